From an optimization exercise on the open Yosys and OpenROAD flow, aimed at a short achievable clock period and few clock cycles; shortcuts taken in it are not production practice. Only simulation tests tie the RTL to the original design; equivalence was not proved. The runs stand in the order in which they began. Some may have run side by side, so a run need not build on the results above it, and the first need not be the original design. Not every run is shown, and edits may drop behaviour that the tests do not exercise. The flow treats the clock pin as an ideal source, which a real chip does not have. Power figures rest on the tool's default switching activity, not on a simulated workload.

<file path="flow/design.v">
package proc_pkg;
    localparam int word_width     = 32;
    localparam int reg_addr_width = 5;
    localparam logic [4:0] op_rtype = 5'd0;
    localparam logic [4:0] op_j     = 5'd1;
    localparam logic [4:0] op_bne   = 5'd2;
    localparam logic [4:0] op_jal   = 5'd3;
    localparam logic [4:0] op_jr    = 5'd4;
    localparam logic [4:0] op_addi  = 5'd5;
    localparam logic [4:0] op_blt   = 5'd6;
    localparam logic [4:0] op_sw    = 5'd7;
    localparam logic [4:0] op_lw    = 5'd8;
    localparam logic [4:0] op_setx  = 5'd21;
    localparam logic [4:0] op_bex   = 5'd22;
endpackage
`timescale 1ns/1ps
import proc_pkg::*;
module processor (
    input  logic        clock,
    input  logic        reset,
    output logic [31:0] address_imem,
    input  logic [31:0] q_imem,
    output logic [31:0] address_dmem,
    output logic [31:0] data,
    output logic        wren,
    input  logic [31:0] q_dmem
);
    logic [31:0] pc, ras;
    logic        fd_valid, fd_pred_taken;
    logic [31:0] fd_ir, fd_pc1, fd_pred_next;
    logic        dx_valid;
    logic        dx_add, dx_sub, dx_and, dx_or, dx_sll, dx_sra, dx_addi, dx_mem;
    logic        dx_lw, dx_sw, dx_bne, dx_blt, dx_bex, dx_jr, dx_const_op, dx_writes;
    logic        dx_pred_taken;
    logic [31:0] dx_a, dx_opb, dx_b, dx_const, dx_alt, dx_pred_next;
    logic [4:0]  dx_shamt, dx_dest;
    logic [1:0]  dx_code;
    logic        fa_nom, fa_30, fa_w;
    logic        fo_nom, fo_30, fo_w;
    logic        fb_nom, fb_30, fb_w;
    logic        xm_we, xm_wnom, xm_exc, xm_lw, xm_wren;
    logic [4:0]  xm_dest;
    logic [1:0]  xm_code;
    logic [31:0] xm_alu, xm_sd;
    logic        mw_we;
    logic [4:0]  mw_dest;
    logic [31:0] mw_result;
    logic [31:0] regs [1:31];
    logic        stall, redirect;
    logic [31:0] redirect_pc;
    logic [4:0]  f_op;
    logic [31:0] pc1, f_btgt, f_jtgt, f_next;
    logic        f_pred_taken;
    assign address_imem = pc;
    assign f_op   = q_imem[31:27];
    assign pc1    = pc + 32'd1;
    assign f_btgt = pc1 + {{15{q_imem[16]}}, q_imem[16:0]};
    assign f_jtgt = {5'd0, q_imem[26:0]};
    always_comb begin
        f_pred_taken = 1'b0;
        f_next       = pc1;
        case (f_op)
            op_j, op_jal, op_bex: begin
                f_pred_taken = 1'b1;
                f_next       = f_jtgt;
            end
            op_bne: begin
                f_pred_taken = 1'b1;
                f_next       = f_btgt;
            end
            op_blt: begin
                f_pred_taken = q_imem[16];
                f_next       = q_imem[16] ? f_btgt : pc1;
            end
            op_jr: begin
                f_pred_taken = 1'b1;
                f_next       = ras;
            end
            default: ;
        endcase
    end
    always_ff @(posedge clock) begin
        if (reset) begin
            pc            <= '0;
            ras           <= '0;
            fd_valid      <= 1'b0;
            fd_ir         <= '0;
            fd_pc1        <= '0;
            fd_pred_taken <= 1'b0;
            fd_pred_next  <= '0;
        end else if (redirect) begin
            pc            <= redirect_pc;
            fd_valid      <= 1'b0;
        end else if (!stall) begin
            pc            <= f_next;
            if (f_op == op_jal) ras <= pc1;
            fd_valid      <= 1'b1;
            fd_ir         <= q_imem;
            fd_pc1        <= pc1;
            fd_pred_taken <= f_pred_taken;
            fd_pred_next  <= f_next;
        end
    end
    logic [4:0]  d_op, d_rd, d_rs, d_rt, d_fn, d_b, d_dest;
    logic [31:0] d_imm, d_ra, d_rb;
    logic        d_uses_rs, d_uses_b, d_use_imm, d_writes;
    logic        d_r;
    assign d_op  = fd_ir[31:27];
    assign d_rd  = fd_ir[26:22];
    assign d_rs  = fd_ir[21:17];
    assign d_rt  = fd_ir[16:12];
    assign d_fn  = fd_ir[6:2];
    assign d_imm = {{15{fd_ir[16]}}, fd_ir[16:0]};
    assign d_r   = d_op == op_rtype;
    assign d_uses_rs = d_r || d_op == op_addi || d_op == op_sw || d_op == op_lw ||
                       d_op == op_bne || d_op == op_blt;
    assign d_uses_b  = d_r || d_op == op_sw || d_op == op_bne || d_op == op_blt ||
                       d_op == op_jr || d_op == op_bex;
    assign d_use_imm = d_op == op_addi || d_op == op_sw || d_op == op_lw;
    assign d_b       = d_r ? d_rt : (d_op == op_bex) ? 5'd30 : d_rd;
    assign d_writes  = d_r || d_op == op_addi || d_op == op_lw || d_op == op_jal || d_op == op_setx;
    assign d_dest    = (d_op == op_jal) ? 5'd31 : (d_op == op_setx) ? 5'd30 : d_rd;
    assign d_ra = (d_rs == 5'd0) ? 32'd0 :
                  (mw_we && mw_dest == d_rs) ? mw_result : regs[d_rs];
    assign d_rb = (d_b == 5'd0) ? 32'd0 :
                  (mw_we && mw_dest == d_b) ? mw_result : regs[d_b];
    assign stall = fd_valid && dx_valid && dx_lw && dx_dest != 5'd0 &&
                   ((d_uses_rs && d_rs == dx_dest) || (d_uses_b && d_b == dx_dest));
    always_ff @(posedge clock) begin
        if (reset || redirect || stall || !fd_valid) begin
            dx_valid <= 1'b0;
        end else begin
            dx_valid <= 1'b1;
        end
        dx_add      <= d_r && d_fn == 5'd0;
        dx_sub      <= d_r && d_fn == 5'd1;
        dx_and      <= d_r && d_fn == 5'd2;
        dx_or       <= d_r && d_fn == 5'd3;
        dx_sll      <= d_r && d_fn == 5'd4;
        dx_sra      <= d_r && d_fn == 5'd5;
        dx_addi     <= d_op == op_addi;
        dx_mem      <= d_op == op_lw || d_op == op_sw;
        dx_lw       <= d_op == op_lw;
        dx_sw       <= d_op == op_sw;
        dx_bne      <= d_op == op_bne;
        dx_blt      <= d_op == op_blt;
        dx_bex      <= d_op == op_bex;
        dx_jr       <= d_op == op_jr;
        dx_const_op <= d_op == op_jal || d_op == op_setx;
        dx_writes   <= d_writes;
        dx_dest     <= d_dest;
        dx_shamt    <= fd_ir[11:7];
        dx_code     <= (d_op == op_addi) ? 2'd2 : (d_fn == 5'd1) ? 2'd3 : 2'd1;
        dx_a        <= d_ra;
        dx_opb      <= d_use_imm ? d_imm : d_rb;
        dx_b        <= d_rb;
        dx_const    <= (d_op == op_jal) ? fd_pc1 : {5'd0, fd_ir[26:0]};
        dx_alt      <= fd_pred_taken ? fd_pc1 : fd_pc1 + d_imm;
        dx_pred_taken <= fd_pred_taken;
        dx_pred_next  <= fd_pred_next;
        fa_nom <= d_rs != 5'd0 && d_rs == dx_dest;
        fa_30  <= d_rs == 5'd30;
        fa_w   <= d_rs != 5'd0 && xm_we && d_rs == xm_dest;
        fo_nom <= !d_use_imm && d_b != 5'd0 && d_b == dx_dest;
        fo_30  <= !d_use_imm && d_b == 5'd30;
        fo_w   <= !d_use_imm && d_b != 5'd0 && xm_we && d_b == xm_dest;
        fb_nom <= d_b != 5'd0 && d_b == dx_dest;
        fb_30  <= d_b == 5'd30;
        fb_w   <= d_b != 5'd0 && xm_we && d_b == xm_dest;
    end
    logic [31:0] x_a, x_opb, x_b, x_code32;
    logic [31:0] x_sum, x_diff, x_result;
    logic        x_ovf_add, x_ovf_sub, x_exc, x_taken, x_cond;
    assign x_code32 = {30'd0, xm_code};
    assign x_a   = (xm_wnom && fa_nom) ? xm_alu : (xm_exc && fa_30) ? x_code32 :
                   fa_w ? mw_result : dx_a;
    assign x_opb = (xm_wnom && fo_nom) ? xm_alu : (xm_exc && fo_30) ? x_code32 :
                   fo_w ? mw_result : dx_opb;
    assign x_b   = (xm_wnom && fb_nom) ? xm_alu : (xm_exc && fb_30) ? x_code32 :
                   fb_w ? mw_result : dx_b;
    assign x_sum  = x_a + x_opb;
    assign x_diff = x_a - x_opb;
    always_comb begin
        x_result = '0;
        if (dx_add || dx_addi || dx_mem) x_result = x_sum;
        if (dx_sub)      x_result = x_diff;
        if (dx_and)      x_result = x_a & x_opb;
        if (dx_or)       x_result = x_a | x_opb;
        if (dx_sll)      x_result = x_a << dx_shamt;
        if (dx_sra)      x_result = $signed(x_a) >>> dx_shamt;
        if (dx_const_op) x_result = dx_const;
    end
    assign x_ovf_add = (x_a[31] == x_opb[31]) && (x_sum[31] != x_a[31]);
    assign x_ovf_sub = (x_a[31] != x_opb[31]) && (x_diff[31] != x_a[31]);
    assign x_exc     = ((dx_add || dx_addi) && x_ovf_add) || (dx_sub && x_ovf_sub);
    assign x_cond  = dx_bne || dx_blt || dx_bex;
    assign x_taken = (dx_bne && x_b != x_a) ||
                     (dx_blt && $signed(x_b) < $signed(x_a)) ||
                     (dx_bex && x_b != 32'd0);
    assign redirect    = dx_valid && ((x_cond && x_taken != dx_pred_taken) ||
                                      (dx_jr && x_b != dx_pred_next));
    assign redirect_pc = dx_jr ? x_b : dx_alt;
    always_ff @(posedge clock) begin
        if (reset || !dx_valid) begin
            xm_we   <= 1'b0;
            xm_wnom <= 1'b0;
            xm_exc  <= 1'b0;
            xm_lw   <= 1'b0;
            xm_wren <= 1'b0;
        end else begin
            xm_we   <= x_exc || (dx_writes && dx_dest != 5'd0);
            xm_wnom <= !x_exc && dx_writes && !dx_lw && dx_dest != 5'd0;
            xm_exc  <= x_exc;
            xm_lw   <= dx_lw;
            xm_wren <= dx_sw;
        end
        xm_dest <= x_exc ? 5'd30 : dx_dest;
        xm_code <= dx_code;
        xm_alu  <= x_result;
        xm_sd   <= x_b;
    end
    assign address_dmem = xm_alu;
    assign data         = xm_sd;
    assign wren         = xm_wren;
    always_ff @(posedge clock) begin
        if (reset) begin
            mw_we <= 1'b0;
        end else begin
            mw_we <= xm_we;
        end
        mw_dest   <= xm_dest;
        mw_result <= xm_lw ? q_dmem : xm_exc ? x_code32 : xm_alu;
    end
    always_ff @(posedge clock) begin
        if (reset) begin
            for (int i = 1; i < 32; i++)
                regs[i] <= '0;
        end else if (mw_we) begin
            regs[mw_dest] <= mw_result;
        end
    end
endmodule
</file>
<file path="flow/run.sh">
#!/bin/bash
# synth_recipe.tcl (not shown) runs the flow's synth.tcl, then flattens the netlist and writes it again
# the make line also repeats each setting of config.mk as NAME=value (left out here)
make -C /OpenROAD-flow-scripts/flow DESIGN_CONFIG=/design/flow/config.mk WORK_HOME=/design/flow/orfs CLKGATE_MAP_FILE= SYNTH_SCRIPT=/design/flow/synth_recipe.tcl finish
</file>
<file path="flow/config.mk">
export PLATFORM = sky130hd
export DESIGN_NAME = processor
export DESIGN_NICKNAME = processor
export VERILOG_FILES = /design/flow/design.v
export SDC_FILE = /design/flow/constraint.sdc
export NUM_CORES = 4
export LEC_CHECK = 0
export CAP_MARGIN = 20
export CORE_MARGIN = 2
export CORE_UTILIZATION = 40
export SLEW_MARGIN = 20
</file>
<file path="flow/constraint.sdc">
create_clock -name core_clock -period 10.0 [get_ports {clock}]
set_input_delay 2.0000 -clock core_clock [delete_from_list [all_inputs] [get_ports {clock}]]
set_output_delay 2.0000 -clock core_clock [all_outputs]
set_load 0.01 [all_outputs]
</file>
==> results of run 1 <==
==> cells in the mapped netlist (79+ instances only) <==
library cell	count	area share (%)
clkbuf_1	593	2.5
edfxtp_1	1024	35
a211oi_1	213	1.8
xnor2_1	79	0.78
dfxtp_1	512	12
nor3_1	79	0.45
mux4_2	335	8.6
mux2i_1	300	3.4
nand2_1	1222	5.2
and2_1	1070	7.6
nand3_1	561	3.2
a311oi_1	168	1.7
ha_1	190	2.7
nor2_1	471	2.0
a21oi_1	237	1.3
buf_2	103	0.58
inv_1	166	0.71
o21ai_0	319	1.8
==> worst reg2reg max path: stages (launching register included) <==
cell,delay [ns]
dfxtp_1,0.30
buf_4,0.24
a22o_1,0.25
buf_4,0.24
o2bb2ai_1,0.95
inv_1,0.41
ha_1,0.42
and3_1,0.18
nand4_1,0.14
or4_1,0.62
o31a_1,0.38
nand2_1,0.08
o311ai_0,0.14
o31ai_2,0.89
a211o_1,0.91
inv_1,0.42
a221o_1,0.41
==> routing by layer <==
layer  GRT usage [%]  vias to the layer above  part of all wire [%]  wire length [µm]
li1                -                    31100                     -                 -
met4            21.4                       12                   7.1             28000
met2            54.6                     4863                    46            181000
met1            42.3                    36300                    37            145000
met3            7.79                     1202                    10             40600
met5               0                        -                 0.023                91
==> cell usage in the layout, fill, tap and decap left out, types with 33 or more instances in the layout <==
cell type,count
nand2_1,1221
nor2_4,33
a21o_1,77
nor2_1,436
xor2_1,72
a31oi_1,57
nand3_1,560
mux2i_1,299
inv_1,166
a311oi_1,168
mux2_2,51
o21ai_0,309
clkbuf_1,43
clkbuf_16,177
nor4_1,36
and2_1,1070
a211oi_1,213
dfxtp_1,493
xnor2_1,79
buf_4,208
mux4_2,335
a21oi_1,234
ha_1,190
nand2b_1,73
a2bb2oi_1,34
clkdlybuf4s50_1,161
nor3_1,76
edfxtp_1,1024
==> metrics by stage <==
step	utilization (%)	setup slack, ns	cell area [µm²]
floorplan	-	5.33	88200
global placement	42.2	2.96	92600
detailed placement	42.2	3.09	92700
CTS	44.8	3.11	98300
global route	44.8	2.78	98300
finish	44.8	2.95	98300
==> layout make-up <==
type | instances | area [µm²]
diodes | 19 | 47.5
clock buffers | 236 | 4790
clock inverters | 81 | 803
fillers | 20400 | 121000
inverters | 173 | 649
multi-input cells | 6212 | 43900
flip-flops and latches | 1536 | 41000
well taps | 2871 | 3590
repair buffers | 385 | 3470
==> power by group <==
part	internal [µW]	switching, µW
logic	1650	3760
clock network	3600	2810
registers	7240	531
==> logic make-up after synthesis <==
family	share of synthesized area (%)
muxes	12.6
AOI/OAI and AO/OA	11.7
and+or+nand+nor	20.7
buffers and inverters	4.27
xor gates and xnor gates	1.50
adders and majority gates	2.79
DFF	46.5
==> path summary, 6_finish.rpt <==
path	from	to	slack, ns	depth (start not counted)
max	xm_exc	pc[17]	2.95	16
min	dx_code[1]	xm_code[1]	0.33	0
max reg2reg	xm_exc	pc[17]	2.95	16
min reg2reg	dx_code[1]	xm_code[1]	0.33	0
==> reports/results.ini, run 1 <==
[route]
first_pass_iters=9
drt_iter0_markers=10900
finalWirelength_um=395000
wl_per_cell_um=34.3
dr_total_vias=73500
drc=0
ant_nets=0
viasPerCell=6.38

[power]
vdd_ir_drop_max_uv=176
leakagePower_uw=0.0364
p_per_area_mw_per_mm2=199
power_uw=19600

[final_layout]
drive_gt1_share_pct=12.0
syn2layout_area_growth_pct=11.5
final_cells=11500
nets=8742
top_register=regs
largest_register_ffs=1024

[synth]
syn-cell-area_mm2=0.0882
ys_ff_latch=1536
synth_warnings=1
yosysUniqueCellTypes=92
synth-edff-count=1024
synth_nets=8965
synthFlopType=edfxtp_1
netlist_instances=8705
synthArstFlopShare_pct=0
synth_area_per_cell_um2=10.1
ys_seq_area_share_pct=46.5

[timing]
rsz0062_at_grt=false
setup_viol_count_final=0
slew_headroom_pct=18.5
fmax_mhz=142
fin_crit_ns=7.05
clock_skew_ns=0.0722
tightest_slew_ns=1.21
timing.hold.ws_ns=0.326
tns_ns=0
final_hold_viol_count=0
fin_crit_sh_pct=70.5
maxSlewViolCount=0

[critical_path]
critPathKind=register to register
critPathRequiredTime_ns=10.70
cp_max_fo=39
worstSetupStartpointType=register
crit_chain=buf_4 -> a22o_1 -> buf_4 -> o2bb2ai_1 -> inv_1 -> ha_1 -> and3_1 -> nand4_1 -> or4_1 -> o31a_1 -> nand2_1 -> o311ai_0 -> o31ai_2 -> a211o_1 -> inv_1 -> a221o_1
critPathCaptureType=register
path_delay_family=compound AO/OA/AOI/OAI gates
cp.arrival_ns=7.75
crit_path_max_incr_delay_ns=0.93
crit_path_top_delay_cell=o2bb2ai_1
path_buf_inv=4

[grt]
antenna_found_initial=43
grt_pass1_vias=70200
grt_use_total_pct=34.4
grt_pass1_wl_um=547000
grt_max_degree=171
grt-ovfl-total=0

[placed_design]
port_buffers=162
place_congestion=1.01
dp_hpwl_um=254000
dp.cells=11200

[clocking]
clock-sinks=1536
numCtsBuffers=174
cts_tree=built
cts-root-buf=clkbuf_16
cts.htree.levels=4
clock_path_buffers=3
hold_buffers=0
ctsResizeCount=0
insertion_delay_ns=0.86
cts.reportedPaths.clkPinSlew_ns=0.06
post_cts_buffers=0

[die]
design.die.area_mm2=0.224
dieHeight_um=474
core.rowCount=172
core_area_mm2=0.220
dieWidth_um=474
ioPinCount=163
start_util_pct=40.2

[job]
maxCapViolCount=0

[worst_hold_path]
hold_class=register to register

[outcome]
outcome=timing/DRC/antenna clean

Testbench counts, summed over its fixed seeds: cycles 40,684.
==> run 2, diff against run 1 <==
--- a/flow/design.v
+++ b/flow/design.v
@@ -54,7 +54,13 @@
     assign address_imem = pc;
     assign f_op   = q_imem[31:27];
     assign pc1    = pc + 32'd1;
-    assign f_btgt = pc1 + {{15{q_imem[16]}}, q_imem[16:0]};
+    logic [17:0] f_lo;
+    logic [14:0] f_hi, f_hi_p, f_hi_m;
+    assign f_lo   = {1'b0, pc1[16:0]} + {1'b0, q_imem[16:0]};
+    assign f_hi_p = pc1[31:17] + 15'd1;
+    assign f_hi_m = pc1[31:17] - 15'd1;
+    assign f_hi   = (q_imem[16] == f_lo[17]) ? pc1[31:17] : f_lo[17] ? f_hi_p : f_hi_m;
+    assign f_btgt = {f_hi, f_lo[16:0]};
     assign f_jtgt = {5'd0, q_imem[26:0]};
     always_comb begin
         f_pred_taken = 1'b0;
@@ -81,20 +87,20 @@
     end
     always_ff @(posedge clock) begin
         if (reset) begin
-            pc            <= '0;
-            ras           <= '0;
-            fd_valid      <= 1'b0;
-            fd_ir         <= '0;
-            fd_pc1        <= '0;
-            fd_pred_taken <= 1'b0;
-            fd_pred_next  <= '0;
+            pc       <= '0;
+            ras      <= '0;
+            fd_valid <= 1'b0;
         end else if (redirect) begin
-            pc            <= redirect_pc;
-            fd_valid      <= 1'b0;
+            pc       <= redirect_pc;
+            fd_valid <= 1'b0;
         end else if (!stall) begin
-            pc            <= f_next;
+            pc       <= f_next;
             if (f_op == op_jal) ras <= pc1;
-            fd_valid      <= 1'b1;
+            fd_valid <= 1'b1;
+        end
+    end
+    always_ff @(posedge clock) begin
+        if (!stall) begin
             fd_ir         <= q_imem;
             fd_pc1        <= pc1;
             fd_pred_taken <= f_pred_taken;
--- a/flow/config.mk
+++ b/flow/config.mk
@@ -5,7 +5,10 @@
 export SDC_FILE = /design/flow/constraint.sdc
 export NUM_CORES = 4
 export LEC_CHECK = 0
+export ABC_CLOCK_PERIOD_IN_PS = 3000
 export CAP_MARGIN = 20
 export CORE_MARGIN = 2
 export CORE_UTILIZATION = 40
+export SETUP_SLACK_MARGIN = 5
 export SLEW_MARGIN = 20
+export TNS_END_PERCENT = 100
==> reports/results.ini, run 2 <==
[clocking]
cts_tree=built
cts-root-buf=clkbuf_16
cts.htree.levels=4  ; unchanged
hold_buffers=0  ; unchanged
insertion_delay_ns=0.86  ; about the same
numCtsBuffers=173  ; -0.57%
cts.reportedPaths.clkPinSlew_ns=0.06  ; about the same
clock_path_buffers=3  ; unchanged
clock-sinks=1536  ; unchanged

[power]
p_int_uw=12400  ; -1.2%
pwr-share-seq_pct=42.1  ; +2.5 points
p_sw_uw=5890  ; -17%
p_comb_share_pct=22.6  ; -5.0 points
clock_power_share_pct=35.4  ; +2.7 points
vdd_ir_drop_max_uv=120  ; -32%
netSwitchingFraction_pct=32.3  ; -4.0 points
p_per_area_mw_per_mm2=181  ; -9.3%
leakagePower_uw=0.0374  ; +2.8%

[timing]
fmax_mhz=194  ; +37%
final_hold_viol_count=0  ; unchanged
clock_skew_ns=0.0463  ; -0.0260 ns
fin_crit_sh_pct=51.5  ; -19 points
finalWorstSetupSlack_ns=4.85  ; +1.90 ns
fin_crit_ns=5.15  ; -1.90 ns
maxSlewViolCount=0  ; unchanged
timing.hold.ws_ns=0.323  ; -0.00252 ns
setup_viol_count_final=0  ; unchanged
slew_headroom_pct=18.4  ; -0.13 points
tns_ns=0  ; unchanged
tightest_slew_ns=1.22  ; +0.0135 ns
rsz0062_at_grt=true

[final_layout]
top_register=regs
syn2layout_area_growth_pct=13.8
multi_input_area_mm2=0.0447  ; +1.8%
n_fill_cell=20000  ; -1.9%
final_common_cell=edfxtp_1
largest_register_ffs=1024  ; unchanged
nets=8223  ; -5.9%
register_area_mm2=0.0421  ; +2.5%
utilization_pct=45.8  ; +1.1 points
layout_common_cells=1,121 x edfxtp_1, 1,010 x and2_1, 1,010 x nand2_1
final_cells=11100  ; -3.8%
drive_gt1_share_pct=16.4  ; +4.4 points

[route]
wl_per_cell_um=32.2  ; -6.1%
ant_nets=0  ; unchanged
dr_total_vias=70500  ; -4.1%
viasPerCell=6.37  ; -0.30%
highest_layer=met5
finalWirelength_um=357000  ; -9.7%
wl_met1_um=143000  ; -1.8%
drc=0  ; unchanged
first_pass_iters=9  ; unchanged
drt_iter0_markers=11100  ; +2.4%
wl_met3_um=42900  ; +5.9%
dr_wl_met2_um=151000  ; -17%

[die]
dieWidth_um=475  ; +0.23%
design.die.area_mm2=0.225  ; +0.46%
ioPinCount=163  ; unchanged
dieHeight_um=475  ; +0.23%
start_util_pct=40.3  ; +0.11 points
core.rowCount=172  ; unchanged
core_area_mm2=0.220  ; +0.20%

[synth]
synthTopCellsByCount=1,121 x edfxtp_1, 1,019 x nand2_1, 1,016 x and2_1
syn-cell-area_mm2=0.0886  ; +0.46%
synth_nets=8335  ; -7.0%
ys_seq_area_share_pct=47.4  ; +0.88 points
synth_top_area_share_pct=38.0  ; +3.1 points
ys_ff_latch=1536  ; unchanged
synth.most_common_cell=edfxtp_1
synthTopCellsByArea=edfxtp_1 38%, mux4_2 10%, dfxtp_1 9.4%, and2_1 7.2%, mux2i_1 4.7%
synth_area_per_cell_um2=11.0  ; +8.2%
yosysUniqueCellTypes=99  ; +7.6%
netlist_instances=8085  ; -7.1%
synth_area_leader_cell=edfxtp_1
synth_warnings=1  ; unchanged
synthArstFlopShare_pct=0  ; unchanged
synth-edff-count=1121  ; +9.5%
synthFlopType=edfxtp_1

[critical_path]
rr_startpoint=pc[0]
crit_path_top_delay_cell=a2111oi_4
critPathCapture=pc[28]
crit_path_max_incr_delay_ns=0.38  ; -0.55 ns
critPathRequiredTime_ns=10.74  ; +0.04 ns
cp.arrival_ns=5.88  ; -1.87 ns
startpoint=q_imem[1]
crit_chain=buf_8 -> ha_4 -> a211oi_4 -> o21ai_2 -> a21oi_2 -> nor3b_4 -> o311a_4 -> nor2_4 -> buf_4 -> ha_2 -> a21oi_4 -> a31oi_4 -> a2111oi_4 -> nand4_1 -> buf_4 -> o32ai_4 -> xnor2_2 -> o211ai_1 -> a32o_1
critPathCaptureType=register
critPathKind=input pin to register
timing.rr.end=pc[28]
ff2ff_setup_slack_ns=4.93  ; +1.98 ns
worst-r2r-cell-count=22  ; +6
cp_max_fo=5  ; -87%
critPathMostFrequentCell=buf_4
worstSetupStartpointType=input pin

[job]
maxCapViolCount=0  ; unchanged

[grt]
grt_pass1_wl_um=503000  ; -8.2%
grt_use_total_pct=30.9  ; -3.5 points
antenna_found_initial=22  ; -49%
grt-ovfl-total=0  ; unchanged
grt_pass1_vias=67300  ; -4.1%
grt_max_degree=117  ; -32%

[placed_design]
port_buffers=162  ; unchanged
dp_hpwl_um=231000  ; -9.0%
place_congestion=1.00  ; -0.56%
dpl_worst_slack_ns=3.25  ; +0.161 ns
dp.cells=10700  ; -4.3%

[outcome]
outcome=timing/DRC/antenna clean

[worst_hold_path]
hold_class=register to register

run 2: cell types whose count changed in the layout (fill, tap and decap cells not counted), moves of 52 or more:
cell,change
dfxtp_1,-108
o311ai_0,+52
and3_1,+143
nand3_1,-456
nor2_1,-145
o31ai_1,+63
mux2i_1,+101
nand2_1,-211
a211oi_1,-111
o21ai_0,-65
and2_1,-60
mux4_2,+78
edfxtp_1,+97
run 2: power groups by stage:
stage / Combinational [µW] / Clock (µW) / Sequential (µW)
after floorplan: 2310 / 0 / 7560
after global placement: 3830 / 0 / 7750
after detailed placement: 3860 / 0 / 7760
after CTS: 3940 / 6500 / 7630
after global routing: 4290 / 6740 / 7680
final: 4110 / 6450 / 7670
run 2: cell families after synthesis:
kind of cell,share of synthesized area (%)
adders and majority gates,2.65
muxes,16.1
and+or+nand+nor,17.3
AOI/OAI and AO/OA,11.1
xor gates and xnor gates,1.40
DFF,47.4
buffers and inverters,4.03
run 2: layer usage:
layer	up-vias	track usage, %
met5	-	0
met4	4	15.2
met3	794	7.41
met2	4739	44.8
met1	35300	43.1
li1	29700	-
run 2: metrics by stage:
step	area (µm²)	total power, µW
2_1_floorplan	88800	9870
3_3_place_gp	93700	11600
3_5_place_dp	93700	11600
4_1_cts	100000	18100
5_1_grt	101000	18700
6_report	101000	18200
run 2: final cells by class:
| type | count | area share, % |
|---|---|---|
| Antenna cell | 7 | 0.0174 |
| Clock buffer | 235 | 4.74 |
| Sequential cell | 1536 | 41.7 |
| Tap cell | 2958 | 3.67 |
| Timing Repair Buffer | 447 | 4.05 |
| Inverter | 169 | 0.634 |
| Multi-Input combinational cell | 5646 | 44.3 |
| Clock inverter | 74 | 0.838 |
run 2: critical path, delay by kind of cell:
kind                     cells  cell delay [ns]
buffers and inverters        3             0.48
AO/OA/AOI/OAI               10             2.15
XOR/XNOR                     1             0.16
AND/OR/NAND/NOR              3             0.54
adder cells (fa/ha/maj)      2             0.53
run 2: timing repair:
item                                    CTS  global route
pin swaps                                37            39
setup buffers                            40            14
cloned                                    4             2
endpoints found under the setup margin  217           123
gates resized for setup                 178            90
run 2: worst min-delay path by stage:
stage                from          to  cells after the start
6_report       dx_code[0]  xm_code[0]                      0
5_1_grt        dx_code[1]  xm_code[1]                      0
4_1_cts        dx_code[0]  xm_code[0]                      0
3_5_place_dp   dx_code[0]  xm_code[0]                      0
3_3_place_gp   dx_code[0]  xm_code[0]                      0
2_1_floorplan  dx_code[0]  xm_code[0]                      0
Testbench counts for the RTL of run 2, summed over its fixed seeds: cycles 40,684.
==> run 3, diff against run 2 <==
==> flow/design.v (replaced) <==
package proc_pkg;
    localparam int word_width     = 32;
    localparam int reg_addr_width = 5;
    localparam logic [4:0] op_rtype = 5'd0;
    localparam logic [4:0] op_j     = 5'd1;
    localparam logic [4:0] op_bne   = 5'd2;
    localparam logic [4:0] op_jal   = 5'd3;
    localparam logic [4:0] op_jr    = 5'd4;
    localparam logic [4:0] op_addi  = 5'd5;
    localparam logic [4:0] op_blt   = 5'd6;
    localparam logic [4:0] op_sw    = 5'd7;
    localparam logic [4:0] op_lw    = 5'd8;
    localparam logic [4:0] op_setx  = 5'd21;
    localparam logic [4:0] op_bex   = 5'd22;
endpackage
`timescale 1ns/1ps
import proc_pkg::*;
module processor (
    input  logic        clock,
    input  logic        reset,
    output logic [31:0] address_imem,
    input  logic [31:0] q_imem,
    output logic [31:0] address_dmem,
    output logic [31:0] data,
    output logic        wren,
    input  logic [31:0] q_dmem
);
    logic [31:0] pc, ras;
    logic        fd_valid, fd_pred_taken;
    logic        fd_uses_rs, fd_uses_b, fd_use_imm, fd_writes;
    logic [4:0]  fd_b, fd_dest;
    logic [31:0] fd_ir, fd_pc1, fd_ras;
    logic        dx_valid;
    logic        dx_add, dx_sub, dx_and, dx_or, dx_sll, dx_sra, dx_addi, dx_mem;
    logic        dx_lw, dx_sw, dx_bne, dx_blt, dx_bex, dx_jr, dx_const_op, dx_we;
    logic        dx_pred_taken;
    logic [31:0] dx_a, dx_opb, dx_b, dx_const, dx_alt, dx_ras;
    logic [4:0]  dx_shamt, dx_dest;
    logic [1:0]  dx_code;
    logic        fa_m, fa_x, fa_w;
    logic        fo_m, fo_x, fo_w;
    logic        fb_m, fb_x, fb_w;
    logic        xm_we, xm_exc, xm_lw, xm_wren;
    logic [4:0]  xm_dest;
    logic [1:0]  xm_code;
    logic [31:0] xm_alu, xm_sd;
    logic        mw_we;
    logic [4:0]  mw_dest;
    logic [31:0] mw_result;
    logic [31:0] regs [1:31];
    logic        stall, redirect;
    logic [31:0] redirect_pc;
    logic [4:0]  f_op, f_rd, f_rt;
    logic [31:0] pc1, f_btgt, f_jtgt;
    logic        f_is_br, f_is_jd, f_is_jr, f_r;
    assign address_imem = pc;
    assign f_op = q_imem[31:27];
    assign f_rd = q_imem[26:22];
    assign f_rt = q_imem[16:12];
    assign f_r  = f_op == op_rtype;
    assign pc1  = pc + 32'd1;
    logic [16:0] kg [0:5];
    logic [16:0] kp [0:5];
    logic [16:0] f_lo;
    logic [14:0] f_hi, f_hi_p, f_hi_m;
    always_comb begin
        kg[0] = pc1[16:0] & q_imem[16:0];
        kp[0] = pc1[16:0] ^ q_imem[16:0];
        for (int k = 0; k < 5; k++) begin
            for (int i = 0; i < 17; i++) begin
                if (i >= (1 << k)) begin
                    kg[k+1][i] = kg[k][i] | (kp[k][i] & kg[k][i - (1 << k)]);
                    kp[k+1][i] = kp[k][i] & kp[k][i - (1 << k)];
                end else begin
                    kg[k+1][i] = kg[k][i];
                    kp[k+1][i] = kp[k][i];
                end
            end
        end
        f_lo = kp[0] ^ {kg[5][15:0], 1'b0};
    end
    assign f_hi_p = pc1[31:17] + 15'd1;
    assign f_hi_m = pc1[31:17] - 15'd1;
    assign f_hi   = (q_imem[16] == kg[5][16]) ? pc1[31:17] : kg[5][16] ? f_hi_p : f_hi_m;
    assign f_btgt = {f_hi, f_lo};
    assign f_jtgt = {5'd0, q_imem[26:0]};
    assign f_is_jd = f_op == op_j || f_op == op_jal || f_op == op_bex;
    assign f_is_br = f_op == op_bne || (f_op == op_blt && q_imem[16]);
    assign f_is_jr = f_op == op_jr;
    logic        s_red, s_hold, s_norm;
    logic [31:0] pc_d;
    assign s_red  = !reset && redirect;
    assign s_hold = !reset && !redirect && stall;
    assign s_norm = !reset && !redirect && !stall;
    assign pc_d = ({32{s_red}} & redirect_pc) |
                  ({32{s_hold}} & pc) |
                  ({32{s_norm && f_is_br}} & f_btgt) |
                  ({32{s_norm && f_is_jd}} & f_jtgt) |
                  ({32{s_norm && f_is_jr}} & ras) |
                  ({32{s_norm && !f_is_br && !f_is_jd && !f_is_jr}} & pc1);
    always_ff @(posedge clock) begin
        pc <= pc_d;
        if (reset)
            ras <= '0;
        else if (f_op == op_jal)
            ras <= pc1;
        if (reset || redirect)
            fd_valid <= 1'b0;
        else if (!stall)
            fd_valid <= 1'b1;
    end
    always_ff @(posedge clock) begin
        if (!stall) begin
            fd_ir         <= q_imem;
            fd_pc1        <= pc1;
            fd_ras        <= ras;
            fd_pred_taken <= f_is_br || f_is_jd || f_is_jr;
            fd_uses_rs    <= f_r || f_op == op_addi || f_op == op_sw || f_op == op_lw ||
                             f_op == op_bne || f_op == op_blt;
            fd_uses_b     <= f_r || f_op == op_sw || f_op == op_bne || f_op == op_blt ||
                             f_op == op_jr || f_op == op_bex;
            fd_use_imm    <= f_op == op_addi || f_op == op_sw || f_op == op_lw;
            fd_b          <= f_r ? f_rt : (f_op == op_bex) ? 5'd30 : f_rd;
            fd_writes     <= f_r || f_op == op_addi || f_op == op_lw || f_op == op_jal ||
                             f_op == op_setx;
            fd_dest       <= (f_op == op_jal) ? 5'd31 : (f_op == op_setx) ? 5'd30 : f_rd;
        end
    end
    logic [4:0]  d_op, d_rs, d_fn;
    logic [31:0] d_imm, d_ra, d_rb;
    logic        d_r, d_go, d_we;
    logic        xm_we_act;
    logic [4:0]  xm_dest_act;
    assign d_op  = fd_ir[31:27];
    assign d_rs  = fd_ir[21:17];
    assign d_fn  = fd_ir[6:2];
    assign d_imm = {{15{fd_ir[16]}}, fd_ir[16:0]};
    assign d_r   = d_op == op_rtype;
    assign d_we  = fd_writes && fd_dest != 5'd0;
    assign d_ra = (d_rs == 5'd0) ? 32'd0 :
                  (mw_we && mw_dest == d_rs) ? mw_result : regs[d_rs];
    assign d_rb = (fd_b == 5'd0) ? 32'd0 :
                  (mw_we && mw_dest == fd_b) ? mw_result : regs[fd_b];
    assign stall = fd_valid && dx_valid && dx_lw && dx_dest != 5'd0 &&
                   ((fd_uses_rs && d_rs == dx_dest) || (fd_uses_b && fd_b == dx_dest));
    assign d_go = fd_valid && !stall && !redirect;
    assign xm_we_act   = xm_we || xm_exc;
    assign xm_dest_act = xm_exc ? 5'd30 : xm_dest;
    logic dx_fwd_m, dx_fwd_x;
    assign dx_fwd_m = dx_valid && dx_we && !dx_lw;
    assign dx_fwd_x = dx_valid && (dx_add || dx_sub || dx_addi);
    always_ff @(posedge clock) begin
        dx_valid    <= !reset && d_go;
        dx_add      <= d_r && d_fn == 5'd0;
        dx_sub      <= d_r && d_fn == 5'd1;
        dx_and      <= d_r && d_fn == 5'd2;
        dx_or       <= d_r && d_fn == 5'd3;
        dx_sll      <= d_r && d_fn == 5'd4;
        dx_sra      <= d_r && d_fn == 5'd5;
        dx_addi     <= d_op == op_addi;
        dx_mem      <= d_op == op_lw || d_op == op_sw;
        dx_lw       <= d_op == op_lw;
        dx_sw       <= d_op == op_sw;
        dx_bne      <= d_op == op_bne;
        dx_blt      <= d_op == op_blt;
        dx_bex      <= d_op == op_bex;
        dx_jr       <= d_op == op_jr;
        dx_const_op <= d_op == op_jal || d_op == op_setx;
        dx_we       <= d_we;
        dx_dest     <= fd_dest;
        dx_shamt    <= fd_ir[11:7];
        dx_code     <= (d_op == op_addi) ? 2'd2 : (d_fn == 5'd1) ? 2'd3 : 2'd1;
        dx_a        <= d_ra;
        dx_opb      <= fd_use_imm ? d_imm : d_rb;
        dx_b        <= d_rb;
        dx_const    <= (d_op == op_jal) ? fd_pc1 : {5'd0, fd_ir[26:0]};
        dx_alt      <= fd_pred_taken ? fd_pc1 : fd_pc1 + d_imm;
        dx_pred_taken <= fd_pred_taken;
        dx_ras      <= fd_ras;
        fa_m <= dx_fwd_m && d_rs != 5'd0 && d_rs == dx_dest;
        fa_x <= dx_fwd_x && d_rs == 5'd30;
        fa_w <= xm_we_act && d_rs != 5'd0 && d_rs == xm_dest_act;
        fo_m <= !fd_use_imm && dx_fwd_m && fd_b != 5'd0 && fd_b == dx_dest;
        fo_x <= !fd_use_imm && dx_fwd_x && fd_b == 5'd30;
        fo_w <= !fd_use_imm && xm_we_act && fd_b != 5'd0 && fd_b == xm_dest_act;
        fb_m <= dx_fwd_m && fd_b != 5'd0 && fd_b == dx_dest;
        fb_x <= dx_fwd_x && fd_b == 5'd30;
        fb_w <= xm_we_act && fd_b != 5'd0 && fd_b == xm_dest_act;
    end
    logic [31:0] x_a, x_opb, x_b, x_code32;
    logic [31:0] x_sum, x_diff, x_result;
    logic        x_ovf_add, x_ovf_sub, x_exc, x_taken, x_cond;
    assign x_code32 = {30'd0, xm_code};
    assign x_a   = xm_exc ? (fa_x ? x_code32 : fa_w ? mw_result : dx_a) :
                            (fa_m ? xm_alu   : fa_w ? mw_result : dx_a);
    assign x_opb = xm_exc ? (fo_x ? x_code32 : fo_w ? mw_result : dx_opb) :
                            (fo_m ? xm_alu   : fo_w ? mw_result : dx_opb);
    assign x_b   = xm_exc ? (fb_x ? x_code32 : fb_w ? mw_result : dx_b) :
                            (fb_m ? xm_alu   : fb_w ? mw_result : dx_b);
    assign x_sum  = x_a + x_opb;
    assign x_diff = x_a - x_opb;
    always_comb begin
        x_result = '0;
        if (dx_add || dx_addi || dx_mem) x_result = x_sum;
        if (dx_sub)      x_result = x_diff;
        if (dx_and)      x_result = x_a & x_opb;
        if (dx_or)       x_result = x_a | x_opb;
        if (dx_sll)      x_result = x_a << dx_shamt;
        if (dx_sra)      x_result = $signed(x_a) >>> dx_shamt;
        if (dx_const_op) x_result = dx_const;
    end
    assign x_ovf_add = (x_a[31] == x_opb[31]) && (x_sum[31] != x_a[31]);
    assign x_ovf_sub = (x_a[31] != x_opb[31]) && (x_diff[31] != x_a[31]);
    assign x_exc     = dx_valid && (((dx_add || dx_addi) && x_ovf_add) || (dx_sub && x_ovf_sub));
    assign x_cond  = dx_bne || dx_blt || dx_bex;
    assign x_taken = (dx_bne && x_b != x_a) ||
                     (dx_blt && $signed(x_b) < $signed(x_a)) ||
                     (dx_bex && x_b != 32'd0);
    assign redirect    = dx_valid && ((x_cond && x_taken != dx_pred_taken) ||
                                      (dx_jr && x_b != dx_ras));
    assign redirect_pc = dx_jr ? x_b : dx_alt;
    always_ff @(posedge clock) begin
        xm_we   <= !reset && dx_valid && dx_we;
        xm_exc  <= !reset && x_exc;
        xm_lw   <= !reset && dx_valid && dx_lw;
        xm_wren <= !reset && dx_valid && dx_sw;
        xm_dest <= dx_dest;
        xm_code <= dx_code;
        xm_alu  <= x_result;
        xm_sd   <= x_b;
    end
    assign address_dmem = xm_alu;
    assign data         = xm_sd;
    assign wren         = xm_wren;
    always_ff @(posedge clock) begin
        mw_we     <= !reset && xm_we_act;
        mw_dest   <= xm_dest_act;
        mw_result <= xm_lw ? q_dmem : xm_exc ? x_code32 : xm_alu;
    end
    always_ff @(posedge clock) begin
        if (reset) begin
            for (int i = 1; i < 32; i++)
                regs[i] <= '0;
        end else if (mw_we) begin
            regs[mw_dest] <= mw_result;
        end
    end
endmodule
==> reports/results.ini, run 3 <==
[route]
finalWirelength_um=324000  ; -9.1%
drc=0  ; unchanged
viasPerCell=6.25  ; -1.8%
first_pass_iters=7  ; -2
ant_nets=0  ; unchanged
drt_iter0_markers=7884  ; -29%
dr_total_vias=60900  ; -14%
wl_per_cell_um=33.3  ; +3.2%

[grt]
grt_use_total_pct=29.0  ; -1.9 points
grt_pass1_wl_um=454000  ; -9.7%
grt_max_degree=114  ; -2.6%
antenna_found_initial=21  ; -4.5%
grt_pass1_vias=59900  ; -11%
grt-ovfl-total=0  ; unchanged

[placed_design]
port_buffers=162  ; unchanged
dp_hpwl_um=217000  ; -5.9%
dp.cells=9405  ; -12%
place_congestion=1.00  ; +0.26%
dpl-instance-area_mm2=0.0911  ; -2.7%

[die]
ioPinCount=163  ; unchanged
dieHeight_um=469  ; -1.3%
design.die.area_mm2=0.220  ; -2.5%
start_util_pct=40.3  ; about the same
dieWidth_um=469  ; -1.3%
core_area_mm2=0.215  ; -2.4%
core.rowCount=170  ; -1.2%

[critical_path]
crit_chain=clkbuf_8 -> mux2_4 -> a2bb2oi_2 -> inv_1 -> ha_1 -> nor3_1 -> or3b_1 -> a21o_1 -> a211o_1 -> o22a_1 -> xnor2_1 -> a211oi_1 -> o21ai_0 -> a21oi_2 -> o31ai_1
ff2ff_setup_slack_ns=5.00  ; +0.07 ns
path_delay_family=compound AO/OA/AOI/OAI gates
crit_path_max_incr_delay_ns=0.49  ; +0.11 ns
worst-r2r-cell-count=15  ; -32%
critPathCaptureType=register
cp_max_fo=24  ; +19
critPathKind=register to register
rr_startpoint=fa_m
critPathRequiredTime_ns=10.69  ; -0.05 ns
path_buf_inv=2  ; -1
crit_path_top_delay_cell=or3b_1
worstSetupStartpointType=register
cp.arrival_ns=5.69  ; -0.19 ns
cp.depth=15  ; -4
startpoint=fa_m
timing.rr.end=xm_alu[17]
critPathCapture=xm_alu[17]

[timing]
slew_headroom_pct=0.635  ; -18 points
fin_crit_ns=5.00  ; -0.148 ns
tightest_slew_ns=1.49  ; +0.266 ns
rsz0062_at_grt=true
maxSlewViolCount=0  ; unchanged
fin_crit_sh_pct=50.0  ; -1.5 points
tns_ns=0  ; unchanged
final_hold_viol_count=0  ; unchanged
clock_skew_ns=0.0748  ; +0.0285 ns
fmax_mhz=200  ; +3.0%
setup_viol_count_final=0  ; unchanged
timing.hold.ws_ns=0.330  ; +0.00701 ns

[power]
p_int_uw=12300  ; -0.49%
p_per_area_mw_per_mm2=184  ; +1.7%
power_uw=18000  ; -1.2%
vdd_ir_drop_max_uv=189  ; +57%
leakagePower_uw=0.0357  ; -4.6%
pwr-share-seq_pct=43.1  ; +1.0 points
netSwitchingFraction_pct=31.8  ; -0.50 points
clock_power_share_pct=34.6  ; -0.8 points
p_comb_share_pct=22.3  ; -0.3 points
p_sw_uw=5720  ; -2.8%

[final_layout]
final_area_mm2=0.0979  ; -2.9%
drive_gt1_share_pct=22.0  ; +5.6 points
layout_common_cells=1,135 x edfxtp_1, 1,014 x and2_1, 649 x mux4_2
syn2layout_area_growth_pct=13.4
register_area_mm2=0.0425  ; +1.1%
final_cells=9755  ; -12%
multi_input_area_mm2=0.0423  ; -5.3%
top_register=regs
final_common_cell=edfxtp_1
nets=7021  ; -15%
largest_register_ffs=1024  ; unchanged
n_fill_cell=19000  ; -4.8%

[synth]
synth.most_common_cell=edfxtp_1
ys_seq_area_share_pct=49.2  ; +1.8 points
synthArstFlopShare_pct=0  ; unchanged
synth-edff-count=1135  ; +1.2%
synth_area_per_cell_um2=12.6  ; +15%
synth_area_leader_cell=edfxtp_1
synthTopCellsByCount=1,135 x edfxtp_1, 1,015 x and2_1, 649 x mux4_2
synthTopCellsByArea=edfxtp_1 39%, mux4_2 17%, dfxtp_1 9.7%, and2_1 7.3%, mux2i_1 2.8%
ys_ff_latch=1554  ; +1.2%
syn-cell-area_mm2=0.0864  ; -2.5%
synth_warnings=3  ; +2
synth_nets=7088  ; -15%
yosysUniqueCellTypes=95  ; -4.0%
netlist_instances=6840  ; -15%
synthFlopType=edfxtp_1
synth_top_area_share_pct=39.4  ; +1.5 points

[clocking]
cts.htree.levels=4  ; unchanged
clock_path_buffers=3  ; unchanged
cts_tree=built
cts-root-buf=clkbuf_16
cts.reportedPaths.clkPinSlew_ns=0.07  ; about the same
clock-sinks=1554  ; +1.2%
numCtsBuffers=168  ; -2.9%
insertion_delay_ns=0.84  ; -0.02 ns

[outcome]
violations=capacitance limit
outcome=finished with violations

[worst_hold_path]
hold_class=register to register

[job]
maxCapViolCount=1  ; +1

==> run 3: cell count changes in the layout (fill, tap and decap cells not counted), moves of 56 or more <==
cell,previous run,this run
a311oi_1,169,6
and3_1,164,23
buf_4,251,186
mux2_2,74,146
mux2i_1,400,231
mux4_2,413,649
nand2_1,1010,306
o31ai_1,80,24
==> run 3: worst reg2reg max path: cells and delay by family (launching register included) <==
kind            cells  cell delay [ns]
buf+inv             2             0.55
simple gates        2             0.76
mux                 1             0.45
flops               1             0.33
compound gates      8             2.36
xor+xnor            1             0.14
fa+ha+maj           1             0.29
==> run 3: cell families after synthesis <==
group | synth area share [%]
and+or+nand+nor | 13.3
muxes | 21.6
DFF | 49.2
AOI/OAI and AO/OA | 8.34
adders and majority gates | 2.67
buffers and inverters | 3.44
xor gates and xnor gates | 1.50
==> run 3: power by group through the flow <==
stage                     Sequential, µW  Combinational [µW]  Clock [µW]
after floorplan                     7630                2330           0
after global placement              7850                3810           0
after detailed placement            7860                3830           0
after CTS                           7740                3890        6300
after global routing                7780                4220        6540
final                               7760                4020        6230
==> run 3: metal layers <==
metal  vias to the layer above  routed length [µm]  GRT usage, %
met2                      3197              156000          47.8
met1                     31300              124000          37.1
met5                         -                  13             0
li1                      25700                   -             -
met4                         2               17700          13.5
met3                       737               26800          5.16
==> run 3: layout make-up <==
class                           count  area share (%)
Antenna cell                        9          0.0230
Clock inverter                     79           0.800
Clock buffer                      226            4.70
Tap cell                         2838            3.63
Timing Repair Buffer              374            3.62
Sequential cell                  1554            43.4
Inverter                          150           0.586
Multi-Input combinational cell   4525            43.2
==> run 3: per-stage QoR <==
step / setup WS (ns) / util (%)
after detailed placement: 3.69 / 42.4
after global placement: 3.59 / 42.4
after CTS: 4.92 / 45.3
final: 5.00 / 45.6
after floorplan: 5.01 / -
after global routing: 4.96 / 45.6
==> run 3: what timing repair did <==
item,4_1_cts,5_1_grt
pin swaps,7,21
endpoints found under the setup margin,91,84
hold buffers,0,0
resized for setup,108,86
setup buffers,15,13
cloned,3,5
==> run 3: worst min-delay path by stage <==
stage	depth (start not counted)	slack, ns	to	from
CTS	0	0.33	xm_code[0]	dx_code[0]
finish	0	0.33	xm_code[0]	dx_code[0]
global route	0	0.34	dx_ras[3]	fd_ras[3]
detailed placement	0	0.32	xm_code[0]	dx_code[0]
global placement	0	0.32	xm_code[0]	dx_code[0]
floorplan	0	0.31	xm_code[0]	dx_code[0]
Testbench counts for the RTL of run 3, summed over its fixed seeds: cycles 40,684.
==> run 4, diff against run 3 <==
--- a/flow/design.v
+++ b/flow/design.v
@@ -29,17 +29,18 @@
     logic        fd_valid, fd_pred_taken;
     logic        fd_uses_rs, fd_uses_b, fd_use_imm, fd_writes;
     logic [4:0]  fd_b, fd_dest;
-    logic [31:0] fd_ir, fd_pc1, fd_ras;
+    logic [31:0] fd_ir, fd_pc, fd_pc1, fd_ras;
     logic        dx_valid;
     logic        dx_add, dx_sub, dx_and, dx_or, dx_sll, dx_sra, dx_addi, dx_mem;
     logic        dx_lw, dx_sw, dx_bne, dx_blt, dx_bex, dx_jr, dx_const_op, dx_we;
     logic        dx_pred_taken;
-    logic [31:0] dx_a, dx_opb, dx_b, dx_const, dx_alt, dx_ras;
+    logic [31:0] dx_a, dx_opb, dx_b, dx_const, dx_alt, dx_ras, dx_pc;
+    logic        dx_dep;
     logic [4:0]  dx_shamt, dx_dest;
     logic [1:0]  dx_code;
-    logic        fa_m, fa_x, fa_w;
-    logic        fo_m, fo_x, fo_w;
-    logic        fb_m, fb_x, fb_w;
+    logic        fa_m, fa_w, fa_d;
+    logic        fo_m, fo_w, fo_d;
+    logic        fb_m, fb_w, fb_d;
     logic        xm_we, xm_exc, xm_lw, xm_wren;
     logic [4:0]  xm_dest;
     logic [1:0]  xm_code;
@@ -48,8 +49,8 @@
     logic [4:0]  mw_dest;
     logic [31:0] mw_result;
     logic [31:0] regs [1:31];
-    logic        stall, redirect;
-    logic [31:0] redirect_pc;
+    logic        stall, redirect, replay, flush, reset_r;
+    logic [31:0] redirect_pc, flush_pc;
     logic [4:0]  f_op, f_rd, f_rt;
     logic [31:0] pc1, f_btgt, f_jtgt;
     logic        f_is_br, f_is_jd, f_is_jr, f_r;
@@ -89,10 +90,10 @@
     assign f_is_jr = f_op == op_jr;
     logic        s_red, s_hold, s_norm;
     logic [31:0] pc_d;
-    assign s_red  = !reset && redirect;
-    assign s_hold = !reset && !redirect && stall;
-    assign s_norm = !reset && !redirect && !stall;
-    assign pc_d = ({32{s_red}} & redirect_pc) |
+    assign s_red  = !reset && flush;
+    assign s_hold = !reset && !flush && stall;
+    assign s_norm = !reset && !flush && !stall;
+    assign pc_d = ({32{s_red}} & flush_pc) |
                   ({32{s_hold}} & pc) |
                   ({32{s_norm && f_is_br}} & f_btgt) |
                   ({32{s_norm && f_is_jd}} & f_jtgt) |
@@ -104,7 +105,7 @@
             ras <= '0;
         else if (f_op == op_jal)
             ras <= pc1;
-        if (reset || redirect)
+        if (reset || flush)
             fd_valid <= 1'b0;
         else if (!stall)
             fd_valid <= 1'b1;
@@ -112,6 +113,7 @@
     always_ff @(posedge clock) begin
         if (!stall) begin
             fd_ir         <= q_imem;
+            fd_pc         <= pc;
             fd_pc1        <= pc1;
             fd_ras        <= ras;
             fd_pred_taken <= f_is_br || f_is_jd || f_is_jr;
@@ -143,12 +145,21 @@
                   (mw_we && mw_dest == fd_b) ? mw_result : regs[fd_b];
     assign stall = fd_valid && dx_valid && dx_lw && dx_dest != 5'd0 &&
                    ((fd_uses_rs && d_rs == dx_dest) || (fd_uses_b && fd_b == dx_dest));
-    assign d_go = fd_valid && !stall && !redirect;
+    assign d_go = fd_valid && !stall && !flush;
     assign xm_we_act   = xm_we || xm_exc;
     assign xm_dest_act = xm_exc ? 5'd30 : xm_dest;
     logic dx_fwd_m, dx_fwd_x;
     assign dx_fwd_m = dx_valid && dx_we && !dx_lw;
     assign dx_fwd_x = dx_valid && (dx_add || dx_sub || dx_addi);
+    logic a_m, a_x, a_w, o_m, o_w, b_m, b_x, b_w;
+    assign a_m = fd_uses_rs && dx_fwd_m && d_rs != 5'd0 && d_rs == dx_dest;
+    assign a_x = fd_uses_rs && dx_fwd_x && d_rs == 5'd30;
+    assign a_w = xm_we_act && d_rs != 5'd0 && d_rs == xm_dest_act;
+    assign b_m = fd_uses_b && dx_fwd_m && fd_b != 5'd0 && fd_b == dx_dest;
+    assign b_x = fd_uses_b && dx_fwd_x && fd_b == 5'd30;
+    assign b_w = xm_we_act && fd_b != 5'd0 && fd_b == xm_dest_act;
+    assign o_m = !fd_use_imm && b_m;
+    assign o_w = !fd_use_imm && b_w;
     always_ff @(posedge clock) begin
         dx_valid    <= !reset && d_go;
         dx_add      <= d_r && d_fn == 5'd0;
@@ -177,26 +188,28 @@
         dx_alt      <= fd_pred_taken ? fd_pc1 : fd_pc1 + d_imm;
         dx_pred_taken <= fd_pred_taken;
         dx_ras      <= fd_ras;
-        fa_m <= dx_fwd_m && d_rs != 5'd0 && d_rs == dx_dest;
-        fa_x <= dx_fwd_x && d_rs == 5'd30;
-        fa_w <= xm_we_act && d_rs != 5'd0 && d_rs == xm_dest_act;
-        fo_m <= !fd_use_imm && dx_fwd_m && fd_b != 5'd0 && fd_b == dx_dest;
-        fo_x <= !fd_use_imm && dx_fwd_x && fd_b == 5'd30;
-        fo_w <= !fd_use_imm && xm_we_act && fd_b != 5'd0 && fd_b == xm_dest_act;
-        fb_m <= dx_fwd_m && fd_b != 5'd0 && fd_b == dx_dest;
-        fb_x <= dx_fwd_x && fd_b == 5'd30;
-        fb_w <= xm_we_act && fd_b != 5'd0 && fd_b == xm_dest_act;
+        dx_pc       <= fd_pc;
+        fa_m <= a_m;
+        fa_w <= a_w && !a_m;
+        fa_d <= !a_m && !a_w;
+        fo_m <= o_m;
+        fo_w <= o_w && !o_m;
+        fo_d <= !o_m && !o_w;
+        fb_m <= b_m;
+        fb_w <= b_w && !b_m;
+        fb_d <= !b_m && !b_w;
+        dx_dep <= a_m || a_x || b_m || b_x;
     end
     logic [31:0] x_a, x_opb, x_b, x_code32;
     logic [31:0] x_sum, x_diff, x_result;
     logic        x_ovf_add, x_ovf_sub, x_exc, x_taken, x_cond;
     assign x_code32 = {30'd0, xm_code};
-    assign x_a   = xm_exc ? (fa_x ? x_code32 : fa_w ? mw_result : dx_a) :
-                            (fa_m ? xm_alu   : fa_w ? mw_result : dx_a);
-    assign x_opb = xm_exc ? (fo_x ? x_code32 : fo_w ? mw_result : dx_opb) :
-                            (fo_m ? xm_alu   : fo_w ? mw_result : dx_opb);
-    assign x_b   = xm_exc ? (fb_x ? x_code32 : fb_w ? mw_result : dx_b) :
-                            (fb_m ? xm_alu   : fb_w ? mw_result : dx_b);
+    assign x_a   = ({32{fa_m}} & xm_alu) | ({32{fa_w}} & mw_result) | ({32{fa_d}} & dx_a);
+    assign x_opb = ({32{fo_m}} & xm_alu) | ({32{fo_w}} & mw_result) | ({32{fo_d}} & dx_opb);
+    assign x_b   = ({32{fb_m}} & xm_alu) | ({32{fb_w}} & mw_result) | ({32{fb_d}} & dx_b);
+    logic x_ok;
+    assign replay = dx_valid && xm_exc && dx_dep;
+    assign x_ok   = dx_valid && !xm_exc || dx_valid && !dx_dep;
     assign x_sum  = x_a + x_opb;
     assign x_diff = x_a - x_opb;
     always_comb begin
@@ -211,19 +224,21 @@
     end
     assign x_ovf_add = (x_a[31] == x_opb[31]) && (x_sum[31] != x_a[31]);
     assign x_ovf_sub = (x_a[31] != x_opb[31]) && (x_diff[31] != x_a[31]);
-    assign x_exc     = dx_valid && (((dx_add || dx_addi) && x_ovf_add) || (dx_sub && x_ovf_sub));
+    assign x_exc     = x_ok && (((dx_add || dx_addi) && x_ovf_add) || (dx_sub && x_ovf_sub));
     assign x_cond  = dx_bne || dx_blt || dx_bex;
     assign x_taken = (dx_bne && x_b != x_a) ||
                      (dx_blt && $signed(x_b) < $signed(x_a)) ||
                      (dx_bex && x_b != 32'd0);
-    assign redirect    = dx_valid && ((x_cond && x_taken != dx_pred_taken) ||
-                                      (dx_jr && x_b != dx_ras));
+    assign redirect    = x_ok && ((x_cond && x_taken != dx_pred_taken) ||
+                                  (dx_jr && x_b != dx_ras));
     assign redirect_pc = dx_jr ? x_b : dx_alt;
-    always_ff @(posedge clock) begin
-        xm_we   <= !reset && dx_valid && dx_we;
+    assign flush       = replay || redirect;
+    assign flush_pc    = replay ? dx_pc : redirect_pc;
+    always_ff @(posedge clock) begin
+        xm_we   <= !reset && x_ok && dx_we;
         xm_exc  <= !reset && x_exc;
-        xm_lw   <= !reset && dx_valid && dx_lw;
-        xm_wren <= !reset && dx_valid && dx_sw;
+        xm_lw   <= !reset && x_ok && dx_lw;
+        xm_wren <= !reset && x_ok && dx_sw;
         xm_dest <= dx_dest;
         xm_code <= dx_code;
         xm_alu  <= x_result;
@@ -238,7 +253,10 @@
         mw_result <= xm_lw ? q_dmem : xm_exc ? x_code32 : xm_alu;
     end
     always_ff @(posedge clock) begin
-        if (reset) begin
+        reset_r <= reset;
+    end
+    always_ff @(posedge clock) begin
+        if (reset_r) begin
             for (int i = 1; i < 32; i++)
                 regs[i] <= '0;
         end else if (mw_we) begin
==> flow/flow/run.sh (new file) <==
#!/bin/bash
set -euo pipefail
bash standard.sh SETUP_SLACK_MARGIN=6.5 finish > standard_flow.log 2>&1
==> flow/standard.sh (new file) <==
#!/bin/bash
# synth_recipe.tcl (not shown) runs the flow's synth.tcl, then flattens the netlist and writes it again
# the make line also repeats each setting of config.mk as NAME=value (left out here)
make -C /OpenROAD-flow-scripts/flow DESIGN_CONFIG=/design/flow/config.mk WORK_HOME=/design/flow/orfs CLKGATE_MAP_FILE= SYNTH_SCRIPT=/design/flow/synth_recipe.tcl "${@:-finish}"
--- a/flow/config.mk
+++ b/flow/config.mk
@@ -9,6 +9,5 @@
 export CAP_MARGIN = 20
 export CORE_MARGIN = 2
 export CORE_UTILIZATION = 40
-export SETUP_SLACK_MARGIN = 5
 export SLEW_MARGIN = 20
 export TNS_END_PERCENT = 100
removed: flow/run.sh
==> reports/results.ini, run 4 <==
[final_layout]
final_area_mm2=0.104  ; +6.6%
layout_common_cells=1,167 x edfxtp_1, 1,006 x and2_1, 642 x mux4_2
nets=7467  ; +6.4%
n_fill_cell=18800  ; -1.3%
drive_gt1_share_pct=30.8  ; +8.7 points
register_area_mm2=0.0444  ; +4.4%
final_common_cell=edfxtp_1
top_register=regs
syn2layout_area_growth_pct=20.0
largest_register_ffs=1024  ; unchanged
multi_input_area_mm2=0.0429  ; +1.3%
utilization_pct=48.2  ; +2.5 points

[job]
maxCapViolCount=0  ; -1

[grt]
grt_pass1_vias=63000  ; +5.2%
met1_usage_pct=37.6  ; +0.56 points
antenna_found_initial=17  ; -19%
grt-ovfl-total=0  ; unchanged
use_met3_pct=6.03  ; +0.87 points
grt_pass1_wl_um=471000  ; +3.8%
grt_use_total_pct=29.6  ; +0.62 points
use_met2_pct=47.5  ; -0.26 points
grt_max_degree=125  ; +9.6%
grt_most_used_layer=met2

[placed_design]
port_buffers=162  ; unchanged
dpl_worst_slack_ns=2.87  ; -0.821 ns
dpl-instance-area_mm2=0.0923  ; +1.3%
dp_hpwl_um=211000  ; -3.0%
place_congestion=0.962  ; -4.2%

[die]
core_area_mm2=0.217  ; +0.99%
core.rowCount=171  ; +0.59%
dieWidth_um=470  ; +0.35%
design.die.area_mm2=0.221  ; +0.71%
start_util_pct=40.2  ; -0.11 points
dieHeight_um=470  ; +0.35%
ioPinCount=163  ; unchanged

[synth]
yosysUniqueCellTypes=89  ; -6.3%
synthFlopType=edfxtp_1
ys_seq_area_share_pct=50.7  ; +1.5 points
synth_area_per_cell_um2=12.6  ; about the same
ys_ff_latch=1620  ; +4.2%
synthArstFlopShare_pct=0  ; unchanged
synthTopCellsByCount=1,167 x edfxtp_1, 1,010 x and2_1, 642 x mux4_2
synthTopCellsByArea=edfxtp_1 40%, mux4_2 17%, dfxtp_1 10%, and2_1 7.3%, ha_1 2.7%
synth.most_common_cell=edfxtp_1
synth_top_area_share_pct=40.3  ; +0.82 points
syn-cell-area_mm2=0.0870  ; +0.72%
netlist_instances=6894  ; +0.79%
synth_warnings=3  ; unchanged
synth-edff-count=1167  ; +2.8%
synth_area_leader_cell=edfxtp_1
synth_nets=7154  ; +0.93%

[critical_path]
ff2ff_setup_slack_ns=4.75  ; -0.25 ns
critPathRequiredTime_ns=10.71  ; +0.02 ns
crit_chain=buf_8 -> ha_4 -> o21ai_2 -> a21oi_2 -> nand2_2 -> o21a_1 -> a211oi_4 -> nor2_2 -> a211o_4 -> fa_2 -> a21o_1 -> a21oi_4 -> o21bai_4 -> a2111oi_4 -> nor3_2 -> a41o_1 -> nor4_4 -> nor4_2 -> a21oi_2 -> nand3b_1 -> o211ai_2
path_delay_family=compound AO/OA/AOI/OAI gates
crit_path_top_delay_cell=fa_2
crit_path_max_incr_delay_ns=0.41  ; -0.08 ns
cp_max_fo=4  ; -83%
critPathMostFrequentCell=a21oi_2
worstSetupStartpointType=input pin
critPathKind=input pin to register
critPathCaptureType=register
path_buf_inv=1  ; -1
cp.arrival_ns=5.99  ; +0.30 ns

[timing]
tns_ns=0  ; unchanged
slew_headroom_pct=31.1  ; +30 points
final_hold_viol_count=0  ; unchanged
fmax_mhz=189  ; -5.4%
clock_skew_ns=0.0488  ; -0.0260 ns
rsz0062_at_grt=true
setup_viol_count_final=0  ; unchanged
finalWorstSetupSlack_ns=4.71  ; -0.287 ns
fin_crit_sh_pct=52.9  ; +2.9 points
fin_crit_ns=5.29  ; +0.287 ns
tightest_slew_ns=1.03  ; -0.456 ns
maxSlewViolCount=0  ; unchanged

[route]
drc=0  ; unchanged
wl_per_cell_um=32.9  ; -1.2%
finalWirelength_um=335000  ; +3.4%
first_pass_iters=9  ; +2
viasPerCell=6.25  ; about the same
drt_iter0_markers=9080  ; +15%
ant_nets=0  ; unchanged
dr_total_vias=63800  ; +4.7%

[clocking]
cts.htree.levels=4  ; unchanged
clock-sinks=1620  ; +4.2%
hold_buffers=0  ; unchanged
insertion_delay_ns=0.85  ; about the same
cts-root-buf=clkbuf_16
cts.reportedPaths.clkPinSlew_ns=0.08  ; about the same
cts_tree=built
clock_path_buffers=3  ; unchanged
numCtsBuffers=174  ; +3.6%

[power]
pwr-share-seq_pct=41.2  ; -1.9 points
clock_power_share_pct=33.2  ; -1.4 points
p_sw_uw=6220  ; +8.7%
p_per_area_mw_per_mm2=188  ; +2.5%
p_int_uw=13500  ; +9.5%
leakagePower_uw=0.0391  ; +9.4%
p_comb_share_pct=25.6  ; +3.3 points
power_uw=19700  ; +9.2%
vdd_ir_drop_max_uv=181  ; -4.1%
netSwitchingFraction_pct=31.6  ; -0.14 points

[outcome]
outcome=timing/DRC/antenna clean

[worst_hold_path]
hold_class=register to register

[run 4: cell count changes after synthesis, moves of 34 or more]
cell / before / now
dfxtp_1: 419 / 453
a222oi_1: 20 / 96
mux2_2: 147 / 100
mux2i_1: 239 / 137
o2bb2ai_1: 47 / 11
nor2_1: 351 / 442
a21oi_1: 194 / 287
inv_1: 137 / 181
[run 4: final timing paths]
check,from,end,cells after the start
hold reg to reg,fd_pc[22],dx_pc[22],0
hold / removal,fd_pc[22],dx_pc[22],0
setup / recovery,q_imem[5],pc[31],21
setup reg to reg,pc[2],pc[31],23
[run 4: worst reg2reg max path, cell delays in order, from the launching register on]
cell and delay [ns]:
dfxtp_4 0.40, and3_1 0.16, nand3_1 0.10, xnor2_1 0.55, ha_4 0.27, o21ai_2 0.06, a21oi_2 0.20, nand2_2 0.09
o21a_1 0.24, a211oi_4 0.29, nor2_2 0.07, a211o_4 0.40, fa_2 0.41, a21o_1 0.20, a21oi_4 0.17, o21bai_4 0.10
a2111oi_4 0.31, nor3_2 0.10, a41o_1 0.24, nor4_4 0.26, nor4_2 0.09, a21oi_2 0.17, nand3b_1 0.14, o211ai_2 0.09
[run 4: area by class of cell]
| class | count | share of cell area, % |
|---|---|---|
| Clock buffer | 229 | 4.69 |
| Tap cell | 2854 | 3.42 |
| Inverter | 184 | 0.696 |
| Sequential cell | 1620 | 42.5 |
| Antenna cell | 8 | 0.0192 |
| Multi-Input combinational cell | 4477 | 41.1 |
| Clock inverter | 87 | 0.794 |
| Timing Repair Buffer | 750 | 6.76 |
[run 4: stage by stage]
step | hold slack, ns | instances
final | 0.323 | 10200
after global routing | 0.330 | 10200
after CTS | 0.318 | 10100
after detailed placement | 0.319 | 9524
after global placement | 0.314 | 9521
after floorplan | 0.310 | 6894
[run 4: power groups by stage]
| stage | Sequential (µW) | Clock, µW | Combinational, µW |
|---|---|---|---|
| final | 8100 | 6540 | 5040 |
| after global routing | 8130 | 6830 | 5290 |
| after CTS | 8080 | 6590 | 4610 |
| after detailed placement | 8230 | 0 | 3970 |
| after global placement | 8210 | 0 | 3950 |
| after floorplan | 8000 | 0 | 2500 |
[run 4: layer usage]
layer | vias up | routed length [µm] | share of wire [%]
li1 | 26700 | - | -
met1 | 32800 | 127000 | 38
met2 | 3529 | 157000 | 47
met3 | 798 | 30700 | 9.1
met4 | 8 | 20700 | 6.2
met5 | - | 58 | 0.017
[run 4: kinds of logic (layout without fill, tap and decap cells)]
kind of cell / count (synthesis) / in the layout / share of synthesized area (%)
fa+ha+maj: 194 / 194 / 2.83
mux: 879 / 879 / 19.5
compound gates: 1117 / 1120 / 8.84
simple gates: 2130 / 2130 / 13.1
xor+xnor: 154 / 154 / 1.55
flops: 1620 / 1620 / 50.7
other cells: 0 / 8 / 0
buf+inv: 800 / 1250 / 3.52
[run 4: repair_timing]
item / 4_1_cts / 5_1_grt
setup buffers: 274 / 69
cloned: 15 / 3
setup endpoints to repair: 727 / 97
pin swaps: 209 / 166
gates resized for setup: 959 / 225
Testbench counts for the RTL of run 4, summed over its fixed seeds: cycles 40,804.
==> run 5, diff against run 4 <==
--- a/flow/design.v
+++ b/flow/design.v
@@ -33,14 +33,13 @@
     logic        dx_valid;
     logic        dx_add, dx_sub, dx_and, dx_or, dx_sll, dx_sra, dx_addi, dx_mem;
     logic        dx_lw, dx_sw, dx_bne, dx_blt, dx_bex, dx_jr, dx_const_op, dx_we;
-    logic        dx_pred_taken;
-    logic [31:0] dx_a, dx_opb, dx_b, dx_const, dx_alt, dx_ras, dx_pc;
+    logic        dx_r_eq, dx_r_ge, dx_r_lt, dx_r_z, dx_r_jr;
+    logic        dx_sumop, dx_other;
+    logic [31:0] dx_a, dx_opb, dx_b, dx_const, dx_alt, dx_alt1, dx_ras, dx_pc, dx_pc1;
     logic        dx_dep;
     logic [4:0]  dx_shamt, dx_dest;
     logic [1:0]  dx_code;
-    logic        fa_m, fa_w, fa_d;
-    logic        fo_m, fo_w, fo_d;
-    logic        fb_m, fb_w, fb_d;
+    logic        fa_m, fo_m, fb_m;
     logic        xm_we, xm_exc, xm_lw, xm_wren;
     logic [4:0]  xm_dest;
     logic [1:0]  xm_code;
@@ -49,62 +48,80 @@
     logic [4:0]  mw_dest;
     logic [31:0] mw_result;
     logic [31:0] regs [1:31];
-    logic        stall, redirect, replay, flush, reset_r;
-    logic [31:0] redirect_pc, flush_pc;
+    logic        stall, redirect, replay, flush, reset_r, kill;
+    logic [31:0] redirect_pc, flush_pc, flush_pc1, kill_pc, kill_pc1;
     logic [4:0]  f_op, f_rd, f_rt;
-    logic [31:0] pc1, f_btgt, f_jtgt;
+    logic [31:0] pc1, ras1, f_btgt, f_btgt1, f_jtgt, f_jtgt1;
     logic        f_is_br, f_is_jd, f_is_jr, f_r;
     assign address_imem = pc;
     assign f_op = q_imem[31:27];
     assign f_rd = q_imem[26:22];
     assign f_rt = q_imem[16:12];
     assign f_r  = f_op == op_rtype;
-    assign pc1  = pc + 32'd1;
     logic [16:0] kg [0:5];
     logic [16:0] kp [0:5];
-    logic [16:0] f_lo;
-    logic [14:0] f_hi, f_hi_p, f_hi_m;
+    logic [16:0] kh [0:5];
+    logic [16:0] f_lo, f_lo1;
+    logic [14:0] f_hi_p, f_hi_m;
     always_comb begin
         kg[0] = pc1[16:0] & q_imem[16:0];
         kp[0] = pc1[16:0] ^ q_imem[16:0];
+        kh[0] = kg[0] | {16'd0, kp[0][0]};
         for (int k = 0; k < 5; k++) begin
             for (int i = 0; i < 17; i++) begin
                 if (i >= (1 << k)) begin
                     kg[k+1][i] = kg[k][i] | (kp[k][i] & kg[k][i - (1 << k)]);
+                    kh[k+1][i] = kh[k][i] | (kp[k][i] & kh[k][i - (1 << k)]);
                     kp[k+1][i] = kp[k][i] & kp[k][i - (1 << k)];
                 end else begin
                     kg[k+1][i] = kg[k][i];
+                    kh[k+1][i] = kh[k][i];
                     kp[k+1][i] = kp[k][i];
                 end
             end
         end
-        f_lo = kp[0] ^ {kg[5][15:0], 1'b0};
-    end
-    assign f_hi_p = pc1[31:17] + 15'd1;
-    assign f_hi_m = pc1[31:17] - 15'd1;
-    assign f_hi   = (q_imem[16] == kg[5][16]) ? pc1[31:17] : kg[5][16] ? f_hi_p : f_hi_m;
-    assign f_btgt = {f_hi, f_lo};
-    assign f_jtgt = {5'd0, q_imem[26:0]};
+        f_lo  = kp[0] ^ {kg[5][15:0], 1'b0};
+        f_lo1 = kp[0] ^ {kh[5][15:0], 1'b1};
+    end
+    assign f_hi_p  = pc1[31:17] + 15'd1;
+    assign f_hi_m  = pc1[31:17] - 15'd1;
+    assign f_btgt  = {(q_imem[16] == kg[5][16]) ? pc1[31:17] : kg[5][16] ? f_hi_p : f_hi_m, f_lo};
+    assign f_btgt1 = {(q_imem[16] == kh[5][16]) ? pc1[31:17] : kh[5][16] ? f_hi_p : f_hi_m, f_lo1};
+    assign f_jtgt  = {5'd0, q_imem[26:0]};
+    assign f_jtgt1 = {5'd0, q_imem[26:0]} + 32'd1;
     assign f_is_jd = f_op == op_j || f_op == op_jal || f_op == op_bex;
     assign f_is_br = f_op == op_bne || (f_op == op_blt && q_imem[16]);
     assign f_is_jr = f_op == op_jr;
-    logic        s_red, s_hold, s_norm;
-    logic [31:0] pc_d;
+    logic        s_red, s_hold, s_norm, s_seq;
+    logic [31:0] pc_d, pc1_d, pc1_inc;
     assign s_red  = !reset && flush;
     assign s_hold = !reset && !flush && stall;
     assign s_norm = !reset && !flush && !stall;
+    assign s_seq  = s_norm && !f_is_br && !f_is_jd && !f_is_jr;
+    assign pc1_inc = pc1 + 32'd1;
     assign pc_d = ({32{s_red}} & flush_pc) |
                   ({32{s_hold}} & pc) |
                   ({32{s_norm && f_is_br}} & f_btgt) |
                   ({32{s_norm && f_is_jd}} & f_jtgt) |
                   ({32{s_norm && f_is_jr}} & ras) |
-                  ({32{s_norm && !f_is_br && !f_is_jd && !f_is_jr}} & pc1);
-    always_ff @(posedge clock) begin
-        pc <= pc_d;
-        if (reset)
-            ras <= '0;
-        else if (f_op == op_jal)
-            ras <= pc1;
+                  ({32{s_seq}} & pc1);
+    assign pc1_d = ({32{s_red}} & flush_pc1) |
+                   ({32{s_hold}} & pc1) |
+                   ({32{s_norm && f_is_br}} & f_btgt1) |
+                   ({32{s_norm && f_is_jd}} & f_jtgt1) |
+                   ({32{s_norm && f_is_jr}} & ras1) |
+                   ({32{s_seq}} & pc1_inc) |
+                   {31'd0, reset};
+    always_ff @(posedge clock) begin
+        pc  <= pc_d;
+        pc1 <= pc1_d;
+        if (reset) begin
+            ras  <= '0;
+            ras1 <= 32'd1;
+        end else if (f_op == op_jal) begin
+            ras  <= pc1;
+            ras1 <= pc1_inc;
+        end
         if (reset || flush)
             fd_valid <= 1'b0;
         else if (!stall)
@@ -139,9 +156,13 @@
     assign d_imm = {{15{fd_ir[16]}}, fd_ir[16:0]};
     assign d_r   = d_op == op_rtype;
     assign d_we  = fd_writes && fd_dest != 5'd0;
+    logic [31:0] m_result;
+    assign m_result = xm_lw ? q_dmem : xm_exc ? {30'd0, xm_code} : xm_alu;
     assign d_ra = (d_rs == 5'd0) ? 32'd0 :
+                  (xm_we_act && xm_dest_act == d_rs) ? m_result :
                   (mw_we && mw_dest == d_rs) ? mw_result : regs[d_rs];
     assign d_rb = (fd_b == 5'd0) ? 32'd0 :
+                  (xm_we_act && xm_dest_act == fd_b) ? m_result :
                   (mw_we && mw_dest == fd_b) ? mw_result : regs[fd_b];
     assign stall = fd_valid && dx_valid && dx_lw && dx_dest != 5'd0 &&
                    ((fd_uses_rs && d_rs == dx_dest) || (fd_uses_b && fd_b == dx_dest));
@@ -151,15 +172,12 @@
     logic dx_fwd_m, dx_fwd_x;
     assign dx_fwd_m = dx_valid && dx_we && !dx_lw;
     assign dx_fwd_x = dx_valid && (dx_add || dx_sub || dx_addi);
-    logic a_m, a_x, a_w, o_m, o_w, b_m, b_x, b_w;
+    logic a_m, a_x, o_m, b_m, b_x;
     assign a_m = fd_uses_rs && dx_fwd_m && d_rs != 5'd0 && d_rs == dx_dest;
     assign a_x = fd_uses_rs && dx_fwd_x && d_rs == 5'd30;
-    assign a_w = xm_we_act && d_rs != 5'd0 && d_rs == xm_dest_act;
     assign b_m = fd_uses_b && dx_fwd_m && fd_b != 5'd0 && fd_b == dx_dest;
     assign b_x = fd_uses_b && dx_fwd_x && fd_b == 5'd30;
-    assign b_w = xm_we_act && fd_b != 5'd0 && fd_b == xm_dest_act;
     assign o_m = !fd_use_imm && b_m;
-    assign o_w = !fd_use_imm && b_w;
     always_ff @(posedge clock) begin
         dx_valid    <= !reset && d_go;
         dx_add      <= d_r && d_fn == 5'd0;
@@ -186,54 +204,60 @@
         dx_b        <= d_rb;
         dx_const    <= (d_op == op_jal) ? fd_pc1 : {5'd0, fd_ir[26:0]};
         dx_alt      <= fd_pred_taken ? fd_pc1 : fd_pc1 + d_imm;
-        dx_pred_taken <= fd_pred_taken;
+        dx_alt1     <= fd_pred_taken ? fd_pc1 + 32'd1 : fd_pc1 + d_imm + 32'd1;
+        dx_pc1      <= fd_pc1;
+        dx_r_eq     <= !reset && d_go && d_op == op_bne;
+        dx_r_ge     <= !reset && d_go && d_op == op_blt && fd_pred_taken;
+        dx_r_lt     <= !reset && d_go && d_op == op_blt && !fd_pred_taken;
+        dx_r_z      <= !reset && d_go && d_op == op_bex;
+        dx_r_jr     <= !reset && d_go && d_op == op_jr;
+        dx_sumop    <= (d_r && d_fn == 5'd0) || d_op == op_addi || d_op == op_lw || d_op == op_sw;
         dx_ras      <= fd_ras;
         dx_pc       <= fd_pc;
         fa_m <= a_m;
-        fa_w <= a_w && !a_m;
-        fa_d <= !a_m && !a_w;
         fo_m <= o_m;
-        fo_w <= o_w && !o_m;
-        fo_d <= !o_m && !o_w;
         fb_m <= b_m;
-        fb_w <= b_w && !b_m;
-        fb_d <= !b_m && !b_w;
         dx_dep <= a_m || a_x || b_m || b_x;
     end
     logic [31:0] x_a, x_opb, x_b, x_code32;
-    logic [31:0] x_sum, x_diff, x_result;
-    logic        x_ovf_add, x_ovf_sub, x_exc, x_taken, x_cond;
+    logic [31:0] x_sum, x_diff, x_other;
+    logic        x_ovf_add, x_ovf_sub, x_exc, x_eq, x_lt, x_bz, x_jr_ok;
     assign x_code32 = {30'd0, xm_code};
-    assign x_a   = ({32{fa_m}} & xm_alu) | ({32{fa_w}} & mw_result) | ({32{fa_d}} & dx_a);
-    assign x_opb = ({32{fo_m}} & xm_alu) | ({32{fo_w}} & mw_result) | ({32{fo_d}} & dx_opb);
-    assign x_b   = ({32{fb_m}} & xm_alu) | ({32{fb_w}} & mw_result) | ({32{fb_d}} & dx_b);
+    assign x_a   = fa_m ? xm_alu : dx_a;
+    assign x_opb = fo_m ? xm_alu : dx_opb;
+    assign x_b   = fb_m ? xm_alu : dx_b;
     logic x_ok;
-    assign replay = dx_valid && xm_exc && dx_dep;
-    assign x_ok   = dx_valid && !xm_exc || dx_valid && !dx_dep;
+    assign replay = !kill && dx_valid && xm_exc && dx_dep;
+    assign x_ok   = !kill && (dx_valid && !xm_exc || dx_valid && !dx_dep);
     assign x_sum  = x_a + x_opb;
     assign x_diff = x_a - x_opb;
     always_comb begin
-        x_result = '0;
-        if (dx_add || dx_addi || dx_mem) x_result = x_sum;
-        if (dx_sub)      x_result = x_diff;
-        if (dx_and)      x_result = x_a & x_opb;
-        if (dx_or)       x_result = x_a | x_opb;
-        if (dx_sll)      x_result = x_a << dx_shamt;
-        if (dx_sra)      x_result = $signed(x_a) >>> dx_shamt;
-        if (dx_const_op) x_result = dx_const;
+        x_other = '0;
+        if (dx_and)      x_other = x_a & x_opb;
+        if (dx_or)       x_other = x_a | x_opb;
+        if (dx_sll)      x_other = x_a << dx_shamt;
+        if (dx_sra)      x_other = $signed(x_a) >>> dx_shamt;
+        if (dx_const_op) x_other = dx_const;
     end
     assign x_ovf_add = (x_a[31] == x_opb[31]) && (x_sum[31] != x_a[31]);
     assign x_ovf_sub = (x_a[31] != x_opb[31]) && (x_diff[31] != x_a[31]);
     assign x_exc     = x_ok && (((dx_add || dx_addi) && x_ovf_add) || (dx_sub && x_ovf_sub));
-    assign x_cond  = dx_bne || dx_blt || dx_bex;
-    assign x_taken = (dx_bne && x_b != x_a) ||
-                     (dx_blt && $signed(x_b) < $signed(x_a)) ||
-                     (dx_bex && x_b != 32'd0);
-    assign redirect    = x_ok && ((x_cond && x_taken != dx_pred_taken) ||
-                                  (dx_jr && x_b != dx_ras));
+    assign x_eq    = x_b == x_a;
+    assign x_lt    = $signed(x_b) < $signed(x_a);
+    assign x_bz    = x_b == 32'd0;
+    assign x_jr_ok = x_b == dx_ras;
+    assign redirect = !kill && !(xm_exc && dx_dep) &&
+                      ((dx_r_eq && x_eq) || (dx_r_ge && !x_lt) || (dx_r_lt && x_lt) ||
+                       (dx_r_z && x_bz) || (dx_r_jr && !x_jr_ok));
     assign redirect_pc = dx_jr ? x_b : dx_alt;
-    assign flush       = replay || redirect;
-    assign flush_pc    = replay ? dx_pc : redirect_pc;
+    assign flush       = kill || replay;
+    assign flush_pc    = kill ? kill_pc : dx_pc;
+    assign flush_pc1   = kill ? kill_pc1 : dx_pc1;
+    always_ff @(posedge clock) begin
+        kill     <= !reset && redirect;
+        kill_pc  <= redirect_pc;
+        kill_pc1 <= dx_jr ? x_b + 32'd1 : dx_alt1;
+    end
     always_ff @(posedge clock) begin
         xm_we   <= !reset && x_ok && dx_we;
         xm_exc  <= !reset && x_exc;
@@ -241,7 +265,7 @@
         xm_wren <= !reset && x_ok && dx_sw;
         xm_dest <= dx_dest;
         xm_code <= dx_code;
-        xm_alu  <= x_result;
+        xm_alu  <= dx_sumop ? x_sum : dx_sub ? x_diff : x_other;
         xm_sd   <= x_b;
     end
     assign address_dmem = xm_alu;
@@ -250,7 +274,7 @@
     always_ff @(posedge clock) begin
         mw_we     <= !reset && xm_we_act;
         mw_dest   <= xm_dest_act;
-        mw_result <= xm_lw ? q_dmem : xm_exc ? x_code32 : xm_alu;
+        mw_result <= m_result;
     end
     always_ff @(posedge clock) begin
         reset_r <= reset;
==> flow/flow/run.sh (replaced) <==
#!/bin/bash
set -euo pipefail
W=$(pwd)
mkdir -p "$W/tmp" "$W/home"
export TMPDIR="$W/tmp" HOME="$W/home"
bash standard.sh SETUP_SLACK_MARGIN=6.5 finish > standard_flow.log 2>&1
==> reports/results.ini, run 5 <==
[power]
pwr-share-seq_pct=44.1  ; +2.9 points
p_sw_uw=6280  ; +0.95%
leakagePower_uw=0.0420  ; +7.5%
vdd_ir_drop_max_uv=179  ; -0.92%
p_comb_share_pct=20.3  ; -5.3 points
p_int_uw=14100  ; +5.1%
netSwitchingFraction_pct=30.8  ; -0.86 points
clock_power_share_pct=35.6  ; +2.4 points
p_per_area_mw_per_mm2=179  ; -4.9%

[synth]
synthArstFlopShare_pct=0  ; unchanged
synth.most_common_cell=edfxtp_1
netlist_instances=7956  ; +15%
yosysUniqueCellTypes=91  ; +2.2%
synth_area_leader_cell=edfxtp_1
synth_warnings=4  ; +1
synth_nets=8210  ; +15%
ys_seq_area_share_pct=49.5  ; -1.2 points
synth-edff-count=1167  ; unchanged
synth_top_area_share_pct=36.2  ; -4.0 points
ys_ff_latch=1808  ; +12%
synth_area_per_cell_um2=12.2  ; -3.7%
synthFlopType=edfxtp_1
synthTopCellsByCount=1,167 x edfxtp_1, 1,002 x and2_1, 692 x mux4_2
syn-cell-area_mm2=0.0967  ; +11%
synthTopCellsByArea=edfxtp_1 36%, mux4_2 16%, dfxtp_1 13%, and2_1 6.5%, mux2i_1 3.1%

[clocking]
numCtsBuffers=196  ; +13%
cts.reportedPaths.clkPinSlew_ns=0.06  ; -0.02 ns
clock_path_buffers=3  ; unchanged
clock-sinks=1808  ; +12%
hold_buffers=0  ; unchanged
cts-root-buf=clkbuf_16
cts.htree.levels=4  ; unchanged
cts_tree=built
insertion_delay_ns=0.88  ; +0.03 ns

[route]
drc=0  ; unchanged
finalWirelength_um=366000  ; +9.0%
ant_nets=0  ; unchanged
wl_per_cell_um=31.9  ; -3.1%
dr_total_vias=70700  ; +11%
drt_iter0_markers=8853  ; -2.5%
first_pass_iters=6  ; -3
viasPerCell=6.16  ; -1.5%

[die]
core.rowCount=180  ; +5.3%
dieWidth_um=496  ; +5.4%
design.die.area_mm2=0.246  ; +11%
dieHeight_um=496  ; +5.4%
core_area_mm2=0.241  ; +11%
start_util_pct=40.2  ; +0.043 points
ioPinCount=163  ; unchanged

[placed_design]
port_buffers=162  ; unchanged
dp_hpwl_um=229000  ; +8.8%
dpl-instance-area_mm2=0.102  ; +11%
place_congestion=0.998  ; +3.7%

[timing]
fmax_mhz=242  ; +28%
tns_ns=0  ; unchanged
final_hold_viol_count=0  ; unchanged
slew_headroom_pct=22.7  ; -8.4 points
timing.hold.ws_ns=0.326  ; +0.00300 ns
setup_viol_count_final=0  ; unchanged
clock_skew_ns=0.0666  ; +0.0178 ns
tightest_slew_ns=1.16  ; +0.125 ns
fin_crit_sh_pct=41.3  ; -12 points
rsz0062_at_grt=true
maxSlewViolCount=0  ; unchanged
fin_crit_ns=4.13  ; -1.16 ns

[outcome]
outcome=timing/DRC/antenna clean

[critical_path]
critPathCaptureType=register
critPathRequiredTime_ns=10.73  ; +0.02 ns
critPathKind=register to register
cp_max_fo=7  ; +3
cp.arrival_ns=4.86  ; -1.13 ns
critPathMostFrequentCell=a221o_1
crit_chain=buf_12 -> mux2i_4 -> buf_4 -> ha_4 -> clkinv_2 -> o21ai_2 -> a2111oi_2 -> a221o_1 -> a311o_1 -> o41a_1 -> a221o_1 -> a221oi_4 -> o31ai_4 -> o311a_1 -> a311oi_2
crit_path_top_delay_cell=dfxtp_4
crit_path_max_incr_delay_ns=0.40  ; about the same
path_buf_inv=3  ; +2
worstSetupStartpointType=register
path_delay_family=compound AO/OA/AOI/OAI gates

[grt]
antenna_found_initial=25  ; +8
grt_pass1_vias=69600  ; +10%
grt-ovfl-total=0  ; unchanged
grt_max_degree=93  ; -26%
grt_pass1_wl_um=509000  ; +8.0%
grt_use_total_pct=28.9  ; -0.66 points

[final_layout]
utilization_pct=47.4  ; -0.80 points
largest_register_ffs=1024  ; unchanged
drive_gt1_share_pct=27.2  ; -3.6 points
layout_common_cells=1,167 x edfxtp_1, 1,000 x and2_1, 692 x mux4_2
final_common_cell=edfxtp_1
final_area_mm2=0.114  ; +9.1%
nets=8377  ; +12%
syn2layout_area_growth_pct=17.9
top_register=regs

[worst_hold_path]
hold_class=register to register

[job]
maxCapViolCount=0  ; unchanged

==> run 5: changes by cell type in the layout (fill, tap and decap cells not counted), moves of 50 or more <==
cell / before / now
a211oi_1: 132 / 60
a21oi_1: 241 / 381
a221oi_1: 14 / 70
a222oi_1: 96 / 17
buf_4: 443 / 366
buf_6: 122 / 66
dfxtp_1: 353 / 522
mux2i_1: 132 / 245
mux4_2: 642 / 692
nand2_1: 280 / 341
nor2_1: 387 / 547
xnor2_1: 90 / 173
==> run 5: kinds of logic after synthesis <==
logic type / synth area share [%]
flip-flops: 49.5
AND/OR/NAND/NOR: 13.3
XOR/XNOR: 2.25
adder cells (fa/ha/maj): 2.47
buffers and inverters: 3.60
AO/OA/AOI/OAI: 8.45
multiplexers: 20.4
==> run 5: final cells by class <==
| type | instances | area (µm²) |
|---|---|---|
| fill | 21200 | 127000 |
| sequential | 1808 | 48200 |
| multi-input combinational | 5233 | 48000 |
| timing repair buffer | 647 | 6430 |
| clock buffer | 257 | 5330 |
| tap | 3185 | 3990 |
| clock inverter | 107 | 1070 |
| inverter | 237 | 927 |
| antenna | 10 | 25.0 |
==> run 5: final timing paths <==
path              startpoint        end  slack, ns  cells after the start
hold reg to reg    fd_pc[11]  dx_pc[11]       0.33                      0
setup reg to reg        fa_m     xm_exc       5.87                     15
setup / recovery        fa_m     xm_exc       5.87                     15
hold / removal     fd_pc[11]  dx_pc[11]       0.33                      0
==> run 5: per-stage QoR <==
stage	setup WS (ns)	std cells	total power (µW)
after detailed placement	4.64	10800	12600
after CTS	5.80	11400	20200
after global routing	5.77	11500	21000
after floorplan	5.99	7956	11100
after global placement	4.60	10800	12600
final	5.87	11500	20400
==> run 5: layer usage <==
metal  wire, µm  up-vias  track usage (%)
met5         41        -                0
met4      23200        6             15.2
li1           -    30000                -
met3      33800      838             5.86
met1     137000    36100             36.6
met2     172000     3825             46.9
==> run 5: repair_timing <==
action,4_1_cts,5_1_grt
setup buffers,196,89
gates resized for setup,811,265
pin swaps,76,116
cloned,12,9
setup endpoints to repair,634,296
==> run 5: power groups by stage <==
stage	logic (µW)	clock network, µW	registers (µW)
3_5_place_dp	3430	0	9180
6_report	4140	7280	9010
4_1_cts	3850	7340	8980
3_3_place_gp	3420	0	9150
5_1_grt	4330	7640	9050
2_1_floorplan	2320	0	8740
==> run 5: worst register-to-register path, cell delays in order, from the launching register on <==
cell       delay (ns)
dfxtp_4          0.40
buf_12           0.17
mux2i_4          0.20
buf_4            0.17
ha_4             0.29
clkinv_2         0.08
o21ai_2          0.16
a2111oi_2        0.08
a221o_1          0.38
a311o_1          0.41
o41a_1           0.40
a221o_1          0.38
a221oi_4         0.33
o31ai_4          0.09
o311a_1          0.31
a311oi_2         0.17
Testbench counts for the RTL of run 5, summed over its fixed seeds: cycles 42,125.
==> run 6, diff against run 5 <==
--- a/flow/design.v
+++ b/flow/design.v
@@ -48,8 +48,8 @@
     logic [4:0]  mw_dest;
     logic [31:0] mw_result;
     logic [31:0] regs [1:31];
-    logic        stall, redirect, replay, flush, reset_r, kill;
-    logic [31:0] redirect_pc, flush_pc, flush_pc1, kill_pc, kill_pc1;
+    logic        stall, redirect, replay, flush, reset_r;
+    logic [31:0] redirect_pc, flush_pc, flush_pc1;
     logic [4:0]  f_op, f_rd, f_rt;
     logic [31:0] pc1, ras1, f_btgt, f_btgt1, f_jtgt, f_jtgt1;
     logic        f_is_br, f_is_jd, f_is_jr, f_r;
@@ -227,8 +227,8 @@
     assign x_opb = fo_m ? xm_alu : dx_opb;
     assign x_b   = fb_m ? xm_alu : dx_b;
     logic x_ok;
-    assign replay = !kill && dx_valid && xm_exc && dx_dep;
-    assign x_ok   = !kill && (dx_valid && !xm_exc || dx_valid && !dx_dep);
+    assign replay = dx_valid && xm_exc && dx_dep;
+    assign x_ok   = dx_valid && !xm_exc || dx_valid && !dx_dep;
     assign x_sum  = x_a + x_opb;
     assign x_diff = x_a - x_opb;
     always_comb begin
@@ -246,18 +246,13 @@
     assign x_lt    = $signed(x_b) < $signed(x_a);
     assign x_bz    = x_b == 32'd0;
     assign x_jr_ok = x_b == dx_ras;
-    assign redirect = !kill && !(xm_exc && dx_dep) &&
+    assign redirect = !(xm_exc && dx_dep) &&
                       ((dx_r_eq && x_eq) || (dx_r_ge && !x_lt) || (dx_r_lt && x_lt) ||
                        (dx_r_z && x_bz) || (dx_r_jr && !x_jr_ok));
     assign redirect_pc = dx_jr ? x_b : dx_alt;
-    assign flush       = kill || replay;
-    assign flush_pc    = kill ? kill_pc : dx_pc;
-    assign flush_pc1   = kill ? kill_pc1 : dx_pc1;
-    always_ff @(posedge clock) begin
-        kill     <= !reset && redirect;
-        kill_pc  <= redirect_pc;
-        kill_pc1 <= dx_jr ? x_b + 32'd1 : dx_alt1;
-    end
+    assign flush       = replay || redirect;
+    assign flush_pc    = replay ? dx_pc : redirect_pc;
+    assign flush_pc1   = replay ? dx_pc1 : dx_jr ? x_b + 32'd1 : dx_alt1;
     always_ff @(posedge clock) begin
         xm_we   <= !reset && x_ok && dx_we;
         xm_exc  <= !reset && x_exc;
==> reports/results.ini, run 6 <==
[power]
pwr-share-seq_pct=41.9  ; -2.2 points
p_per_area_mw_per_mm2=182  ; +1.3%
vdd_ir_drop_max_uv=201  ; +12%
leakagePower_uw=0.0429  ; +2.0%
p_comb_share_pct=22.4  ; +2.1 points
power_uw=21000  ; +2.9%
netSwitchingFraction_pct=31.5  ; +0.75 points
p_sw_uw=6630  ; +5.4%
clock_power_share_pct=35.6  ; about the same
p_int_uw=14400  ; +1.8%

[synth]
synth_nets=8208  ; -0.024%
yosysUniqueCellTypes=101  ; +11%
synth_warnings=4  ; unchanged
synthTopCellsByCount=1,167 x edfxtp_1, 1,010 x and2_1, 678 x mux4_2
netlist_instances=7954  ; -0.025%
synth_area_per_cell_um2=12.0  ; -1.3%
ys_ff_latch=1743  ; -3.6%
synthArstFlopShare_pct=0  ; unchanged
synth_top_area_share_pct=36.7  ; +0.50 points
ys_seq_area_share_pct=48.8  ; -0.68 points
synth_area_leader_cell=edfxtp_1
syn-cell-area_mm2=0.0954  ; -1.4%
synth-edff-count=1167  ; unchanged
synthFlopType=edfxtp_1
synthTopCellsByArea=edfxtp_1 37%, mux4_2 16%, dfxtp_1 12%, and2_1 6.6%, mux2i_1 2.6%
synth.most_common_cell=edfxtp_1

[job]
maxCapViolCount=0  ; unchanged

[final_layout]
top_register=regs
largest_register_ffs=1024  ; unchanged
drive_gt1_share_pct=30.2  ; +3.1 points
nets=8453  ; +0.91%
final_common_cell=edfxtp_1
layout_common_cells=1,167 x edfxtp_1, 1,005 x and2_1, 678 x mux4_2
syn2layout_area_growth_pct=21.4

[critical_path]
worstSetupStartpointType=register
ff2ff_setup_slack_ns=5.99  ; +0.11 ns
cp_max_fo=7  ; unchanged
timing.rr.end=pc1[19]
critPathCaptureType=register
critPathKind=register to register
critPathCapture=pc1[19]
critPathRequiredTime_ns=10.74  ; about the same
cp.arrival_ns=4.75  ; -0.11 ns
startpoint=fb_m
worst-r2r-cell-count=21  ; +6
rr_startpoint=fb_m

[timing]
fin_crit_ns=4.01  ; -0.114 ns
fmax_mhz=249  ; +2.8%
final_hold_viol_count=0  ; unchanged
fin_crit_sh_pct=40.1  ; -1.1 points
slew_headroom_pct=11.0  ; -12 points
maxSlewViolCount=0  ; unchanged
setup_viol_count_final=0  ; unchanged
clock_skew_ns=0.0934  ; +0.0268 ns
tns_ns=0  ; unchanged
rsz0062_at_grt=true
tightest_slew_ns=1.32  ; +0.163 ns

[grt]
grt_max_degree=107  ; +15%
grt_pass1_vias=71200  ; +2.2%
grt_pass1_wl_um=538000  ; +5.7%
grt_use_total_pct=31.0  ; +2.1 points
antenna_found_initial=20  ; -20%
grt-ovfl-total=0  ; unchanged

[clocking]
insertion_delay_ns=0.87  ; about the same
hold_buffers=0  ; unchanged
numCtsBuffers=189  ; -3.6%
cts_tree=built
clock_path_buffers=3  ; unchanged
cts-root-buf=clkbuf_16
cts.reportedPaths.clkPinSlew_ns=0.06  ; about the same
cts.htree.levels=4  ; unchanged
clock-sinks=1743  ; -3.6%

[route]
first_pass_iters=8  ; +2
ant_nets=0  ; unchanged
drc=0  ; unchanged
viasPerCell=6.27  ; +1.9%
drt_iter0_markers=8850  ; -0.034%
wl_per_cell_um=33.5  ; +5.3%
dr_total_vias=72400  ; +2.4%
finalWirelength_um=387000  ; +5.8%

[placed_design]
place_congestion=0.955  ; -4.2%
port_buffers=162  ; unchanged
dp_hpwl_um=241000  ; +5.2%

[die]
start_util_pct=40.2  ; about the same
ioPinCount=163  ; unchanged
dieWidth_um=492  ; -0.68%
core_area_mm2=0.237  ; -1.3%
dieHeight_um=492  ; -0.68%
core.rowCount=179  ; -0.56%
design.die.area_mm2=0.242  ; -1.4%

[outcome]
outcome=timing/DRC/antenna clean

[worst_hold_path]
hold_class=register to register

run 6: changes by cell type after synthesis, moves of 17 or more:
cell      before  now
nor2_1       593  637
inv_1        231  208
a211oi_1      73  126
o21ai_0      236  187
dfxtp_1      641  576
mux2i_1      301  251
mux2_2       102   85
nand2_1      352  389
a21oi_1      435  457
buf_2         23   46
run 6: logic make-up after synthesis:
kind of cell | count (synthesis) | synth area share, %
AOI/OAI and AO/OA | 1308 | 8.97
buffers and inverters | 902 | 3.68
muxes | 1025 | 19.8
xor gates and xnor gates | 225 | 2.07
adders and majority gates | 188 | 2.51
DFF | 1743 | 48.8
and+or+nand+nor | 2563 | 14.1
run 6: metal layers:
metal | part of all wire [%] | vias up | global-route usage (%) | wire length [µm]
met2 | 47 | 4286 | 49.7 | 181000
met1 | 36 | 36800 | 38.2 | 140000
met3 | 9.6 | 1069 | 6.73 | 37300
met5 | 0.018 | - | 0 | 69
li1 | - | 30200 | - | -
met4 | 7.4 | 12 | 19.3 | 28800
run 6: area by class of cell:
class | instances | area (µm²)
fill | 20700 | 122000
sequential | 1743 | 46900
clock buffer | 238 | 5150
timing repair buffer | 742 | 7990
antenna | 17 | 42.5
multi-input combinational | 5311 | 49400
clock inverter | 111 | 1460
tap | 3167 | 3960
inverter | 212 | 843
run 6: worst max-delay path, cell delays in order (launching register included):
cell,delay (ns)
dfxtp_4,0.47
buf_12,0.14
buf_16,0.16
mux2i_4,0.27
inv_2,0.09
ha_4,0.28
nand4_1,0.12
buf_4,0.18
nor3_4,0.19
a21boi_4,0.28
o31ai_4,0.10
a22oi_2,0.17
nand2b_4,0.19
o21ai_4,0.07
buf_12,0.15
and2_4,0.17
buf_16,0.15
buf_12,0.13
buf_8,0.12
o2bb2ai_4,0.11
a221oi_2,0.21
o311ai_1,0.13
run 6: how the worst min path moves through the flow:
stage / start / end / slack [ns] / cells past startpoint
after detailed placement: dx_code[1] / xm_code[1] / 0.31 / 0
after global routing: fd_ras[22] / dx_ras[22] / 0.32 / 0
after CTS: fd_ras[23] / dx_ras[23] / 0.31 / 0
after global placement: dx_code[0] / xm_code[0] / 0.31 / 0
final: fd_ras[22] / dx_ras[22] / 0.32 / 0
after floorplan: dx_code[0] / xm_code[0] / 0.31 / 0
run 6: power by group through the flow:
stage	clock [µW]	sequential, µW	combinational [µW]
floorplan	0	8520	2470
global placement	0	8950	3700
detailed placement	0	8970	3690
CTS	7530	8780	4330
global route	7810	8860	4910
finish	7490	8820	4720
run 6: per-stage QoR:
stage          worst slack [ns]  cells  instance area, µm²  hold slack [ns]  utilization, %
6_report                   5.99  11500              116000            0.317            48.8
4_1_cts                    6.04  11400              114000            0.312            47.8
5_1_grt                    5.86  11500              116000            0.322            48.8
3_5_place_dp               4.24  10800              100000            0.314            42.3
2_1_floorplan              5.70   7954               96100            0.310               -
3_3_place_gp               4.31  10800              100000            0.312            42.3
run 6: repair_timing:
action | in CTS | in global routing
gates resized for setup | 1162 | 261
setup buffers | 280 | 92
cloned | 39 | 10
endpoints found under the setup margin | 647 | 235
pin swaps | 174 | 138
Testbench counts for the RTL of run 6, summed over its fixed seeds: cycles 40,804.
==> run 7, diff against run 6 <==
--- a/flow/design.v
+++ b/flow/design.v
@@ -29,7 +29,7 @@
     logic        fd_valid, fd_pred_taken;
     logic        fd_uses_rs, fd_uses_b, fd_use_imm, fd_writes;
     logic [4:0]  fd_b, fd_dest;
-    logic [31:0] fd_ir, fd_pc, fd_pc1, fd_ras;
+    logic [31:0] fd_ir, fd_pc, fd_pc1, fd_pc2, fd_ras;
     logic        dx_valid;
     logic        dx_add, dx_sub, dx_and, dx_or, dx_sll, dx_sra, dx_addi, dx_mem;
     logic        dx_lw, dx_sw, dx_bne, dx_blt, dx_bex, dx_jr, dx_const_op, dx_we;
@@ -39,8 +39,10 @@
     logic        dx_dep;
     logic [4:0]  dx_shamt, dx_dest;
     logic [1:0]  dx_code;
-    logic        fa_m, fo_m, fb_m;
-    logic        xm_we, xm_exc, xm_lw, xm_wren;
+    logic        fa_m, fo_mp, fo_mn, fo_d, fb_m;
+    logic        dx_cx;
+    logic        xm_we, xm_exc, xm_lw, xm_wren, xm_cx, xm_a31, xm_o31;
+    logic [31:0] xm_alu_n;
     logic [4:0]  xm_dest;
     logic [1:0]  xm_code;
     logic [31:0] xm_alu, xm_sd;
@@ -49,7 +51,7 @@
     logic [31:0] mw_result;
     logic [31:0] regs [1:31];
     logic        stall, redirect, replay, flush, reset_r;
-    logic [31:0] redirect_pc, flush_pc, flush_pc1;
+    logic [31:0] redirect_pc, redirect_pc1;
     logic [4:0]  f_op, f_rd, f_rt;
     logic [31:0] pc1, ras1, f_btgt, f_btgt1, f_jtgt, f_jtgt1;
     logic        f_is_br, f_is_jd, f_is_jr, f_r;
@@ -94,18 +96,23 @@
     assign f_is_jr = f_op == op_jr;
     logic        s_red, s_hold, s_norm, s_seq;
     logic [31:0] pc_d, pc1_d, pc1_inc;
-    assign s_red  = !reset && flush;
-    assign s_hold = !reset && !flush && stall;
-    assign s_norm = !reset && !flush && !stall;
+    logic red_go;
+    assign red_go = !reset && redirect;
+    assign s_red  = !reset && replay;
+    assign s_hold = !reset && !replay && stall;
+    assign s_norm = !reset && !replay && !stall;
     assign s_seq  = s_norm && !f_is_br && !f_is_jd && !f_is_jr;
     assign pc1_inc = pc1 + 32'd1;
-    assign pc_d = ({32{s_red}} & flush_pc) |
+    logic [31:0] pc_nr, pc1_nr;
+    assign pc_d  = red_go ? redirect_pc : pc_nr;
+    assign pc1_d = red_go ? redirect_pc1 : pc1_nr;
+    assign pc_nr = ({32{s_red}} & dx_pc) |
                   ({32{s_hold}} & pc) |
                   ({32{s_norm && f_is_br}} & f_btgt) |
                   ({32{s_norm && f_is_jd}} & f_jtgt) |
                   ({32{s_norm && f_is_jr}} & ras) |
                   ({32{s_seq}} & pc1);
-    assign pc1_d = ({32{s_red}} & flush_pc1) |
+    assign pc1_nr = ({32{s_red}} & dx_pc1) |
                    ({32{s_hold}} & pc1) |
                    ({32{s_norm && f_is_br}} & f_btgt1) |
                    ({32{s_norm && f_is_jd}} & f_jtgt1) |
@@ -132,6 +139,7 @@
             fd_ir         <= q_imem;
             fd_pc         <= pc;
             fd_pc1        <= pc1;
+            fd_pc2        <= pc1_inc;
             fd_ras        <= ras;
             fd_pred_taken <= f_is_br || f_is_jd || f_is_jr;
             fd_uses_rs    <= f_r || f_op == op_addi || f_op == op_sw || f_op == op_lw ||
@@ -157,6 +165,7 @@
     assign d_r   = d_op == op_rtype;
     assign d_we  = fd_writes && fd_dest != 5'd0;
     logic [31:0] m_result;
+    assign xm_exc   = xm_cx && (xm_a31 == xm_o31) && (xm_alu[31] != xm_a31);
     assign m_result = xm_lw ? q_dmem : xm_exc ? {30'd0, xm_code} : xm_alu;
     assign d_ra = (d_rs == 5'd0) ? 32'd0 :
                   (xm_we_act && xm_dest_act == d_rs) ? m_result :
@@ -200,11 +209,12 @@
         dx_shamt    <= fd_ir[11:7];
         dx_code     <= (d_op == op_addi) ? 2'd2 : (d_fn == 5'd1) ? 2'd3 : 2'd1;
         dx_a        <= d_ra;
-        dx_opb      <= fd_use_imm ? d_imm : d_rb;
+        dx_opb      <= fd_use_imm ? d_imm : (d_r && d_fn == 5'd1) ? ~d_rb : d_rb;
+        dx_cx       <= (d_r && (d_fn == 5'd0 || d_fn == 5'd1)) || d_op == op_addi;
         dx_b        <= d_rb;
         dx_const    <= (d_op == op_jal) ? fd_pc1 : {5'd0, fd_ir[26:0]};
         dx_alt      <= fd_pred_taken ? fd_pc1 : fd_pc1 + d_imm;
-        dx_alt1     <= fd_pred_taken ? fd_pc1 + 32'd1 : fd_pc1 + d_imm + 32'd1;
+        dx_alt1     <= fd_pred_taken ? fd_pc2 : fd_pc2 + d_imm;
         dx_pc1      <= fd_pc1;
         dx_r_eq     <= !reset && d_go && d_op == op_bne;
         dx_r_ge     <= !reset && d_go && d_op == op_blt && fd_pred_taken;
@@ -215,22 +225,23 @@
         dx_ras      <= fd_ras;
         dx_pc       <= fd_pc;
         fa_m <= a_m;
-        fo_m <= o_m;
+        fo_mp <= o_m && !(d_r && d_fn == 5'd1);
+        fo_mn <= o_m && (d_r && d_fn == 5'd1);
+        fo_d  <= !o_m;
         fb_m <= b_m;
         dx_dep <= a_m || a_x || b_m || b_x;
     end
     logic [31:0] x_a, x_opb, x_b, x_code32;
-    logic [31:0] x_sum, x_diff, x_other;
-    logic        x_ovf_add, x_ovf_sub, x_exc, x_eq, x_lt, x_bz, x_jr_ok;
+    logic [31:0] x_sum, x_other;
+    logic        x_eq, x_lt, x_bz, x_jr_ok;
     assign x_code32 = {30'd0, xm_code};
     assign x_a   = fa_m ? xm_alu : dx_a;
-    assign x_opb = fo_m ? xm_alu : dx_opb;
+    assign x_opb = ({32{fo_mp}} & xm_alu) | ({32{fo_mn}} & xm_alu_n) | ({32{fo_d}} & dx_opb);
     assign x_b   = fb_m ? xm_alu : dx_b;
     logic x_ok;
     assign replay = dx_valid && xm_exc && dx_dep;
     assign x_ok   = dx_valid && !xm_exc || dx_valid && !dx_dep;
-    assign x_sum  = x_a + x_opb;
-    assign x_diff = x_a - x_opb;
+    assign x_sum  = x_a + x_opb + {31'd0, dx_sub};
     always_comb begin
         x_other = '0;
         if (dx_and)      x_other = x_a & x_opb;
@@ -239,11 +250,22 @@
         if (dx_sra)      x_other = $signed(x_a) >>> dx_shamt;
         if (dx_const_op) x_other = dx_const;
     end
-    assign x_ovf_add = (x_a[31] == x_opb[31]) && (x_sum[31] != x_a[31]);
-    assign x_ovf_sub = (x_a[31] != x_opb[31]) && (x_diff[31] != x_a[31]);
-    assign x_exc     = x_ok && (((dx_add || dx_addi) && x_ovf_add) || (dx_sub && x_ovf_sub));
     assign x_eq    = x_b == x_a;
-    assign x_lt    = $signed(x_b) < $signed(x_a);
+    logic [31:0] cl [0:5];
+    logic [31:0] ce [0:5];
+    always_comb begin
+        cl[0] = ~(x_b ^ 32'h8000_0000) & (x_a ^ 32'h8000_0000);
+        ce[0] = ~(x_b ^ x_a);
+        for (int k = 0; k < 5; k++) begin
+            cl[k+1] = '0;
+            ce[k+1] = '0;
+            for (int i = 0; i < (32 >> (k + 1)); i++) begin
+                cl[k+1][i] = cl[k][2*i+1] | (ce[k][2*i+1] & cl[k][2*i]);
+                ce[k+1][i] = ce[k][2*i+1] & ce[k][2*i];
+            end
+        end
+    end
+    assign x_lt    = cl[5][0];
     assign x_bz    = x_b == 32'd0;
     assign x_jr_ok = x_b == dx_ras;
     assign redirect = !(xm_exc && dx_dep) &&
@@ -251,16 +273,18 @@
                        (dx_r_z && x_bz) || (dx_r_jr && !x_jr_ok));
     assign redirect_pc = dx_jr ? x_b : dx_alt;
     assign flush       = replay || redirect;
-    assign flush_pc    = replay ? dx_pc : redirect_pc;
-    assign flush_pc1   = replay ? dx_pc1 : dx_jr ? x_b + 32'd1 : dx_alt1;
+    assign redirect_pc1 = dx_jr ? x_b + 32'd1 : dx_alt1;
     always_ff @(posedge clock) begin
         xm_we   <= !reset && x_ok && dx_we;
-        xm_exc  <= !reset && x_exc;
+        xm_cx   <= !reset && x_ok && dx_cx;
+        xm_a31  <= x_a[31];
+        xm_o31  <= x_opb[31];
         xm_lw   <= !reset && x_ok && dx_lw;
         xm_wren <= !reset && x_ok && dx_sw;
         xm_dest <= dx_dest;
         xm_code <= dx_code;
-        xm_alu  <= dx_sumop ? x_sum : dx_sub ? x_diff : x_other;
+        xm_alu   <= (dx_sumop || dx_sub) ? x_sum : x_other;
+        xm_alu_n <= ~((dx_sumop || dx_sub) ? x_sum : x_other);
         xm_sd   <= x_b;
     end
     assign address_dmem = xm_alu;
==> reports/results.ini, run 7 <==
[critical_path]
ff2ff_setup_slack_ns=6.04  ; +0.05 ns
critPathRequiredTime_ns=10.69  ; -0.05 ns
critPathCaptureType=register
startpoint=fa_m
critPathKind=register to register
rr_startpoint=fa_m
cp_max_fo=9  ; +2
cp.arrival_ns=4.65  ; -0.10 ns
worstSetupStartpointType=register

[route]
dr_total_vias=71800  ; -0.84%
ant_nets=0  ; unchanged
highest_layer=met5
dr_wl_met2_um=175000  ; -3.0%
viasPerCell=6.26  ; -0.27%
first_pass_iters=10  ; +2
drc=0  ; unchanged
finalWirelength_um=381000  ; -1.6%
drt_iter0_markers=10400  ; +18%
wl_per_cell_um=33.2  ; -1.0%
wl_met1_um=141000  ; +0.45%
wl_met3_um=38300  ; +2.8%

[synth]
synth_xor_xnor_area_share_pct=2.42  ; +0.35 points
ys_ff_latch=1812  ; +4.0%
syn-cell-area_mm2=0.0974  ; +2.2%
synth_mux_area_share_pct=20.1  ; +0.26 points
synth_comb_area_leader=multiplexers
ys_seq_area_share_pct=49.6  ; +0.72 points
synthFlopType=edfxtp_1
synthArstFlopShare_pct=0  ; unchanged
yosysUniqueCellTypes=100  ; -0.99%
synthTopCellsByCount=1,199 x edfxtp_1, 1,008 x and2_1, 691 x mux4_2
synth_nets=8236  ; +0.34%
synth_compound_area_share_pct=8.54  ; -0.43 points
synth-simple-area-share_pct=13.5  ; -0.67 points
synth_adder_area_share_pct=2.46  ; -0.045 points
synth-edff-count=1199  ; +2.7%
synthTopCellsByArea=edfxtp_1 37%, mux4_2 16%, dfxtp_1 13%, and2_1 6.5%, mux2i_1 2.5%
synth.most_common_cell=edfxtp_1
synth_top_area_share_pct=37.0  ; +0.21 points
synth_area_per_cell_um2=12.2  ; +1.8%
synth_warnings=6  ; +2
netlist_instances=7982  ; +0.35%
synth_area_leader_cell=edfxtp_1

[die]
design.die.area_mm2=0.247  ; +2.1%
dieWidth_um=497  ; +1.1%
start_util_pct=40.1  ; -0.044 points
dieHeight_um=497  ; +1.1%
core_area_mm2=0.243  ; +2.3%
ioPinCount=163  ; unchanged
core.rowCount=181  ; +1.1%

[placed_design]
place_congestion=0.980  ; +2.5%
dp_hpwl_um=243000  ; +0.67%
port_buffers=162  ; unchanged
dpl-instance-area_mm2=0.103  ; +2.1%

[timing]
clock_skew_ns=0.0965  ; +0.00309 ns
maxSlewViolCount=0  ; unchanged
rsz0062_at_grt=true
fin_crit_sh_pct=39.6  ; -0.54 points
tightest_slew_ns=1.09  ; -0.235 ns
slew_headroom_pct=26.8  ; +16 points
tns_ns=0  ; unchanged
setup_viol_count_final=0  ; unchanged
final_hold_viol_count=0  ; unchanged
fmax_mhz=253  ; +1.4%
fin_crit_ns=3.96  ; -0.0536 ns

[final_layout]
n_fill_cell=21500  ; +3.9%
final_area_mm2=0.114  ; -1.5%
largest_register_ffs=1024  ; unchanged
syn2layout_area_growth_pct=17.1
layout_common_cells=1,199 x edfxtp_1, 1,004 x and2_1, 691 x mux4_2
drive_gt1_share_pct=25.4  ; -4.8 points
top_register=regs
nets=8345  ; -1.3%
final_common_cell=edfxtp_1

[clocking]
numCtsBuffers=197  ; +4.2%
clock_path_buffers=3  ; unchanged
cts.reportedPaths.clkPinSlew_ns=0.06  ; about the same
cts.htree.levels=4  ; unchanged
clock-sinks=1812  ; +4.0%
hold_buffers=0  ; unchanged
cts-root-buf=clkbuf_16
cts_tree=built
insertion_delay_ns=0.90  ; +0.03 ns

[power]
p_per_area_mw_per_mm2=175  ; -3.9%
vdd_ir_drop_max_uv=186  ; -7.1%
leakagePower_uw=0.0426  ; -0.65%

[grt]
antenna_found_initial=27  ; +35%
grt_pass1_wl_um=533000  ; -0.95%
grt_use_total_pct=30.0  ; -1.0 points
grt_pass1_vias=70300  ; -1.2%
grt_max_degree=93  ; -13%
grt-ovfl-total=0  ; unchanged

[worst_hold_path]
min_from=dx_code[0]
hold_class=register to register

[job]
maxCapViolCount=0  ; unchanged

[outcome]
outcome=timing/DRC/antenna clean

-- run 7: cell types whose count changed in the layout (fill, tap and decap cells not counted), sizes merged, moves of 60 or more --
cell,delta
nand2,+107
nor2,-88
o21ai,+94
a211oi,-60
buf,-189
a222oi,+77
-- run 7: cell type report --
class / instances / area, µm² / share of cell area (%)
diodes: 12 / 30.0 / 0.0263
clock inverters: 99 / 1120 / 0.985
flip-flops and latches: 1812 / 48500 / 42.6
multi-input cells: 5309 / 48100 / 42.2
clock buffers: 270 / 5420 / 4.75
inverters: 195 / 754 / 0.662
repair buffers: 576 / 6090 / 5.34
well taps: 3202 / 4010 / 3.51
-- run 7: kinds of logic after synthesis --
family,count (synthesis)
buffers and inverters,861
multiplexers,1055
AO/OA/AOI/OAI,1278
AND/OR/NAND/NOR,2519
flip-flops,1812
XOR/XNOR,269
adder cells (fa/ha/maj),188
-- run 7: metal layers --
| metal | up-vias | GRT usage (%) |
|---|---|---|
| met2 | 4250 | 47.3 |
| met5 | - | 0 |
| met1 | 36500 | 37.8 |
| met3 | 1006 | 6.75 |
| met4 | 12 | 17.6 |
| li1 | 30000 | - |
-- run 7: per-stage QoR --
step	hold slack, ns	setup slack, ns	power, µW	utilization [%]	instances
6_report	0.305	6.04	19900	47.0	11500
5_1_grt	0.321	6.04	20500	47.0	11500
4_1_cts	0.304	6.07	19700	46.3	11400
3_5_place_dp	0.316	3.95	12200	42.2	10900
3_3_place_gp	0.312	3.96	12100	42.2	10900
2_1_floorplan	0.310	5.53	10800	-	7982
-- run 7: power breakdown --
part	switching, µW	internal, µW
sequential	478	8380
clock	3270	4150
combinational	2130	1500
total	5880	14000
-- run 7: worst paths after layout --
path                            cells after the start          to
worst min register to register                      0  xm_code[0]
worst min-delay path                                0  xm_code[0]
worst max-delay path                               18      pc1[0]
worst max register to register                     18      pc1[0]
-- run 7: worst max-delay path, stage by stage (launching register included) --
cell and delay, ns:
dfxtp_4 0.43, buf_12 0.13, clkbuf_16 0.16, mux2i_1 0.21
buf_4 0.20, inv_1 0.23, ha_1 0.38, nand2_1 0.07
nor2_1 0.17, nand3_2 0.17, o2bb2ai_1 0.21, o221a_4 0.24
a211oi_4 0.26, buf_12 0.16, nor3_4 0.05, buf_12 0.18
clkbuf_16 0.18, a2111oi_4 0.23, a31oi_1 0.08
-- run 7: repair_timing --
item                                    in CTS  in global routing
gates resized for setup                    761                186
pin swaps                                   55                 65
endpoints found under the hold margin        0                  0
endpoints found under the setup margin     927                465
setup buffers                              159                 57
gates cloned                                15                  7
Testbench counts for the RTL of run 7, summed over its fixed seeds: cycles 40,804.
==> run 8, diff against run 7 <==
--- a/flow/design.v
+++ b/flow/design.v
@@ -29,7 +29,7 @@
     logic        fd_valid, fd_pred_taken;
     logic        fd_uses_rs, fd_uses_b, fd_use_imm, fd_writes;
     logic [4:0]  fd_b, fd_dest;
-    logic [31:0] fd_ir, fd_pc, fd_pc1, fd_pc2, fd_ras;
+    logic [31:0] fd_ir, fd_pc, fd_pc1, fd_pc2, fd_ras, fd_btgt, fd_btgt1;
     logic        dx_valid;
     logic        dx_add, dx_sub, dx_and, dx_or, dx_sll, dx_sra, dx_addi, dx_mem;
     logic        dx_lw, dx_sw, dx_bne, dx_blt, dx_bex, dx_jr, dx_const_op, dx_we;
@@ -87,8 +87,11 @@
     end
     assign f_hi_p  = pc1[31:17] + 15'd1;
     assign f_hi_m  = pc1[31:17] - 15'd1;
-    assign f_btgt  = {(q_imem[16] == kg[5][16]) ? pc1[31:17] : kg[5][16] ? f_hi_p : f_hi_m, f_lo};
-    assign f_btgt1 = {(q_imem[16] == kh[5][16]) ? pc1[31:17] : kh[5][16] ? f_hi_p : f_hi_m, f_lo1};
+    logic [14:0] f_hc1, f_hc0;
+    assign f_hc1   = q_imem[16] ? pc1[31:17] : f_hi_p;
+    assign f_hc0   = q_imem[16] ? f_hi_m : pc1[31:17];
+    assign f_btgt  = {kg[5][16] ? f_hc1 : f_hc0, f_lo};
+    assign f_btgt1 = {kh[5][16] ? f_hc1 : f_hc0, f_lo1};
     assign f_jtgt  = {5'd0, q_imem[26:0]};
     assign f_jtgt1 = {5'd0, q_imem[26:0]} + 32'd1;
     assign f_is_jd = f_op == op_j || f_op == op_jal || f_op == op_bex;
@@ -106,15 +109,18 @@
     logic [31:0] pc_nr, pc1_nr;
     assign pc_d  = red_go ? redirect_pc : pc_nr;
     assign pc1_d = red_go ? redirect_pc1 : pc1_nr;
-    assign pc_nr = ({32{s_red}} & dx_pc) |
+    logic        s_br;
+    logic [31:0] pc_ot, pc1_ot;
+    assign s_br   = s_norm && f_is_br;
+    assign pc_nr  = s_br ? f_btgt : pc_ot;
+    assign pc1_nr = s_br ? f_btgt1 : pc1_ot;
+    assign pc_ot = ({32{s_red}} & dx_pc) |
                   ({32{s_hold}} & pc) |
-                  ({32{s_norm && f_is_br}} & f_btgt) |
                   ({32{s_norm && f_is_jd}} & f_jtgt) |
                   ({32{s_norm && f_is_jr}} & ras) |
                   ({32{s_seq}} & pc1);
-    assign pc1_nr = ({32{s_red}} & dx_pc1) |
+    assign pc1_ot = ({32{s_red}} & dx_pc1) |
                    ({32{s_hold}} & pc1) |
-                   ({32{s_norm && f_is_br}} & f_btgt1) |
                    ({32{s_norm && f_is_jd}} & f_jtgt1) |
                    ({32{s_norm && f_is_jr}} & ras1) |
                    ({32{s_seq}} & pc1_inc) |
@@ -140,6 +146,8 @@
             fd_pc         <= pc;
             fd_pc1        <= pc1;
             fd_pc2        <= pc1_inc;
+            fd_btgt       <= f_btgt;
+            fd_btgt1      <= f_btgt1;
             fd_ras        <= ras;
             fd_pred_taken <= f_is_br || f_is_jd || f_is_jr;
             fd_uses_rs    <= f_r || f_op == op_addi || f_op == op_sw || f_op == op_lw ||
@@ -213,8 +221,8 @@
         dx_cx       <= (d_r && (d_fn == 5'd0 || d_fn == 5'd1)) || d_op == op_addi;
         dx_b        <= d_rb;
         dx_const    <= (d_op == op_jal) ? fd_pc1 : {5'd0, fd_ir[26:0]};
-        dx_alt      <= fd_pred_taken ? fd_pc1 : fd_pc1 + d_imm;
-        dx_alt1     <= fd_pred_taken ? fd_pc2 : fd_pc2 + d_imm;
+        dx_alt      <= fd_pred_taken ? fd_pc1 : fd_btgt;
+        dx_alt1     <= fd_pred_taken ? fd_pc2 : fd_btgt1;
         dx_pc1      <= fd_pc1;
         dx_r_eq     <= !reset && d_go && d_op == op_bne;
         dx_r_ge     <= !reset && d_go && d_op == op_blt && fd_pred_taken;
==> reports/results.ini, run 8 <==
[outcome]
outcome=timing/DRC/antenna clean

[power]
vdd_ir_drop_max_uv=202  ; +8.6%
leakagePower_uw=0.0422  ; -1.0%
p_comb_share_pct=16.9  ; -1.3 points
netSwitchingFraction_pct=28.8  ; -0.77 points
clock_power_share_pct=37.5  ; +0.2 points
pwr-share-seq_pct=45.7  ; +1.2 points
p_int_uw=14500  ; +3.5%
p_per_area_mw_per_mm2=179  ; +2.4%
p_sw_uw=5860  ; -0.31%

[final_layout]
top_register=regs
syn2layout_area_growth_pct=17.2  ; about the same
layout_common_cells=1,263 x edfxtp_1, 1,007 x and2_1, 713 x mux4_2
final_cells=11100  ; -3.5%
largest_register_ffs=1024  ; unchanged
drive_gt1_share_pct=28.1  ; +2.7 points
register_area_mm2=0.0505  ; +4.0%
final_common_cell=edfxtp_1
n_fill_cell=21100  ; -1.7%
final_area_mm2=0.114  ; about the same
multi_input_area_mm2=0.0457  ; -5.0%
nets=7874  ; -5.6%

[timing]
tightest_slew_ns=1.26  ; +0.179 ns
clock_skew_ns=0.0950  ; -0.00150 ns
timing.hold.ws_ns=0.278  ; -0.0275 ns
tns_ns=0  ; unchanged
maxSlewViolCount=0  ; unchanged
rsz0062_at_grt=true
fin_crit_sh_pct=39.6  ; about the same
fin_crit_ns=3.96  ; +0.00302 ns
fmax_mhz=252  ; about the same
final_hold_viol_count=0  ; unchanged
setup_viol_count_final=0  ; unchanged
slew_headroom_pct=15.7  ; -11 points

[route]
viasPerCell=6.31  ; +0.86%
drc=0  ; unchanged
drt_iter0_markers=10300  ; -0.94%
ant_nets=0  ; unchanged
finalWirelength_um=377000  ; -0.94%
wl_per_cell_um=34.1  ; +2.6%
dr_total_vias=69900  ; -2.6%
first_pass_iters=10  ; unchanged

[worst_hold_path]
whs_path_depth=0  ; unchanged
whs_endpoint=dx_pc[10]
min_from=fd_pc[10]
hold_class=register to register

[clocking]
clock-sinks=1876  ; +3.5%
numCtsBuffers=202  ; +2.5%
cts.reportedPaths.clkPinSlew_ns=0.07  ; about the same
cts.htree.levels=4  ; unchanged
clock_path_buffers=3  ; unchanged
cts_tree=built
cts-root-buf=clkbuf_16
insertion_delay_ns=0.90  ; about the same

[grt]
grt_pass1_vias=68100  ; -3.1%
grt-ovfl-total=0  ; unchanged
antenna_found_initial=26  ; -3.7%
grt_pass1_wl_um=525000  ; -1.4%
grt_max_degree=161  ; +73%
grt_use_total_pct=29.7  ; -0.26 points

[critical_path]
rr_startpoint=fa_m
crit_path_top_delay_cell=dfxtp_4
critPathMostFrequentCell=a21oi_2
critPathKind=register to register
path_delay_family=compound AO/OA/AOI/OAI gates
crit_path_max_incr_delay_ns=0.44  ; about the same
worst-r2r-cell-count=14  ; -4
path_buf_inv=3  ; -4
cp.arrival_ns=4.72  ; +0.07 ns
worstSetupStartpointType=register
crit_chain=buf_4 -> buf_16 -> mux2_2 -> ha_1 -> a211o_1 -> a21oi_2 -> o211ai_1 -> o21ai_2 -> a31oi_4 -> a221oi_4 -> buf_6 -> a21oi_2 -> or3_4 -> and3_1
timing.rr.end=xm_alu_n[30]
critPathCaptureType=register
critPathRequiredTime_ns=10.76  ; +0.07 ns
ff2ff_setup_slack_ns=6.04  ; about the same
cp_max_fo=16  ; +7

[synth]
synthArstFlopShare_pct=0  ; unchanged
synth.most_common_cell=edfxtp_1
synthTopCellsByCount=1,263 x edfxtp_1, 1,010 x and2_1, 713 x mux4_2
yosysUniqueCellTypes=102  ; +2.0%
ys_ff_latch=1876  ; +3.5%
synthFlopType=edfxtp_1
synthTopCellsByArea=edfxtp_1 39%, mux4_2 17%, dfxtp_1 13%, and2_1 6.5%, mux2i_1 3.0%
synth_area_leader_cell=edfxtp_1
syn-cell-area_mm2=0.0973  ; -0.11%
synth_warnings=6  ; unchanged
synth_area_per_cell_um2=12.9  ; +5.5%
synth_top_area_share_pct=39.0  ; +2.0 points
synth_nets=7750  ; -5.9%
synth-edff-count=1263  ; +5.3%
netlist_instances=7560  ; -5.3%
ys_seq_area_share_pct=51.6  ; +2.0 points

[die]
start_util_pct=40.1  ; about the same
dieWidth_um=497  ; about the same
dieHeight_um=497  ; about the same
ioPinCount=163  ; unchanged
design.die.area_mm2=0.247  ; -0.11%
core.rowCount=181  ; unchanged
core_area_mm2=0.243  ; about the same

[placed_design]
dp_hpwl_um=231000  ; -4.9%
dp.cells=10400  ; -4.1%
place_congestion=0.996  ; +1.6%
dpl-instance-area_mm2=0.102  ; -0.40%
port_buffers=162  ; unchanged

[job]
maxCapViolCount=0  ; unchanged

[run 8: metal layers]
layer  global-route usage [%]  part of all wire [%]  wire length (µm)  vias up
met5                        0                 0.019                73        -
met4                     18.7                   7.4             27900       10
met3                     6.87                    11             40400     1091
met2                     45.8                    45            171000     4603
met1                     37.7                    36            138000    35600
li1                         -                     -                 -    28600
[run 8: kinds of logic after synthesis]
logic type,synth area share [%]
AOI/OAI and AO/OA,6.84
xor gates and xnor gates,1.99
adders and majority gates,1.63
buffers and inverters,3.62
DFF,51.6
muxes,21.8
and+or+nand+nor,12.5
[run 8: how the worst max path moves through the flow]
stage,from,endpoint,slack (ns),cells after the start
6_report,fa_m,xm_alu_n[30],6.04,14
4_1_cts,fo_mp,xm_alu_n[30],6.08,16
5_1_grt,fo_mp,xm_alu_n[30],5.91,16
2_1_floorplan,q_imem[10],pc[28],5.75,13
3_5_place_dp,q_imem[12],pc[28],4.41,10
3_3_place_gp,q_imem[12],pc[28],4.45,10
[run 8: per-stage QoR]
stage	total power [µW]	worst slack, ns	utilization [%]
after floorplan	11100	5.75	-
after global placement	12400	4.45	42.1
after detailed placement	12400	4.41	42.1
after CTS	20200	6.08	46.4
after global routing	20900	5.91	47.0
final	20400	6.04	47.0
[run 8: power by group through the flow]
stage                     combinational [µW]  clock [µW]  sequential, µW
after floorplan                         2010           0            9110
after global placement                  2960           0            9450
after detailed placement                2980           0            9470
after CTS                               3220        7690            9270
after global routing                    3570        7980            9330
final                                   3430        7640            9300
[run 8: area by class of cell]
| class | instances | share of cell area, % |
|---|---|---|
| repair buffers | 590 | 5.59 |
| clock inverters | 96 | 1.03 |
| flip-flops and latches | 1876 | 44.3 |
| inverters | 181 | 0.629 |
| multi-input cells | 4832 | 40.1 |
| well taps | 3202 | 3.51 |
| diodes | 18 | 0.0395 |
| clock buffers | 282 | 4.82 |
| repair inverters | 1 | 0.00439 |
[run 8: worst reg2reg max path: cells and delay by family (launching register included)]
family                   cells  cell delay (ns)
AO/OA/AOI/OAI                7             1.61
adder cells (fa/ha/maj)      1             0.37
buffers and inverters        3             0.49
flip-flops                   1             0.44
multiplexers                 1             0.45
AND/OR/NAND/NOR              2             0.49
[run 8: what timing repair did]
action	in CTS	in global routing
resized for setup	831	221
cloned	31	7
hold buffers	0	0
setup buffers	181	49
pin swaps	46	87
setup endpoints to repair	865	388
Testbench counts for the RTL of run 8, summed over its fixed seeds: cycles 40,804.
==> run 9, diff against run 8 <==
--- a/flow/design.v
+++ b/flow/design.v
@@ -14,6 +14,28 @@
     localparam logic [4:0] op_bex   = 5'd22;
 endpackage
 `timescale 1ns/1ps
+module slt32 (
+    input  logic [31:0] x,
+    input  logic [31:0] y,
+    output logic        lt
+);
+    logic [31:0] cl [0:5];
+    logic [31:0] ce [0:5];
+    always_comb begin
+        cl[0] = ~(x ^ 32'h8000_0000) & (y ^ 32'h8000_0000);
+        ce[0] = ~(x ^ y);
+        for (int k = 0; k < 5; k++) begin
+            cl[k+1] = '0;
+            ce[k+1] = '0;
+            for (int i = 0; i < (32 >> (k + 1)); i++) begin
+                cl[k+1][i] = cl[k][2*i+1] | (ce[k][2*i+1] & cl[k][2*i]);
+                ce[k+1][i] = ce[k][2*i+1] & ce[k][2*i];
+            end
+        end
+    end
+    assign lt = cl[5][0];
+endmodule
+`timescale 1ns/1ps
 import proc_pkg::*;
 module processor (
     input  logic        clock,
@@ -40,6 +62,8 @@
     logic [4:0]  dx_shamt, dx_dest;
     logic [1:0]  dx_code;
     logic        fa_m, fo_mp, fo_mn, fo_d, fb_m;
+    logic        s_dd, s_md, s_dm, s_dmn, s_mm;
+    logic        c_dd, c_md, c_dm;
     logic        dx_cx;
     logic        xm_we, xm_exc, xm_lw, xm_wren, xm_cx, xm_a31, xm_o31;
     logic [31:0] xm_alu_n;
@@ -237,6 +261,14 @@
         fo_mn <= o_m && (d_r && d_fn == 5'd1);
         fo_d  <= !o_m;
         fb_m <= b_m;
+        s_dd  <= !a_m && !o_m;
+        s_md  <= a_m && !o_m;
+        s_dm  <= !a_m && o_m && !(d_r && d_fn == 5'd1);
+        s_dmn <= !a_m && o_m && (d_r && d_fn == 5'd1);
+        s_mm  <= a_m && o_m && !(d_r && d_fn == 5'd1);
+        c_dd  <= !a_m && !b_m;
+        c_md  <= a_m && !b_m;
+        c_dm  <= !a_m && b_m;
         dx_dep <= a_m || a_x || b_m || b_x;
     end
     logic [31:0] x_a, x_opb, x_b, x_code32;
@@ -249,7 +281,14 @@
     logic x_ok;
     assign replay = dx_valid && xm_exc && dx_dep;
     assign x_ok   = dx_valid && !xm_exc || dx_valid && !dx_dep;
-    assign x_sum  = x_a + x_opb + {31'd0, dx_sub};
+    logic [31:0] sum_dd, sum_md, sum_dm, sum_dmn, sum_mm;
+    assign sum_dd  = dx_a + dx_opb + {31'd0, dx_sub};
+    assign sum_md  = xm_alu + dx_opb + {31'd0, dx_sub};
+    assign sum_dm  = dx_a + xm_alu;
+    assign sum_dmn = dx_a + xm_alu_n + 32'd1;
+    assign sum_mm  = xm_alu + xm_alu;
+    assign x_sum   = ({32{s_dd}} & sum_dd) | ({32{s_md}} & sum_md) | ({32{s_dm}} & sum_dm) |
+                     ({32{s_dmn}} & sum_dmn) | ({32{s_mm}} & sum_mm);
     always_comb begin
         x_other = '0;
         if (dx_and)      x_other = x_a & x_opb;
@@ -258,24 +297,15 @@
         if (dx_sra)      x_other = $signed(x_a) >>> dx_shamt;
         if (dx_const_op) x_other = dx_const;
     end
-    assign x_eq    = x_b == x_a;
-    logic [31:0] cl [0:5];
-    logic [31:0] ce [0:5];
-    always_comb begin
-        cl[0] = ~(x_b ^ 32'h8000_0000) & (x_a ^ 32'h8000_0000);
-        ce[0] = ~(x_b ^ x_a);
-        for (int k = 0; k < 5; k++) begin
-            cl[k+1] = '0;
-            ce[k+1] = '0;
-            for (int i = 0; i < (32 >> (k + 1)); i++) begin
-                cl[k+1][i] = cl[k][2*i+1] | (ce[k][2*i+1] & cl[k][2*i]);
-                ce[k+1][i] = ce[k][2*i+1] & ce[k][2*i];
-            end
-        end
-    end
-    assign x_lt    = cl[5][0];
-    assign x_bz    = x_b == 32'd0;
-    assign x_jr_ok = x_b == dx_ras;
+    logic lt_dd, lt_md, lt_dm;
+    slt32 u_lt_dd (.x(dx_b),   .y(dx_a),   .lt(lt_dd));
+    slt32 u_lt_md (.x(dx_b),   .y(xm_alu), .lt(lt_md));
+    slt32 u_lt_dm (.x(xm_alu), .y(dx_a),   .lt(lt_dm));
+    assign x_eq    = (c_dd && dx_b == dx_a) || (c_md && dx_b == xm_alu) ||
+                     (c_dm && xm_alu == dx_a) || (!c_dd && !c_md && !c_dm);
+    assign x_lt    = (c_dd && lt_dd) || (c_md && lt_md) || (c_dm && lt_dm);
+    assign x_bz    = fb_m ? xm_alu == 32'd0 : dx_b == 32'd0;
+    assign x_jr_ok = fb_m ? xm_alu == dx_ras : dx_b == dx_ras;
     assign redirect = !(xm_exc && dx_dep) &&
                       ((dx_r_eq && x_eq) || (dx_r_ge && !x_lt) || (dx_r_lt && x_lt) ||
                        (dx_r_z && x_bz) || (dx_r_jr && !x_jr_ok));
==> flow/flow/run.sh (replaced) <==
#!/bin/bash
set -euo pipefail
W=$(pwd)
mkdir -p "$W/tmp" "$W/home"
export TMPDIR="$W/tmp" HOME="$W/home"
bash standard.sh SETUP_SLACK_MARGIN=6.5 POST_CTS_TCL="$W/flow/post_cts.tcl" finish > standard_flow.log 2>&1
==> flow/flow/post_cts.tcl (new file) <==
# Run after clock tree synthesis (POST_CTS_TCL). The port buffers that
# buffer_ports placed are small delay cells; make each a strong plain buffer,
# then repair timing once more without the footprint limit, and legalize.
foreach inst [get_cells -quiet {input* output*}] {
  if {[get_property $inst ref_name] ne "sky130_fd_sc_hd__buf_8"} {
    replace_cell $inst sky130_fd_sc_hd__buf_8
  }
}
estimate_parasitics -placement
repair_timing -setup_margin $::env(SETUP_SLACK_MARGIN) -repair_tns 100 -verbose
detailed_placement
check_placement -verbose
estimate_parasitics -placement
report_worst_slack
==> reports/results.ini, run 9 <==
[synth]
yosysUniqueCellTypes=92  ; -9.8%
synthArstFlopShare_pct=0  ; unchanged
ys_seq_area_share_pct=48.4  ; -3.2 points
synth_area_leader_cell=edfxtp_1
synth_area_per_cell_um2=12.0  ; -7.1%
ys_ff_latch=1884  ; +0.43%
synth_nets=9028  ; +16%
synth-edff-count=1263  ; unchanged
synth_top_area_share_pct=36.4  ; -2.6 points
synth_warnings=7  ; +1
synthTopCellsByCount=1,263 x edfxtp_1, 1,022 x and2_1, 705 x mux4_2
synth.most_common_cell=edfxtp_1
syn-cell-area_mm2=0.104  ; +7.0%
synthFlopType=edfxtp_1
synthTopCellsByArea=edfxtp_1 36%, mux4_2 15%, dfxtp_1 12%, and2_1 6.1%, ha_1 2.9%
netlist_instances=8713  ; +15%

[final_layout]
layout_common_cells=1,263 x edfxtp_1, 1,019 x and2_1, 705 x mux4_2
drive_gt1_share_pct=28.6  ; +0.46 points
final_common_cell=edfxtp_1
top_register=regs
final_cells=12500  ; +13%
nets=9263  ; +18%
syn2layout_area_growth_pct=19.9
largest_register_ffs=1024  ; unchanged

[route]
ant_nets=0  ; unchanged
dr_wl_met2_um=190000  ; +11%
wl_met1_um=157000  ; +14%
viasPerCell=6.32  ; +0.20%
wl_per_cell_um=33.1  ; -2.8%
finalWirelength_um=415000  ; +9.9%
highest_layer=met5
dr_total_vias=79200  ; +13%
drt_iter0_markers=10800  ; +4.3%
first_pass_iters=9  ; -1
drc=0  ; unchanged
wl_met3_um=40700  ; +0.93%

[power]
clock_power_share_pct=32.2  ; -5.3 points
p_comb_share_pct=24.9  ; +8.0 points
p_int_uw=16000  ; +10%
vdd_ir_drop_max_uv=197  ; -2.9%
pwr-share-seq_pct=42.9  ; -2.8 points
p_sw_uw=7500  ; +28%
netSwitchingFraction_pct=31.9  ; +3.1 points
leakagePower_uw=0.0465  ; +10%
p_per_area_mw_per_mm2=188  ; +5.3%

[critical_path]
cp_max_fo=4  ; -12
crit_path_top_delay_cell=or4b_4
cp.arrival_ns=4.72  ; about the same
crit_chain=buf_8 -> buf_12 -> or4b_4 -> or3_4 -> or3_4 -> or3_4 -> or3_4 -> xor2_2 -> mux2i_1 -> o21ai_1 -> mux2i_1
path_delay_family=simple AND/OR/NAND/NOR gates
critPathKind=input pin to register
critPathMostFrequentCell=or3_4
critPathCaptureType=register
crit_path_max_incr_delay_ns=0.47  ; +0.03 ns
worstSetupStartpointType=input pin
critPathRequiredTime_ns=10.83  ; +0.07 ns
path_buf_inv=2  ; -1

[outcome]
outcome=timing/DRC/antenna clean

[die]
ioPinCount=163  ; unchanged
start_util_pct=40.2  ; +0.054 points
design.die.area_mm2=0.264  ; +7.0%
dieWidth_um=514  ; +3.4%
core.rowCount=187  ; +3.3%
dieHeight_um=514  ; +3.4%
core_area_mm2=0.259  ; +6.9%

[worst_hold_path]
hold_class=register to register

[clocking]
cts.reportedPaths.clkPinSlew_ns=0.06  ; about the same
cts_tree=built
insertion_delay_ns=0.90  ; about the same
clock-sinks=1884  ; +0.43%

[grt]
grt_max_degree=97  ; -40%
grt_pass1_wl_um=580000  ; +10%
antenna_found_initial=14  ; -46%
grt-ovfl-total=0  ; unchanged
grt_pass1_vias=77500  ; +14%
grt_use_total_pct=30.5  ; +0.83 points

[placed_design]
dp_hpwl_um=265000  ; +15%
dp.cells=11800  ; +13%
port_buffers=162  ; unchanged
place_congestion=0.998  ; +0.26%

[timing]
slew_headroom_pct=18.3  ; +2.6 points
clock_skew_ns=0.101  ; +0.00581 ns
final_hold_viol_count=0  ; unchanged
rsz0062_at_grt=true
setup_viol_count_final=0  ; unchanged
tns_ns=0  ; unchanged
tightest_slew_ns=1.22  ; -0.0497 ns
maxSlewViolCount=0  ; unchanged
fin_crit_sh_pct=38.9  ; -0.70 points
fmax_mhz=257  ; +1.8%
fin_crit_ns=3.89  ; -0.0697 ns

[job]
maxCapViolCount=0  ; unchanged

[run 9: changes by cell type after synthesis, moves of 62 or more]
cell	delta
nor2_1	+141
a21oi_1	+209
clkbuf_1	+107
nor3_1	+70
ha_1	+121
xnor2_1	+62
buf_2	-62
nand2_1	+127
[run 9: layout make-up]
| cell class | instances | area, µm² |
|---|---|---|
| Fill cell | 22800 | 134000 |
| Multi-Input combinational cell | 5881 | 53500 |
| Sequential cell | 1884 | 50700 |
| Timing Repair Buffer | 744 | 8860 |
| Clock buffer | 272 | 5490 |
| Tap cell | 3402 | 4260 |
| Clock inverter | 106 | 1150 |
| Inverter | 234 | 936 |
| Antenna cell | 9 | 22.5 |
[run 9: final timing paths]
| path | startpoint | slack, ns | cells past startpoint | end |
|---|---|---|---|---|
| min reg2reg | fd_ras[9] | 0.29 | 0 | dx_ras[9] |
| max | q_imem[16] | 6.11 | 11 | pc[30] |
| max reg2reg | dx_b[31] | 6.31 | 11 | pc[28] |
| min | fd_ras[9] | 0.29 | 0 | dx_ras[9] |
[run 9: worst reg2reg max path, stage by stage (launching register included)]
cell and delay (ns):
dfxtp_1 0.49, nor4_2 0.62, nand4_1 0.18, nor3_1 0.59, o21ai_0 0.25, nand3_2 0.15, and4bb_2 0.28, nor4_4 0.24
clkbuf_16 0.23, buf_12 0.14, buf_16 0.16, mux2_4 0.31
[run 9: cell families (layout without fill, tap and decap cells)]
kind of cell,count (synthesis),after routing,share of synthesized area (%)
AOI/OAI and AO/OA,1395,1395,8.78
buffers and inverters,956,1356,3.51
adders and majority gates,250,250,3.06
xor gates and xnor gates,286,286,2.41
muxes,1175,1175,20.0
DFF,1884,1884,48.4
and+or+nand+nor,2767,2775,13.9
other,0,9,0
[run 9: through the flow]
step	total power (µW)	setup slack [ns]	utilization (%)	cell area, µm²	hold WS, ns
floorplan	12900	5.58	-	105000	0.310
global placement	14800	3.96	42.3	110000	0.313
detailed placement	14900	4.27	42.4	110000	0.314
global route	24200	6.07	48.2	125000	0.299
finish	23500	6.11	48.2	125000	0.293
[run 9: per-layer routing]
metal / up-vias / track usage [%]
li1: 33100 / -
met1: 40200 / 39.8
met2: 4887 / 48.0
met3: 1014 / 5.71
met4: 14 / 16.8
met5: - / 0
[run 9: power by group through the flow]
stage          Sequential [µW]  Clock [µW]  Combinational [µW]
6_report                 10100        7560                5850
5_1_grt                  10100        7920                6130
3_5_place_dp             10200           0                4720
3_3_place_gp             10100           0                4680
2_1_floorplan             9660           0                3230
Testbench counts for the RTL of run 9, summed over its fixed seeds: cycles 40,804.
==> run 10, diff against run 9 <==
--- a/flow/design.v
+++ b/flow/design.v
@@ -52,10 +52,11 @@
     logic        fd_uses_rs, fd_uses_b, fd_use_imm, fd_writes;
     logic [4:0]  fd_b, fd_dest;
     logic [31:0] fd_ir, fd_pc, fd_pc1, fd_pc2, fd_ras, fd_btgt, fd_btgt1;
+    logic        fd_c17, fd_c17_1;
     logic        dx_valid;
     logic        dx_add, dx_sub, dx_and, dx_or, dx_sll, dx_sra, dx_addi, dx_mem;
     logic        dx_lw, dx_sw, dx_bne, dx_blt, dx_bex, dx_jr, dx_const_op, dx_we;
-    logic        dx_r_eq, dx_r_ge, dx_r_lt, dx_r_z, dx_r_jr;
+    logic        dx_r_eq, dx_r_ne, dx_r_ge, dx_r_lt, dx_r_z, dx_r_jr;
     logic        dx_sumop, dx_other;
     logic [31:0] dx_a, dx_opb, dx_b, dx_const, dx_alt, dx_alt1, dx_ras, dx_pc, dx_pc1;
     logic        dx_dep;
@@ -88,7 +89,7 @@
     logic [16:0] kp [0:5];
     logic [16:0] kh [0:5];
     logic [16:0] f_lo, f_lo1;
-    logic [14:0] f_hi_p, f_hi_m;
+    logic [14:0] f_hi_p;
     always_comb begin
         kg[0] = pc1[16:0] & q_imem[16:0];
         kp[0] = pc1[16:0] ^ q_imem[16:0];
@@ -110,24 +111,23 @@
         f_lo1 = kp[0] ^ {kh[5][15:0], 1'b1};
     end
     assign f_hi_p  = pc1[31:17] + 15'd1;
-    assign f_hi_m  = pc1[31:17] - 15'd1;
-    logic [14:0] f_hc1, f_hc0;
-    assign f_hc1   = q_imem[16] ? pc1[31:17] : f_hi_p;
-    assign f_hc0   = q_imem[16] ? f_hi_m : pc1[31:17];
-    assign f_btgt  = {kg[5][16] ? f_hc1 : f_hc0, f_lo};
-    assign f_btgt1 = {kh[5][16] ? f_hc1 : f_hc0, f_lo1};
+    assign f_btgt  = {pc1[31:17], f_lo};
+    logic f_wrap;
+    assign f_wrap  = kh[5][16] && !kg[5][16];
+    assign f_btgt1 = {({15{f_wrap}} & f_hi_p) | ({15{!f_wrap}} & pc1[31:17]), f_lo1};
     assign f_jtgt  = {5'd0, q_imem[26:0]};
     assign f_jtgt1 = {5'd0, q_imem[26:0]} + 32'd1;
     assign f_is_jd = f_op == op_j || f_op == op_jal || f_op == op_bex;
     assign f_is_br = f_op == op_bne || (f_op == op_blt && q_imem[16]);
     assign f_is_jr = f_op == op_jr;
-    logic        s_red, s_hold, s_norm, s_seq;
+    logic        s_red, s_fix, s_hold, s_norm, s_seq, far_fix;
     logic [31:0] pc_d, pc1_d, pc1_inc;
     logic red_go;
     assign red_go = !reset && redirect;
     assign s_red  = !reset && replay;
+    assign s_fix  = !reset && !replay && far_fix;
     assign s_hold = !reset && !replay && stall;
-    assign s_norm = !reset && !replay && !stall;
+    assign s_norm = !reset && !replay && !stall && !far_fix;
     assign s_seq  = s_norm && !f_is_br && !f_is_jd && !f_is_jr;
     assign pc1_inc = pc1 + 32'd1;
     logic [31:0] pc_nr, pc1_nr;
@@ -139,11 +139,13 @@
     assign pc_nr  = s_br ? f_btgt : pc_ot;
     assign pc1_nr = s_br ? f_btgt1 : pc1_ot;
     assign pc_ot = ({32{s_red}} & dx_pc) |
+                  ({32{s_fix}} & fd_pc1) |
                   ({32{s_hold}} & pc) |
                   ({32{s_norm && f_is_jd}} & f_jtgt) |
                   ({32{s_norm && f_is_jr}} & ras) |
                   ({32{s_seq}} & pc1);
     assign pc1_ot = ({32{s_red}} & dx_pc1) |
+                   ({32{s_fix}} & fd_pc2) |
                    ({32{s_hold}} & pc1) |
                    ({32{s_norm && f_is_jd}} & f_jtgt1) |
                    ({32{s_norm && f_is_jr}} & ras1) |
@@ -159,7 +161,7 @@
             ras  <= pc1;
             ras1 <= pc1_inc;
         end
-        if (reset || flush)
+        if (reset || flush || far_fix)
             fd_valid <= 1'b0;
         else if (!stall)
             fd_valid <= 1'b1;
@@ -172,6 +174,8 @@
             fd_pc2        <= pc1_inc;
             fd_btgt       <= f_btgt;
             fd_btgt1      <= f_btgt1;
+            fd_c17        <= kg[5][16];
+            fd_c17_1      <= kh[5][16];
             fd_ras        <= ras;
             fd_pred_taken <= f_is_br || f_is_jd || f_is_jr;
             fd_uses_rs    <= f_r || f_op == op_addi || f_op == op_sw || f_op == op_lw ||
@@ -208,6 +212,19 @@
     assign stall = fd_valid && dx_valid && dx_lw && dx_dest != 5'd0 &&
                    ((fd_uses_rs && d_rs == dx_dest) || (fd_uses_b && fd_b == dx_dest));
     assign d_go = fd_valid && !stall && !flush;
+    logic [14:0] d_hi_p, d_hi_m, d_thi, d_thi1;
+    logic [31:0] d_tgt, d_tgt1;
+    logic        d_cond, d_far, d_pred;
+    assign d_hi_p = fd_pc1[31:17] + 15'd1;
+    assign d_hi_m = fd_pc1[31:17] - 15'd1;
+    assign d_thi  = (fd_ir[16] == fd_c17) ? fd_pc1[31:17] : fd_c17 ? d_hi_p : d_hi_m;
+    assign d_thi1 = (fd_ir[16] == fd_c17_1) ? fd_pc1[31:17] : fd_c17_1 ? d_hi_p : d_hi_m;
+    assign d_tgt  = {d_thi, fd_btgt[16:0]};
+    assign d_tgt1 = {d_thi1, fd_btgt1[16:0]};
+    assign d_cond = d_op == op_bne || d_op == op_blt;
+    assign d_far  = fd_ir[16] != fd_c17;
+    assign d_pred  = fd_pred_taken && !(d_cond && d_far);
+    assign far_fix = fd_valid && fd_pred_taken && d_cond && d_far && !stall && !flush;
     assign xm_we_act   = xm_we || xm_exc;
     assign xm_dest_act = xm_exc ? 5'd30 : xm_dest;
     logic dx_fwd_m, dx_fwd_x;
@@ -245,12 +262,13 @@
         dx_cx       <= (d_r && (d_fn == 5'd0 || d_fn == 5'd1)) || d_op == op_addi;
         dx_b        <= d_rb;
         dx_const    <= (d_op == op_jal) ? fd_pc1 : {5'd0, fd_ir[26:0]};
-        dx_alt      <= fd_pred_taken ? fd_pc1 : fd_btgt;
-        dx_alt1     <= fd_pred_taken ? fd_pc2 : fd_btgt1;
+        dx_alt      <= d_pred ? fd_pc1 : d_tgt;
+        dx_alt1     <= d_pred ? fd_pc2 : d_tgt1;
         dx_pc1      <= fd_pc1;
-        dx_r_eq     <= !reset && d_go && d_op == op_bne;
-        dx_r_ge     <= !reset && d_go && d_op == op_blt && fd_pred_taken;
-        dx_r_lt     <= !reset && d_go && d_op == op_blt && !fd_pred_taken;
+        dx_r_eq     <= !reset && d_go && d_op == op_bne && d_pred;
+        dx_r_ne     <= !reset && d_go && d_op == op_bne && !d_pred;
+        dx_r_ge     <= !reset && d_go && d_op == op_blt && d_pred;
+        dx_r_lt     <= !reset && d_go && d_op == op_blt && !d_pred;
         dx_r_z      <= !reset && d_go && d_op == op_bex;
         dx_r_jr     <= !reset && d_go && d_op == op_jr;
         dx_sumop    <= (d_r && d_fn == 5'd0) || d_op == op_addi || d_op == op_lw || d_op == op_sw;
@@ -307,7 +325,8 @@
     assign x_bz    = fb_m ? xm_alu == 32'd0 : dx_b == 32'd0;
     assign x_jr_ok = fb_m ? xm_alu == dx_ras : dx_b == dx_ras;
     assign redirect = !(xm_exc && dx_dep) &&
-                      ((dx_r_eq && x_eq) || (dx_r_ge && !x_lt) || (dx_r_lt && x_lt) ||
+                      ((dx_r_eq && x_eq) || (dx_r_ne && !x_eq) ||
+                       (dx_r_ge && !x_lt) || (dx_r_lt && x_lt) ||
                        (dx_r_z && x_bz) || (dx_r_jr && !x_jr_ok));
     assign redirect_pc = dx_jr ? x_b : dx_alt;
     assign flush       = replay || redirect;
==> reports/results.ini, run 10 <==
[grt]
grt-ovfl-total=0  ; unchanged
grt_pass1_wl_um=597000  ; +3.0%
grt_max_degree=88  ; -9.3%
grt_use_total_pct=32.5  ; +2.0 points
grt_pass1_vias=77300  ; -0.18%
antenna_found_initial=14  ; unchanged

[synth]
synthArstFlopShare_pct=0  ; unchanged
synth_warnings=7  ; unchanged
synthFlopType=edfxtp_1
synth_top_area_share_pct=36.7  ; +0.29 points
ys_seq_area_share_pct=48.6  ; +0.26 points
synth_area_leader_cell=edfxtp_1
synthTopCellsByArea=edfxtp_1 37%, mux4_2 15%, dfxtp_1 12%, and2_1 6.2%, ha_1 3.0%
netlist_instances=8657  ; -0.64%
yosysUniqueCellTypes=92  ; unchanged
synthTopCellsByCount=1,249 x edfxtp_1, 1,018 x and2_1, 680 x mux4_2
synth.most_common_cell=edfxtp_1
synth_nets=8973  ; -0.61%
syn-cell-area_mm2=0.102  ; -1.9%
ys_ff_latch=1857  ; -1.4%
synth-edff-count=1249  ; -1.1%
synth_area_per_cell_um2=11.8  ; -1.3%

[route]
wl_per_cell_um=35.0  ; +5.7%
drc=0  ; unchanged
viasPerCell=6.42  ; +1.6%
drt_iter0_markers=11100  ; +3.0%
finalWirelength_um=435000  ; +4.8%
ant_nets=0  ; unchanged
dr_total_vias=79800  ; +0.77%
first_pass_iters=9  ; unchanged

[critical_path]
cp_max_fo=5  ; +1
critPathCaptureType=register
crit_path_top_delay_cell=a222oi_1
cp.arrival_ns=4.75  ; +0.03 ns
worstSetupStartpointType=register
crit_chain=buf_8 -> inv_4 -> ha_4 -> nand4_1 -> nor4_4 -> buf_4 -> buf_6 -> a22oi_2 -> nand3_2 -> nor4_4 -> buf_4 -> nand4_1 -> buf_6 -> a31oi_4 -> buf_6 -> nor3_4 -> buf_12 -> buf_4 -> buf_12 -> a222oi_1 -> a22oi_1
crit_path_max_incr_delay_ns=0.46  ; about the same
critPathRequiredTime_ns=10.72  ; -0.11 ns
critPathKind=register to register

[timing]
finalWorstSetupSlack_ns=5.97  ; -0.139 ns
fmax_mhz=248  ; -3.4%
final_hold_viol_count=0  ; unchanged
fin_crit_ns=4.03  ; +0.139 ns
slew_headroom_pct=21.7  ; +3.4 points
tns_ns=0  ; unchanged
setup_viol_count_final=0  ; unchanged
rsz0062_at_grt=true
tightest_slew_ns=1.17  ; -0.0404 ns
clock_skew_ns=0.105  ; +0.00431 ns
fin_crit_sh_pct=40.3  ; +1.4 points
maxSlewViolCount=0  ; unchanged
timing.hold.ws_ns=0.312  ; +0.0193 ns

[final_layout]
final_common_cell=edfxtp_1
multi_input_area_mm2=0.0528  ; -1.3%
register_area_mm2=0.0500  ; -1.3%
n_fill_cell=22200  ; -2.5%
nets=9199  ; -0.69%
syn2layout_area_growth_pct=21.4
top_register=regs
final_cells=12400  ; -0.81%
drive_gt1_share_pct=28.5  ; -0.066 points
layout_common_cells=1,249 x edfxtp_1, 1,014 x and2_1, 680 x mux4_2
largest_register_ffs=1024  ; unchanged

[power]
leakagePower_uw=0.0464  ; -0.13%
vdd_ir_drop_max_uv=196  ; -0.11%
power_uw=21600  ; -8.2%
p_per_area_mw_per_mm2=174  ; -7.5%

[placed_design]
dp.cells=11700  ; -0.98%
dp_hpwl_um=270000  ; +1.8%
place_congestion=0.997  ; -0.10%
dpl_worst_slack_ns=3.83  ; -0.444 ns
port_buffers=162  ; unchanged

[die]
start_util_pct=40.2  ; about the same
dieWidth_um=509  ; -0.94%
dieHeight_um=509  ; -0.94%
core.rowCount=185  ; -1.1%
core_area_mm2=0.254  ; -2.0%
design.die.area_mm2=0.259  ; -1.9%
ioPinCount=163  ; unchanged

[clocking]
cts.reportedPaths.clkPinSlew_ns=0.06  ; about the same
insertion_delay_ns=0.92  ; +0.02 ns
cts_tree=built
clock-sinks=1857  ; -1.4%

[job]
maxCapViolCount=0  ; unchanged

[outcome]
outcome=timing/DRC/antenna clean

[worst_hold_path]
hold_class=register to register

==> run 10: cell types whose count changed in the layout (fill, tap and decap cells not counted), sizes merged, moves of 30 or more <==
cell | previous run | this run
a21oi | 466 | 524
a221oi | 24 | 56
a22oi | 27 | 102
buf | 726 | 692
inv | 225 | 256
mux2 | 186 | 88
mux2i | 284 | 211
nand2 | 542 | 572
nand2b | 41 | 76
nand4 | 88 | 46
o22ai | 21 | 56
xnor2 | 204 | 240
==> run 10: worst max-delay path, delay by kind of cell, from the launching register on <==
family,cells,cell delay [ns]
flops,1,0.33
buf+inv,10,1.40
compound gates,4,1.03
simple gates,6,0.87
fa+ha+maj,1,0.21
==> run 10: final cells by class <==
class	count	share of cell area, %
antenna	13	0.0262
inverter	250	0.777
tap	3366	3.40
clock inverter	104	0.969
clock buffer	271	4.46
sequential	1857	40.3
timing repair buffer	719	7.48
multi-input combinational	5850	42.6
==> run 10: final timing paths <==
kind	cells after the start	slack (ns)	start	end
setup / recovery	21	5.97	xm_alu[20]	pc[31]
hold reg to reg	0	0.31	fd_ras[0]	dx_ras[0]
setup reg to reg	21	5.97	xm_alu[20]	pc[31]
hold / removal	0	0.31	fd_ras[0]	dx_ras[0]
==> run 10: power breakdown <==
group,switching (µW),internal (µW)
Clock,3380,4370
Sequential,583,8680
Combinational,2680,1880
Total,6640,14900
==> run 10: logic make-up (layout without fill, tap and decap cells) <==
| logic type | after synthesis | count (layout) | synth area share (%) |
|---|---|---|---|
| muxes | 979 | 979 | 18.1 |
| other | 0 | 13 | 0 |
| adders and majority gates | 251 | 251 | 3.13 |
| DFF | 1857 | 1857 | 48.6 |
| buffers and inverters | 961 | 1344 | 3.66 |
| AOI/OAI and AO/OA | 1564 | 1571 | 9.90 |
| and+or+nand+nor | 2709 | 2713 | 13.7 |
| xor gates and xnor gates | 336 | 336 | 2.88 |
==> run 10: per-layer routing <==
| metal | share of wire (%) | global-route usage, % | routed length [µm] |
|---|---|---|---|
| met1 | 36 | 40.8 | 158000 |
| met2 | 45 | 50.3 | 195000 |
| met3 | 11 | 7.61 | 46400 |
| met4 | 8.1 | 21.5 | 35400 |
| met5 | 0.011 | 0 | 46 |
==> run 10: per-stage QoR <==
| stage | cell area, µm² | util, % |
|---|---|---|
| after global placement | 108000 | 42.3 |
| after global routing | 124000 | 48.8 |
| final | 124000 | 48.8 |
| after detailed placement | 108000 | 42.4 |
| after floorplan | 103000 | - |
Testbench counts for the RTL of run 10, summed over its fixed seeds: cycles 40,804.
==> run 11, diff against run 10 <==
--- a/flow/design.v
+++ b/flow/design.v
@@ -67,7 +67,7 @@
     logic        c_dd, c_md, c_dm;
     logic        dx_cx;
     logic        xm_we, xm_exc, xm_lw, xm_wren, xm_cx, xm_a31, xm_o31;
-    logic [31:0] xm_alu_n;
+    logic [31:0] xm_alu_n, xm_addr;
     logic [4:0]  xm_dest;
     logic [1:0]  xm_code;
     logic [31:0] xm_alu, xm_sd;
@@ -342,9 +342,10 @@
         xm_code <= dx_code;
         xm_alu   <= (dx_sumop || dx_sub) ? x_sum : x_other;
         xm_alu_n <= ~((dx_sumop || dx_sub) ? x_sum : x_other);
+        xm_addr  <= dx_mem ? x_sum : 32'd0;
         xm_sd   <= x_b;
     end
-    assign address_dmem = xm_alu;
+    assign address_dmem = xm_addr;
     assign data         = xm_sd;
     assign wren         = xm_wren;
     always_ff @(posedge clock) begin
==> reports/results.ini, run 11 <==
[critical_path]
cp.arrival_ns=4.50  ; -0.25 ns
critPathRequiredTime_ns=10.56  ; -0.16 ns
crit_path_max_incr_delay_ns=0.58  ; +0.12 ns
cp_max_fo=12  ; +7
path_delay_family=simple AND/OR/NAND/NOR gates
crit_chain=buf_6 -> ha_4 -> nand2_2 -> or4_4 -> or3_4 -> o22ai_4 -> or4b_4 -> nand4_4 -> o31ai_4 -> buf_12 -> buf_6 -> buf_8 -> a21oi_4 -> buf_12 -> a221oi_2 -> a32oi_1
critPathCaptureType=register
path_buf_inv=5  ; -5
ff2ff_setup_slack_ns=6.06  ; +0.09 ns
critPathKind=register to register
worstSetupStartpointType=register
crit_path_top_delay_cell=or4_4

[synth]
netlist_instances=8863  ; +2.4%
yosysUniqueCellTypes=101  ; +9.8%
synthArstFlopShare_pct=0  ; unchanged
ys_ff_latch=1890  ; +1.8%
synth.most_common_cell=edfxtp_1
ys_seq_area_share_pct=48.3  ; -0.31 points
synth_area_per_cell_um2=11.8  ; -0.39%
synth-edff-count=1249  ; unchanged
synth_warnings=7  ; unchanged
syn-cell-area_mm2=0.104  ; +2.0%
synthTopCellsByArea=edfxtp_1 36%, mux4_2 15%, dfxtp_1 12%, and2_1 6.2%, ha_1 2.9%
synth_area_leader_cell=edfxtp_1
synthFlopType=edfxtp_1
synth_top_area_share_pct=36.0  ; -0.71 points
synth_nets=9179  ; +2.3%
synthTopCellsByCount=1,249 x edfxtp_1, 1,038 x and2_1, 693 x mux4_2

[final_layout]
top_register=regs
largest_register_ffs=1024  ; unchanged
final_area_mm2=0.128  ; +2.8%
layout_common_cells=1,249 x edfxtp_1, 1,027 x and2_1, 693 x mux4_2
syn2layout_area_growth_pct=22.4
nets=9485  ; +3.1%
final_common_cell=edfxtp_1
drive_gt1_share_pct=29.5  ; +0.98 points
utilization_pct=49.2  ; +0.41 points
n_fill_cell=22600  ; +1.6%
final_cells=12800  ; +2.7%

[die]
design.die.area_mm2=0.265  ; +2.0%
dieHeight_um=514  ; +0.98%
ioPinCount=163  ; unchanged
core_area_mm2=0.259  ; +2.0%
start_util_pct=40.2  ; about the same
dieWidth_um=514  ; +0.98%
core.rowCount=187  ; +1.1%

[worst_hold_path]
hold_class=register to register

[grt]
grt_use_total_pct=32.0  ; -0.51 points
grt-ovfl-total=0  ; unchanged
grt_pass1_wl_um=603000  ; +0.92%
grt_pass1_vias=79100  ; +2.3%
grt_max_degree=80  ; -9.1%
antenna_found_initial=13  ; -1

[route]
viasPerCell=6.35  ; -1.2%
first_pass_iters=12  ; +3
wl_per_cell_um=34.2  ; -2.3%
dr_total_vias=81000  ; +1.5%
finalWirelength_um=436000  ; +0.26%
drc=0  ; unchanged
drt_iter0_markers=11500  ; +3.5%
ant_nets=0  ; unchanged

[placed_design]
dp.cells=11900  ; +2.3%
place_congestion=0.994  ; -0.30%
dp_hpwl_um=276000  ; +2.2%
dpl-instance-area_mm2=0.110  ; +2.1%
port_buffers=162  ; unchanged

[timing]
final_hold_viol_count=0  ; unchanged
tns_ns=0  ; unchanged
clock_skew_ns=0.100  ; -0.00472 ns
fin_crit_sh_pct=39.4  ; -0.90 points
tightest_slew_ns=1.17  ; -0.00484 ns
fin_crit_ns=3.94  ; -0.0904 ns
fmax_mhz=254  ; +2.3%
maxSlewViolCount=0  ; unchanged
setup_viol_count_final=0  ; unchanged
slew_headroom_pct=21.9  ; +0.24 points
rsz0062_at_grt=true

[power]
leakagePower_uw=0.0477  ; +2.8%
vdd_ir_drop_max_uv=223  ; +14%
p_per_area_mw_per_mm2=178  ; +2.2%
power_uw=22700  ; +5.1%

[job]
maxCapViolCount=0  ; unchanged

[clocking]
cts.reportedPaths.clkPinSlew_ns=0.06  ; about the same
cts_tree=built
clock-sinks=1890  ; +1.8%
insertion_delay_ns=0.91  ; about the same

[outcome]
outcome=timing/DRC/antenna clean

## run 11: where the power goes
group | switching, µW | internal [µW] | total [µW]
Combinational | 3130 | 2240 | 5370
Clock | 3430 | 4480 | 7910
Sequential | 576 | 8820 | 9390
## run 11: through the flow
stage / worst slack, ns / hold slack, ns
after floorplan: 5.90 / 0.310
after global placement: 3.94 / 0.316
after detailed placement: 3.84 / 0.316
after global routing: 6.01 / 0.312
final: 6.06 / 0.293
## run 11: logic make-up after synthesis
group	count (synthesis)	synth area share, %
xor+xnor	327	2.75
mux	1046	18.6
buf+inv	981	3.60
fa+ha+maj	250	3.06
flops	1890	48.3
simple gates	2839	14.1
compound gates	1530	9.61
## run 11: final timing paths
path | cells past startpoint | startpoint | to
worst min register to register | 0 | fd_pc[26] | dx_pc[26]
worst max-delay path | 16 | dx_a[26] | register
worst min-delay path | 0 | fd_pc[26] | dx_pc[26]
worst max register to register | 16 | dx_a[26] | register
## run 11: routing by layer
layer,GRT usage [%],vias to the layer above,share of wire (%)
met1,39.8,40700,36
met3,6.79,1374,10
met4,21.9,6,8.4
li1,-,33700,-
met2,50.0,5240,45
met5,0,-,0.0083
## run 11: cell type report
cell class / instances / area (µm²) / area share, %
multi-input combinational: 5996 / 54800 / 42.9
inverter: 260 / 1020 / 0.798
antenna: 9 / 22.5 / 0.0177
tap: 3402 / 4260 / 3.34
clock buffer: 279 / 5770 / 4.52
sequential: 1890 / 50600 / 39.6
clock inverter: 113 / 1230 / 0.963
timing repair buffer: 813 / 9950 / 7.80
Testbench counts for the RTL of run 11, summed over its fixed seeds: cycles 40,804.
==> run 12, diff against run 11 <==
--- a/flow/design.v
+++ b/flow/design.v
@@ -52,6 +52,7 @@
     logic        fd_uses_rs, fd_uses_b, fd_use_imm, fd_writes;
     logic [4:0]  fd_b, fd_dest;
     logic [31:0] fd_ir, fd_pc, fd_pc1, fd_pc2, fd_ras, fd_btgt, fd_btgt1;
+    logic [31:0] fd_rs_oh, fd_b_oh;
     logic        fd_c17, fd_c17_1;
     logic        dx_valid;
     logic        dx_add, dx_sub, dx_and, dx_or, dx_sll, dx_sra, dx_addi, dx_mem;
@@ -75,9 +76,9 @@
     logic [4:0]  mw_dest;
     logic [31:0] mw_result;
     logic [31:0] regs [1:31];
-    logic        stall, redirect, replay, flush, reset_r;
-    logic [31:0] redirect_pc, redirect_pc1;
-    logic [4:0]  f_op, f_rd, f_rt;
+    logic        stall, redirect, replay, flush, reset_r, kill;
+    logic [31:0] redirect_pc, redirect_pc1, kill_pc, kill_pc1;
+    logic [4:0]  f_op, f_rd, f_rt, f_b;
     logic [31:0] pc1, ras1, f_btgt, f_btgt1, f_jtgt, f_jtgt1;
     logic        f_is_br, f_is_jd, f_is_jr, f_r;
     assign address_imem = pc;
@@ -85,6 +86,7 @@
     assign f_rd = q_imem[26:22];
     assign f_rt = q_imem[16:12];
     assign f_r  = f_op == op_rtype;
+    assign f_b  = f_r ? f_rt : (f_op == op_bex) ? 5'd30 : f_rd;
     logic [16:0] kg [0:5];
     logic [16:0] kp [0:5];
     logic [16:0] kh [0:5];
@@ -122,29 +124,31 @@
     assign f_is_jr = f_op == op_jr;
     logic        s_red, s_fix, s_hold, s_norm, s_seq, far_fix;
     logic [31:0] pc_d, pc1_d, pc1_inc;
-    logic red_go;
-    assign red_go = !reset && redirect;
-    assign s_red  = !reset && replay;
-    assign s_fix  = !reset && !replay && far_fix;
-    assign s_hold = !reset && !replay && stall;
-    assign s_norm = !reset && !replay && !stall && !far_fix;
+    logic s_kill;
+    assign s_kill = !reset && kill;
+    assign s_red  = !reset && !kill && replay;
+    assign s_fix  = !reset && !flush && far_fix;
+    assign s_hold = !reset && !flush && stall;
+    assign s_norm = !reset && !flush && !stall && !far_fix;
     assign s_seq  = s_norm && !f_is_br && !f_is_jd && !f_is_jr;
     assign pc1_inc = pc1 + 32'd1;
     logic [31:0] pc_nr, pc1_nr;
-    assign pc_d  = red_go ? redirect_pc : pc_nr;
-    assign pc1_d = red_go ? redirect_pc1 : pc1_nr;
+    assign pc_d  = pc_nr;
+    assign pc1_d = pc1_nr;
     logic        s_br;
     logic [31:0] pc_ot, pc1_ot;
     assign s_br   = s_norm && f_is_br;
     assign pc_nr  = s_br ? f_btgt : pc_ot;
     assign pc1_nr = s_br ? f_btgt1 : pc1_ot;
-    assign pc_ot = ({32{s_red}} & dx_pc) |
+    assign pc_ot = ({32{s_kill}} & kill_pc) |
+                  ({32{s_red}} & dx_pc) |
                   ({32{s_fix}} & fd_pc1) |
                   ({32{s_hold}} & pc) |
                   ({32{s_norm && f_is_jd}} & f_jtgt) |
                   ({32{s_norm && f_is_jr}} & ras) |
                   ({32{s_seq}} & pc1);
-    assign pc1_ot = ({32{s_red}} & dx_pc1) |
+    assign pc1_ot = ({32{s_kill}} & kill_pc1) |
+                   ({32{s_red}} & dx_pc1) |
                    ({32{s_fix}} & fd_pc2) |
                    ({32{s_hold}} & pc1) |
                    ({32{s_norm && f_is_jd}} & f_jtgt1) |
@@ -183,7 +187,9 @@
             fd_uses_b     <= f_r || f_op == op_sw || f_op == op_bne || f_op == op_blt ||
                              f_op == op_jr || f_op == op_bex;
             fd_use_imm    <= f_op == op_addi || f_op == op_sw || f_op == op_lw;
-            fd_b          <= f_r ? f_rt : (f_op == op_bex) ? 5'd30 : f_rd;
+            fd_b          <= f_b;
+            fd_rs_oh      <= 32'd1 << q_imem[21:17];
+            fd_b_oh       <= 32'd1 << f_b;
             fd_writes     <= f_r || f_op == op_addi || f_op == op_lw || f_op == op_jal ||
                              f_op == op_setx;
             fd_dest       <= (f_op == op_jal) ? 5'd31 : (f_op == op_setx) ? 5'd30 : f_rd;
@@ -203,12 +209,19 @@
     logic [31:0] m_result;
     assign xm_exc   = xm_cx && (xm_a31 == xm_o31) && (xm_alu[31] != xm_a31);
     assign m_result = xm_lw ? q_dmem : xm_exc ? {30'd0, xm_code} : xm_alu;
-    assign d_ra = (d_rs == 5'd0) ? 32'd0 :
-                  (xm_we_act && xm_dest_act == d_rs) ? m_result :
-                  (mw_we && mw_dest == d_rs) ? mw_result : regs[d_rs];
-    assign d_rb = (fd_b == 5'd0) ? 32'd0 :
-                  (xm_we_act && xm_dest_act == fd_b) ? m_result :
-                  (mw_we && mw_dest == fd_b) ? mw_result : regs[fd_b];
+    logic [31:0] rf_a, rf_b;
+    always_comb begin
+        rf_a = '0;
+        rf_b = '0;
+        for (int i = 1; i < 32; i++) begin
+            rf_a = rf_a | ({32{fd_rs_oh[i]}} & regs[i]);
+            rf_b = rf_b | ({32{fd_b_oh[i]}} & regs[i]);
+        end
+    end
+    assign d_ra = (xm_we_act && xm_dest_act == d_rs) ? m_result :
+                  (mw_we && mw_dest == d_rs) ? mw_result : rf_a;
+    assign d_rb = (xm_we_act && xm_dest_act == fd_b) ? m_result :
+                  (mw_we && mw_dest == fd_b) ? mw_result : rf_b;
     assign stall = fd_valid && dx_valid && dx_lw && dx_dest != 5'd0 &&
                    ((fd_uses_rs && d_rs == dx_dest) || (fd_uses_b && fd_b == dx_dest));
     assign d_go = fd_valid && !stall && !flush;
@@ -297,8 +310,8 @@
     assign x_opb = ({32{fo_mp}} & xm_alu) | ({32{fo_mn}} & xm_alu_n) | ({32{fo_d}} & dx_opb);
     assign x_b   = fb_m ? xm_alu : dx_b;
     logic x_ok;
-    assign replay = dx_valid && xm_exc && dx_dep;
-    assign x_ok   = dx_valid && !xm_exc || dx_valid && !dx_dep;
+    assign replay = !kill && dx_valid && xm_exc && dx_dep;
+    assign x_ok   = !kill && (dx_valid && !xm_exc || dx_valid && !dx_dep);
     logic [31:0] sum_dd, sum_md, sum_dm, sum_dmn, sum_mm;
     assign sum_dd  = dx_a + dx_opb + {31'd0, dx_sub};
     assign sum_md  = xm_alu + dx_opb + {31'd0, dx_sub};
@@ -324,13 +337,18 @@
     assign x_lt    = (c_dd && lt_dd) || (c_md && lt_md) || (c_dm && lt_dm);
     assign x_bz    = fb_m ? xm_alu == 32'd0 : dx_b == 32'd0;
     assign x_jr_ok = fb_m ? xm_alu == dx_ras : dx_b == dx_ras;
-    assign redirect = !(xm_exc && dx_dep) &&
+    assign redirect = !kill && !(xm_exc && dx_dep) &&
                       ((dx_r_eq && x_eq) || (dx_r_ne && !x_eq) ||
                        (dx_r_ge && !x_lt) || (dx_r_lt && x_lt) ||
                        (dx_r_z && x_bz) || (dx_r_jr && !x_jr_ok));
     assign redirect_pc = dx_jr ? x_b : dx_alt;
-    assign flush       = replay || redirect;
     assign redirect_pc1 = dx_jr ? x_b + 32'd1 : dx_alt1;
+    assign flush        = kill || replay;
+    always_ff @(posedge clock) begin
+        kill     <= !reset && redirect;
+        kill_pc  <= redirect_pc;
+        kill_pc1 <= redirect_pc1;
+    end
     always_ff @(posedge clock) begin
         xm_we   <= !reset && x_ok && dx_we;
         xm_cx   <= !reset && x_ok && dx_cx;
==> reports/results.ini, run 12 <==
[power]
p_sw_uw=6660  ; -6.6%
p_int_uw=15400  ; -1.1%
p_per_area_mw_per_mm2=188  ; +5.9%
clock_power_share_pct=38.0  ; +3.1 points
leakagePower_uw=0.0438  ; -8.3%
vdd_ir_drop_max_uv=149  ; -33%
p_comb_share_pct=17.8  ; -5.9 points
netSwitchingFraction_pct=30.2  ; -1.2 points
pwr-share-seq_pct=44.2  ; +2.8 points

[grt]
grt_max_degree=76  ; -5.0%
grt-ovfl-total=0  ; unchanged
grt_pass1_vias=84400  ; +6.6%
grt_use_total_pct=38.9  ; +6.9 points
grt_pass1_wl_um=686000  ; +14%
antenna_found_initial=58  ; +45

[synth]
synth.most_common_cell=edfxtp_1
yosysUniqueCellTypes=87  ; -14%
synthFlopType=edfxtp_1
synth_xor_xnor_area_share_pct=3.02  ; +0.27 points
synth_nets=9604  ; +4.6%
synth_area_leader_cell=edfxtp_1
synth_comb_area_leader=compound AO/OA/AOI/OAI gates
synth_area_per_cell_um2=10.7  ; -8.6%
synth_warnings=7  ; unchanged
netlist_instances=9288  ; +4.8%
synth_mux_area_share_pct=4.35  ; -14 points
synth-simple-area-share_pct=15.7  ; +1.6 points
synth_compound_area_share_pct=17.6  ; +8.0 points
syn-cell-area_mm2=0.0998  ; -4.2%
ys_ff_latch=1975  ; +4.5%
synthTopCellsByArea=edfxtp_1 38%, dfxtp_1 14%, and2_1 6.5%, a221oi_1 3.2%, ha_1 3.0%
synthArstFlopShare_pct=0  ; unchanged
ys_seq_area_share_pct=52.4  ; +4.1 points
synthTopCellsByCount=1,279 x edfxtp_1, 1,031 x and2_1, 696 x dfxtp_1
synth_adder_area_share_pct=3.19  ; +0.13 points
synth_top_area_share_pct=38.5  ; +2.5 points
synth-edff-count=1279  ; +2.4%

[die]
start_util_pct=40.2  ; about the same
core_area_mm2=0.248  ; -4.2%
dieWidth_um=504  ; -2.1%
design.die.area_mm2=0.254  ; -4.2%
core.rowCount=183  ; -2.1%
dieHeight_um=504  ; -2.1%
ioPinCount=163  ; unchanged

[route]
drt_iter0_markers=20000  ; +75%
wl_met3_um=85800  ; +97%
drc=0  ; unchanged
wl_met1_um=184000  ; +16%
finalWirelength_um=510000  ; +17%
highest_layer=met5
wl_per_cell_um=39.5  ; +16%
dr_wl_met2_um=197000  ; -0.10%
first_pass_iters=11  ; -1
viasPerCell=7.08  ; +11%
ant_nets=0  ; unchanged
dr_total_vias=91300  ; +13%

[final_layout]
top_register=regs
register_area_mm2=0.0525  ; +3.7%
drive_gt1_share_pct=16.8  ; -13 points
multi_input_area_mm2=0.0461  ; -16%
n_fill_cell=22400  ; -0.65%
nets=9646  ; +1.7%
largest_register_ffs=992  ; -3.1%
final_common_cell=edfxtp_1
layout_common_cells=1,279 x edfxtp_1, 1,027 x and2_1, 677 x nand2_1
final_area_mm2=0.117  ; -8.3%
syn2layout_area_growth_pct=17.2

[outcome]
outcome=timing/DRC/antenna clean

[clocking]
insertion_delay_ns=0.91  ; about the same
clock-sinks=1975  ; +4.5%
cts.reportedPaths.clkPinSlew_ns=0.06  ; about the same
cts_tree=built

[timing]
fmax_mhz=270  ; +6.4%
maxSlewViolCount=0  ; unchanged
finalWorstSetupSlack_ns=6.30  ; +0.237 ns
setup_viol_count_final=0  ; unchanged
tightest_slew_ns=1.41  ; +0.242 ns
clock_skew_ns=0.0885  ; -0.0119 ns
rsz0062_at_grt=true
fin_crit_ns=3.70  ; -0.237 ns
fin_crit_sh_pct=37.0  ; -2.4 points
slew_headroom_pct=5.33  ; -17 points
tns_ns=0  ; unchanged
final_hold_viol_count=0  ; unchanged

[placed_design]
dp_hpwl_um=302000  ; +9.6%
dpl_worst_slack_ns=4.09  ; +0.241 ns
place_congestion=1.02  ; +3.0%
dpl-instance-area_mm2=0.106  ; -3.8%
port_buffers=162  ; unchanged

[critical_path]
critPathRequiredTime_ns=10.77  ; +0.21 ns
critPathKind=register to register
critPathCaptureType=register
cp.arrival_ns=4.47  ; -0.03 ns
cp_max_fo=10  ; -2
worstSetupStartpointType=register

[worst_hold_path]
hold_class=register to register

[job]
maxCapViolCount=0  ; unchanged

-- run 12: changes by cell type after synthesis, moves of 55 or more --
cell,change
nand3_1,+56
a222oi_1,+102
clkbuf_1,+73
a22oi_1,+238
nand4_1,+147
mux4_2,-640
mux2i_1,-79
a22o_1,+311
dfxtp_1,+55
a221oi_1,+300
a21oi_1,-84
-- run 12: path summary, 6_finish.rpt --
| kind | endpoint | depth (start not counted) | slack [ns] | startpoint |
|---|---|---|---|---|
| setup / recovery | kill | 12 | 6.30 | xm_alu[25] |
| hold / removal | xm_code[0] | 0 | 0.33 | dx_code[0] |
| setup reg to reg | kill | 12 | 6.30 | xm_alu[25] |
| hold reg to reg | xm_code[0] | 0 | 0.33 | dx_code[0] |
-- run 12: cell type report --
cell class,instances,area share (%)
diodes,50,0.107
clock buffers,272,4.88
clock inverters,124,1.38
inverters,230,0.766
multi-input cells,6341,39.4
flip-flops and latches,1975,44.8
well taps,3330,3.56
repair buffers,573,5.13
-- run 12: power groups by stage --
stage	clock network, µW	logic [µW]	registers, µW
3_3_place_gp	0	3370	9850
3_5_place_dp	0	3400	9850
2_1_floorplan	0	2060	9580
5_1_grt	8660	4060	9760
6_report	8360	3920	9740
-- run 12: logic make-up (layout without fill, tap and decap cells) --
logic type | count (synthesis) | in the layout
other cells | 0 | 50
flops | 1975 | 1975
simple gates | 3012 | 3016
compound gates | 2385 | 2385
mux | 346 | 346
buf+inv | 976 | 1199
xor+xnor | 344 | 344
fa+ha+maj | 250 | 250
-- run 12: critical path, stage by stage, from the launching register on --
cell and delay (ns):
dfxtp_2 0.60, inv_1 0.34, ha_1 0.43, a21o_1 0.21, a21o_1 0.17, a21oi_1 0.14, o21bai_1 0.08, a211o_1 0.30
o2111ai_1 0.50, and4_1 0.33, nand3_1 0.19, mux2i_1 0.23, a21oi_1 0.08
-- run 12: stage by stage --
step / utilization, % / hold WS (ns) / total power, µW / cells
finish: 47.1 / 0.327 / 22000 / 12900
global route: 47.1 / 0.320 / 22500 / 12900
detailed placement: 42.6 / 0.316 / 13200 / 12300
global placement: 42.5 / 0.312 / 13200 / 12300
floorplan: - / 0.310 / 11600 / 9288
-- run 12: layer usage --
metal,up-vias,GRT usage (%)
li1,35100,-
met1,44100,50.1
met2,9467,51.8
met3,2545,17.8
met4,26,25.2
met5,-,0.476
Testbench counts for the RTL of run 12, summed over its fixed seeds: cycles 42,125.
==> run 13, diff against run 12 <==
--- a/flow/design.v
+++ b/flow/design.v
@@ -52,12 +52,13 @@
     logic        fd_uses_rs, fd_uses_b, fd_use_imm, fd_writes;
     logic [4:0]  fd_b, fd_dest;
     logic [31:0] fd_ir, fd_pc, fd_pc1, fd_pc2, fd_ras, fd_btgt, fd_btgt1;
-    logic [31:0] fd_rs_oh, fd_b_oh;
     logic        fd_c17, fd_c17_1;
     logic        dx_valid;
     logic        dx_add, dx_sub, dx_and, dx_or, dx_sll, dx_sra, dx_addi, dx_mem;
     logic        dx_lw, dx_sw, dx_bne, dx_blt, dx_bex, dx_jr, dx_const_op, dx_we;
-    logic        dx_r_eq, dx_r_ne, dx_r_ge, dx_r_lt, dx_r_z, dx_r_jr;
+    logic [3:0]  k_eq, k_ge;
+    logic [2:0]  k_ne, k_lt;
+    logic [1:0]  k_z, k_jr;
     logic        dx_sumop, dx_other;
     logic [31:0] dx_a, dx_opb, dx_b, dx_const, dx_alt, dx_alt1, dx_ras, dx_pc, dx_pc1;
     logic        dx_dep;
@@ -65,7 +66,6 @@
     logic [1:0]  dx_code;
     logic        fa_m, fo_mp, fo_mn, fo_d, fb_m;
     logic        s_dd, s_md, s_dm, s_dmn, s_mm;
-    logic        c_dd, c_md, c_dm;
     logic        dx_cx;
     logic        xm_we, xm_exc, xm_lw, xm_wren, xm_cx, xm_a31, xm_o31;
     logic [31:0] xm_alu_n, xm_addr;
@@ -188,8 +188,6 @@
                              f_op == op_jr || f_op == op_bex;
             fd_use_imm    <= f_op == op_addi || f_op == op_sw || f_op == op_lw;
             fd_b          <= f_b;
-            fd_rs_oh      <= 32'd1 << q_imem[21:17];
-            fd_b_oh       <= 32'd1 << f_b;
             fd_writes     <= f_r || f_op == op_addi || f_op == op_lw || f_op == op_jal ||
                              f_op == op_setx;
             fd_dest       <= (f_op == op_jal) ? 5'd31 : (f_op == op_setx) ? 5'd30 : f_rd;
@@ -206,24 +204,21 @@
     assign d_imm = {{15{fd_ir[16]}}, fd_ir[16:0]};
     assign d_r   = d_op == op_rtype;
     assign d_we  = fd_writes && fd_dest != 5'd0;
-    logic [31:0] m_result;
+    logic [31:0] m_result, m_val;
     assign xm_exc   = xm_cx && (xm_a31 == xm_o31) && (xm_alu[31] != xm_a31);
-    assign m_result = xm_lw ? q_dmem : xm_exc ? {30'd0, xm_code} : xm_alu;
+    assign m_val    = xm_lw ? q_dmem : xm_alu;
+    assign m_result = xm_exc ? {30'd0, xm_code} : m_val;
     logic [31:0] rf_a, rf_b;
-    always_comb begin
-        rf_a = '0;
-        rf_b = '0;
-        for (int i = 1; i < 32; i++) begin
-            rf_a = rf_a | ({32{fd_rs_oh[i]}} & regs[i]);
-            rf_b = rf_b | ({32{fd_b_oh[i]}} & regs[i]);
-        end
-    end
-    assign d_ra = (xm_we_act && xm_dest_act == d_rs) ? m_result :
+    assign rf_a = (d_rs == 5'd0) ? 32'd0 : regs[d_rs];
+    assign rf_b = (fd_b == 5'd0) ? 32'd0 : regs[fd_b];
+    assign d_ra = (xm_we && xm_dest == d_rs) ? m_val :
                   (mw_we && mw_dest == d_rs) ? mw_result : rf_a;
-    assign d_rb = (xm_we_act && xm_dest_act == fd_b) ? m_result :
+    assign d_rb = (xm_we && xm_dest == fd_b) ? m_val :
                   (mw_we && mw_dest == fd_b) ? mw_result : rf_b;
-    assign stall = fd_valid && dx_valid && dx_lw && dx_dest != 5'd0 &&
-                   ((fd_uses_rs && d_rs == dx_dest) || (fd_uses_b && fd_b == dx_dest));
+    assign stall = fd_valid && (dx_valid && dx_lw && dx_dest != 5'd0 &&
+                                ((fd_uses_rs && d_rs == dx_dest) || (fd_uses_b && fd_b == dx_dest)) ||
+                                xm_exc && (d_rs == 5'd30 || d_rs == xm_dest ||
+                                           fd_b == 5'd30 || fd_b == xm_dest));
     assign d_go = fd_valid && !stall && !flush;
     logic [14:0] d_hi_p, d_hi_m, d_thi, d_thi1;
     logic [31:0] d_tgt, d_tgt1;
@@ -244,6 +239,8 @@
     assign dx_fwd_m = dx_valid && dx_we && !dx_lw;
     assign dx_fwd_x = dx_valid && (dx_add || dx_sub || dx_addi);
     logic a_m, a_x, o_m, b_m, b_x;
+    logic [3:0] d_pair;
+    assign d_pair = {a_m && b_m, !a_m && b_m, a_m && !b_m, !a_m && !b_m};
     assign a_m = fd_uses_rs && dx_fwd_m && d_rs != 5'd0 && d_rs == dx_dest;
     assign a_x = fd_uses_rs && dx_fwd_x && d_rs == 5'd30;
     assign b_m = fd_uses_b && dx_fwd_m && fd_b != 5'd0 && fd_b == dx_dest;
@@ -278,12 +275,12 @@
         dx_alt      <= d_pred ? fd_pc1 : d_tgt;
         dx_alt1     <= d_pred ? fd_pc2 : d_tgt1;
         dx_pc1      <= fd_pc1;
-        dx_r_eq     <= !reset && d_go && d_op == op_bne && d_pred;
-        dx_r_ne     <= !reset && d_go && d_op == op_bne && !d_pred;
-        dx_r_ge     <= !reset && d_go && d_op == op_blt && d_pred;
-        dx_r_lt     <= !reset && d_go && d_op == op_blt && !d_pred;
-        dx_r_z      <= !reset && d_go && d_op == op_bex;
-        dx_r_jr     <= !reset && d_go && d_op == op_jr;
+        k_eq <= {4{!reset && d_go && d_op == op_bne && d_pred}} & d_pair;
+        k_ne <= {3{!reset && d_go && d_op == op_bne && !d_pred}} & d_pair[2:0];
+        k_ge <= {4{!reset && d_go && d_op == op_blt && d_pred}} & d_pair;
+        k_lt <= {3{!reset && d_go && d_op == op_blt && !d_pred}} & d_pair[2:0];
+        k_z  <= {2{!reset && d_go && d_op == op_bex}} & {b_m, !b_m};
+        k_jr <= {2{!reset && d_go && d_op == op_jr}} & {b_m, !b_m};
         dx_sumop    <= (d_r && d_fn == 5'd0) || d_op == op_addi || d_op == op_lw || d_op == op_sw;
         dx_ras      <= fd_ras;
         dx_pc       <= fd_pc;
@@ -297,14 +294,10 @@
         s_dm  <= !a_m && o_m && !(d_r && d_fn == 5'd1);
         s_dmn <= !a_m && o_m && (d_r && d_fn == 5'd1);
         s_mm  <= a_m && o_m && !(d_r && d_fn == 5'd1);
-        c_dd  <= !a_m && !b_m;
-        c_md  <= a_m && !b_m;
-        c_dm  <= !a_m && b_m;
         dx_dep <= a_m || a_x || b_m || b_x;
     end
     logic [31:0] x_a, x_opb, x_b, x_code32;
     logic [31:0] x_sum, x_other;
-    logic        x_eq, x_lt, x_bz, x_jr_ok;
     assign x_code32 = {30'd0, xm_code};
     assign x_a   = fa_m ? xm_alu : dx_a;
     assign x_opb = ({32{fo_mp}} & xm_alu) | ({32{fo_mn}} & xm_alu_n) | ({32{fo_d}} & dx_opb);
@@ -332,15 +325,17 @@
     slt32 u_lt_dd (.x(dx_b),   .y(dx_a),   .lt(lt_dd));
     slt32 u_lt_md (.x(dx_b),   .y(xm_alu), .lt(lt_md));
     slt32 u_lt_dm (.x(xm_alu), .y(dx_a),   .lt(lt_dm));
-    assign x_eq    = (c_dd && dx_b == dx_a) || (c_md && dx_b == xm_alu) ||
-                     (c_dm && xm_alu == dx_a) || (!c_dd && !c_md && !c_dm);
-    assign x_lt    = (c_dd && lt_dd) || (c_md && lt_md) || (c_dm && lt_dm);
-    assign x_bz    = fb_m ? xm_alu == 32'd0 : dx_b == 32'd0;
-    assign x_jr_ok = fb_m ? xm_alu == dx_ras : dx_b == dx_ras;
+    logic eq_dd, eq_md, eq_dm;
+    assign eq_dd = dx_b == dx_a;
+    assign eq_md = dx_b == xm_alu;
+    assign eq_dm = xm_alu == dx_a;
     assign redirect = !kill && !(xm_exc && dx_dep) &&
-                      ((dx_r_eq && x_eq) || (dx_r_ne && !x_eq) ||
-                       (dx_r_ge && !x_lt) || (dx_r_lt && x_lt) ||
-                       (dx_r_z && x_bz) || (dx_r_jr && !x_jr_ok));
+                      ((k_eq[0] && eq_dd) || (k_eq[1] && eq_md) || (k_eq[2] && eq_dm) || k_eq[3] ||
+                       (k_ne[0] && !eq_dd) || (k_ne[1] && !eq_md) || (k_ne[2] && !eq_dm) ||
+                       (k_ge[0] && !lt_dd) || (k_ge[1] && !lt_md) || (k_ge[2] && !lt_dm) || k_ge[3] ||
+                       (k_lt[0] && lt_dd) || (k_lt[1] && lt_md) || (k_lt[2] && lt_dm) ||
+                       (k_z[0] && dx_b == 32'd0) || (k_z[1] && xm_alu == 32'd0) ||
+                       (k_jr[0] && dx_b != dx_ras) || (k_jr[1] && xm_alu != dx_ras));
     assign redirect_pc = dx_jr ? x_b : dx_alt;
     assign redirect_pc1 = dx_jr ? x_b + 32'd1 : dx_alt1;
     assign flush        = kill || replay;
==> reports/results.ini, run 13 <==
[synth]
yosysUniqueCellTypes=93  ; +6.9%
synth_area_leader_cell=edfxtp_1
syn-cell-area_mm2=0.106  ; +5.7%
synthFlopType=edfxtp_1
synthTopCellsByArea=edfxtp_1 36%, mux4_2 15%, dfxtp_1 14%, and2_1 6.0%, ha_1 2.9%
synth_top_area_share_pct=35.5  ; -2.9 points
synth_nets=9051  ; -5.8%
synthArstFlopShare_pct=0  ; unchanged
synth_area_per_cell_um2=12.1  ; +12%
synth.most_common_cell=edfxtp_1
ys_seq_area_share_pct=49.1  ; -3.3 points
synthTopCellsByCount=1,249 x edfxtp_1, 1,017 x and2_1, 715 x dfxtp_1
synth-edff-count=1249  ; -2.3%
netlist_instances=8735  ; -6.0%
synth_warnings=7  ; unchanged
ys_ff_latch=1964  ; -0.56%

[power]
p_per_area_mw_per_mm2=180  ; -4.2%
pwr-share-seq_pct=43.7  ; -0.5 points
leakagePower_uw=0.0456  ; +4.3%
clock_power_share_pct=35.8  ; -2.2 points
netSwitchingFraction_pct=30.6  ; +0.39 points
p_int_uw=15400  ; +0.54%
vdd_ir_drop_max_uv=203  ; +36%
p_sw_uw=6820  ; +2.4%
p_comb_share_pct=20.5  ; +2.7 points

[route]
ant_nets=0  ; unchanged
wl_per_cell_um=33.8  ; -15%
drt_iter0_markers=10300  ; -48%
viasPerCell=6.32  ; -11%
dr_total_vias=78900  ; -14%
finalWirelength_um=422000  ; -17%
first_pass_iters=9  ; -2
drc=0  ; unchanged

[critical_path]
worstSetupStartpointType=register
worst-r2r-cell-count=8  ; -4
ff2ff_setup_slack_ns=6.34  ; +0.05 ns
critPathCaptureType=register
cp_max_fo=22  ; +12
critPathKind=register to register
critPathRequiredTime_ns=10.77  ; about the same
timing.rr.end=dx_opb[6]
cp.arrival_ns=4.43  ; -0.04 ns

[timing]
slew_headroom_pct=21.9  ; +17 points
maxSlewViolCount=0  ; unchanged
tightest_slew_ns=1.17  ; -0.241 ns
tns_ns=0  ; unchanged
final_hold_viol_count=0  ; unchanged
clock_skew_ns=0.0837  ; -0.00477 ns
fmax_mhz=274  ; +1.3%
rsz0062_at_grt=true
fin_crit_ns=3.66  ; -0.0483 ns
setup_viol_count_final=0  ; unchanged
fin_crit_sh_pct=36.6  ; -0.48 points

[final_layout]
final_cells=12500  ; -3.2%
top_register=regs
utilization_pct=47.1  ; -0.053 points
final_area_mm2=0.124  ; +5.5%
syn2layout_area_growth_pct=17.0
final_common_cell=edfxtp_1
drive_gt1_share_pct=25.8  ; +8.9 points
nets=9091  ; -5.8%
largest_register_ffs=1024  ; +3.2%
layout_common_cells=1,249 x edfxtp_1, 1,011 x and2_1, 702 x mux4_2

[die]
core.rowCount=188  ; +2.7%
dieWidth_um=518  ; +2.8%
start_util_pct=40.2  ; about the same
core_area_mm2=0.263  ; +5.7%
design.die.area_mm2=0.268  ; +5.7%
ioPinCount=163  ; unchanged
dieHeight_um=518  ; +2.8%

[clocking]
cts.reportedPaths.clkPinSlew_ns=0.06  ; about the same
clock-sinks=1964  ; -0.56%
cts_tree=built
insertion_delay_ns=0.92  ; about the same

[grt]
grt_use_total_pct=30.4  ; -8.5 points
grt_pass1_vias=77400  ; -8.2%
grt_max_degree=80  ; +5.3%
grt_pass1_wl_um=585000  ; -15%
grt-ovfl-total=0  ; unchanged
antenna_found_initial=20  ; -66%

[worst_hold_path]
whs_endpoint=dx_ras[2]
whs_path_depth=0  ; unchanged
hold_class=register to register
min_from=fd_ras[2]

[placed_design]
place_congestion=0.986  ; -3.7%
dpl-instance-area_mm2=0.111  ; +5.2%
dp.cells=11900  ; -3.6%
dp_hpwl_um=271000  ; -10%
port_buffers=162  ; unchanged

[outcome]
outcome=timing/DRC/antenna clean

[job]
maxCapViolCount=0  ; unchanged

## run 13: worst max-delay path by stage
stage,endpoint,slack (ns),cells after the start
final,dx_opb[6],6.34,8
after floorplan,register,5.84,10
after global placement,register,4.21,9
after global routing,xm_alu[24],6.35,16
after detailed placement,register,4.27,9
## run 13: layout make-up
cell class | instances | area [µm²]
multi-input cells | 5831 | 52600
flip-flops and latches | 1964 | 52100
fillers | 23300 | 139000
repair buffers | 557 | 6660
diodes | 13 | 32.5
clock inverters | 115 | 1200
clock buffers | 282 | 5820
inverters | 208 | 797
well taps | 3515 | 4400
## run 13: critical path, stage by stage (launching register included)
cell and delay, ns:
dfxtp_4 0.45, buf_16 0.27, buf_16 0.25, mux4_2 0.54, mux4_2 0.59, mux2i_2 0.44
o221ai_1 0.43, xnor2_1 0.37, o21ai_0 0.12
## run 13: cells by family after synthesis
| group | count (synthesis) | share of synthesized area, % |
|---|---|---|
| simple gates | 2688 | 13.4 |
| flops | 1964 | 49.1 |
| compound gates | 1464 | 9.51 |
| mux | 1062 | 18.6 |
| buf+inv | 944 | 3.42 |
| xor+xnor | 363 | 3.01 |
| fa+ha+maj | 250 | 3.02 |
## run 13: per-layer routing
| metal | vias to the layer above | wire, µm | global-route usage [%] |
|---|---|---|---|
| li1 | 33000 | - | - |
| met1 | 40100 | 157000 | 38.6 |
| met2 | 4735 | 195000 | 48.7 |
| met3 | 1076 | 41500 | 6.30 |
| met4 | 6 | 27700 | 16.6 |
| met5 | - | 40 | 0 |
## run 13: metrics by stage
step	setup slack, ns	hold slack (ns)	total power, µW
floorplan	5.84	0.310	12200
global placement	4.21	0.313	13800
detailed placement	4.27	0.315	13900
global route	6.35	0.292	22900
finish	6.34	0.280	22300
## run 13: power by group through the flow
stage	registers, µW	clock network [µW]	logic [µW]
after floorplan	9540	0	2620
after global placement	9850	0	3960
after detailed placement	9870	0	3980
after global routing	9780	8340	4780
final	9740	7970	4560
Testbench counts for the RTL of run 13, summed over its fixed seeds: cycles 42,155.
==> run 14, diff against run 13 <==
--- a/flow/design.v
+++ b/flow/design.v
@@ -52,7 +52,7 @@
     logic        fd_uses_rs, fd_uses_b, fd_use_imm, fd_writes;
     logic [4:0]  fd_b, fd_dest;
     logic [31:0] fd_ir, fd_pc, fd_pc1, fd_pc2, fd_ras, fd_btgt, fd_btgt1;
-    logic        fd_c17, fd_c17_1;
+    logic        fd_c17, fd_c17_1, fd_far;
     logic        dx_valid;
     logic        dx_add, dx_sub, dx_and, dx_or, dx_sll, dx_sra, dx_addi, dx_mem;
     logic        dx_lw, dx_sw, dx_bne, dx_blt, dx_bex, dx_jr, dx_const_op, dx_we;
@@ -179,6 +179,7 @@
             fd_btgt       <= f_btgt;
             fd_btgt1      <= f_btgt1;
             fd_c17        <= kg[5][16];
+            fd_far        <= f_is_br && (q_imem[16] != kg[5][16]);
             fd_c17_1      <= kh[5][16];
             fd_ras        <= ras;
             fd_pred_taken <= f_is_br || f_is_jd || f_is_jr;
@@ -222,17 +223,15 @@
     assign d_go = fd_valid && !stall && !flush;
     logic [14:0] d_hi_p, d_hi_m, d_thi, d_thi1;
     logic [31:0] d_tgt, d_tgt1;
-    logic        d_cond, d_far, d_pred;
+    logic        d_pred;
     assign d_hi_p = fd_pc1[31:17] + 15'd1;
     assign d_hi_m = fd_pc1[31:17] - 15'd1;
     assign d_thi  = (fd_ir[16] == fd_c17) ? fd_pc1[31:17] : fd_c17 ? d_hi_p : d_hi_m;
     assign d_thi1 = (fd_ir[16] == fd_c17_1) ? fd_pc1[31:17] : fd_c17_1 ? d_hi_p : d_hi_m;
     assign d_tgt  = {d_thi, fd_btgt[16:0]};
     assign d_tgt1 = {d_thi1, fd_btgt1[16:0]};
-    assign d_cond = d_op == op_bne || d_op == op_blt;
-    assign d_far  = fd_ir[16] != fd_c17;
-    assign d_pred  = fd_pred_taken && !(d_cond && d_far);
-    assign far_fix = fd_valid && fd_pred_taken && d_cond && d_far && !stall && !flush;
+    assign d_pred  = fd_pred_taken && !fd_far;
+    assign far_fix = fd_valid && fd_far && !stall && !flush;
     assign xm_we_act   = xm_we || xm_exc;
     assign xm_dest_act = xm_exc ? 5'd30 : xm_dest;
     logic dx_fwd_m, dx_fwd_x;
==> reports/results.ini, run 14 <==
[route]
first_pass_iters=8  ; -1
drt_iter0_markers=10600  ; +2.8%
ant_nets=0  ; unchanged
viasPerCell=6.35  ; +0.42%
drc=0  ; unchanged
wl_per_cell_um=33.7  ; -0.38%
finalWirelength_um=419000  ; -0.72%
dr_total_vias=79000  ; +0.072%

[power]
leakagePower_uw=0.0458  ; +0.41%
vdd_ir_drop_max_uv=191  ; -6.0%
p_per_area_mw_per_mm2=181  ; +0.22%

[placed_design]
dpl-instance-area_mm2=0.111  ; about the same
dp.cells=11800  ; -0.35%
place_congestion=0.976  ; -1.0%
dp_hpwl_um=273000  ; +0.88%
port_buffers=162  ; unchanged

[die]
core.rowCount=188  ; unchanged
start_util_pct=40.3  ; about the same
dieHeight_um=518  ; about the same
ioPinCount=163  ; unchanged
design.die.area_mm2=0.269  ; +0.19%
core_area_mm2=0.263  ; about the same
dieWidth_um=518  ; about the same

[final_layout]
final_cells=12400  ; -0.34%
top_register=regs
multi_input_area_mm2=0.0524  ; -0.42%
drive_gt1_share_pct=25.5  ; -0.21 points
largest_register_ffs=1024  ; unchanged
final_common_cell=edfxtp_1
n_fill_cell=23200  ; -0.49%
register_area_mm2=0.0521  ; about the same
final_area_mm2=0.123  ; about the same
layout_common_cells=1,250 x edfxtp_1, 1,021 x and2_1, 702 x mux4_2
utilization_pct=47.0  ; -0.085 points
syn2layout_area_growth_pct=16.7
nets=9039  ; -0.57%

[timing]
setup_viol_count_final=0  ; unchanged
tns_ns=0  ; unchanged
final_hold_viol_count=0  ; unchanged
tightest_slew_ns=1.23  ; +0.0591 ns
maxSlewViolCount=0  ; unchanged
rsz0062_at_grt=true
clock_skew_ns=0.0799  ; -0.00383 ns
timing.hold.ws_ns=0.307  ; +0.0270 ns
fmax_mhz=276  ; +0.90%
slew_headroom_pct=17.0  ; -4.9 points
fin_crit_ns=3.62  ; -0.0326 ns
fin_crit_sh_pct=36.2  ; -0.33 points

[synth]
ys_ff_latch=1965  ; +0.051%
synth_top_area_share_pct=35.5  ; -0.038 points
synth_adder_area_share_pct=3.01  ; -0.0056 points
synth_nets=9008  ; -0.48%
synthFlopType=edfxtp_1
synth_area_per_cell_um2=12.2  ; +0.68%
yosysUniqueCellTypes=98  ; +5.4%
synthTopCellsByArea=edfxtp_1 35%, mux4_2 15%, dfxtp_1 14%, and2_1 6.1%, ha_1 2.9%
synth_warnings=7  ; unchanged
synth_mux_area_share_pct=18.6  ; -0.019 points
synth_compound_area_share_pct=9.53  ; +0.021 points
synth_area_leader_cell=edfxtp_1
synth-edff-count=1250  ; +0.080%
syn-cell-area_mm2=0.106  ; +0.19%
ys_seq_area_share_pct=49.0  ; -0.063 points
synthTopCellsByCount=1,250 x edfxtp_1, 1,024 x and2_1, 715 x dfxtp_1
synth_xor_xnor_area_share_pct=3.11  ; +0.094 points
netlist_instances=8692  ; -0.49%
synthArstFlopShare_pct=0  ; unchanged
synth_comb_area_leader=multiplexers
synth.most_common_cell=edfxtp_1
synth-simple-area-share_pct=13.2  ; -0.12 points

[grt]
grt_pass1_vias=76500  ; -1.3%
grt_max_degree=130  ; +63%
grt_use_total_pct=30.2  ; -0.22 points
grt_pass1_wl_um=583000  ; -0.39%
grt-ovfl-total=0  ; unchanged
antenna_found_initial=27  ; +35%

[job]
maxCapViolCount=0  ; unchanged

[clocking]
insertion_delay_ns=0.91  ; about the same
clock-sinks=1965  ; +0.051%
cts_tree=built
cts.reportedPaths.clkPinSlew_ns=0.07  ; about the same

[critical_path]
cp.arrival_ns=4.42  ; about the same
worstSetupStartpointType=register
critPathCaptureType=register
critPathKind=register to register
critPathRequiredTime_ns=10.80  ; +0.03 ns
cp_max_fo=3  ; -86%

[outcome]
outcome=timing/DRC/antenna clean

[worst_hold_path]
hold_class=register to register

## run 14: cell count changes after synthesis, moves of 18 or more
| cell | previous run | this run |
|---|---|---|
| mux2_2 | 168 | 190 |
| clkbuf_1 | 614 | 591 |
| a221o_1 | 22 | 44 |
| nor3_1 | 97 | 79 |
| buf_1 | 86 | 63 |
| nor2_1 | 467 | 422 |
| mux2i_1 | 191 | 169 |
| a31oi_1 | 64 | 27 |
| buf_2 | 31 | 78 |
| a222oi_1 | 74 | 41 |
## run 14: final timing paths
path              start          end  slack [ns]  depth (start not counted)
max reg2reg      dx_sub  xm_addr[18]        6.38                         14
max              dx_sub  xm_addr[18]        6.38                         14
min reg2reg  fd_ras[20]   dx_ras[20]        0.31                          0
min          fd_ras[20]   dx_ras[20]        0.31                          0
## run 14: critical path, stage by stage (launching register included)
cell,delay (ns)
dfxtp_4,0.38
buf_6,0.14
fa_2,0.42
inv_2,0.08
fa_2,0.23
nor2b_4,0.05
o2111a_2,0.28
o31ai_4,0.31
a211o_4,0.24
nand2_2,0.06
xor2_1,0.14
a222oi_1,0.57
o221ai_2,0.27
buf_4,0.22
and2_4,0.14
## run 14: routing by layer
layer | global-route usage, % | vias up | routed length, µm
li1 | - | 32800 | -
met1 | 39.8 | 40300 | 162000
met2 | 47.3 | 4879 | 191000
met3 | 5.91 | 1051 | 41000
met4 | 15.4 | 8 | 25200
met5 | 0 | - | 46
## run 14: cell type report
type,instances,area share [%]
Multi-Input combinational cell,5781,42.4
Timing Repair Buffer,558,5.36
Clock inverter,121,1.15
Sequential cell,1965,42.2
Inverter,206,0.659
Antenna cell,21,0.0426
Clock buffer,275,4.60
Tap cell,3515,3.56
## run 14: metrics by stage
stage                     worst slack, ns  power, µW
final                                6.38      22300
after global routing                 6.29      22900
after detailed placement             4.62      13800
after floorplan                      6.06      12100
after global placement               4.57      13700
## run 14: kinds of logic (layout without fill, tap and decap cells)
family	count (synthesis)	after routing
other cells	0	21
simple gates	2650	2652
compound gates	1442	1443
flops	1965	1965
fa+ha+maj	250	250
xor+xnor	375	375
buf+inv	949	1160
mux	1061	1061
## run 14: power breakdown
group | switching, µW | internal (µW) | leakage (µW)
Sequential | 644 | 9140 | 0.0192
Clock | 3510 | 4590 | 0.00342
Combinational | 2570 | 1850 | 0.0232
Total | 6720 | 15600 | 0.0458
Testbench counts for the RTL of run 14, summed over its fixed seeds: cycles 42,155.
==> run 15, diff against run 14 <==
--- a/flow/design.v
+++ b/flow/design.v
@@ -65,7 +65,7 @@
     logic [4:0]  dx_shamt, dx_dest;
     logic [1:0]  dx_code;
     logic        fa_m, fo_mp, fo_mn, fo_d, fb_m;
-    logic        s_dd, s_md, s_dm, s_dmn, s_mm;
+    logic        s_dd, s_md, s_ddn, s_mdn, s_dm, s_dmn, s_mm;
     logic        dx_cx;
     logic        xm_we, xm_exc, xm_lw, xm_wren, xm_cx, xm_a31, xm_o31;
     logic [31:0] xm_alu_n, xm_addr;
@@ -267,7 +267,7 @@
         dx_shamt    <= fd_ir[11:7];
         dx_code     <= (d_op == op_addi) ? 2'd2 : (d_fn == 5'd1) ? 2'd3 : 2'd1;
         dx_a        <= d_ra;
-        dx_opb      <= fd_use_imm ? d_imm : (d_r && d_fn == 5'd1) ? ~d_rb : d_rb;
+        dx_opb      <= fd_use_imm ? d_imm : d_rb;
         dx_cx       <= (d_r && (d_fn == 5'd0 || d_fn == 5'd1)) || d_op == op_addi;
         dx_b        <= d_rb;
         dx_const    <= (d_op == op_jal) ? fd_pc1 : {5'd0, fd_ir[26:0]};
@@ -288,8 +288,10 @@
         fo_mn <= o_m && (d_r && d_fn == 5'd1);
         fo_d  <= !o_m;
         fb_m <= b_m;
-        s_dd  <= !a_m && !o_m;
-        s_md  <= a_m && !o_m;
+        s_dd  <= !a_m && !o_m && !(d_r && d_fn == 5'd1);
+        s_md  <= a_m && !o_m && !(d_r && d_fn == 5'd1);
+        s_ddn <= !a_m && !o_m && (d_r && d_fn == 5'd1);
+        s_mdn <= a_m && !o_m && (d_r && d_fn == 5'd1);
         s_dm  <= !a_m && o_m && !(d_r && d_fn == 5'd1);
         s_dmn <= !a_m && o_m && (d_r && d_fn == 5'd1);
         s_mm  <= a_m && o_m && !(d_r && d_fn == 5'd1);
@@ -300,17 +302,22 @@
     assign x_code32 = {30'd0, xm_code};
     assign x_a   = fa_m ? xm_alu : dx_a;
     assign x_opb = ({32{fo_mp}} & xm_alu) | ({32{fo_mn}} & xm_alu_n) | ({32{fo_d}} & dx_opb);
+    logic x_o31;
+    assign x_o31 = fo_mp ? xm_alu[31] : fo_mn ? !xm_alu[31] : dx_opb[31] ^ dx_sub;
     assign x_b   = fb_m ? xm_alu : dx_b;
     logic x_ok;
     assign replay = !kill && dx_valid && xm_exc && dx_dep;
     assign x_ok   = !kill && (dx_valid && !xm_exc || dx_valid && !dx_dep);
-    logic [31:0] sum_dd, sum_md, sum_dm, sum_dmn, sum_mm;
-    assign sum_dd  = dx_a + dx_opb + {31'd0, dx_sub};
-    assign sum_md  = xm_alu + dx_opb + {31'd0, dx_sub};
+    logic [31:0] sum_dd, sum_md, sum_ddn, sum_mdn, sum_dm, sum_dmn, sum_mm;
+    assign sum_dd  = dx_a + dx_opb;
+    assign sum_md  = xm_alu + dx_opb;
+    assign sum_ddn = dx_a + ~dx_opb + 32'd1;
+    assign sum_mdn = xm_alu + ~dx_opb + 32'd1;
     assign sum_dm  = dx_a + xm_alu;
     assign sum_dmn = dx_a + xm_alu_n + 32'd1;
     assign sum_mm  = xm_alu + xm_alu;
-    assign x_sum   = ({32{s_dd}} & sum_dd) | ({32{s_md}} & sum_md) | ({32{s_dm}} & sum_dm) |
+    assign x_sum   = ({32{s_dd}} & sum_dd) | ({32{s_md}} & sum_md) | ({32{s_ddn}} & sum_ddn) |
+                     ({32{s_mdn}} & sum_mdn) | ({32{s_dm}} & sum_dm) |
                      ({32{s_dmn}} & sum_dmn) | ({32{s_mm}} & sum_mm);
     always_comb begin
         x_other = '0;
@@ -347,7 +354,7 @@
         xm_we   <= !reset && x_ok && dx_we;
         xm_cx   <= !reset && x_ok && dx_cx;
         xm_a31  <= x_a[31];
-        xm_o31  <= x_opb[31];
+        xm_o31  <= x_o31;
         xm_lw   <= !reset && x_ok && dx_lw;
         xm_wren <= !reset && x_ok && dx_sw;
         xm_dest <= dx_dest;
==> reports/results.ini, run 15 <==
[route]
finalWirelength_um=449000  ; +7.3%
drc=0  ; unchanged
wl_per_cell_um=34.2  ; +1.4%
dr_total_vias=84300  ; +6.7%
first_pass_iters=9  ; +1
drt_iter0_markers=12000  ; +13%
viasPerCell=6.40  ; +0.89%
ant_nets=0  ; unchanged

[die]
dieWidth_um=526  ; +1.6%
ioPinCount=163  ; unchanged
start_util_pct=40.2  ; about the same
design.die.area_mm2=0.277  ; +3.2%
dieHeight_um=526  ; +1.6%
core.rowCount=191  ; +1.6%
core_area_mm2=0.271  ; +3.2%

[synth]
synth_area_per_cell_um2=11.7  ; -3.8%
netlist_instances=9326  ; +7.3%
synth-edff-count=1250  ; unchanged
synth_nets=9706  ; +7.7%
synthFlopType=edfxtp_1
yosysUniqueCellTypes=99  ; +1.0%
synth_top_area_share_pct=34.4  ; -1.1 points
synth_area_leader_cell=edfxtp_1
synthTopCellsByCount=1,250 x edfxtp_1, 1,035 x and2_1, 717 x dfxtp_1
ys_seq_area_share_pct=47.5  ; -1.5 points
synth_warnings=7  ; unchanged
synthArstFlopShare_pct=0  ; unchanged
ys_ff_latch=1967  ; +0.10%
synthTopCellsByArea=edfxtp_1 34%, mux4_2 14%, dfxtp_1 13%, and2_1 5.9%, ha_1 3.5%
syn-cell-area_mm2=0.109  ; +3.2%
synth.most_common_cell=edfxtp_1

[critical_path]
rr_startpoint=dx_opb[16]
crit_chain=inv_1 -> ha_4 -> and3_1 -> nand4_1 -> a211o_1 -> buf_4 -> nor2_1 -> a21oi_4 -> xnor2_1 -> a211o_1 -> a211o_1 -> a221o_2 -> and2_1
critPathCapture=xm_addr[30]
path_buf_inv=2  ; -1
cp.depth=13  ; -1
crit_path_top_delay_cell=dfxtp_4
worstSetupStartpointType=register
crit_path_max_incr_delay_ns=0.44  ; -0.13 ns
startpoint=dx_opb[16]
critPathMostFrequentCell=a211o_1
ff2ff_setup_slack_ns=6.28  ; -0.09 ns
worst-r2r-cell-count=13  ; -1
critPathRequiredTime_ns=10.83  ; +0.03 ns
path_delay_family=compound AO/OA/AOI/OAI gates
critPathKind=register to register
critPathCaptureType=register
cp.arrival_ns=4.55  ; +0.13 ns
timing.rr.end=xm_addr[30]
cp_max_fo=10  ; +7

[power]
leakagePower_uw=0.0481  ; +4.9%
netSwitchingFraction_pct=32.0  ; +1.8 points
p_sw_uw=7560  ; +12%
clock_power_share_pct=34.4  ; -1.9 points
p_per_area_mw_per_mm2=184  ; +2.0%
power_uw=23700  ; +6.1%
p_comb_share_pct=24.2  ; +4.4 points
vdd_ir_drop_max_uv=188  ; -1.7%
p_int_uw=16100  ; +3.3%
pwr-share-seq_pct=41.4  ; -2.5 points

[timing]
slew_headroom_pct=23.6  ; +6.6 points
tightest_slew_ns=1.11  ; -0.116 ns
setup_viol_count_final=0  ; unchanged
fmax_mhz=269  ; -2.5%
rsz0062_at_grt=true
fin_crit_ns=3.72  ; +0.0931 ns
final_hold_viol_count=0  ; unchanged
finalWorstSetupSlack_ns=6.28  ; -0.0931 ns
maxSlewViolCount=0  ; unchanged
tns_ns=0  ; unchanged
clock_skew_ns=0.0908  ; +0.0109 ns
fin_crit_sh_pct=37.2  ; +0.93 points

[final_layout]
multi_input_area_mm2=0.0562  ; +7.3%
n_fill_cell=24000  ; +3.7%
layout_common_cells=1,250 x edfxtp_1, 1,031 x and2_1, 689 x mux4_2
top_register=regs
final_common_cell=edfxtp_1
largest_register_ffs=1024  ; unchanged
syn2layout_area_growth_pct=17.5
register_area_mm2=0.0522  ; +0.16%
drive_gt1_share_pct=25.9  ; +0.34 points
nets=9773  ; +8.1%

[grt]
grt_use_total_pct=31.4  ; +1.2 points
grt_pass1_vias=82000  ; +7.2%
grt_pass1_wl_um=624000  ; +7.1%
grt-ovfl-total=0  ; unchanged
grt_max_degree=84  ; -35%
antenna_found_initial=33  ; +22%

[worst_hold_path]
hold_class=register to register

[clocking]
cts_tree=built
insertion_delay_ns=0.96  ; +0.05 ns
clock-sinks=1967  ; +0.10%
cts.reportedPaths.clkPinSlew_ns=0.06  ; about the same

[placed_design]
dp_hpwl_um=287000  ; +5.1%
dpl_worst_slack_ns=4.49  ; -0.127 ns
place_congestion=1.00  ; +2.6%
port_buffers=162  ; unchanged

[outcome]
outcome=timing/DRC/antenna clean

[job]
maxCapViolCount=0  ; unchanged

[run 15: changes by cell type in the layout (fill, tap and decap cells not counted), moves of 32 or more]
cell	delta
o21ai_0	+46
nand3_1	-32
a22o_1	-61
inv_1	+82
mux2i_1	+32
mux2_2	+46
nor2_1	+91
a21oi_1	+91
a222oi_1	+54
nand2_1	+74
buf_4	+48
[run 15: logic make-up after synthesis]
group	Yosys count	synth area share [%]
and+or+nand+nor	2874	13.6
buffers and inverters	1069	3.76
DFF	1967	47.5
adders and majority gates	314	3.65
muxes	1111	18.4
xor gates and xnor gates	346	2.78
AOI/OAI and AO/OA	1645	10.3
[run 15: routing by layer]
layer	GRT usage (%)	vias up	routed length (µm)
met4	17.9	18	30400
met5	0	-	132
li1	-	35000	-
met3	6.92	1308	46400
met2	49.2	5371	204000
met1	40.2	42600	169000
[run 15: worst min path at each step]
stage	startpoint	endpoint	slack, ns	cells past startpoint
2_1_floorplan	dx_code[0]	xm_code[0]	0.31	0
3_3_place_gp	dx_code[1]	xm_code[1]	0.32	0
3_5_place_dp	dx_code[0]	xm_code[0]	0.32	0
5_1_grt	fd_pc[5]	dx_pc[5]	0.33	0
6_report	fd_pc[5]	dx_pc[5]	0.32	0
[run 15: power groups by stage]
stage | clock (µW) | sequential [µW] | combinational (µW)
2_1_floorplan | 0 | 9550 | 3100
3_3_place_gp | 0 | 9890 | 4720
3_5_place_dp | 0 | 9910 | 4730
6_report | 8130 | 9790 | 5730
5_1_grt | 8480 | 9820 | 5990
[run 15: cell type report]
class	instances	area share [%]
multi-input cells	6291	43.8
clock buffers	305	4.90
well taps	3570	3.48
clock inverters	103	0.649
repair buffers	620	5.60
flip-flops and latches	1967	40.7
inverters	290	0.874
diodes	12	0.0234
repair inverters	1	0.00585
[run 15: per-stage QoR]
stage | hold WS [ns] | util (%) | cells | instance area (µm²)
after global routing | 0.329 | 47.3 | 13100 | 128000
after detailed placement | 0.316 | 42.3 | 12500 | 115000
after floorplan | 0.310 | - | 9326 | 110000
after global placement | 0.321 | 42.2 | 12500 | 115000
final | 0.315 | 47.3 | 13200 | 128000
Testbench counts for the RTL of run 15, summed over its fixed seeds: cycles 42,155.
==> run 16, diff against run 15 <==
==> flow/design.v: back to that of run 14 <==
--- a/flow/config.mk
+++ b/flow/config.mk
@@ -9,5 +9,6 @@
 export CAP_MARGIN = 20
 export CORE_MARGIN = 2
 export CORE_UTILIZATION = 40
+export PLACE_DENSITY = 0.75
 export SLEW_MARGIN = 20
 export TNS_END_PERCENT = 100
==> reports/results.ini, run 16 <==
[die]
design.die.area_mm2=0.269  ; -3.1%
core.rowCount=188  ; -1.6%
ioPinCount=163  ; unchanged
dieHeight_um=518  ; -1.6%
core_area_mm2=0.263  ; -3.1%
dieWidth_um=518  ; -1.6%
start_util_pct=40.3  ; about the same

[route]
viasPerCell=6.49  ; +1.3%
first_pass_iters=10  ; +1
wl_per_cell_um=32.3  ; -5.5%
dr_total_vias=80600  ; -4.4%
drt_iter0_markers=12100  ; +0.55%
drc=0  ; unchanged
finalWirelength_um=401000  ; -11%
ant_nets=0  ; unchanged

[power]
p_per_area_mw_per_mm2=178  ; -3.2%
vdd_ir_drop_max_uv=189  ; +0.54%
leakagePower_uw=0.0456  ; -5.2%
power_uw=21900  ; -7.4%

[placed_design]
place_congestion=1.00  ; about the same
port_buffers=162  ; unchanged
dp_hpwl_um=263000  ; -8.3%
dpl-instance-area_mm2=0.111  ; -3.1%

[synth]
netlist_instances=8692  ; -6.8%
synth-edff-count=1250  ; unchanged
synth.most_common_cell=edfxtp_1
synth_comb_area_leader=multiplexers
synth_area_leader_cell=edfxtp_1
synthFlopType=edfxtp_1
synth_area_per_cell_um2=12.2  ; +4.0%
yosysUniqueCellTypes=98  ; -1.0%
syn-cell-area_mm2=0.106  ; -3.1%
synthTopCellsByArea=edfxtp_1 35%, mux4_2 15%, dfxtp_1 14%, and2_1 6.1%, ha_1 2.9%
synthTopCellsByCount=1,250 x edfxtp_1, 1,024 x and2_1, 715 x dfxtp_1
ys_seq_area_share_pct=49.0  ; +1.5 points
synthArstFlopShare_pct=0  ; unchanged
synth_mux_area_share_pct=18.6  ; +0.21 points
synth_nets=9008  ; -7.2%
synth-simple-area-share_pct=13.2  ; -0.39 points
synth_adder_area_share_pct=3.01  ; -0.64 points
synth_top_area_share_pct=35.5  ; +1.1 points
synth_xor_xnor_area_share_pct=3.11  ; +0.33 points
synth_warnings=7  ; unchanged
synth_compound_area_share_pct=9.53  ; -0.75 points
ys_ff_latch=1965  ; -0.10%

[final_layout]
top_register=regs
layout_common_cells=1,250 x edfxtp_1, 1,023 x and2_1, 702 x mux4_2
drive_gt1_share_pct=25.2  ; -0.69 points
nets=9029  ; -7.6%
largest_register_ffs=1024  ; unchanged
final_area_mm2=0.123  ; -4.4%
syn2layout_area_growth_pct=16.0
final_common_cell=edfxtp_1
utilization_pct=46.7  ; -0.60 points

[clocking]
cts.reportedPaths.clkPinSlew_ns=0.06  ; about the same
clock-sinks=1965  ; -0.10%
cts_tree=built
insertion_delay_ns=0.90  ; -0.06 ns

[critical_path]
crit_chain=buf_6 -> fa_2 -> inv_2 -> fa_2 -> nor2b_2 -> o31a_1 -> o31a_1 -> a211oi_4 -> o31a_1 -> buf_4 -> buf_6 -> o21ai_4 -> a41oi_2 -> mux2i_2 -> o21a_2
crit_path_max_incr_delay_ns=0.36  ; -0.08 ns
cp.arrival_ns=4.50  ; -0.05 ns
critPathRequiredTime_ns=10.77  ; -0.06 ns
worst-r2r-cell-count=15  ; +2
timing.rr.end=xm_addr[30]
startpoint=dx_a[0]
ff2ff_setup_slack_ns=6.27  ; about the same
critPathKind=register to register
cp_max_fo=3  ; -7
critPathMostFrequentCell=o31a_1
crit_path_top_delay_cell=fa_2
rr_startpoint=dx_a[0]
critPathCaptureType=register
critPathCapture=xm_addr[30]
worstSetupStartpointType=register

[grt]
grt_use_total_pct=28.8  ; -2.6 points
grt_max_degree=141  ; +68%
grt_most_used_layer=met2
use_met2_pct=44.8  ; -4.4 points
grt-ovfl-total=0  ; unchanged
grt_pass1_vias=78400  ; -4.4%
use_met3_pct=6.96  ; +0.035 points
grt_pass1_wl_um=566000  ; -9.4%
met1_usage_pct=36.2  ; -4.0 points
antenna_found_initial=25  ; -24%

[timing]
rsz0062_at_grt=true
fin_crit_ns=3.73  ; +0.00935 ns
maxSlewViolCount=0  ; unchanged
fin_crit_sh_pct=37.3  ; +0.093 points
setup_viol_count_final=0  ; unchanged
fmax_mhz=268  ; -0.25%
final_hold_viol_count=0  ; unchanged
clock_skew_ns=0.0717  ; -0.0191 ns
tightest_slew_ns=1.23  ; +0.113 ns
slew_headroom_pct=18.1  ; -5.6 points
tns_ns=0  ; unchanged

[job]
maxCapViolCount=0  ; unchanged

[outcome]
outcome=timing/DRC/antenna clean

[worst_hold_path]
hold_class=register to register

## run 16: cell count changes after synthesis, sizes merged, moves of 26 or more
| cell | before | now |
|---|---|---|
| a22o | 6 | 67 |
| clkbuf | 637 | 591 |
| o21ai | 287 | 243 |
| mux2 | 238 | 190 |
| nand2 | 641 | 567 |
| inv | 286 | 204 |
| nor2 | 528 | 422 |
| a222oi | 95 | 41 |
| ha | 306 | 242 |
| o221ai | 17 | 49 |
| a21oi | 469 | 358 |
| nor2b | 63 | 37 |
| nand3 | 124 | 154 |
## run 16: cell type report
class,count,area [µm²]
multi-input cells,5778,52200
clock inverters,107,1240
fillers,22900,140000
diodes,13,32.5
repair buffers,559,6490
well taps,3515,4400
flip-flops and latches,1965,52100
clock buffers,272,5490
inverters,206,803
## run 16: power by group
group	internal [µW]	switching (µW)
Combinational	1850	2540
Clock	4330	3410
Sequential	9130	642
Total	15300	6590
## run 16: how the worst min path moves through the flow
stage                          start         end  cells past startpoint
final                      fd_pc[15]   dx_pc[15]                      0
after global routing       fd_pc[15]   dx_pc[15]                      0
after detailed placement  dx_code[1]  xm_code[1]                      0
after global placement    dx_code[0]  xm_code[0]                      0
after floorplan           dx_code[0]  xm_code[0]                      0
## run 16: metrics by stage
stage	std cells	hold WS [ns]	setup WS, ns
2_1_floorplan	8692	0.310	6.06
3_3_place_gp	11800	0.316	4.66
3_5_place_dp	11800	0.321	4.61
5_1_grt	12400	0.327	6.25
6_report	12400	0.313	6.27
## run 16: logic make-up (layout without fill, tap and decap cells)
| kind of cell | Yosys count | in the layout |
|---|---|---|
| AND/OR/NAND/NOR | 2650 | 2650 |
| flip-flops | 1965 | 1965 |
| AO/OA/AOI/OAI | 1442 | 1442 |
| multiplexers | 1061 | 1061 |
| buffers and inverters | 949 | 1144 |
| XOR/XNOR | 375 | 375 |
| adder cells (fa/ha/maj) | 250 | 250 |
| other | 0 | 13 |
## run 16: critical path: cells and delay by family (launching register included)
kind | cells | cell delay [ns]
AOI/OAI and AO/OA | 7 | 1.87
and+or+nand+nor | 1 | 0.05
muxes | 1 | 0.32
buffers and inverters | 4 | 0.46
adders and majority gates | 2 | 0.59
DFF | 1 | 0.32
## run 16: metal layers
metal	part of all wire [%]	wire length (µm)
met3	12	48600
met4	7.4	29800
met5	0.015	62
met2	45	180000
met1	35	142000
Testbench counts for the RTL of run 16, summed over its fixed seeds: cycles 42,155.
==> run 17, diff against run 16 <==
==> flow/flow/run.sh (replaced) <==
#!/bin/bash
set -euo pipefail
W=$(pwd)
mkdir -p "$W/tmp" "$W/home"
export TMPDIR="$W/tmp" HOME="$W/home"
bash standard.sh SETUP_SLACK_MARGIN=7 POST_CTS_TCL="$W/flow/post_cts.tcl" finish > standard_flow.log 2>&1
--- a/flow/config.mk
+++ b/flow/config.mk
@@ -9,6 +9,5 @@
 export CAP_MARGIN = 20
 export CORE_MARGIN = 2
 export CORE_UTILIZATION = 40
-export PLACE_DENSITY = 0.75
 export SLEW_MARGIN = 20
 export TNS_END_PERCENT = 100
==> reports/results.ini, run 17 <==
[placed_design]
dp_hpwl_um=267000  ; +1.2%
dpl_worst_slack_ns=4.69  ; +0.0830 ns
port_buffers=162  ; unchanged
place_congestion=0.983  ; -1.9%
dp.cells=11800  ; -0.076%

[die]
start_util_pct=40.3  ; unchanged
dieWidth_um=518  ; unchanged
core.rowCount=188  ; unchanged
core_area_mm2=0.263  ; unchanged
ioPinCount=163  ; unchanged
design.die.area_mm2=0.269  ; unchanged
dieHeight_um=518  ; unchanged

[clocking]
clock-sinks=1965  ; unchanged
insertion_delay_ns=0.92  ; +0.02 ns
cts_tree=built
cts.reportedPaths.clkPinSlew_ns=0.06  ; about the same

[grt]
antenna_found_initial=26  ; +4.0%
grt_max_degree=66  ; -53%
grt_use_total_pct=32.0  ; +3.2 points
grt_pass1_wl_um=614000  ; +8.6%
grt-ovfl-total=0  ; unchanged
grt_pass1_vias=80400  ; +2.6%

[critical_path]
worst-r2r-cell-count=15  ; unchanged
ff2ff_setup_slack_ns=6.29  ; +0.02 ns
rr_startpoint=dx_a[0]
critPathCapture=xm_addr[30]
cp.arrival_ns=4.50  ; about the same
worstSetupStartpointType=register
critPathKind=register to register
cp_max_fo=4  ; +1
timing.rr.end=xm_addr[30]
startpoint=dx_a[0]
critPathCaptureType=register
critPathRequiredTime_ns=10.79  ; +0.02 ns

[route]
dr_total_vias=82500  ; +2.4%
finalWirelength_um=448000  ; +12%
drt_iter0_markers=12000  ; -0.79%
first_pass_iters=13  ; +3
drc=0  ; unchanged
viasPerCell=6.43  ; -0.89%
wl_per_cell_um=34.9  ; +8.2%
ant_nets=0  ; unchanged

[synth]
synth-edff-count=1250  ; unchanged
synth.most_common_cell=edfxtp_1
synth_top_area_share_pct=35.5  ; unchanged
synthTopCellsByArea=edfxtp_1 35%, mux4_2 15%, dfxtp_1 14%, and2_1 6.1%, ha_1 2.9%
synth_area_leader_cell=edfxtp_1
synthArstFlopShare_pct=0  ; unchanged
synthTopCellsByCount=1,250 x edfxtp_1, 1,024 x and2_1, 715 x dfxtp_1
ys_ff_latch=1965  ; unchanged
netlist_instances=8692  ; unchanged
synthFlopType=edfxtp_1
syn-cell-area_mm2=0.106  ; unchanged
ys_seq_area_share_pct=49.0  ; unchanged
yosysUniqueCellTypes=98  ; unchanged
synth_area_per_cell_um2=12.2  ; unchanged
synth_nets=9008  ; unchanged
synth_warnings=7  ; unchanged

[timing]
final_hold_viol_count=0  ; unchanged
tns_ns=0  ; unchanged
slew_headroom_pct=17.3  ; -0.74 points
setup_viol_count_final=0  ; unchanged
rsz0062_at_grt=true
timing.hold.ws_ns=0.310  ; -0.00306 ns
fmax_mhz=270  ; +0.51%
fin_crit_sh_pct=37.1  ; -0.19 points
tightest_slew_ns=1.24  ; +0.0112 ns
clock_skew_ns=0.111  ; +0.0394 ns
fin_crit_ns=3.71  ; -0.0190 ns
finalWorstSetupSlack_ns=6.29  ; +0.0190 ns
maxSlewViolCount=0  ; unchanged

[worst_hold_path]
hold_class=register to register
min_from=fd_pc[15]

[final_layout]
syn2layout_area_growth_pct=25.8
final_cells=12800  ; +3.4%
top_register=regs
nets=9440  ; +4.6%
layout_common_cells=1,250 x edfxtp_1, 1,020 x and2_1, 702 x mux4_2
drive_gt1_share_pct=33.9  ; +8.7 points
final_common_cell=edfxtp_1
largest_register_ffs=1024  ; unchanged

[power]
leakagePower_uw=0.0497  ; +9.1%
power_uw=23000  ; +5.0%
vdd_ir_drop_max_uv=191  ; +1.1%
p_per_area_mw_per_mm2=173  ; -3.1%

[job]
maxCapViolCount=0  ; unchanged

[outcome]
outcome=timing/DRC/antenna clean

-- run 17: cell counts after synthesis --
No cell type changed its count.
-- run 17: worst min-delay path by stage --
stage / depth (start not counted) / slack (ns) / end
global route: 0 / 0.33 / dx_pc[15]
detailed placement: 0 / 0.32 / xm_code[0]
floorplan: 0 / 0.31 / xm_code[0]
finish: 0 / 0.31 / dx_pc[15]
global placement: 0 / 0.32 / xm_code[0]
-- run 17: per-stage QoR --
| step | instance area [µm²] | util, % |
|---|---|---|
| after floorplan | 107000 | - |
| after global placement | 111000 | 42.3 |
| after detailed placement | 111000 | 42.4 |
| after global routing | 133000 | 50.6 |
| final | 133000 | 50.6 |
-- run 17: kinds of logic (layout without fill, tap and decap cells) --
logic type	Yosys count	in the layout	synth area share, %
AO/OA/AOI/OAI	1442	1443	9.53
XOR/XNOR	375	375	3.11
adder cells (fa/ha/maj)	250	250	3.01
buffers and inverters	949	1553	3.51
flip-flops	1965	1965	49.0
multiplexers	1061	1061	18.6
other	0	12	0
AND/OR/NAND/NOR	2650	2658	13.2
-- run 17: layout make-up --
class                           instances  area, µm²
Fill cell                           22200     130000
Multi-Input combinational cell       5787      55600
Sequential cell                      1965      52300
Timing Repair Buffer                  956      12700
Clock buffer                          278       5840
Tap cell                             3515       4400
Clock inverter                        113       1280
Inverter                              206        817
Antenna cell                           12       30.0
-- run 17: critical path, stage by stage, from the launching register on --
cell and delay (ns):
dfxtp_4 0.39, fa_2 0.43, inv_2 0.07, fa_2 0.24
nor2b_4 0.05, o31a_1 0.27, o31a_1 0.33, a211oi_4 0.23
buf_6 0.15, o31a_1 0.23, buf_4 0.15, buf_6 0.11
o21ai_4 0.07, a41oi_2 0.29, mux2i_2 0.34, o21a_2 0.25
-- run 17: layer usage --
metal | up-vias | global-route usage, % | part of all wire, % | routed length, µm
met5 | - | 0 | 0.033 | 148
met4 | 22 | 20.5 | 7.7 | 34700
met3 | 1364 | 7.73 | 11 | 50500
met2 | 5619 | 49.3 | 45 | 200000
met1 | 41900 | 40.4 | 36 | 163000
li1 | 33700 | - | - | -
-- run 17: power breakdown --
group          internal, µW  total, µW  switching (µW)
sequential             9150       9820             675
clock                  4510       8040            3530
combinational          2300       5140            2840
total                 16000      23000            7050
==> run 18, diff against run 17 <==
--- a/flow/design.v
+++ b/flow/design.v
@@ -62,7 +62,9 @@
     logic        dx_sumop, dx_other;
     logic [31:0] dx_a, dx_opb, dx_b, dx_const, dx_alt, dx_alt1, dx_ras, dx_pc, dx_pc1;
     logic        dx_dep;
-    logic [4:0]  dx_shamt, dx_dest;
+    logic [4:0]  dx_dest;
+    logic [3:0]  dx_sh0, dx_sh1;
+    logic        dx_sh4;
     logic [1:0]  dx_code;
     logic        fa_m, fo_mp, fo_mn, fo_d, fb_m;
     logic        s_dd, s_md, s_dm, s_dmn, s_mm;
@@ -264,7 +266,9 @@
         dx_const_op <= d_op == op_jal || d_op == op_setx;
         dx_we       <= d_we;
         dx_dest     <= fd_dest;
-        dx_shamt    <= fd_ir[11:7];
+        dx_sh0      <= 4'd1 << fd_ir[8:7];
+        dx_sh1      <= 4'd1 << fd_ir[10:9];
+        dx_sh4      <= fd_ir[11];
         dx_code     <= (d_op == op_addi) ? 2'd2 : (d_fn == 5'd1) ? 2'd3 : 2'd1;
         dx_a        <= d_ra;
         dx_opb      <= fd_use_imm ? d_imm : (d_r && d_fn == 5'd1) ? ~d_rb : d_rb;
@@ -312,12 +316,25 @@
     assign sum_mm  = xm_alu + xm_alu;
     assign x_sum   = ({32{s_dd}} & sum_dd) | ({32{s_md}} & sum_md) | ({32{s_dm}} & sum_dm) |
                      ({32{s_dmn}} & sum_dmn) | ({32{s_mm}} & sum_mm);
+    logic [31:0] x_sll, x_sra, sl1, sl2, sr1, sr2;
+    always_comb begin
+        sl1 = ({32{dx_sh0[0]}} & x_a) | ({32{dx_sh0[1]}} & (x_a << 1)) |
+              ({32{dx_sh0[2]}} & (x_a << 2)) | ({32{dx_sh0[3]}} & (x_a << 3));
+        sl2 = ({32{dx_sh1[0]}} & sl1) | ({32{dx_sh1[1]}} & (sl1 << 4)) |
+              ({32{dx_sh1[2]}} & (sl1 << 8)) | ({32{dx_sh1[3]}} & (sl1 << 12));
+        x_sll = dx_sh4 ? sl2 << 16 : sl2;
+        sr1 = ({32{dx_sh0[0]}} & x_a) | ({32{dx_sh0[1]}} & 32'($signed(x_a) >>> 1)) |
+              ({32{dx_sh0[2]}} & 32'($signed(x_a) >>> 2)) | ({32{dx_sh0[3]}} & 32'($signed(x_a) >>> 3));
+        sr2 = ({32{dx_sh1[0]}} & sr1) | ({32{dx_sh1[1]}} & 32'($signed(sr1) >>> 4)) |
+              ({32{dx_sh1[2]}} & 32'($signed(sr1) >>> 8)) | ({32{dx_sh1[3]}} & 32'($signed(sr1) >>> 12));
+        x_sra = dx_sh4 ? 32'($signed(sr2) >>> 16) : sr2;
+    end
     always_comb begin
         x_other = '0;
         if (dx_and)      x_other = x_a & x_opb;
         if (dx_or)       x_other = x_a | x_opb;
-        if (dx_sll)      x_other = x_a << dx_shamt;
-        if (dx_sra)      x_other = $signed(x_a) >>> dx_shamt;
+        if (dx_sll)      x_other = x_sll;
+        if (dx_sra)      x_other = x_sra;
         if (dx_const_op) x_other = dx_const;
     end
     logic lt_dd, lt_md, lt_dm;
==> flow/flow/run.sh (replaced) <==
#!/bin/bash
set -euo pipefail
W=$(pwd)
mkdir -p "$W/tmp" "$W/home"
export TMPDIR="$W/tmp" HOME="$W/home"
bash standard.sh SETUP_SLACK_MARGIN=6.5 POST_CTS_TCL="$W/flow/post_cts.tcl" finish > standard_flow.log 2>&1
==> reports/results.ini, run 18 <==
[outcome]
outcome=timing/DRC/antenna clean

[timing]
maxSlewViolCount=0  ; unchanged
final_hold_viol_count=0  ; unchanged
fmax_mhz=274  ; +1.4%
setup_viol_count_final=0  ; unchanged
timing.hold.ws_ns=0.319  ; +0.00966 ns
tightest_slew_ns=1.19  ; -0.0455 ns
finalWorstSetupSlack_ns=6.35  ; +0.0528 ns
fin_crit_sh_pct=36.5  ; -0.53 points
rsz0062_at_grt=true
fin_crit_ns=3.65  ; -0.0528 ns
tns_ns=0  ; unchanged
slew_headroom_pct=20.5  ; +3.1 points
clock_skew_ns=0.0844  ; -0.0266 ns

[critical_path]
critPathKind=register to register
critPathRequiredTime_ns=10.77  ; -0.02 ns
cp.arrival_ns=4.42  ; -0.08 ns
worstSetupStartpointType=register
critPathCaptureType=register
cp_max_fo=3  ; -1

[synth]
synth_comb_area_leader=multiplexers
synthArstFlopShare_pct=0  ; unchanged
synthFlopType=edfxtp_1
synthTopCellsByCount=1,250 x edfxtp_1, 1,019 x and2_1, 719 x dfxtp_1
synth_mux_area_share_pct=16.8  ; -1.8 points
synth-edff-count=1250  ; unchanged
ys_ff_latch=1969  ; +0.20%
synth_top_area_share_pct=35.9  ; +0.45 points
synth_area_leader_cell=edfxtp_1
yosysUniqueCellTypes=89  ; -9.2%
synth_xor_xnor_area_share_pct=3.01  ; -0.095 points
synth_area_per_cell_um2=11.9  ; -2.2%
synth_compound_area_share_pct=9.84  ; +0.31 points
synthTopCellsByArea=edfxtp_1 36%, mux4_2 14%, dfxtp_1 14%, and2_1 6.1%, ha_1 2.9%
netlist_instances=8781  ; +1.0%
synth_nets=9097  ; +0.99%
ys_seq_area_share_pct=49.7  ; +0.69 points
synth_warnings=7  ; unchanged
syn-cell-area_mm2=0.104  ; -1.2%
synth-simple-area-share_pct=14.1  ; +0.81 points
synth_adder_area_share_pct=3.05  ; +0.038 points
synth.most_common_cell=edfxtp_1

[power]
p_per_area_mw_per_mm2=195  ; +13%
leakagePower_uw=0.0454  ; -8.7%
power_uw=23800  ; +3.5%
vdd_ir_drop_max_uv=226  ; +19%

[die]
start_util_pct=40.2  ; about the same
design.die.area_mm2=0.265  ; -1.2%
core.rowCount=187  ; -0.53%
dieHeight_um=515  ; -0.62%
core_area_mm2=0.260  ; -1.2%
dieWidth_um=515  ; -0.62%
ioPinCount=163  ; unchanged

[route]
wl_per_cell_um=34.8  ; -0.32%
drt_iter0_markers=12900  ; +7.3%
viasPerCell=6.42  ; -0.21%
first_pass_iters=10  ; -3
drc=0  ; unchanged
finalWirelength_um=431000  ; -3.7%
ant_nets=0  ; unchanged
dr_total_vias=79500  ; -3.6%

[worst_hold_path]
hold_class=register to register

[placed_design]
dpl_worst_slack_ns=4.34  ; -0.359 ns
dp.cells=11800  ; -0.15%
port_buffers=162  ; unchanged
dp_hpwl_um=277000  ; +4.0%
place_congestion=1.00  ; +1.7%

[grt]
grt-ovfl-total=0  ; unchanged
antenna_found_initial=31  ; +19%
grt_pass1_wl_um=595000  ; -3.1%
grt_max_degree=149  ; +130%
grt_pass1_vias=77000  ; -4.3%
grt_use_total_pct=31.7  ; -0.33 points

[final_layout]
drive_gt1_share_pct=23.6  ; -10 points
largest_register_ffs=1024  ; unchanged
final_common_cell=edfxtp_1
top_register=regs
nets=9095  ; -3.7%
syn2layout_area_growth_pct=16.6
final_cells=12400  ; -3.4%
layout_common_cells=1,250 x edfxtp_1, 1,017 x and2_1, 653 x nand2_1

[clocking]
insertion_delay_ns=0.96  ; +0.04 ns
cts_tree=built
cts.reportedPaths.clkPinSlew_ns=0.07  ; about the same
clock-sinks=1969  ; +0.20%

[job]
maxCapViolCount=0  ; unchanged

## run 18: final timing paths
| kind | from | end | slack, ns | depth (start not counted) |
|---|---|---|---|---|
| max reg2reg | xm_alu[0] | xm_addr[28] | 6.35 | 12 |
| min | fd_ras[14] | dx_ras[14] | 0.32 | 0 |
| max | xm_alu[0] | xm_addr[28] | 6.35 | 12 |
| min reg2reg | fd_ras[14] | dx_ras[14] | 0.32 | 0 |
## run 18: final cells by class
type                            count  area [µm²]
Tap cell                         3402        4260
Fill cell                       23000      138000
Clock buffer                      289        5980
Sequential cell                  1969       52200
Clock inverter                    115        1550
Antenna cell                       23        57.6
Multi-Input combinational cell   5857       50700
Timing Repair Buffer              512        6150
Inverter                          227         865
## run 18: per-stage QoR
stage / utilization (%) / area [µm²]
floorplan: - / 105000
global placement: 42.3 / 110000
detailed placement: 42.3 / 110000
global route: 46.9 / 122000
finish: 46.9 / 122000
## run 18: logic make-up (layout without fill, tap and decap cells)
logic type	after synthesis	count (layout)
DFF	1969	1969
xor gates and xnor gates	359	359
muxes	933	933
buffers and inverters	957	1143
AOI/OAI and AO/OA	1511	1511
other	0	23
and+or+nand+nor	2802	2804
adders and majority gates	250	250
## run 18: critical path, cell delays in order, from the launching register on
cell and delay (ns):
dfxtp_2 0.34, buf_12 0.12, ha_4 0.16, fa_2 0.38, nor2b_4 0.15, o21ai_4 0.17
a31oi_4 0.12, a311o_2 0.47, o41a_1 0.36, xnor2_1 0.15, a222oi_1 0.52, o221ai_2 0.26
o21a_2 0.31
## run 18: power by group
| part | switching, µW | internal (µW) | total [µW] |
|---|---|---|---|
| Clock | 3600 | 4860 | 8460 |
| Combinational | 2990 | 2040 | 5030 |
| Sequential | 858 | 9450 | 10300 |
## run 18: routing by layer
layer | up-vias | global-route usage (%) | routed length, µm
li1 | 33000 | - | -
met1 | 40200 | 41.1 | 163000
met2 | 5199 | 49.6 | 196000
met3 | 1144 | 6.45 | 44700
met4 | 16 | 17.6 | 27800
met5 | - | 0.0913 | 123
Testbench counts for the RTL of run 18, summed over its fixed seeds: cycles 42,155.
==> run 19, diff against run 18 <==
--- a/flow/design.v
+++ b/flow/design.v
@@ -127,16 +127,16 @@
     logic        s_red, s_fix, s_hold, s_norm, s_seq, far_fix;
     logic [31:0] pc_d, pc1_d, pc1_inc;
     logic s_kill;
-    assign s_kill = !reset && kill;
-    assign s_red  = !reset && !kill && replay;
-    assign s_fix  = !reset && !flush && far_fix;
-    assign s_hold = !reset && !flush && stall;
-    assign s_norm = !reset && !flush && !stall && !far_fix;
+    assign s_kill = kill;
+    assign s_red  = !kill && replay;
+    assign s_fix  = !flush && far_fix;
+    assign s_hold = !flush && stall;
+    assign s_norm = !flush && !stall && !far_fix;
     assign s_seq  = s_norm && !f_is_br && !f_is_jd && !f_is_jr;
     assign pc1_inc = pc1 + 32'd1;
     logic [31:0] pc_nr, pc1_nr;
-    assign pc_d  = pc_nr;
-    assign pc1_d = pc1_nr;
+    assign pc_d  = reset ? 32'd0 : pc_nr;
+    assign pc1_d = reset ? 32'd1 : pc1_nr;
     logic        s_br;
     logic [31:0] pc_ot, pc1_ot;
     assign s_br   = s_norm && f_is_br;
@@ -155,8 +155,7 @@
                    ({32{s_hold}} & pc1) |
                    ({32{s_norm && f_is_jd}} & f_jtgt1) |
                    ({32{s_norm && f_is_jr}} & ras1) |
-                   ({32{s_seq}} & pc1_inc) |
-                   {31'd0, reset};
+                   ({32{s_seq}} & pc1_inc);
     always_ff @(posedge clock) begin
         pc  <= pc_d;
         pc1 <= pc1_d;
==> reports/results.ini, run 19 <==
[route]
dr_total_vias=79500  ; -0.062%
first_pass_iters=7  ; -3
viasPerCell=6.35  ; -1.0%
wl_per_cell_um=33.7  ; -3.3%
drt_iter0_markers=10700  ; -17%
ant_nets=0  ; unchanged
drc=0  ; unchanged
finalWirelength_um=421000  ; -2.4%

[die]
core.rowCount=187  ; unchanged
ioPinCount=163  ; unchanged
design.die.area_mm2=0.266  ; +0.26%
core_area_mm2=0.260  ; about the same
start_util_pct=40.3  ; +0.068 points
dieHeight_um=516  ; +0.13%
dieWidth_um=516  ; +0.13%

[synth]
yosysUniqueCellTypes=86  ; -3.4%
synth_compound_area_share_pct=10.1  ; +0.27 points
ys_ff_latch=1969  ; unchanged
synth_adder_area_share_pct=3.05  ; about the same
synth_xor_xnor_area_share_pct=2.89  ; -0.12 points
syn-cell-area_mm2=0.105  ; +0.26%
synthFlopType=edfxtp_1
synth_top_area_share_pct=35.4  ; -0.49 points
synth_mux_area_share_pct=16.8  ; +0.053 points
synth-simple-area-share_pct=14.2  ; +0.13 points
synthArstFlopShare_pct=0  ; unchanged
synthTopCellsByArea=edfxtp_1 35%, dfxtp_1 14%, mux4_2 14%, and2_1 6.2%, ha_1 2.9%
synth_area_per_cell_um2=11.8  ; -0.74%
synth_area_leader_cell=edfxtp_1
ys_seq_area_share_pct=49.5  ; -0.26 points
synth.most_common_cell=edfxtp_1
synth-edff-count=1236  ; -1.1%
synthTopCellsByCount=1,236 x edfxtp_1, 1,036 x and2_1, 733 x dfxtp_1
synth_warnings=7  ; unchanged
synth_nets=9185  ; +0.97%
netlist_instances=8869  ; +1.0%
synth_comb_area_leader=multiplexers

[critical_path]
critPathKind=input pin to register
critPathCaptureType=register
rr_startpoint=xm_alu[9]
critPathRequiredTime_ns=10.75  ; -0.02 ns
cp_max_fo=11  ; +8
startpoint=q_imem[16]
ff2ff_setup_slack_ns=6.28  ; -0.07 ns
worstSetupStartpointType=input pin
cp.arrival_ns=4.61  ; +0.19 ns
timing.rr.end=xm_alu[19]
worst-r2r-cell-count=12  ; unchanged

[timing]
rsz0062_at_grt=true
clock_skew_ns=0.0988  ; +0.0144 ns
tns_ns=0  ; unchanged
fin_crit_ns=3.85  ; +0.201 ns
slew_headroom_pct=14.3  ; -6.1 points
maxSlewViolCount=0  ; unchanged
final_hold_viol_count=0  ; unchanged
tightest_slew_ns=1.27  ; +0.0787 ns
setup_viol_count_final=0  ; unchanged
fin_crit_sh_pct=38.5  ; +2.0 points
fmax_mhz=259  ; -5.2%
finalWorstSetupSlack_ns=6.15  ; -0.201 ns

[grt]
grt_pass1_vias=77200  ; +0.31%
grt_max_degree=128  ; -14%
grt-ovfl-total=0  ; unchanged
grt_use_total_pct=30.9  ; -0.79 points
grt_pass1_wl_um=585000  ; -1.7%
antenna_found_initial=32  ; +3.2%

[worst_hold_path]
hold_class=register to register
min_from=fd_pc[29]

[placed_design]
port_buffers=162  ; unchanged
place_congestion=1.00  ; +0.43%
dp_hpwl_um=269000  ; -3.0%
dp.cells=12000  ; +1.4%
dpl_worst_slack_ns=4.20  ; -0.133 ns

[power]
vdd_ir_drop_max_uv=160  ; -29%
leakagePower_uw=0.0449  ; -1.2%
power_uw=22800  ; -4.2%
p_per_area_mw_per_mm2=188  ; -3.7%

[final_layout]
top_register=regs
final_cells=12500  ; +0.98%
n_fill_cell=23200  ; +0.60%
layout_common_cells=1,236 x edfxtp_1, 1,034 x and2_1, 669 x nand2_1
nets=9142  ; +0.52%
syn2layout_area_growth_pct=15.7
final_common_cell=edfxtp_1
utilization_pct=46.6  ; -0.27 points
drive_gt1_share_pct=23.1  ; -0.45 points
largest_register_ffs=1024  ; unchanged

[job]
maxCapViolCount=0  ; unchanged

[outcome]
outcome=timing/DRC/antenna clean

[clocking]
insertion_delay_ns=0.93  ; -0.03 ns
cts.reportedPaths.clkPinSlew_ns=0.06  ; about the same
cts_tree=built
clock-sinks=1969  ; unchanged

-- run 19: cell count changes in the layout (fill, tap and decap cells not counted), sizes merged, moves of 24 or more --
cell    before  now
a211oi      93   37
buf        504  473
mux2i      135  108
a222oi     120   87
a22oi      100  124
mux2       158  191
a22o        45   18
a31oi       83  108
a21oi      401  442
a221oi      84  122
nand2b      48   73
-- run 19: cells by family after synthesis --
kind of cell	Yosys count
mux	939
flops	1969
xor+xnor	346
fa+ha+maj	251
simple gates	2844
compound gates	1568
buf+inv	952
-- run 19: report_power, final --
part / internal [µW] / switching (µW) / leakage [µW]
Sequential: 9350 / 809 / 0.0191
Combinational: 1950 / 2800 / 0.0225
Clock: 4330 / 3560 / 0.00334
-- run 19: area by class of cell --
class,instances,area (µm²),area share [%]
multi-input combinational,5952,51200,42.3
tap,3496,4370,3.61
sequential,1969,52000,42.9
antenna,15,37.5,0.0310
clock buffer,283,5730,4.73
clock inverter,106,1170,0.967
inverter,217,846,0.698
timing repair buffer,478,5710,4.71
-- run 19: how the worst min path moves through the flow --
stage                     depth (start not counted)         end  slack, ns
final                                             0   dx_pc[29]       0.29
after global routing                              0   dx_pc[29]       0.30
after detailed placement                          0  xm_code[1]       0.32
after global placement                            0  xm_code[1]       0.32
after floorplan                                   0  xm_code[0]       0.31
-- run 19: stage by stage --
stage,hold slack [ns],cell area [µm²]
finish,0.294,121000
global route,0.304,121000
detailed placement,0.320,110000
global placement,0.320,110000
floorplan,0.310,105000
-- run 19: critical path: stages --
cell	delay (ns)
buf_8	0.13
ha_4	0.27
nand2_2	0.08
or3_4	0.42
or4_4	0.44
a311oi_4	0.33
o211ai_1	0.16
buf_4	0.20
nor3_2	0.12
xor2_1	0.16
nand2_1	0.08
a31oi_1	0.21
-- run 19: layer usage --
metal  GRT usage, %  vias up  routed length (µm)
met5              0        -                  53
met4           19.2        8               31400
met3           6.47     1148               41300
met2           48.7     4945              193000
met1           38.9    40300              156000
li1               -    33100                   -
Testbench counts for the RTL of run 19, summed over its fixed seeds: cycles 42,155.

[static timing again, ports no longer ideal]
The results above use ideal ports. As a check the final layouts listed here were re-extracted and re-timed, cells and wires unchanged.
Step 1, drivers: a clkbuf_16 drives clock and a buf_2 each remaining input, both assumed.
Step 2 times the ports against the registers' clock, not the clock port: input delays grow and output delays shrink by t, the midpoint of the rising clock arrivals with the driver on.
Three values: ideal ports, drivers, drivers and shift; two values: the first two.
run	t, ns	setup WS [ns]	worst setup path at the end	worst register clock-pin slew, ns	worst slew at a driven data input, ns
run 1	0.915	2.949 / 2.949 / 2.949	register to register	0.07 / 0.07	0.15
run 2	0.924	4.854 / 4.899 / 3.975	input to register	0.07 / 0.07	0.07
run 3	0.897	5.002 / 5.002 / 4.213	input to register	0.07 / 0.07	0.08
run 4	0.917	4.715 / 4.748 / 3.831	input to register	0.08 / 0.08	0.24
run 5	0.938	5.873 / 5.873 / 5.667	input to register	0.07 / 0.07	0.12
run 6	0.928	5.988 / 5.988 / 5.193	input to register	0.07 / 0.07	0.07
run 7	0.946	6.041 / 6.041 / 5.244	input to register	0.07 / 0.07	0.09
run 8	0.947	6.038 / 6.038 / 5.270	input to register	0.07 / 0.07	0.18
run 9	0.952	6.108 / 6.131 / 5.180	input to register	0.07 / 0.07	0.22
run 10	0.965	5.970 / 5.970 / 5.334	input to register	0.07 / 0.07	0.09
run 11	0.958	6.060 / 6.060 / 5.241	input to register	0.07 / 0.07	0.12
run 12	0.977	6.296 / 6.296 / 5.622	input to register	0.08 / 0.08	0.12
run 13	0.975	6.345 / 6.345 / 5.475	input to register	0.08 / 0.08	0.10
run 14	0.969	6.377 / 6.377 / 5.645	input to register	0.08 / 0.08	0.25
run 15	1.003	6.284 / 6.284 / 5.624	input to register	0.07 / 0.07	0.15
run 16	0.961	6.275 / 6.275 / 5.640	input to register	0.08 / 0.08	0.26
run 17	0.978	6.294 / 6.294 / 5.719	input to register	0.07 / 0.07	0.13
run 18	1.008	6.347 / 6.347 / 5.529	input to register	0.08 / 0.08	0.34
run 19	0.977	6.146 / 6.183 / 5.206	input to register	0.07 / 0.07	0.08
For run 19, which loses most, drivers alone change the setup slack by +0.037 ns; drivers and shift together by -0.940 ns.
